This design comes from an exercise in tuning for small area on the open sky130 flow, not from production work.
At most, simulation tests tie the RTL to the original design; equivalence was not proved.
The runs stand in the order in which they began. Some may have run side by side, so a run need not build on the results above it, and the first need not be the original design.
Some runs may be left out. An edit can pass the tests and still lose a function that they never use.
For runs 12 to 14 and 18, only the layout was checked, not whether the RTL still works.
Power and IR drop assume default switching activity. The clock port is modelled as an ideal driver; clocking choices that lean on that would not hold on a real chip.

==> run.sh <==
#!/bin/bash
# synth_recipe.tcl (not shown) runs the flow's synth.tcl, then flattens the netlist and writes it again
# the make line also repeats each setting of config.mk as NAME=value (left out here)
make -C /OpenROAD-flow-scripts/flow DESIGN_CONFIG=/design/flow/config.mk WORK_HOME=/design/flow/orfs CLKGATE_MAP_FILE= SYNTH_SCRIPT=/design/flow/synth_recipe.tcl finish
==> config.mk <==
export PLATFORM = sky130hd
export DESIGN_NAME = ecc_input_loader
export DESIGN_NICKNAME = ecc_input_loader
export VERILOG_FILES = /design/flow/design.v
export SDC_FILE = /design/flow/constraint.sdc
export NUM_CORES = 4
export LEC_CHECK = 0
export CAP_MARGIN = 20
export CORE_MARGIN = 2
export CORE_UTILIZATION = 40
export SLEW_MARGIN = 20
==> constraint.sdc <==
create_clock -name core_clock -period 5.0 [get_ports {i_clk}]
set_input_delay 1.0000 -clock core_clock [delete_from_list [all_inputs] [get_ports {i_clk}]]
set_output_delay 1.0000 -clock core_clock [all_outputs]
set_load 0.01 [all_outputs]
==> design.v <==
module ecc_input_loader #(
   parameter  int DATA_W  = 64,
   localparam int N_WORDS = 768 / DATA_W
) (
   input  logic              i_clk,
   input  logic              i_rst_n,
   input  logic              i_in_valid,
   output logic              o_in_ready,
   input  logic [DATA_W-1:0] i_in_data,
   output logic              o_start,
   input  logic              i_core_ack,
   input  logic              i_core_done,
   output logic [255:0]      o_scalar,
   output logic [255:0]      o_px,
   output logic [255:0]      o_py
   ,
   output logic              o_range_err
);
   logic       busy;
   logic [3:0] cnt;
   logic       accept;
   logic       last_word;
   assign accept    = i_in_valid & o_in_ready;
   assign last_word = accept & (cnt == 4'd11);
   always_ff @(posedge i_clk or negedge i_rst_n) begin
      if (!i_rst_n) begin
         o_in_ready <= 1'b0;
         o_start    <= 1'b0;
         busy       <= 1'b0;
      end else begin
         o_in_ready <= (o_in_ready & ~last_word) | (busy & i_core_done) |
                       (~o_in_ready & ~o_start & ~busy);
         o_start    <= (o_in_ready & last_word) | (o_start & ~i_core_ack);
         busy       <= (o_start & i_core_ack) | (busy & ~i_core_done);
      end
   end
   always_ff @(posedge i_clk) begin
      if (!o_in_ready) cnt <= 4'd0;
      else if (accept) cnt <= cnt + 4'd1;
   end
   always_ff @(posedge i_clk) begin
      if (accept) {o_scalar, o_px, o_py} <= {o_scalar[255-DATA_W:0], o_px, o_py, i_in_data};
   end
   logic r_all;    
   logic r_err;
   logic d_mid;    
   assign d_mid = &i_in_data[62:5];
   always_ff @(posedge i_clk) begin
      if (accept) begin
         if (cnt[3:2] == 2'b00) begin
            r_err <= 1'b0;
         end else if (cnt[1:0] == 2'b00) begin
            r_err <= r_err | i_in_data[63];
            r_all <= d_mid & (&i_in_data[4:0]);
         end else if (cnt[1:0] == 2'b11) begin
            r_err <= r_err | (r_all & i_in_data[63] & d_mid & (i_in_data[4:0] >= 5'd13));
         end else begin
            r_all <= r_all & i_in_data[63] & d_mid & (&i_in_data[4:0]);
         end
      end
   end
   assign o_range_err = r_err;
endmodule
==> flow_summary.ini, run 1 <==
[clock_network]
cts_tree = built
worstSkewPairLatency_ns = 0.61
holdBufCountCts = 0
numCtsBuffers = 81
clockBufferDepth = 3
path_clk_slew_ns = 0.06
cts_root_buf = clkbuf_16
cts_max_level = 3
post_cts_buffers = 0
clkSinkCount = 777
cts_resized = 0

[synth]
yosysTopAreaCellShare_pct = 97.8
synthTopCellsByCount = 770 x edfxtp_1, 16 x nand4_1, 5 x inv_1, 5 x nand2_1, 5 x nor2_1
synth-edff-count = 770
yosysWarnings = 1
synthArstFlopShare_pct = 0.386
netlist_top_cells_area = edfxtp_1 98%, nand4_1 0.42%, dfxtp_1 0.34%
ys_ff_latch = 777
netlist_instances = 836
yosysMostFrequentCell = edfxtp_1
synthFlopType = edfxtp_1
synth_cell_type_count = 23
synth.largest_area_cell = edfxtp_1
ys_seq_area_share_pct = 98.4
netlist_area_sq_um = 23600
syn_nets = 908
syn_area_per_cell_sq_um = 28.3

[placement]
place.gp.congestion = 0.920
dpl_worst_slack_ns = 1.36
port_buffers = 839
hpwl_microns = 57800

[drt]
drtIter0Drc = 898
drtPass1Iterations = 5
wire_per_inst_microns = 28.5
dr_total_vias = 12447
postRouteAntennaNets = 0
route.detailed.drc = 0
wl_microns = 74200
vias_per_cell = 4.77

[worst_setup_path]
critPathArrivalTime_ns = 3.24
path_delay_family = buffers and inverters
r2r_end = o_py[107]$_DFFE_PP_
critPathMaxStageDelay_ns = 0.80
crit_chain = clkdlybuf4s50_1 > nand2_8 > clkinvlp_4 > buf_4
crit_path_end_kind = flop
rr_worst_depth = 3
r2r-start = o_in_ready$_DFF_PN0_
crit_buf_inv = 3
crit_type = in2reg
crit_path_max_fanout = 70
startpoint_type = input port
rrSetupSlack_ns = 2.53
crit_required_ns = 5.23
critPathSlowestCell = buf_4

[floorplanning]
io_pins = 840
initial_core_util_pct = 40.3
die-area_sq_um = 61100
fp.dieH_microns = 247
die_w_microns = 247
num_rows = 89
core_sq_um = 58700

[power]
leakagePower_nw = 12.3
cellPowerDensity_nw_per_um2 = 588
peakVddDrop_v = 0.000396

[timing]
hold_ws_ns = 0.440
grt_setup_unrepaired = no
setup_viol = 0
fin_crit_ns = 3.01
finClkSkew_ns = 0.0262
drv_slew = 0
worst_pin_slew_ns = 0.937
period_share_pct = 60.3
slew_headroom_pct = 37.6
report.final.hold_viol_count = 0
max_freq_mhz = 332
worst_slack_ns = 1.99

[cells_and_area]
final_nets = 1848
areaGrowthSynthToFinish_pct = 51.4
antennaDiodeCount = 0
drive_gt1_share_pct = 6.82

[hold_path]
hold_class = reg2reg
whs_path_depth = 0
hold_end = o_scalar[55]$_DFFE_PP_
min-delay-start = o_px[247]$_DFFE_PP_

[global_routing]
grt_pass1_vias = 12248
grt_pass1_wl_microns = 98100
grt_remaining_overflow = 0
grt_max_degree = 80
grt.total_usage_pct = 23.5
antenna_found_initial = 3

[outcome]
status = no timing/DRC/antenna violations

[job]
maxCapViolCount = 0
## worst register-to-register path, stage by stage (launching register included)
cell        delay, ns
dfrtp_1          0.55
nand2_8          0.09
clkinvlp_4       0.56
buf_4            0.81
## sequential cells by signal, summed over array words and instances (netlist names)
name,count
o_scalar,256
o_in_ready,1
busy,1
o_start,1
cnt,4
o_py,256
r_err,1
o_px,256
r_all,1
## layout by cell type (no fill, tap or decap), types with 2 or more instances in the layout
master / n
clkdlybuf4s50_1: 839
and2_1: 3
dfxtp_1: 4
nor3_1: 4
a21oi_1: 2
dfrtp_1: 3
inv_6: 2
edfxtp_1: 770
buf_12: 6
buf_4: 12
nor2_1: 5
ha_1: 3
clkinv_2: 9
clkbuf_1: 16
bufinv_16: 9
nor4_1: 2
xnor2_1: 2
inv_1: 4
clkbuf_16: 82
nand4_1: 16
clkinv_1: 22
nand2_1: 4
## final cells by class
type | instances | area (sq um)
Clock buffer | 98 | 2110
Tap cell | 773 | 967
Multi-Input combinational cell | 54 | 378
Fill cell | 4197 | 22900
Timing Repair Buffer | 857 | 8610
Inverter | 5 | 22.5
Clock inverter | 43 | 432
Sequential cell | 777 | 23300
## where the power goes
part	internal [W]	total (W)	switching (W)
registers	0.00941	0.0103	0.000906
clock network	0.00345	0.00583	0.00237
logic	0.00238	0.00489	0.00251
## metrics by stage
stage	total power [W]	cells	setup TNS [ns]	instance area (sq um)	utilization, %
floorplan	0.0117	836	-6179.76	23700	-
global placement	0.0153	2466	0	33200	56.6
detailed placement	0.0154	2466	0	33200	56.6
CTS	0.0212	2607	0	35800	61.0
global route	0.0218	2607	0	35800	61.0
finish	0.0210	2607	0	35800	61.0
## how the worst max path moves through the flow
stage | startpoint | end | slack, ns | cells past startpoint
5_1_grt | i_in_valid | o_py[5]$_DFFE_PP_ | 1.90 | 4
2_1_floorplan | i_in_valid | o_px[0]$_DFFE_PP_ | -8.03 | 2
6_report | i_in_valid | o_py[107]$_DFFE_PP_ | 1.99 | 4
3_5_place_dp | i_in_valid | o_py[8]$_DFFE_PP_ | 1.36 | 4
3_3_place_gp | i_in_data[48] | r_all$_DFFE_PP_ | 1.40 | 5
4_1_cts | i_in_valid | o_py[39]$_DFFE_PP_ | 2.02 | 4
## logic make-up (layout without fill, tap and decap cells)
logic type | count (synthesis) | after routing | synth area share [%]
buffers and inverters | 5 | 1003 | 0.0794
adders and majority gates | 3 | 3 | 0.159
AOI/OAI and AO/OA | 7 | 7 | 0.190
DFF | 777 | 777 | 98.4
xor gates and xnor gates | 3 | 3 | 0.111
and+or+nand+nor | 40 | 40 | 0.989
muxes | 1 | 1 | 0.0423
## routing by layer
layer,vias up,wire length [microns],global-route usage [%]
met3,137,7910,9.36
met4,0,2870,9.90
li1,5314,-,-
met5,-,0,0
met1,6323,25200,25.9
met2,673,38200,40.1
==> inputs of run 2 (changes only) <==
==> flow/run.sh (new file) <==
#!/bin/bash
# Standard ORFS layout, with the port buffers made from the smallest buffer
# (buf_1) instead of the resizer's default choice.
set -euo pipefail
export BUFFER_PORTS_ARGS="-buffer_cell sky130_fd_sc_hd__buf_1"
bash standard.sh finish > run_standard.log 2>&1
==> standard.sh (new file) <==
#!/bin/bash
# synth_recipe.tcl (not shown) runs the flow's synth.tcl, then flattens the netlist and writes it again
# the make line also repeats each setting of config.mk as NAME=value (left out here)
make -C /OpenROAD-flow-scripts/flow DESIGN_CONFIG=/design/flow/config.mk WORK_HOME=/design/flow/orfs CLKGATE_MAP_FILE= SYNTH_SCRIPT=/design/flow/synth_recipe.tcl "${@:-finish}"
--- a/config.mk
+++ b/config.mk
@@ -8,4 +8,5 @@
 export CAP_MARGIN = 20
 export CORE_MARGIN = 2
 export CORE_UTILIZATION = 40
+export CTS_BUF_LIST = sky130_fd_sc_hd__clkbuf_4
 export SLEW_MARGIN = 20
removed: run.sh
==> flow_summary.ini, run 2 <==
[timing]
grt_setup_unrepaired = no
report.final.hold_viol_count = 0
drv_slew = 0
max_freq_mhz = 353
slew_headroom_pct = 33.8
worst_pin_slew_ns = 0.985
finClkSkew_ns = 0.0438
period_share_pct = 56.7
setup_viol = 0
fin_crit_ns = 2.83

[placement]
post_dp_cell_area_sq_um = 28000
hpwl_microns = 52200
place.gp.congestion = 0.911
port_buffers = 839

[global_routing]
grt_max_degree = 128
grt_pass1_wl_microns = 90000
antenna_found_initial = 5
grt_pass1_vias = 12691
grt.total_usage_pct = 21.4
grt_remaining_overflow = 0

[synth]
syn_area_per_cell_sq_um = 28.3
synth_compound_gate_area_share_pct = 0.190
ys_ff_latch = 777
synth.largest_area_cell = edfxtp_1
synth-simple-area-share_pct = 0.989
synthFlopType = edfxtp_1
synthAdderAreaFrac_pct = 0.159
netlist_top_cells_area = edfxtp_1 98%, nand4_1 0.42%, dfxtp_1 0.34%
yosysWarnings = 1
netlist_instances = 836
synth-edff-count = 770
ys_seq_area_share_pct = 98.4
synthMuxAreaShare_pct = 0.0423
yosysTopAreaCellShare_pct = 97.8
netlist_area_sq_um = 23600
synth_xor_area_share_pct = 0.111
synth_comb_area_leader = simple AND/OR/NAND/NOR gates
syn_nets = 908
yosysMostFrequentCell = edfxtp_1
synth_cell_type_count = 23
synthArstFlopShare_pct = 0.386
synthTopCellsByCount = 770 x edfxtp_1, 16 x nand4_1, 5 x inv_1, 5 x nand2_1, 5 x nor2_1

[drt]
wl_microns = 68500
route.detailed.drc = 0
vias_per_cell = 4.69
dr_total_vias = 13117
wire_per_inst_microns = 24.5
drtIter0Drc = 1078
postRouteAntennaNets = 0
drtPass1Iterations = 5

[worst_setup_path]
critPathMaxStageDelay_ns = 0.57
crit_path_max_fanout = 8
crit_chain = buf_1
path_delay_family = flip-flops
critPathArrivalTime_ns = 1.83
crit_required_ns = 4.00
crit_type = reg2out
critPathSlowestCell = dfrtp_1
crit_buf_inv = 1
startpoint_type = flop
crit_path_end_kind = output pin

[clock_network]
numCtsBuffers = 190
cts_tree = built
clockBufferDepth = 3
cts_resized = 0
holdBufCountCts = 1
cts_root_buf = clkbuf_4
path_clk_slew_ns = 0.07
clkSinkCount = 777
cts_max_level = 4
post_cts_buffers = 0
worstSkewPairLatency_ns = 0.98

[hold_path]
hold_class = in2reg

[cells_and_area]
final_nets = 1961
drive_gt1_share_pct = 15.4
layout_common_cells = 839 x buf_1, 770 x edfxtp_1, 265 x clkbuf_4
design_area_sq_um = 30400
areaGrowthSynthToFinish_pct = 28.6
fin_util_pct = 51.8
fillers = 4858
final_common_cell = buf_1

[floorplanning]
fp.dieH_microns = 247
initial_core_util_pct = 40.3
die-area_sq_um = 61100
die_w_microns = 247
num_rows = 89
core_sq_um = 58700
io_pins = 840

[power]
p_int_w = 0.0127
cellPowerDensity_nw_per_um2 = 607
switchingPower_w = 0.00576
swShare_pct = 31.2
p_seq_share_pct = 56.0
pwr-share-comb_pct = 16.4
leakagePower_nw = 10.2
clkPwrFrac_pct = 27.6
peakVddDrop_v = 0.000324

[job]
maxCapViolCount = 0

[outcome]
status = no timing/DRC/antenna violations
[run 2: final timing paths]
| kind | slack [ns] | startpoint | depth (start not counted) | to |
|---|---|---|---|---|
| setup / recovery | 2.17 | o_in_ready$_DFF_PN0_ | 1 | o_in_ready |
| hold / removal | 0.23 | i_in_data[11] | 1 | o_py[11]$_DFFE_PP_ |
| setup reg to reg | 2.64 | o_in_ready$_DFF_PN0_ | 4 | o_px[135]$_DFFE_PP_ |
| hold reg to reg | 0.42 | o_px[18]$_DFFE_PP_ | 0 | o_px[82]$_DFFE_PP_ |
| max in group asynchronous | 4.42 | i_rst_n | 2 | o_in_ready$_DFF_PN0_ |
| min in group asynchronous | 0.42 | i_rst_n | 2 | busy$_DFF_PN0_ |
[run 2: cell type report]
type	instances	area [sq um]	area share, %
clock buffer	265	1990	6.54
clock inverter	57	367	1.21
multi-input combinational	54	369	1.21
tap	773	967	3.18
inverter	5	22.5	0.0741
antenna	4	10.0	0.0329
timing repair buffer	861	3400	11.2
sequential	777	23300	76.6
[run 2: layer usage]
layer  share of wire [%]  track usage [%]
met1                  35             23.9
met2                  51             35.0
met5                   0                0
met4                 2.8             9.16
met3                  11             10.1
[run 2: through the flow]
stage | instances | setup WS, ns | total power (W) | setup TNS, ns | hold slack (ns)
2_1_floorplan | 836 | -8.03 | 0.0117 | -6179.76 | 0.499
3_3_place_gp | 2469 | 1.80 | 0.0135 | 0 | 0.428
3_5_place_dp | 2469 | 1.69 | 0.0135 | 0 | 0.431
4_1_cts | 2792 | 1.98 | 0.0187 | 0 | 0.0367
5_1_grt | 2795 | 2.01 | 0.0193 | 0 | 0.0922
6_report | 2796 | 2.17 | 0.0185 | 0 | 0.226
[run 2: cells by family (layout without fill, tap and decap cells)]
logic type,Yosys count,in the layout
xor+xnor,3,3
other cells,0,4
simple gates,40,40
compound gates,7,7
mux,1,1
flops,777,777
buf+inv,5,1188
fa+ha+maj,3,3
[run 2: power groups by stage]
stage,Sequential (W),Combinational (W),Clock (W)
after global placement,0.0104,0.00308,0
after global routing,0.0105,0.00323,0.00559
after floorplan,0.0112,0.000487,0
after detailed placement,0.0105,0.00308,0
after CTS,0.0103,0.00308,0.00526
final,0.0103,0.00304,0.00509
==> inputs of run 3 (changes only) <==
==> run.sh (new file) <==
#!/bin/bash
# synth_recipe.tcl (not shown) runs the flow's synth.tcl, then flattens the netlist and writes it again
# the make line also repeats each setting of config.mk as NAME=value (left out here)
make -C /OpenROAD-flow-scripts/flow DESIGN_CONFIG=/design/flow/config.mk WORK_HOME=/design/flow/orfs CLKGATE_MAP_FILE= SYNTH_SCRIPT=/design/flow/synth_recipe.tcl finish
--- a/config.mk
+++ b/config.mk
@@ -7,6 +7,6 @@
 export LEC_CHECK = 0
 export CAP_MARGIN = 20
 export CORE_MARGIN = 2
-export CORE_UTILIZATION = 40
+export CORE_UTILIZATION = 65
 export CTS_BUF_LIST = sky130_fd_sc_hd__clkbuf_4
 export SLEW_MARGIN = 20
removed: flow/run.sh
removed: standard.sh
==> flow_summary.ini, run 3 <==
[synth]
netlist_instances = 836
synth_compound_gate_area_share_pct = 0.190
synthAdderAreaFrac_pct = 0.159
syn_nets = 908
netlist_area_sq_um = 23600
synthArstFlopShare_pct = 0.386
synthMuxAreaShare_pct = 0.0423
netlist_top_cells_area = edfxtp_1 98%, nand4_1 0.42%, dfxtp_1 0.34%
yosysTopAreaCellShare_pct = 97.8
ys_ff_latch = 777
yosysMostFrequentCell = edfxtp_1
synth_cell_type_count = 23
yosysWarnings = 1
synthFlopType = edfxtp_1
ys_seq_area_share_pct = 98.4
synthTopCellsByCount = 770 x edfxtp_1, 16 x nand4_1, 5 x inv_1, 5 x nand2_1, 5 x nor2_1
synth-simple-area-share_pct = 0.989
synth-edff-count = 770
syn_area_per_cell_sq_um = 28.3
synth_comb_area_leader = simple AND/OR/NAND/NOR gates
synth_xor_area_share_pct = 0.111
synth.largest_area_cell = edfxtp_1

[outcome]
status = did not finish
firstError = [ERROR PPL-0024] Number of IO pins (840) exceeds maximum number of available positions (698). Increase the die perimeter from 778.98um to 1142.40um.
stop_stage = 3_2_place_iop

[floorplanning]
fp.dieH_microns = 195
die_w_microns = 195
num_rows = 69
initial_core_util_pct = 66.2
## run 3: kinds of logic after synthesis
family                   after synthesis
buffers and inverters                  5
AND/OR/NAND/NOR                       40
flip-flops                           777
adder cells (fa/ha/maj)                3
AO/OA/AOI/OAI                          7
XOR/XNOR                               3
multiplexers                           1
==> inputs of run 4 (changes only) <==
==> flow/run.sh (new file) <==
#!/bin/bash
# Standard ORFS layout, with the port buffers made from the smallest buffer
# (buf_1) and pins allowed on every routing track of the die edge.
set -euo pipefail
export BUFFER_PORTS_ARGS="-buffer_cell sky130_fd_sc_hd__buf_1"
export PLACE_PINS_ARGS="-min_distance 1 -min_distance_in_tracks"
bash standard.sh finish > run_standard.log 2>&1
==> standard.sh (new file) <==
#!/bin/bash
# synth_recipe.tcl (not shown) runs the flow's synth.tcl, then flattens the netlist and writes it again
# the make line also repeats each setting of config.mk as NAME=value (left out here)
make -C /OpenROAD-flow-scripts/flow DESIGN_CONFIG=/design/flow/config.mk WORK_HOME=/design/flow/orfs CLKGATE_MAP_FILE= SYNTH_SCRIPT=/design/flow/synth_recipe.tcl "${@:-finish}"
--- a/config.mk
+++ b/config.mk
@@ -7,6 +7,6 @@
 export LEC_CHECK = 0
 export CAP_MARGIN = 20
 export CORE_MARGIN = 2
-export CORE_UTILIZATION = 65
+export CORE_UTILIZATION = 70
 export CTS_BUF_LIST = sky130_fd_sc_hd__clkbuf_4
 export SLEW_MARGIN = 20
removed: run.sh
==> flow_summary.ini, run 4 <==
[clock_network]
path_clk_slew_ns = 0.07
numCtsBuffers = 174
clkSinkCount = 777
cts_root_buf = clkbuf_4
worstSkewPairLatency_ns = 0.85
cts_resized = 0
cts_tree = built
cts_max_level = 4
clockBufferDepth = 3

[placement]
place.gp.congestion = 0.975
port_buffers = 839
hpwl_microns = 44000

[floorplanning]
core_sq_um = 33400
die-area_sq_um = 35300
io_pins = 840
fp.dieH_microns = 188
initial_core_util_pct = 70.9
die_w_microns = 188
num_rows = 67

[worst_setup_path]
crit_required_ns = 4.00
crit_chain = buf_1
crit_type = reg2out
path_delay_family = flip-flops
crit_path_max_fanout = 8
startpoint_type = flop
critPathSlowestCell = dfrtp_1
crit_path_end_kind = output pin
critPathArrivalTime_ns = 1.71
crit_buf_inv = 1
critPathMaxStageDelay_ns = 0.57

[global_routing]
grt_pass1_vias = 13376
grt_remaining_overflow = 0
grt_max_degree = 79
grt_pass1_wl_microns = 87200
grt.total_usage_pct = 35.5
antenna_found_initial = 5

[drt]
postRouteAntennaNets = 0
vias_per_cell = 5.56
drtPass1Iterations = 7
wire_per_inst_microns = 25.7
route.detailed.drc = 0
drtIter0Drc = 1318
dr_total_vias = 13654
wl_microns = 63100

[power]
cellPowerDensity_nw_per_um2 = 608
total_power_w = 0.0182
pwr-share-comb_pct = 17.5
switchingPower_w = 0.00561
clkPwrFrac_pct = 26.2
swShare_pct = 30.9
leakagePower_nw = 10.1
peakVddDrop_v = 0.000453
p_seq_share_pct = 56.3
p_int_w = 0.0126

[timing]
finClkSkew_ns = 0.0464
grt_setup_unrepaired = no
report.final.hold_viol_count = 0
fin_crit_ns = 2.71
drv_slew = 0
hold_ws_ns = 0.355
period_share_pct = 54.1
slew_headroom_pct = 60.4
max_freq_mhz = 369
setup_viol = 0
worst_pin_slew_ns = 0.590

[synth]
synthFlopType = edfxtp_1
yosysWarnings = 1
netlist_area_sq_um = 23600
synthArstFlopShare_pct = 0.386
synthTopCellsByCount = 770 x edfxtp_1, 16 x nand4_1, 5 x inv_1, 5 x nand2_1, 5 x nor2_1
netlist_top_cells_area = edfxtp_1 98%, nand4_1 0.42%, dfxtp_1 0.34%
ys_ff_latch = 777
synth-edff-count = 770
netlist_instances = 836
ys_seq_area_share_pct = 98.4
synth_cell_type_count = 23
syn_nets = 908
synth.largest_area_cell = edfxtp_1
yosysTopAreaCellShare_pct = 97.8
yosysMostFrequentCell = edfxtp_1
syn_area_per_cell_sq_um = 28.3

[outcome]
status = no timing/DRC/antenna violations

[cells_and_area]
fin_util_pct = 89.5
final_nets = 1942
fillers = 1234
layout_common_cells = 839 x buf_1, 770 x edfxtp_1, 264 x clkbuf_4
areaGrowthSynthToFinish_pct = 26.3
drive_gt1_share_pct = 14.7
final_common_cell = buf_1

[job]
maxCapViolCount = 0

[hold_path]
hold_class = in2reg
run 4: cell counts after synthesis:
Identical to the previous run, type by type.
run 4: metrics by stage:
step / setup TNS, ns / area (sq um) / setup slack [ns] / cells
global placement: 0 / 27600 / 1.71 / 2140
detailed placement: 0 / 27600 / 1.67 / 2140
floorplan: -6179.76 / 23700 / -8.03 / 836
finish: 0 / 29900 / 2.29 / 2456
CTS: 0 / 29800 / 2.25 / 2452
global route: 0 / 29900 / 2.24 / 2454
run 4: final timing paths:
kind | startpoint | depth (start not counted) | slack [ns] | end
min in group asynchronous | i_rst_n | 2 | 0.56 | busy$_DFF_PN0_
hold / removal | i_in_data[54] | 1 | 0.36 | o_py[54]$_DFFE_PP_
setup / recovery | o_in_ready$_DFF_PN0_ | 1 | 2.29 | o_in_ready
max in group asynchronous | i_rst_n | 2 | 4.26 | o_start$_DFF_PN0_
hold reg to reg | o_py[87]$_DFFE_PP_ | 0 | 0.41 | o_py[151]$_DFFE_PP_
setup reg to reg | o_in_ready$_DFF_PN0_ | 4 | 2.89 | o_py[35]$_DFFE_PP_
run 4: final cells by class:
| class | count | area (sq um) | share of cell area, % |
|---|---|---|---|
| Sequential cell | 777 | 23300 | 78.0 |
| Tap cell | 448 | 561 | 1.88 |
| Clock inverter | 47 | 206 | 0.691 |
| Multi-Input combinational cell | 54 | 369 | 1.24 |
| Timing Repair Buffer | 858 | 3430 | 11.5 |
| Inverter | 5 | 22.5 | 0.0754 |
| Antenna cell | 3 | 7.51 | 0.0251 |
| Clock buffer | 264 | 1980 | 6.64 |
run 4: power groups by stage:
stage	Sequential (W)	Clock [W]	Combinational, W
6_report	0.0102	0.00476	0.00317
3_5_place_dp	0.0103	0	0.00304
3_3_place_gp	0.0102	0	0.00299
4_1_cts	0.0102	0.00484	0.00306
5_1_grt	0.0104	0.00512	0.00326
2_1_floorplan	0.0112	0	0.000487
run 4: logic make-up after synthesis:
kind of cell,share of synthesized area (%)
adder cells (fa/ha/maj),0.159
XOR/XNOR,0.111
buffers and inverters,0.0794
AND/OR/NAND/NOR,0.989
multiplexers,0.0423
flip-flops,98.4
AO/OA/AOI/OAI,0.190
run 4: worst register-to-register path, cell delays in order, from the launching register on:
cell        delay, ns
dfrtp_1          0.57
nand2_8          0.08
clkinvlp_4       0.34
buf_12           0.28
buf_4            0.46
run 4: timing repair:
item,in CTS,in global routing
setup buffers,0,0
hold buffers,1,0
hold endpoints to repair,3,0
run 4: routing by layer:
layer | vias to the layer above | global-route usage, % | wire length [microns]
met1 | 6583 | 38.8 | 18900
met4 | 4 | 24.0 | 4430
met2 | 1187 | 53.7 | 29500
met5 | - | 0 | 27
met3 | 255 | 19.4 | 10200
li1 | 5625 | - | -
==> inputs of run 5 (changes only) <==
==> flow/run.sh (replaced) <==
#!/bin/bash
# Standard ORFS layout, with the port buffers made from the smallest buffer
# (buf_1) instead of the resizer's default choice.
set -euo pipefail
export BUFFER_PORTS_ARGS="-buffer_cell sky130_fd_sc_hd__buf_1"
bash standard.sh finish > run_standard.log 2>&1
--- a/config.mk
+++ b/config.mk
@@ -7,6 +7,8 @@
 export LEC_CHECK = 0
 export CAP_MARGIN = 20
 export CORE_MARGIN = 2
-export CORE_UTILIZATION = 70
-export CTS_BUF_LIST = sky130_fd_sc_hd__clkbuf_4
+export CORE_UTILIZATION = 40
+export CTS_BUF_LIST = sky130_fd_sc_hd__clkbuf_8
+export CTS_CLUSTER_DIAMETER = 60
+export CTS_CLUSTER_SIZE = 16
 export SLEW_MARGIN = 20
==> flow_summary.ini, run 5 <==
[outcome]
status = no timing/DRC/antenna violations

[timing]
report.final.hold_viol_count = 0
fin_setup_tns_ns = 0
hold_ws_ns = 0.120
period_share_pct = 51.4
setup_viol = 0
fin_crit_ns = 2.57
grt_setup_unrepaired = no
drv_slew = 0
max_freq_mhz = 389
finClkSkew_ns = 0.0379
worst_pin_slew_ns = 1.08
slew_headroom_pct = 27.3

[synth]
synthArstFlopShare_pct = 0.386
synthTopCellsByCount = 770 x edfxtp_1, 16 x nand4_1, 5 x inv_1, 5 x nand2_1, 5 x nor2_1
synth.largest_area_cell = edfxtp_1
ys_seq_area_share_pct = 98.4
yosysTopAreaCellShare_pct = 97.8
synthFlopType = edfxtp_1
synth-edff-count = 770
netlist_top_cells_area = edfxtp_1 98%, nand4_1 0.42%, dfxtp_1 0.34%
netlist_instances = 836
syn_nets = 908
netlist_area_sq_um = 23600
yosysWarnings = 1
ys_ff_latch = 777
syn_area_per_cell_sq_um = 28.3
yosysMostFrequentCell = edfxtp_1
synth_cell_type_count = 23

[global_routing]
grt_pass1_wl_microns = 86500
grt_max_degree = 128
grt.busiest_layer = met2
use_met3_pct = 7.52
grt_pass1_vias = 11389
gr-usage-met2_pct = 34.7
grt.total_usage_pct = 20.4
antenna_found_initial = 4
grt_remaining_overflow = 0
globalRouteMet1Util_pct = 24.3

[drt]
route.detailed.drc = 0
vias_per_cell = 4.81
drtPass1Iterations = 5
dr_total_vias = 12261
drtIter0Drc = 902
postRouteAntennaNets = 0
wl_microns = 66600
wire_per_inst_microns = 26.1

[placement]
place_inst = 2469
port_buffers = 839
hpwl_microns = 52200
place.gp.congestion = 0.911

[clock_network]
holdBufCountCts = 0
worstSkewPairLatency_ns = 0.67
path_clk_slew_ns = 0.10
cts_resized = 0
post_cts_buffers = 0
numCtsBuffers = 57
clockBufferDepth = 3
cts_root_buf = clkbuf_8
cts_max_level = 2
clkSinkCount = 777
cts_tree = built

[worst_setup_path]
startpoint_type = input port
rrSetupSlack_ns = 2.67
crit_type = in2reg
crit_required_ns = 5.50
crit_path_end_kind = flop
rr_worst_depth = 4
crit_path_max_fanout = 2
critPathArrivalTime_ns = 3.07

[floorplanning]
die_w_microns = 247
fp.dieH_microns = 247
io_pins = 840
num_rows = 89
core_sq_um = 58700
initial_core_util_pct = 40.3
die-area_sq_um = 61100

[cells_and_area]
layout.cells.non_filler = 2551
areaGrowthSynthToFinish_pct = 22.6
final_common_cell = buf_1
final_nets = 1827
fillers = 4924
layout_common_cells = 839 x buf_1, 770 x edfxtp_1, 59 x clkbuf_8
drive_gt1_share_pct = 5.18

[power]
cellPowerDensity_nw_per_um2 = 567
leakagePower_nw = 9.31
peakVddDrop_v = 0.000376

[hold_path]
hold_class = in2async

[job]
maxCapViolCount = 0
[run 5: cell counts after synthesis]
Identical to the previous run, type by type.
[run 5: critical path: stages]
cell and delay [ns]:
buf_1 0.12, nand4_1 0.37, nor4_2 0.94, nand4_1 0.28, nor4_2 0.35
[run 5: final cells by class]
class	instances	area (sq um)	area share (%)
flip-flops and latches	777	23300	80.3
well taps	773	967	3.34
repair buffers	860	3390	11.7
clock buffers	59	812	2.80
clock inverters	21	144	0.496
inverters	5	22.5	0.0777
multi-input cells	54	369	1.27
diodes	2	5.00	0.0173
[run 5: kinds of logic after synthesis]
logic type	count (synthesis)	share of synthesized area, %
AO/OA/AOI/OAI	7	0.190
XOR/XNOR	3	0.111
adder cells (fa/ha/maj)	3	0.159
buffers and inverters	5	0.0794
flip-flops	777	98.4
multiplexers	1	0.0423
AND/OR/NAND/NOR	40	0.989
[run 5: metal layers]
layer / up-vias / share of wire (%)
li1: 5221 / -
met1: 6299 / 36
met2: 648 / 52
met3: 93 / 9.8
met4: 0 / 2.5
met5: - / 0
[run 5: stage by stage]
stage	instance area (sq um)	worst slack [ns]	power (W)	utilization, %
after floorplan	23700	-8.03	0.0117	-
after global placement	28000	1.80	0.0135	47.8
after detailed placement	28000	1.69	0.0135	47.8
after CTS	29000	2.39	0.0166	49.4
after global routing	29000	2.37	0.0171	49.4
final	29000	2.43	0.0164	49.4
[run 5: worst paths after layout]
check / start / end
hold / removal: i_rst_n / busy$_DFF_PN0_
setup / recovery: i_in_data[48] / r_all$_DFFE_PP_
max in group asynchronous: i_rst_n / o_in_ready$_DFF_PN0_
setup reg to reg: o_in_ready$_DFF_PN0_ / o_px[200]$_DFFE_PP_
min in group core_clock: o_scalar[41]$_DFFE_PP_ / o_scalar[105]$_DFFE_PP_
hold reg to reg: o_scalar[41]$_DFFE_PP_ / o_scalar[105]$_DFFE_PP_
[run 5: power by group]
group / leakage, nW / switching (W) / internal [W]
Combinational: 1.23 / 0.00234 / 0.000689
Clock: 0.527 / 0.00193 / 0.00115
Sequential: 7.55 / 0.000932 / 0.00938
Total: 9.31 / 0.00521 / 0.0112
==> inputs of run 6 (changes only) <==
==> flow/run.sh (replaced) <==
#!/bin/bash
# Standard ORFS layout, with the port buffers made from the smallest buffer
# (buf_1) and pins allowed on every routing track of the die edge.
set -euo pipefail
export BUFFER_PORTS_ARGS="-buffer_cell sky130_fd_sc_hd__buf_1"
export PLACE_PINS_ARGS="-min_distance 1 -min_distance_in_tracks"
bash standard.sh finish > run_standard.log 2>&1
--- a/config.mk
+++ b/config.mk
@@ -7,8 +7,8 @@
 export LEC_CHECK = 0
 export CAP_MARGIN = 20
 export CORE_MARGIN = 2
-export CORE_UTILIZATION = 40
+export CORE_UTILIZATION = 70
 export CTS_BUF_LIST = sky130_fd_sc_hd__clkbuf_8
-export CTS_CLUSTER_DIAMETER = 60
-export CTS_CLUSTER_SIZE = 16
+export CTS_CLUSTER_DIAMETER = 45
+export CTS_CLUSTER_SIZE = 20
 export SLEW_MARGIN = 20
==> flow_summary.ini, run 6 <==
[floorplanning]
die_w_microns = 188
core_sq_um = 33400
die-area_sq_um = 35300
io_pins = 840
num_rows = 67
initial_core_util_pct = 70.9
fp.dieH_microns = 188

[synth]
netlist_instances = 836
synthArstFlopShare_pct = 0.386
yosysWarnings = 1
yosysTopAreaCellShare_pct = 97.8
yosysMostFrequentCell = edfxtp_1
synth-edff-count = 770
syn_area_per_cell_sq_um = 28.3
synthFlopType = edfxtp_1
synth.largest_area_cell = edfxtp_1
ys_seq_area_share_pct = 98.4
ys_ff_latch = 777
syn_nets = 908
netlist_top_cells_area = edfxtp_1 98%, nand4_1 0.42%, dfxtp_1 0.34%
synthTopCellsByCount = 770 x edfxtp_1, 16 x nand4_1, 5 x inv_1, 5 x nand2_1, 5 x nor2_1
netlist_area_sq_um = 23600
synth_cell_type_count = 23

[worst_setup_path]
crit_required_ns = 4.00
crit_path_max_fanout = 8
path_delay_family = flip-flops
critPathMaxStageDelay_ns = 0.59
critPathArrivalTime_ns = 1.54
startpoint_type = flop
crit_buf_inv = 1
crit_path_end_kind = output pin
crit_chain = buf_1
critPathSlowestCell = dfrtp_1
crit_path_start = o_in_ready$_DFF_PN0_
r2r-start = o_in_ready$_DFF_PN0_
crit_type = reg2out

[timing]
slew_headroom_pct = 59.9
finClkSkew_ns = 0.0456
report.final.hold_viol_count = 0
drv_slew = 0
grt_setup_unrepaired = no
fin_crit_ns = 2.54
period_share_pct = 50.7
worst_slack_ns = 2.46
worst_pin_slew_ns = 0.596
max_freq_mhz = 394
setup_viol = 0

[cells_and_area]
final_common_cell = buf_1
layout_common_cells = 839 x buf_1, 770 x edfxtp_1, 55 x clkbuf_8
drive_gt1_share_pct = 5.87
layout.cells.non_filler = 2240
design_area_sq_um = 28800
areaGrowthSynthToFinish_pct = 21.6
final_nets = 1819
fin_util_pct = 86.2

[power]
cellPowerDensity_nw_per_um2 = 573
peakVddDrop_v = 0.000370
leakagePower_nw = 9.37

[clock_network]
clockBufferDepth = 3
path_clk_slew_ns = 0.11
cts_root_buf = clkbuf_8
holdBufCountCts = 0
numCtsBuffers = 52
post_cts_buffers = 0
cts_resized = 0
cts_tree = built
worstSkewPairLatency_ns = 0.64
cts_max_level = 2
clkSinkCount = 777

[drt]
drtIter0Drc = 1039
route.detailed.drc = 0
vias_per_cell = 5.65
wire_per_inst_microns = 26.3
wl_microns = 59000
drtPass1Iterations = 5
postRouteAntennaNets = 0
dr_total_vias = 12658

[global_routing]
grt.total_usage_pct = 32.9
grt_max_degree = 79
grt_pass1_wl_microns = 81200
grt_remaining_overflow = 0
grt_pass1_vias = 11976
antenna_found_initial = 5

[placement]
place_inst = 2140
post_dp_cell_area_sq_um = 27600
port_buffers = 839
hpwl_microns = 44000
dpl_worst_slack_ns = 1.67
place.gp.congestion = 0.975

[job]
maxCapViolCount = 0

[hold_path]
hold_class = in2async

[outcome]
status = no timing/DRC/antenna violations
==> run 6: cell counts after synthesis <==
Identical to the previous run, type by type.
==> run 6: routing by layer <==
metal / vias up / share of wire [%] / global-route usage (%)
met3: 224 / 16 / 16.5
met5: - / 0.049 / 0
met2: 1020 / 46 / 50.7
met4: 4 / 7.0 / 19.4
met1: 6171 / 31 / 37.3
li1: 5239 / - / -
==> run 6: area by class of cell <==
| class | instances | area (sq um) |
|---|---|---|
| Clock inverter | 41 | 335 |
| Inverter | 5 | 22.5 |
| Timing Repair Buffer | 857 | 3420 |
| Clock buffer | 55 | 757 |
| Multi-Input combinational cell | 54 | 369 |
| Tap cell | 448 | 561 |
| Fill cell | 1414 | 4610 |
| Antenna cell | 3 | 7.51 |
| Sequential cell | 777 | 23300 |
==> run 6: final timing paths <==
check,slack [ns],cells after the start,endpoint
max in group asynchronous,4.68,1,o_start$_DFF_PN0_
setup reg to reg,2.64,5,o_px[74]$_DFFE_PP_
min in group core_clock,0.44,0,o_py[103]$_DFFE_PP_
hold / removal,0.15,1,busy$_DFF_PN0_
hold reg to reg,0.44,0,o_py[103]$_DFFE_PP_
setup / recovery,2.46,1,o_in_ready
==> run 6: cell families after synthesis <==
family	after synthesis	share of synthesized area [%]
flops	777	98.4
simple gates	40	0.989
compound gates	7	0.190
buf+inv	5	0.0794
xor+xnor	3	0.111
fa+ha+maj	3	0.159
mux	1	0.0423
==> run 6: report_power, final <==
group          leakage [nW]  total, W  switching, W  internal (W)
clock network         0.583   0.00316       0.00192       0.00124
registers              7.55    0.0102      0.000814       0.00937
logic                  1.23   0.00314       0.00243      0.000707
total                  9.37    0.0165       0.00517        0.0113
==> run 6: metrics by stage <==
| step | setup TNS [ns] | hold slack, ns | total power [W] |
|---|---|---|---|
| 6_report | 0 | 0.152 | 0.0165 |
| 5_1_grt | 0 | 0.116 | 0.0170 |
| 4_1_cts | 0 | 0.126 | 0.0164 |
| 2_1_floorplan | -6179.76 | 0.499 | 0.0117 |
| 3_3_place_gp | 0 | 0.427 | 0.0132 |
| 3_5_place_dp | 0 | 0.431 | 0.0133 |
==> inputs of run 7 (changes only) <==
--- a/config.mk
+++ b/config.mk
@@ -9,6 +9,6 @@
 export CORE_MARGIN = 2
 export CORE_UTILIZATION = 70
 export CTS_BUF_LIST = sky130_fd_sc_hd__clkbuf_8
-export CTS_CLUSTER_DIAMETER = 45
-export CTS_CLUSTER_SIZE = 20
+export CTS_CLUSTER_DIAMETER = 60
+export CTS_CLUSTER_SIZE = 16
 export SLEW_MARGIN = 20
==> flow_summary.ini, run 7 <==
[outcome]
status = no timing/DRC/antenna violations

[cells_and_area]
drive_gt1_share_pct = 4.48
layout.cells.non_filler = 2213
layout_common_cells = 839 x buf_1, 770 x edfxtp_1, 55 x clkbuf_8
areaGrowthSynthToFinish_pct = 20.4
final_common_cell = buf_1
final_nets = 1821
fillers = 1444
fin_util_pct = 85.4

[global_routing]
grt.total_usage_pct = 32.2
grt_remaining_overflow = 0
grt_pass1_wl_microns = 79700
antenna_found_initial = 4
grt_pass1_vias = 11899
grt_max_degree = 79

[synth]
netlist_area_sq_um = 23600
syn_area_per_cell_sq_um = 28.3
yosysMostFrequentCell = edfxtp_1
yosysWarnings = 1
ys_ff_latch = 777
syn_nets = 908
synthTopCellsByCount = 770 x edfxtp_1, 16 x nand4_1, 5 x inv_1, 5 x nand2_1, 5 x nor2_1
synthFlopType = edfxtp_1
synthArstFlopShare_pct = 0.386
synth-edff-count = 770
netlist_top_cells_area = edfxtp_1 98%, nand4_1 0.42%, dfxtp_1 0.34%
synth.largest_area_cell = edfxtp_1
netlist_instances = 836
ys_seq_area_share_pct = 98.4
yosysTopAreaCellShare_pct = 97.8
synth_cell_type_count = 23

[floorplanning]
die-area_sq_um = 35300
io_pins = 840
initial_core_util_pct = 70.9
num_rows = 67
fp.dieH_microns = 188
core_sq_um = 33400
die_w_microns = 188

[drt]
postRouteAntennaNets = 0
dr_total_vias = 12523
drtPass1Iterations = 7
vias_per_cell = 5.66
drtIter0Drc = 1013
wire_per_inst_microns = 26.1
route.detailed.drc = 0
wl_microns = 57700

[worst_setup_path]
startpoint_type = flop
crit_chain = buf_1
crit_required_ns = 4.00
crit_path_end_kind = output pin
path_delay_family = flip-flops
crit_path_max_fanout = 8
critPathSlowestCell = dfrtp_1
critPathArrivalTime_ns = 1.53
rrSetupSlack_ns = 2.64
critPathMaxStageDelay_ns = 0.60
crit_type = reg2out
crit_buf_inv = 1

[timing]
slew_headroom_pct = 59.8
fin_crit_ns = 2.53
period_share_pct = 50.7
hold_ws_ns = 0.147
fin_setup_tns_ns = 0
grt_setup_unrepaired = no
report.final.hold_viol_count = 0
max_freq_mhz = 395
drv_slew = 0
worst_pin_slew_ns = 0.597
finClkSkew_ns = 0.0420
setup_viol = 0

[clock_network]
cts_root_buf = clkbuf_8
clockBufferDepth = 3
path_clk_slew_ns = 0.10
clkSinkCount = 777
cts_resized = 0
cts_max_level = 2
numCtsBuffers = 54
holdBufCountCts = 0
worstSkewPairLatency_ns = 0.65
post_cts_buffers = 0
cts_tree = built

[hold_path]
hold_class = in2async

[placement]
port_buffers = 839
place_inst = 2140
place.gp.congestion = 0.975
hpwl_microns = 44000

[power]
leakagePower_nw = 9.25
peakVddDrop_v = 0.000431
cellPowerDensity_nw_per_um2 = 564

[job]
maxCapViolCount = 0
-- run 7: metal layers --
layer  track usage [%]  wire (microns)  vias up
met5                 0              16        -
met4              19.8            4150        2
met3              17.3            9290      233
met2              48.8           26500      999
met1              36.2           17700     6081
li1                  -               -     5208
-- run 7: stage by stage --
| stage | power [W] | worst slack [ns] | cell area, sq um |
|---|---|---|---|
| floorplan | 0.0117 | -8.03 | 23700 |
| global placement | 0.0132 | 1.71 | 27600 |
| detailed placement | 0.0133 | 1.67 | 27600 |
| CTS | 0.0160 | 2.31 | 28400 |
| global route | 0.0166 | 2.39 | 28500 |
| finish | 0.0160 | 2.47 | 28500 |
-- run 7: logic make-up (layout without fill, tap and decap cells) --
kind of cell / after synthesis / count (layout) / synth area share, %
other cells: 0 / 3 / 0
fa+ha+maj: 3 / 3 / 0.159
buf+inv: 5 / 931 / 0.0794
flops: 777 / 777 / 98.4
simple gates: 40 / 40 / 0.989
xor+xnor: 3 / 3 / 0.111
compound gates: 7 / 7 / 0.190
mux: 1 / 1 / 0.0423
-- run 7: worst reg2reg max path, delay by kind of cell (launching register included) --
family,cells,cell delay [ns]
buffers and inverters,4,1.30
and+or+nand+nor,1,0.08
DFF,1,0.60
-- run 7: final timing paths --
kind	startpoint	endpoint	depth (start not counted)
worst max-delay path	o_in_ready$_DFF_PN0_	o_in_ready	1
worst min-delay path	i_rst_n	busy$_DFF_PN0_	1
worst max register to register	o_in_ready$_DFF_PN0_	o_px[253]$_DFFE_PP_	5
worst min register to register	o_scalar[75]$_DFFE_PP_	o_scalar[139]$_DFFE_PP_	0
max in group asynchronous	i_rst_n	o_start$_DFF_PN0_	1
min in group core_clock	o_scalar[75]$_DFFE_PP_	o_scalar[139]$_DFFE_PP_	0
-- run 7: area by class of cell --
cell class                      instances  area, sq um  area share, %
Inverter                                5         22.5         0.0791
Antenna cell                            3         7.51         0.0264
Tap cell                              448          561           1.97
Clock inverter                         14         61.3          0.215
Clock buffer                           55          757           2.66
Multi-Input combinational cell         54          369           1.30
Timing Repair Buffer                  857         3420           12.0
Sequential cell                       777        23300           81.7
-- run 7: where the power goes --
part	switching [W]	leakage, nW	internal, W
logic	0.00241	1.23	0.000707
clock network	0.00176	0.464	0.00100
registers	0.000800	7.55	0.00937
total	0.00497	9.25	0.0111
==> inputs of run 8 (changes only) <==
==> config.mk (replaced) <==
export PLATFORM = sky130hd
export DESIGN_NAME = ecc_input_loader
export DESIGN_NICKNAME = ecc_input_loader
export VERILOG_FILES = /design/flow/design.v
export SDC_FILE = /design/flow/constraint.sdc
export NUM_CORES = 4
export LEC_CHECK = 0
export ABC_AREA = 1
export CAP_MARGIN = 0
export CORE_MARGIN = 2
export CORE_UTILIZATION = 50
export CTS_BUF_LIST = sky130_fd_sc_hd__clkbuf_8
export CTS_CLUSTER_DIAMETER = 40
export CTS_CLUSTER_SIZE = 18
export SLEW_MARGIN = 0
==> flow_summary.ini, run 8 <==
[timing]
grt_setup_unrepaired = no
fin_setup_tns_ns = 0
period_share_pct = 50.3
fin_crit_ns = 2.51
worst_pin_slew_ns = 1.00
finClkSkew_ns = 0.0323
slew_headroom_pct = 33.3
max_freq_mhz = 398
setup_viol = 0
report.final.hold_viol_count = 0
drv_slew = 0

[clock_network]
post_cts_buffers = 0
cts_tree = built
cts_resized = 0
cts_max_level = 3
path_clk_slew_ns = 0.08
cts_root_buf = clkbuf_8
worstSkewPairLatency_ns = 0.68
clockBufferDepth = 3
clkSinkCount = 777
numCtsBuffers = 92
holdBufCountCts = 0

[floorplanning]
num_rows = 79
fp.dieH_microns = 222
die_w_microns = 222
io_pins = 840
core_sq_um = 46800
initial_core_util_pct = 50.8
die-area_sq_um = 49300

[global_routing]
grt.total_usage_pct = 23.2
grt_remaining_overflow = 0
grt_pass1_vias = 12511
grt_pass1_wl_microns = 81100
antenna_found_initial = 4
grt_max_degree = 280

[power]
cellPowerDensity_nw_per_um2 = 560
leakagePower_nw = 9.95
peakVddDrop_v = 0.000706

[worst_setup_path]
crit_path_start = o_in_ready$_DFF_PN0_
r2r-start = o_in_ready$_DFF_PN0_
critPathSlowestCell = clkinv_16
critPathArrivalTime_ns = 2.89
startpoint_type = flop
critPathMaxStageDelay_ns = 0.57
crit_path_max_fanout = 279
crit_chain = nand2_1 > clkinv_16 > buf_12
crit_type = reg2reg
crit_path_end_kind = flop
crit_buf_inv = 2
path_delay_family = buffers and inverters
crit_required_ns = 5.38

[synth]
synthTopCellsByCount = 770 x edfxtp_1, 32 x nand2_1, 20 x inv_1, 15 x nor2_1
synth_cell_type_count = 22
netlist_top_cells_area = edfxtp_1 97%, nand2_1 0.51%, dfxtp_1 0.34%
syn_nets = 951
yosysMostFrequentCell = edfxtp_1
yosysTopAreaCellShare_pct = 97.3
synth-edff-count = 770
ys_ff_latch = 777
yosysWarnings = 1
synthArstFlopShare_pct = 0.386
synth.largest_area_cell = edfxtp_1
syn_area_per_cell_sq_um = 27.0
netlist_instances = 879
synthFlopType = edfxtp_1
netlist_area_sq_um = 23800
ys_seq_area_share_pct = 97.9

[cells_and_area]
final_nets = 1894
antennaDiodeCount = 0
layout_common_cells = 839 x buf_1, 770 x edfxtp_1, 95 x clkbuf_8
drive_gt1_share_pct = 9.07
final_common_cell = buf_1
areaGrowthSynthToFinish_pct = 26.0
fillers = 3373
design_area_sq_um = 29900
fin_util_pct = 64.0

[placement]
post_dp_cell_area_sq_um = 27800
hpwl_microns = 43100
port_buffers = 839
place.gp.congestion = 0.961

[drt]
postRouteAntennaNets = 0
drtPass1Iterations = 5
wire_per_inst_microns = 23.7
drtIter0Drc = 828
wl_microns = 59200
dr_total_vias = 12624
route.detailed.drc = 0
vias_per_cell = 5.04

[job]
maxCapViolCount = 0

[hold_path]
hold_class = in2async

[outcome]
status = no timing/DRC/antenna violations
==> run 8: cell types whose count changed after synthesis, moves of 3 or more <==
cell	before	now
nor2_1	5	15
a21oi_1	2	6
nand2_1	5	32
nand4_1	16	6
and2_1	3	0
inv_1	5	20
==> run 8: final timing paths <==
path,end,slack (ns),cells after the start
worst min register to register,o_py[226]$_DFFE_PP_,0.43,0
min in group core_clock,o_py[226]$_DFFE_PP_,0.43,0
worst max register to register,o_px[229]$_DFFE_PP_,2.49,3
max in group asynchronous,busy$_DFF_PN0_,4.72,1
worst max-delay path,o_px[229]$_DFFE_PP_,2.49,3
worst min-delay path,o_in_ready$_DFF_PN0_,0.11,1
==> run 8: logic make-up (layout without fill, tap and decap cells) <==
family                     after synthesis  count (layout)  share of synthesized area [%]
adders and majority gates                3               3                          0.158
DFF                                    777             777                           97.9
and+or+nand+nor                         61              61                           1.16
AOI/OAI and AO/OA                       15              15                          0.369
xor gates and xnor gates                 1               1                         0.0369
buffers and inverters                   22            1039                          0.347
==> run 8: stage by stage <==
step / setup slack [ns] / hold slack [ns] / std cells / power [W]
6_report: 2.49 / 0.107 / 2503 / 0.0168
5_1_grt: 2.33 / 0.0626 / 2503 / 0.0174
4_1_cts: 2.54 / 0.0555 / 2503 / 0.0169
3_5_place_dp: 1.91 / 0.430 / 2335 / 0.0121
3_3_place_gp: 1.97 / 0.429 / 2335 / 0.0120
2_1_floorplan: 0.0480 / 0.457 / 879 / 0.0107
==> run 8: layout make-up <==
class | count | area, sq um | share of cell area (%)
flip-flops and latches | 777 | 23300 | 77.7
repair buffers | 849 | 3290 | 11.0
clock buffers | 95 | 1310 | 4.37
clock inverters | 73 | 791 | 2.64
well taps | 607 | 759 | 2.54
multi-input cells | 80 | 410 | 1.37
inverters | 22 | 109 | 0.364
==> run 8: report_power, final <==
| group | total (W) | internal, W | switching, W |
|---|---|---|---|
| logic | 0.00246 | 0.000512 | 0.00195 |
| clock network | 0.00485 | 0.00243 | 0.00241 |
| registers | 0.00947 | 0.00890 | 0.000565 |
| total | 0.0168 | 0.0118 | 0.00493 |
==> run 8: routing by layer <==
metal,wire [microns],up-vias,track usage [%]
li1,-,5415,-
met1,17700,6133,20.8
met2,28900,765,37.4
met3,5060,301,9.38
met4,7510,10,26.1
met5,70,-,0
==> inputs of run 9 (changes only) <==
--- a/config.mk
+++ b/config.mk
@@ -9,7 +9,7 @@
 export CAP_MARGIN = 0
 export CORE_MARGIN = 2
 export CORE_UTILIZATION = 50
-export CTS_BUF_LIST = sky130_fd_sc_hd__clkbuf_8
-export CTS_CLUSTER_DIAMETER = 40
-export CTS_CLUSTER_SIZE = 18
+export CTS_BUF_LIST = sky130_fd_sc_hd__clkbuf_16
+export CTS_CLUSTER_DIAMETER = 60
+export CTS_CLUSTER_SIZE = 40
 export SLEW_MARGIN = 0
==> flow_summary.ini, run 9 <==
[global_routing]
grt_max_degree = 280
grt_pass1_wl_microns = 79700
grt.total_usage_pct = 22.7
antenna_found_initial = 4
grt_remaining_overflow = 0
grt_pass1_vias = 11980

[synth]
synth_cell_type_count = 22
synth-edff-count = 770
yosysTopAreaCellShare_pct = 97.3
synthArstFlopShare_pct = 0.386
yosysWarnings = 1
netlist_top_cells_area = edfxtp_1 97%, nand2_1 0.51%, dfxtp_1 0.34%
netlist_area_sq_um = 23800
syn_area_per_cell_sq_um = 27.0
synthTopCellsByCount = 770 x edfxtp_1, 32 x nand2_1, 20 x inv_1, 15 x nor2_1
synthFlopType = edfxtp_1
ys_seq_area_share_pct = 97.9
synth.largest_area_cell = edfxtp_1
syn_nets = 951
ys_ff_latch = 777
yosysMostFrequentCell = edfxtp_1
netlist_instances = 879

[power]
clkPwrFrac_pct = 25.0
p_seq_share_pct = 59.6
peakVddDrop_v = 0.000604
swShare_pct = 29.9
p_int_w = 0.0111
pwr-share-comb_pct = 15.5
cellPowerDensity_nw_per_um2 = 542
leakagePower_nw = 9.58
switchingPower_w = 0.00474

[clock_network]
cts_resized = 0
path_clk_slew_ns = 0.09
holdBufCountCts = 0
cts_root_buf = clkbuf_16
numCtsBuffers = 41
clockBufferDepth = 3
clkSinkCount = 777
post_cts_buffers = 0
cts_max_level = 2
cts_tree = built
worstSkewPairLatency_ns = 0.59

[cells_and_area]
final_nets = 1843
antennaDiodeCount = 0
final_common_cell = buf_1
layout_common_cells = 839 x buf_1, 770 x edfxtp_1, 41 x clkbuf_16
areaGrowthSynthToFinish_pct = 23.3
drive_gt1_share_pct = 4.78
fillers = 3409

[timing]
worst_slack_ns = 2.36
fin_setup_tns_ns = 0
max_freq_mhz = 378
drv_slew = 0
period_share_pct = 52.9
worst_pin_slew_ns = 1.05
setup_viol = 0
finClkSkew_ns = 0.0284
grt_setup_unrepaired = no
report.final.hold_viol_count = 0
fin_crit_ns = 2.64
slew_headroom_pct = 30.0

[floorplanning]
initial_core_util_pct = 50.8
die_w_microns = 222
core_sq_um = 46800
num_rows = 79
fp.dieH_microns = 222
die-area_sq_um = 49300
io_pins = 840

[drt]
postRouteAntennaNets = 0
vias_per_cell = 5.12
wire_per_inst_microns = 24.2
route.detailed.drc = 0
drtPass1Iterations = 5
wl_microns = 58300
dr_total_vias = 12332
drtIter0Drc = 919

[worst_setup_path]
path_delay_family = buffers and inverters
crit_buf_inv = 3
crit_required_ns = 5.29
critPathArrivalTime_ns = 2.93
crit_chain = buf_1 > nand2_1 > clkinv_16 > buf_12
critPathMaxStageDelay_ns = 0.57
crit_path_max_fanout = 279
crit_path_end_kind = flop
critPathSlowestCell = clkinv_16
startpoint_type = input port
crit_type = in2reg

[placement]
hpwl_microns = 43100
port_buffers = 839
place.gp.congestion = 0.961
dpl_worst_slack_ns = 1.91

[job]
maxCapViolCount = 0

[hold_path]
hold_class = in2async

[outcome]
status = no timing/DRC/antenna violations
run 9: cell counts after synthesis:
No cell type changed its count.
run 9: power by group through the flow:
stage,sequential [W],combinational [W],clock [W]
after floorplan,0.0102,0.000492,0
after global placement,0.00954,0.00243,0
after detailed placement,0.00963,0.00243,0
after CTS,0.00948,0.00244,0.00407
after global routing,0.00961,0.00257,0.00428
final,0.00946,0.00246,0.00397
run 9: cell type report:
cell class	count	area, sq um	area share, %
Clock inverter	32	438	1.49
Inverter	22	109	0.371
Clock buffer	41	1030	3.50
Sequential cell	777	23300	79.4
Tap cell	607	759	2.59
Multi-Input combinational cell	80	410	1.40
Timing Repair Buffer	849	3290	11.2
run 9: worst reg2reg max path, delay by kind of cell, from the launching register on:
family	cells	cell delay (ns)
flops	1	0.44
buf+inv	2	1.45
simple gates	1	0.37
run 9: routing by layer:
| metal | vias to the layer above | GRT usage [%] | routed length [microns] |
|---|---|---|---|
| met3 | 309 | 7.77 | 4750 |
| met1 | 5999 | 21.1 | 17600 |
| met4 | 8 | 26.4 | 7620 |
| li1 | 5284 | - | - |
| met2 | 732 | 36.6 | 28200 |
| met5 | - | 0 | 68 |
run 9: metrics by stage:
stage | hold WS [ns] | std cells | total power (W) | instance area (sq um) | utilization (%)
finish | 0.192 | 2408 | 0.0159 | 29300 | 62.7
global route | 0.182 | 2408 | 0.0165 | 29300 | 62.7
CTS | 0.165 | 2408 | 0.0160 | 29300 | 62.7
detailed placement | 0.430 | 2335 | 0.0121 | 27800 | 59.6
global placement | 0.429 | 2335 | 0.0120 | 27800 | 59.6
floorplan | 0.457 | 879 | 0.0107 | 23800 | -
run 9: cell families (layout without fill, tap and decap cells):
kind of cell | Yosys count | in the layout | share of synthesized area [%]
DFF | 777 | 777 | 97.9
and+or+nand+nor | 61 | 61 | 1.16
buffers and inverters | 22 | 944 | 0.347
AOI/OAI and AO/OA | 15 | 15 | 0.369
adders and majority gates | 3 | 3 | 0.158
xor gates and xnor gates | 1 | 1 | 0.0369
run 9: final timing paths:
| kind | from | end | slack (ns) | cells past startpoint |
|---|---|---|---|---|
| min in group core_clock | o_px[247]$_DFFE_PP_ | o_scalar[55]$_DFFE_PP_ | 0.43 | 0 |
| worst max-delay path | i_in_valid | o_scalar[178]$_DFFE_PP_ | 2.36 | 4 |
| worst min-delay path | i_rst_n | o_in_ready$_DFF_PN0_ | 0.19 | 1 |
| max in group asynchronous | i_rst_n | busy$_DFF_PN0_ | 4.65 | 1 |
| worst max register to register | o_in_ready$_DFF_PN0_ | o_scalar[178]$_DFFE_PP_ | 2.37 | 3 |
| worst min register to register | o_px[247]$_DFFE_PP_ | o_scalar[55]$_DFFE_PP_ | 0.43 | 0 |
==> inputs of run 10 (changes only) <==
==> config.mk (replaced) <==
export PLATFORM = sky130hd
export DESIGN_NAME = ecc_input_loader
export DESIGN_NICKNAME = ecc_input_loader
export VERILOG_FILES = /design/flow/design.v
export SDC_FILE = /design/flow/constraint.sdc
export NUM_CORES = 4
export LEC_CHECK = 0
export CAP_MARGIN = 20
export CORE_MARGIN = 2
export CORE_UTILIZATION = 70
export CTS_BUF_LIST = sky130_fd_sc_hd__clkbuf_8
export CTS_CLUSTER_DIAMETER = 100
export CTS_CLUSTER_SIZE = 19
export SLEW_MARGIN = 20
==> flow_summary.ini, run 10 <==
[floorplanning]
fp.dieH_microns = 188
initial_core_util_pct = 70.9
core_sq_um = 33400
die_w_microns = 188
num_rows = 67
die-area_sq_um = 35300
io_pins = 840

[cells_and_area]
layout.cells.non_filler = 2205
drive_gt1_share_pct = 4.05
seq_area_sq_um = 23300
final_nets = 1813
areaGrowthSynthToFinish_pct = 20.0
final_common_cell = buf_1
multiInputGateArea_sq_um = 369
fin_util_pct = 85.1
design_area_sq_um = 28400
fillers = 1484
layout_common_cells = 839 x buf_1, 770 x edfxtp_1, 49 x clkbuf_8

[worst_setup_path]
rr_worst_depth = 5
crit_path_end_kind = output pin
critPathArrivalTime_ns = 1.52
critPathCapture = o_in_ready
path_depth = 1
critPathMaxStageDelay_ns = 0.59
r2r-start = o_in_ready$_DFF_PN0_
r2r_end = o_py[168]$_DFFE_PP_
startpoint_type = flop
rrSetupSlack_ns = 2.68
crit_required_ns = 4.00
critPathSlowestCell = dfrtp_1
crit_chain = buf_1
crit_buf_inv = 1
crit_path_max_fanout = 8
crit_type = reg2out
path_delay_family = flip-flops
crit_path_start = o_in_ready$_DFF_PN0_

[placement]
place_inst = 2140
port_buffers = 839
post_dp_cell_area_sq_um = 27600
hpwl_microns = 44000
place.gp.congestion = 0.975

[global_routing]
grt_remaining_overflow = 0
antenna_found_initial = 4
grt_pass1_wl_microns = 78800
grt_pass1_vias = 11799
grt_max_degree = 79
grt.total_usage_pct = 31.8

[synth]
netlist_top_cells_area = edfxtp_1 98%, nand4_1 0.42%, dfxtp_1 0.34%
synthArstFlopShare_pct = 0.386
synthFlopType = edfxtp_1
yosysTopAreaCellShare_pct = 97.8
synth.largest_area_cell = edfxtp_1
synthTopCellsByCount = 770 x edfxtp_1, 16 x nand4_1, 5 x inv_1, 5 x nand2_1, 5 x nor2_1
ys_seq_area_share_pct = 98.4
yosysMostFrequentCell = edfxtp_1
yosysWarnings = 1
syn_area_per_cell_sq_um = 28.3
synth_cell_type_count = 23
netlist_instances = 836
netlist_area_sq_um = 23600
synth-edff-count = 770
syn_nets = 908
ys_ff_latch = 777

[clock_network]
clockBufferDepth = 3
cts_root_buf = clkbuf_8
holdBufCountCts = 0
worstSkewPairLatency_ns = 0.61
numCtsBuffers = 46
cts_max_level = 2
clkSinkCount = 777
cts_resized = 0
cts_tree = built
path_clk_slew_ns = 0.11
post_cts_buffers = 0

[timing]
fin_crit_ns = 2.52
setup_viol = 0
max_freq_mhz = 398
finClkSkew_ns = 0.0304
worst_pin_slew_ns = 0.604
report.final.hold_viol_count = 0
period_share_pct = 50.3
drv_slew = 0
grt_setup_unrepaired = no
slew_headroom_pct = 59.4

[power]
p_int_w = 0.0110
swShare_pct = 30.9
p_seq_share_pct = 64.0
cellPowerDensity_nw_per_um2 = 559
pwr-share-comb_pct = 19.7
clkPwrFrac_pct = 16.3
peakVddDrop_v = 0.000468
leakagePower_nw = 9.19
switchingPower_w = 0.00490

[drt]
postRouteAntennaNets = 0
route.detailed.drc = 0
drtIter0Drc = 1044
wl_microns = 57300
drtPass1Iterations = 5
wire_per_inst_microns = 26.0
vias_per_cell = 5.68
dr_total_vias = 12535

[job]
maxCapViolCount = 0

[outcome]
status = no timing/DRC/antenna violations

[hold_path]
hold_class = in2async
==> run 10: how the worst min path moves through the flow <==
stage                             start             endpoint  slack (ns)  cells past startpoint
global placement    o_py[255]$_DFFE_PP_   o_px[63]$_DFFE_PP_        0.43                      0
CTS                             i_rst_n       busy$_DFF_PN0_        0.16                      1
finish                          i_rst_n       busy$_DFF_PN0_        0.18                      1
global route                    i_rst_n       busy$_DFF_PN0_        0.16                      1
floorplan           o_py[192]$_DFFE_PP_    o_px[0]$_DFFE_PP_        0.50                      0
detailed placement  o_py[186]$_DFFE_PP_  o_py[250]$_DFFE_PP_        0.43                      0
==> run 10: layout make-up <==
cell class                      count  share of cell area [%]
Tap cell                          448                    1.98
Sequential cell                   777                    82.0
Clock buffer                       49                    2.38
Antenna cell                        4                  0.0353
Timing Repair Buffer              857                    12.1
Multi-Input combinational cell     54                    1.30
Clock inverter                     11                   0.146
Inverter                            5                  0.0794
==> run 10: logic make-up after synthesis <==
group | share of synthesized area, %
muxes | 0.0423
adders and majority gates | 0.159
xor gates and xnor gates | 0.111
DFF | 98.4
buffers and inverters | 0.0794
AOI/OAI and AO/OA | 0.190
and+or+nand+nor | 0.989
==> run 10: per-stage QoR <==
step | power (W) | TNS [ns] | hold slack, ns | worst slack [ns]
5_1_grt | 0.0164 | 0 | 0.158 | 2.43
6_report | 0.0159 | 0 | 0.181 | 2.48
4_1_cts | 0.0158 | 0 | 0.158 | 2.29
2_1_floorplan | 0.0117 | -6179.76 | 0.499 | -8.03
3_3_place_gp | 0.0132 | 0 | 0.427 | 1.71
3_5_place_dp | 0.0133 | 0 | 0.431 | 1.67
==> run 10: power by group through the flow <==
stage / sequential [W] / combinational [W] / clock, W
6_report: 0.0102 / 0.00312 / 0.00259
2_1_floorplan: 0.0112 / 0.000487 / 0
3_3_place_gp: 0.0102 / 0.00299 / 0
5_1_grt: 0.0103 / 0.00323 / 0.00283
3_5_place_dp: 0.0103 / 0.00304 / 0
4_1_cts: 0.0102 / 0.00304 / 0.00263
==> run 10: routing by layer <==
layer	GRT usage [%]	share of wire, %	up-vias
met5	0	0	-
met4	19.3	7.5	0
met3	16.2	16	234
met2	48.1	45	1008
met1	36.6	31	6099
li1	-	-	5194
==> inputs of run 11 (changes only) <==
--- a/config.mk
+++ b/config.mk
@@ -7,7 +7,7 @@
 export LEC_CHECK = 0
 export CAP_MARGIN = 20
 export CORE_MARGIN = 2
-export CORE_UTILIZATION = 70
+export CORE_UTILIZATION = 78
 export CTS_BUF_LIST = sky130_fd_sc_hd__clkbuf_8
 export CTS_CLUSTER_DIAMETER = 100
 export CTS_CLUSTER_SIZE = 19
==> flow_summary.ini, run 11 <==
[synth]
netlist_top_cells_area = edfxtp_1 98%, nand4_1 0.42%, dfxtp_1 0.34%
synth.largest_area_cell = edfxtp_1
yosysMostFrequentCell = edfxtp_1
yosysTopAreaCellShare_pct = 97.8
synthFlopType = edfxtp_1
synth_cell_type_count = 23
synth-edff-count = 770
ys_seq_area_share_pct = 98.4
syn_area_per_cell_sq_um = 28.3
yosysWarnings = 1
synthArstFlopShare_pct = 0.386
netlist_area_sq_um = 23600
syn_nets = 908
ys_ff_latch = 777
synthTopCellsByCount = 770 x edfxtp_1, 16 x nand4_1, 5 x inv_1, 5 x nand2_1, 5 x nor2_1
netlist_instances = 836

[placement]
port_buffers = 839
hpwl_microns = 58000
place.gp.congestion = 0.988

[outcome]
stop_stage = 3_5_place_dp
status = did not finish
firstError = [ERROR DPL-0033] detailed placement checks failed during check placement.

[floorplanning]
fp.dieH_microns = 178
io_pins = 840
num_rows = 63
die_w_microns = 178
initial_core_util_pct = 79.6
run 11: cell counts after synthesis:
Identical to the previous run, type by type.
run 11: kinds of logic after synthesis:
group	share of synthesized area, %
buffers and inverters	0.0794
XOR/XNOR	0.111
AO/OA/AOI/OAI	0.190
adder cells (fa/ha/maj)	0.159
AND/OR/NAND/NOR	0.989
multiplexers	0.0423
flip-flops	98.4
run 11: worst max-delay path by stage:
stage,cells after the start,endpoint
2_1_floorplan,2,o_px[0]$_DFFE_PP_
3_3_place_gp,5,o_scalar[198]$_DFFE_PP_
run 11: metrics by stage:
| step | worst slack (ns) | cell area, sq um | hold slack [ns] | std cells |
|---|---|---|---|---|
| 2_1_floorplan | -8.03 | 23700 | 0.499 | 836 |
| 3_3_place_gp | 2.00 | 27500 | 0.427 | 2075 |
run 11: power by group through the flow:
stage,combinational (W),clock (W),sequential [W]
after floorplan,0.000487,0,0.0112
after global placement,0.00292,0,0.0102
==> inputs of run 12 (changes only) <==
==> design.v (replaced) <==
module ecc_input_loader #(
   parameter  int DATA_W  = 64,
   localparam int N_WORDS = 768 / DATA_W
) (
   input  logic              i_clk,
   input  logic              i_rst_n,
   input  logic              i_in_valid,
   output logic              o_in_ready,
   input  logic [DATA_W-1:0] i_in_data,
   output logic              o_start,
   input  logic              i_core_ack,
   input  logic              i_core_done,
   output logic [255:0]      o_scalar,
   output logic [255:0]      o_px,
   output logic [255:0]      o_py
   ,
   output logic              o_range_err
);
   localparam logic [3:0] S_START = 4'd12;
   localparam logic [3:0] S_BUSY  = 4'd13;
   localparam logic [3:0] S_RST   = 4'd15;
   logic [3:0] s;
   logic       accept;
   assign o_in_ready = ~(s[3] & s[2]);
   assign o_start    = (s == S_START);
   assign accept     = i_in_valid & o_in_ready;
   always_ff @(posedge i_clk or negedge i_rst_n) begin
      if (!i_rst_n) begin
         s <= S_RST;
      end else if ((s == S_BUSY && i_core_done) || s == S_RST || s == 4'd14) begin
         s <= 4'd0;
      end else if (accept || (o_start && i_core_ack)) begin
         s <= s + 4'd1;
      end
   end
   always_ff @(posedge i_clk) begin
      if (accept) {o_scalar, o_px, o_py} <= {o_scalar[255-DATA_W:0], o_px, o_py, i_in_data};
   end
   logic r_all;    
   logic r_err;
   logic d_mid;    
   assign d_mid = &i_in_data[62:5];
   always_ff @(posedge i_clk) begin
      if (accept) begin
         if (s[3:2] == 2'b00) begin
            r_err <= 1'b0;
         end else if (s[1:0] == 2'b00) begin
            r_err <= r_err | i_in_data[63];
            r_all <= d_mid & (&i_in_data[4:0]);
         end else if (s[1:0] == 2'b11) begin
            r_err <= r_err | (r_all & i_in_data[63] & d_mid & (i_in_data[4:0] >= 5'd13));
         end else begin
            r_all <= r_all & i_in_data[63] & d_mid & (&i_in_data[4:0]);
         end
      end
   end
   assign o_range_err = r_err;
endmodule
--- a/config.mk
+++ b/config.mk
@@ -7,7 +7,7 @@
 export LEC_CHECK = 0
 export CAP_MARGIN = 20
 export CORE_MARGIN = 2
-export CORE_UTILIZATION = 78
+export CORE_UTILIZATION = 70
 export CTS_BUF_LIST = sky130_fd_sc_hd__clkbuf_8
 export CTS_CLUSTER_DIAMETER = 100
 export CTS_CLUSTER_SIZE = 19
==> flow_summary.ini, run 12 <==
[synth]
synthMuxAreaShare_pct = 0.0423
synth-simple-area-share_pct = 0.900
yosysTopAreaCellShare_pct = 97.8
ys_ff_latch = 774
netlist_top_cells_area = edfxtp_1 98%, dfstp_2 0.44%, nand4_1 0.40%
synth.largest_area_cell = edfxtp_1
synthTopCellsByCount = 770 x edfxtp_1, 15 x nand4_1, 7 x nor2_1
synth_comb_area_leader = simple AND/OR/NAND/NOR gates
synth_compound_gate_area_share_pct = 0.429
yosysWarnings = 1
synthFlopType = edfxtp_1
synthArstFlopShare_pct = 0.517
yosysMostFrequentCell = edfxtp_1
synth_xor_area_share_pct = 0.0741
synth_cell_type_count = 27
netlist_instances = 837
syn_area_per_cell_sq_um = 28.2
syn_nets = 910
ys_seq_area_share_pct = 98.2
netlist_area_sq_um = 23600
synthAdderAreaFrac_pct = 0.212
synth-edff-count = 770

[floorplanning]
die-area_sq_um = 35300
num_rows = 67
die_w_microns = 188
fp.dieH_microns = 188
initial_core_util_pct = 70.9
io_pins = 840
core_sq_um = 33400

[global_routing]
antenna_found_initial = 1
grt_remaining_overflow = 0
grt_pass1_wl_microns = 78100
grt_pass1_vias = 11985
grt_max_degree = 129
grt.total_usage_pct = 31.5

[timing]
drv_slew = 0
period_share_pct = 59.3
worst_pin_slew_ns = 0.979
slew_headroom_pct = 34.2
max_freq_mhz = 337
report.final.hold_viol_count = 0
hold_ws_ns = 0.445
fin_crit_ns = 2.97
grt_setup_unrepaired = no
finClkSkew_ns = 0.0452
setup_viol = 0
fin_setup_tns_ns = 0

[power]
switchingPower_w = 0.00403
pwr-share-comb_pct = 16.0
clkPwrFrac_pct = 18.2
swShare_pct = 28.5
cellPowerDensity_nw_per_um2 = 501
p_seq_share_pct = 65.8
leakagePower_nw = 9.15
peakVddDrop_v = 0.000329
p_int_w = 0.0101

[clock_network]
cts_max_level = 2
path_clk_slew_ns = 0.11
worstSkewPairLatency_ns = 0.61
post_cts_buffers = 0
numCtsBuffers = 46
cts_root_buf = clkbuf_8
clkSinkCount = 774
clockBufferDepth = 3
cts_resized = 0
cts_tree = built
holdBufCountCts = 0

[cells_and_area]
final_nets = 1805
layout_common_cells = 839 x buf_1, 770 x edfxtp_1, 49 x clkbuf_8
areaGrowthSynthToFinish_pct = 19.4
drive_gt1_share_pct = 3.84
antennaDiodeCount = 0
final_common_cell = buf_1

[placement]
hpwl_microns = 43000
place.gp.congestion = 0.963
port_buffers = 839

[drt]
vias_per_cell = 5.63
route.detailed.drc = 0
wire_per_inst_microns = 25.6
dr_total_vias = 12334
postRouteAntennaNets = 0
drtIter0Drc = 958
drtPass1Iterations = 5
wl_microns = 56200

[worst_setup_path]
path_delay_family = flip-flops
crit_required_ns = 4.00
crit_chain = inv_1 > ha_1 > and3_4 > buf_1
critPathArrivalTime_ns = 1.97
critPathSlowestCell = dfstp_2
crit_path_max_fanout = 6
crit_type = reg2out
crit_path_end_kind = output pin
startpoint_type = flop
critPathMaxStageDelay_ns = 0.57
crit_buf_inv = 2

[outcome]
status = no timing/DRC/antenna violations

[hold_path]
hold_class = reg2reg

[job]
maxCapViolCount = 0
==> run 12: power by group through the flow <==
stage	combinational [W]	clock [W]	sequential, W
2_1_floorplan	0.000425	0	0.0101
3_3_place_gp	0.00217	0	0.00938
3_5_place_dp	0.00220	0	0.00947
4_1_cts	0.00221	0.00262	0.00932
5_1_grt	0.00236	0.00281	0.00944
6_report	0.00226	0.00257	0.00931
==> run 12: cell type report <==
class | instances | area (sq um)
Fill cell | 1507 | 5140
Clock inverter | 11 | 45.0
Tap cell | 448 | 561
Inverter | 4 | 15.0
Clock buffer | 49 | 674
Timing Repair Buffer | 848 | 3300
Sequential cell | 774 | 23200
Multi-Input combinational cell | 58 | 394
==> run 12: layer usage <==
layer	vias up	share of wire [%]	GRT usage, %
met5	-	0.027	0.275
met4	2	8.6	22.6
met3	256	15	16.7
met2	943	46	47.4
met1	5955	30	34.3
li1	5178	-	-
==> run 12: worst paths after layout <==
kind,from,end,slack [ns],cells past startpoint
worst min-delay path,o_px[179]$_DFFE_PP_,o_px[243]$_DFFE_PP_,0.45,0
worst max register to register,s[2]$_DFFE_PN1P_,o_scalar[68]$_DFFE_PP_,2.56,3
min in group asynchronous,i_rst_n,s[3]$_DFFE_PN1P_,0.47,1
worst max-delay path,s[0]$_DFFE_PN1P_,o_start,2.03,4
max in group asynchronous,i_rst_n,s[1]$_DFFE_PN1P_,4.50,1
worst min register to register,o_px[179]$_DFFE_PP_,o_px[243]$_DFFE_PP_,0.45,0
==> run 12: worst register-to-register path, stage by stage, from the launching register on <==
cell and delay [ns]:
dfstp_2 0.43, nand2_1 0.19, and2_4 0.78, buf_12 0.57
==> run 12: per-stage QoR <==
step / instance area, sq um / std cells / total power [W] / setup WS (ns) / utilization [%]
after floorplan: 23600 / 837 / 0.0105 / -1.73 / -
after global placement: 27500 / 2132 / 0.0115 / 1.98 / 82.4
after detailed placement: 27500 / 2132 / 0.0117 / 1.88 / 82.4
after CTS: 28200 / 2192 / 0.0141 / 2.04 / 84.6
after global routing: 28200 / 2192 / 0.0146 / 1.98 / 84.6
final: 28200 / 2192 / 0.0141 / 2.03 / 84.6
==> run 12: cell families (layout without fill, tap and decap cells) <==
logic type      Yosys count  in the layout
buf+inv                   5            912
mux                       1              1
fa+ha+maj                 4              4
flops                   774            774
xor+xnor                  2              2
simple gates             38             38
compound gates           13             13
==> inputs of run 13 (changes only) <==
==> flow/run.sh (replaced) <==
#!/bin/bash
# Standard ORFS layout, with the port buffers made from the smallest buffer
# (buf_1), pins allowed on every routing track of the die edge, and clock tree
# synthesis without dummy loads.
set -euo pipefail
export BUFFER_PORTS_ARGS="-buffer_cell sky130_fd_sc_hd__buf_1"
export PLACE_PINS_ARGS="-min_distance 1 -min_distance_in_tracks"
export CTS_ARGS="-sink_clustering_enable -repair_clock_nets -dont_use_dummy_load -sink_clustering_size 19 -sink_clustering_max_diameter 100 -buf_list sky130_fd_sc_hd__clkbuf_8"
bash standard.sh finish > run_standard.log 2>&1
==> flow_summary.ini, run 13 <==
[floorplanning]
num_rows = 67
io_pins = 840
core_sq_um = 33400
initial_core_util_pct = 70.9
die_w_microns = 188
die-area_sq_um = 35300
fp.dieH_microns = 188

[timing]
slew_headroom_pct = 37.3
grt_setup_unrepaired = no
worst_pin_slew_ns = 0.932
hold_ws_ns = 0.427
setup_viol = 0
fin_setup_tns_ns = 0
period_share_pct = 59.5
report.final.hold_viol_count = 0
finClkSkew_ns = 0.0540
max_freq_mhz = 336
fin_crit_ns = 2.98
drv_slew = 0

[worst_setup_path]
crit_path_max_fanout = 6
r2r-start = s[2]$_DFFE_PN1P_
critPathArrivalTime_ns = 1.98
crit_required_ns = 4.00
crit_path_end_kind = output pin
r2r_end = o_px[83]$_DFFE_PP_
rrSetupSlack_ns = 2.52
crit_type = reg2out
rr_worst_depth = 3
startpoint_type = flop

[synth]
synthFlopType = edfxtp_1
ys_seq_area_share_pct = 98.2
synth_compound_gate_area_share_pct = 0.429
ys_ff_latch = 774
synth-edff-count = 770
netlist_area_sq_um = 23600
netlist_top_cells_area = edfxtp_1 98%, dfstp_2 0.44%, nand4_1 0.40%
synth.largest_area_cell = edfxtp_1
syn_area_per_cell_sq_um = 28.2
yosysMostFrequentCell = edfxtp_1
synthTopCellsByCount = 770 x edfxtp_1, 15 x nand4_1, 7 x nor2_1
synth_xor_area_share_pct = 0.0741
synth_comb_area_leader = simple AND/OR/NAND/NOR gates
yosysTopAreaCellShare_pct = 97.8
synth-simple-area-share_pct = 0.900
netlist_instances = 837
syn_nets = 910
synthMuxAreaShare_pct = 0.0423
yosysWarnings = 1
synthArstFlopShare_pct = 0.517
synth_cell_type_count = 27
synthAdderAreaFrac_pct = 0.212

[drt]
wire_per_inst_microns = 25.9
postRouteAntennaNets = 0
route.detailed.drc = 0
dr_total_vias = 12355
wl_microns = 56400
vias_per_cell = 5.67
drtPass1Iterations = 5
drtIter0Drc = 1000

[cells_and_area]
drive_gt1_share_pct = 3.64
layout_common_cells = 839 x buf_1, 770 x edfxtp_1, 46 x clkbuf_8
final_common_cell = buf_1
final_nets = 1805
areaGrowthSynthToFinish_pct = 19.0
antennaDiodeCount = 0

[global_routing]
grt.total_usage_pct = 31.5
grt_remaining_overflow = 0
grt_pass1_vias = 12020
antenna_found_initial = 1
grt_pass1_wl_microns = 78200
grt_max_degree = 129

[clock_network]
clockBufferDepth = 3
cts_max_level = 2
post_cts_buffers = 0
worstSkewPairLatency_ns = 0.62
clkSinkCount = 774
holdBufCountCts = 0
cts_resized = 0
numCtsBuffers = 46
path_clk_slew_ns = 0.11
cts_tree = built
cts_root_buf = clkbuf_8

[power]
p_int_w = 0.0101
clkPwrFrac_pct = 17.6
pwr-share-comb_pct = 16.1
peakVddDrop_v = 0.000331
swShare_pct = 28.5
p_seq_share_pct = 66.2
switchingPower_w = 0.00400
leakagePower_nw = 9.07
cellPowerDensity_nw_per_um2 = 500

[hold_path]
hold_end = o_px[243]$_DFFE_PP_
min-delay-start = o_px[179]$_DFFE_PP_
whs_path_depth = 0
hold_class = reg2reg

[placement]
port_buffers = 839
place.gp.congestion = 0.963
hpwl_microns = 43000

[outcome]
status = no timing/DRC/antenna violations

[job]
maxCapViolCount = 0
run 13: cell types whose count changed in the layout (fill, tap and decap cells not counted), sizes merged:
| cell | previous run | this run |
|---|---|---|
| clkinvlp | 1 | 0 |
| clkbuf | 49 | 46 |
| inv | 14 | 4 |
run 13: cell type report:
| type | instances | area [sq um] |
|---|---|---|
| Tap cell | 448 | 561 |
| Inverter | 4 | 15.0 |
| Clock buffer | 46 | 633 |
| Timing Repair Buffer | 848 | 3300 |
| Fill cell | 1515 | 5230 |
| Multi-Input combinational cell | 58 | 394 |
| Sequential cell | 774 | 23200 |
run 13: logic make-up after synthesis:
family	after synthesis
multiplexers	1
flip-flops	774
AND/OR/NAND/NOR	38
adder cells (fa/ha/maj)	4
XOR/XNOR	2
AO/OA/AOI/OAI	13
buffers and inverters	5
run 13: worst max path at each step:
stage | endpoint | from | cells past startpoint
global placement | o_py[64]$_DFFE_PP_ | i_in_valid | 3
global route | o_start | s[0]$_DFFE_PN1P_ | 4
detailed placement | o_px[64]$_DFFE_PP_ | i_in_valid | 3
CTS | o_start | s[0]$_DFFE_PN1P_ | 4
floorplan | o_px[0]$_DFFE_PP_ | i_in_valid | 1
finish | o_start | s[0]$_DFFE_PN1P_ | 4
run 13: worst max-delay path, stage by stage, from the launching register on:
cell,delay [ns]
dfstp_2,0.57
inv_1,0.09
ha_1,0.30
and3_4,0.23
buf_1,0.17
run 13: stage by stage:
stage / setup WS (ns) / area (sq um) / std cells / utilization (%) / power (W)
2_1_floorplan: -1.73 / 23600 / 837 / - / 0.0105
3_3_place_gp: 1.98 / 27500 / 2132 / 82.4 / 0.0115
3_5_place_dp: 1.88 / 27500 / 2132 / 82.4 / 0.0117
4_1_cts: 2.05 / 28100 / 2178 / 84.3 / 0.0141
5_1_grt: 1.98 / 28100 / 2178 / 84.3 / 0.0145
6_report: 2.02 / 28100 / 2178 / 84.3 / 0.0141
run 13: routing by layer:
metal	vias to the layer above	global-route usage, %	wire, microns
met5	-	0.275	15
met3	251	16.5	8410
met2	943	47.3	25900
met1	5998	34.7	17300
met4	2	22.7	4810
li1	5161	-	-
run 13: power by group through the flow:
stage / logic, W / registers [W] / clock network [W]
floorplan: 0.000425 / 0.0101 / 0
global placement: 0.00217 / 0.00938 / 0
detailed placement: 0.00220 / 0.00947 / 0
CTS: 0.00221 / 0.00932 / 0.00253
global route: 0.00236 / 0.00944 / 0.00272
finish: 0.00227 / 0.00931 / 0.00248
==> inputs of run 14 (changes only) <==
==> flow/run.sh (replaced) <==
#!/bin/bash
# Standard ORFS layout, with the port buffers made from the smallest buffer
# (buf_1), pins allowed on every routing track of the die edge, and clock tree
# synthesis without dummy loads.
set -euo pipefail
export BUFFER_PORTS_ARGS="-buffer_cell sky130_fd_sc_hd__buf_1"
export PLACE_PINS_ARGS="-min_distance 1 -min_distance_in_tracks"
export CTS_ARGS="-sink_clustering_enable -repair_clock_nets -dont_use_dummy_load -sink_clustering_size 30 -sink_clustering_max_diameter 100 -buf_list sky130_fd_sc_hd__clkbuf_16"
bash standard.sh finish > run_standard.log 2>&1
==> flow_summary.ini, run 14 <==
[synth]
netlist_area_sq_um = 23600
yosysMostFrequentCell = edfxtp_1
synth_cell_type_count = 27
synthFlopType = edfxtp_1
synthTopCellsByCount = 770 x edfxtp_1, 15 x nand4_1, 7 x nor2_1
netlist_instances = 837
yosysTopAreaCellShare_pct = 97.8
netlist_top_cells_area = edfxtp_1 98%, dfstp_2 0.44%, nand4_1 0.40%
syn_nets = 910
ys_seq_area_share_pct = 98.2
synth.largest_area_cell = edfxtp_1
ys_ff_latch = 774
syn_area_per_cell_sq_um = 28.2
synth-edff-count = 770
yosysWarnings = 1
synthArstFlopShare_pct = 0.517

[global_routing]
grt.total_usage_pct = 32.4
antenna_found_initial = 1
grt_pass1_vias = 12053
grt_max_degree = 129
grt_pass1_wl_microns = 80500
grt_remaining_overflow = 0

[worst_setup_path]
critPathMaxStageDelay_ns = 0.57
critPathArrivalTime_ns = 1.94
startpoint_type = flop
crit_chain = inv_1 > ha_1 > and3_4 > buf_1
crit_buf_inv = 2
crit_path_end_kind = output pin
crit_required_ns = 4.00
crit_type = reg2out
crit_path_max_fanout = 6
path_delay_family = flip-flops
critPathSlowestCell = dfstp_2

[placement]
hpwl_microns = 43000
place.gp.congestion = 0.963
port_buffers = 839
place_inst = 2132
post_dp_cell_area_sq_um = 27500

[cells_and_area]
fin_util_pct = 84.6
layout_common_cells = 839 x buf_1, 770 x edfxtp_1, 29 x clkbuf_16
drive_gt1_share_pct = 2.69
areaGrowthSynthToFinish_pct = 19.4
layout.cells.non_filler = 2161
antennaDiodeCount = 0
design_area_sq_um = 28200
final_nets = 1788
final_common_cell = buf_1

[drt]
route.detailed.drc = 0
dr_total_vias = 12385
wl_microns = 58000
wire_per_inst_microns = 26.8
drtIter0Drc = 1015
postRouteAntennaNets = 0
drtPass1Iterations = 5
vias_per_cell = 5.73

[clock_network]
cts_max_level = 1
cts_tree = built
cts_resized = 0
cts_root_buf = clkbuf_16
path_clk_slew_ns = 0.11
holdBufCountCts = 0
numCtsBuffers = 29
clockBufferDepth = 3
post_cts_buffers = 0
clkSinkCount = 774
worstSkewPairLatency_ns = 0.59

[power]
peakVddDrop_v = 0.000388
leakagePower_nw = 9.10
total_power_w = 0.0143
cellPowerDensity_nw_per_um2 = 508

[outcome]
status = no timing/DRC/antenna violations

[floorplanning]
fp.dieH_microns = 188
num_rows = 67
core_sq_um = 33400
die-area_sq_um = 35300
io_pins = 840
initial_core_util_pct = 70.9
die_w_microns = 188

[timing]
period_share_pct = 58.8
fin_setup_tns_ns = 0
grt_setup_unrepaired = no
setup_viol = 0
finClkSkew_ns = 0.0219
fin_crit_ns = 2.94
drv_slew = 0
max_freq_mhz = 340
report.final.hold_viol_count = 0
slew_headroom_pct = 34.7
worst_pin_slew_ns = 0.971

[job]
maxCapViolCount = 0

[hold_path]
hold_class = reg2reg
==> run 14: cell counts after synthesis <==
Identical to the previous run, type by type.
==> run 14: area by class of cell <==
cell class,count,area (sq um)
clock buffer,29,726
fill,1471,5140
inverter,4,15.0
sequential,774,23200
timing repair buffer,848,3300
tap,448,561
multi-input combinational,58,394
==> run 14: logic make-up (layout without fill, tap and decap cells) <==
family / after synthesis / count (layout) / share of synthesized area (%)
flip-flops: 774 / 774 / 98.2
AND/OR/NAND/NOR: 38 / 38 / 0.900
buffers and inverters: 5 / 881 / 0.111
AO/OA/AOI/OAI: 13 / 13 / 0.429
XOR/XNOR: 2 / 2 / 0.0741
adder cells (fa/ha/maj): 4 / 4 / 0.212
multiplexers: 1 / 1 / 0.0423
==> run 14: path summary, 6_finish.rpt <==
check	slack, ns	depth (start not counted)	from	endpoint
max in group asynchronous	4.50	1	i_rst_n	s[2]$_DFFE_PN1P_
worst max-delay path	2.06	4	s[0]$_DFFE_PN1P_	o_start
worst max register to register	2.54	3	s[2]$_DFFE_PN1P_	o_py[130]$_DFFE_PP_
worst min-delay path	0.43	0	o_px[177]$_DFFE_PP_	o_px[241]$_DFFE_PP_
min in group asynchronous	0.48	1	i_rst_n	s[3]$_DFFE_PN1P_
worst min register to register	0.43	0	o_px[177]$_DFFE_PP_	o_px[241]$_DFFE_PP_
==> run 14: power by group <==
part	internal (W)	switching, W
combinational	0.000507	0.00177
clock	0.00104	0.00168
sequential	0.00872	0.000615
total	0.0103	0.00406
==> run 14: per-layer routing <==
layer	GRT usage (%)	share of wire, %	vias up
met1	34.9	30	6015
li1	-	-	5122
met3	16.0	15	265
met4	22.5	8.6	2
met2	50.5	47	981
met5	0	0.021	-
==> run 14: metrics by stage <==
| stage | hold WS, ns | setup WS (ns) |
|---|---|---|
| after floorplan | 0.499 | -1.73 |
| after global placement | 0.428 | 1.98 |
| after detailed placement | 0.430 | 1.88 |
| after CTS | 0.426 | 2.07 |
| after global routing | 0.446 | 2.01 |
| final | 0.432 | 2.06 |
==> inputs of run 15 (changes only) <==
--- a/design.v
+++ b/design.v
@@ -40,18 +40,15 @@
    logic r_err;
    logic d_mid;    
    assign d_mid = &i_in_data[62:5];
+   logic w_scalar, w_first, w_last;    
+   assign w_scalar = ~(s[3] | s[2]);
+   assign w_first  = ~(s[1] | s[0]);
+   assign w_last   = s[1] & s[0];
    always_ff @(posedge i_clk) begin
       if (accept) begin
-         if (s[3:2] == 2'b00) begin
-            r_err <= 1'b0;
-         end else if (s[1:0] == 2'b00) begin
-            r_err <= r_err | i_in_data[63];
-            r_all <= d_mid & (&i_in_data[4:0]);
-         end else if (s[1:0] == 2'b11) begin
-            r_err <= r_err | (r_all & i_in_data[63] & d_mid & (i_in_data[4:0] >= 5'd13));
-         end else begin
-            r_all <= r_all & i_in_data[63] & d_mid & (&i_in_data[4:0]);
-         end
+         r_all <= (w_first | r_all) & (w_first | i_in_data[63]) & d_mid & (&i_in_data[4:0]);
+         r_err <= ~w_scalar & (r_err | (w_first & i_in_data[63]) |
+                               (w_last & r_all & i_in_data[63] & d_mid & (i_in_data[4:0] >= 5'd13)));
       end
    end
    assign o_range_err = r_err;
==> flow/run.sh (replaced) <==
#!/bin/bash
# Standard ORFS layout, with the port buffers made from the smallest buffer
# (buf_1), pins allowed on every routing track of the die edge, and clock tree
# synthesis without dummy loads.
set -euo pipefail
export BUFFER_PORTS_ARGS="-buffer_cell sky130_fd_sc_hd__buf_1"
export PLACE_PINS_ARGS="-min_distance 1 -min_distance_in_tracks"
export CTS_ARGS="-sink_clustering_enable -repair_clock_nets -dont_use_dummy_load -sink_clustering_size 19 -sink_clustering_max_diameter 100 -buf_list sky130_fd_sc_hd__clkbuf_8"
bash standard.sh finish > run_standard.log 2>&1
==> flow_summary.ini, run 15 <==
[power]
p_seq_share_pct = 66.2
switchingPower_w = 0.00398
pwr-share-comb_pct = 16.0
p_int_w = 0.0100
leakagePower_nw = 9.06
swShare_pct = 28.4
peakVddDrop_v = 0.000344
clkPwrFrac_pct = 17.8
total_power_w = 0.0140
cellPowerDensity_nw_per_um2 = 499

[drt]
drtIter0Drc = 1000
wl_microns = 56400
dr_total_vias = 12238
route.detailed.drc = 0
wire_per_inst_microns = 25.9
drtPass1Iterations = 5
vias_per_cell = 5.63
postRouteAntennaNets = 0

[clock_network]
clockBufferDepth = 3
cts_resized = 0
clkSinkCount = 774
post_cts_buffers = 0
holdBufCountCts = 0
cts_max_level = 2
path_clk_slew_ns = 0.11
cts_root_buf = clkbuf_8
cts_tree = built
numCtsBuffers = 46
worstSkewPairLatency_ns = 0.60

[placement]
place.gp.congestion = 0.962
hpwl_microns = 42800
port_buffers = 839

[timing]
finClkSkew_ns = 0.0273
fin_crit_ns = 2.89
setup_viol = 0
report.final.hold_viol_count = 0
period_share_pct = 57.8
grt_setup_unrepaired = no
hold_ws_ns = 0.432
max_freq_mhz = 346
slew_headroom_pct = 44.7
worst_pin_slew_ns = 0.822
drv_slew = 0

[synth]
synthArstFlopShare_pct = 0.517
netlist_top_cells_area = edfxtp_1 98%, dfstp_2 0.45%, nand4_1 0.40%
yosysTopAreaCellShare_pct = 98.0
netlist_instances = 830
ys_ff_latch = 774
synth_cell_type_count = 23
synth-edff-count = 770
ys_seq_area_share_pct = 98.4
synth.largest_area_cell = edfxtp_1
yosysWarnings = 1
yosysMostFrequentCell = edfxtp_1
syn_nets = 903
synthFlopType = edfxtp_1
synthTopCellsByCount = 770 x edfxtp_1, 15 x nand4_1, 6 x nor2_1
netlist_area_sq_um = 23600
syn_area_per_cell_sq_um = 28.4

[worst_setup_path]
rr_worst_depth = 3
crit_path_end_kind = output pin
crit_path_max_fanout = 4
critPathMaxStageDelay_ns = 0.57
r2r-start = s[2]$_DFFE_PN1P_
crit_chain = inv_1 > ha_1 > and3_4 > buf_1
critPathArrivalTime_ns = 1.89
rrSetupSlack_ns = 2.55
r2r_end = o_scalar[136]$_DFFE_PP_
crit_type = reg2out
crit_required_ns = 4.00
critPathSlowestCell = dfstp_2
startpoint_type = flop

[cells_and_area]
final_common_cell = buf_1
areaGrowthSynthToFinish_pct = 19.0
final_nets = 1802
drive_gt1_share_pct = 3.76
layout_common_cells = 839 x buf_1, 770 x edfxtp_1, 46 x clkbuf_8
fin_util_pct = 84.2
antennaDiodeCount = 0

[hold_path]
min-delay-start = o_py[62]$_DFFE_PP_
whs_path_depth = 0
hold_class = reg2reg
hold_end = o_py[126]$_DFFE_PP_

[floorplanning]
fp.dieH_microns = 188
initial_core_util_pct = 70.7
die_w_microns = 188
die-area_sq_um = 35200
io_pins = 840
num_rows = 67
core_sq_um = 33400

[global_routing]
grt.total_usage_pct = 31.5
grt_pass1_wl_microns = 77700
grt_max_degree = 145
grt_pass1_vias = 11633
antenna_found_initial = 0
grt_remaining_overflow = 0

[outcome]
status = no timing/DRC/antenna violations

[job]
maxCapViolCount = 0
[run 15: changes by cell type in the layout (fill, tap and decap cells not counted), moves of 3 or more]
cell,before,now
buf_12,7,4
buf_4,2,8
clkbuf_16,29,0
clkbuf_8,0,46
[run 15: logic make-up (layout without fill, tap and decap cells)]
family / after synthesis / count (layout) / synth area share, %
compound gates: 11 / 11 / 0.376
buf+inv: 4 / 901 / 0.0636
flops: 774 / 774 / 98.4
mux: 1 / 1 / 0.0424
fa+ha+maj: 4 / 4 / 0.212
simple gates: 35 / 35 / 0.843
xor+xnor: 1 / 1 / 0.0371
[run 15: how the worst max path moves through the flow]
stage                     startpoint                       to  slack (ns)  cells past startpoint
floorplan                 i_in_valid        o_px[0]$_DFFE_PP_       -1.74                      1
global placement          i_in_valid  o_scalar[235]$_DFFE_PP_        2.03                      3
detailed placement        i_in_valid      o_py[239]$_DFFE_PP_        1.96                      3
CTS                 s[0]$_DFFE_PN1P_                  o_start        2.10                      4
global route        s[0]$_DFFE_PN1P_                  o_start        2.04                      4
finish              s[0]$_DFFE_PN1P_                  o_start        2.11                      4
[run 15: power by group through the flow]
stage	logic (W)	registers, W	clock network, W
2_1_floorplan	0.000389	0.0101	0
3_5_place_dp	0.00218	0.00944	0
5_1_grt	0.00233	0.00942	0.00273
6_report	0.00224	0.00929	0.00249
4_1_cts	0.00219	0.00930	0.00253
3_3_place_gp	0.00216	0.00933	0
[run 15: stage by stage]
stage          setup TNS (ns)  instance area [sq um]  cells  setup WS, ns
4_1_cts                     0                  28100   2175          2.10
3_5_place_dp                0                  27500   2129          1.96
3_3_place_gp                0                  27500   2129          2.03
5_1_grt                     0                  28100   2175          2.04
6_report                    0                  28100   2175          2.11
2_1_floorplan        -1343.17                  23600    830         -1.74
[run 15: final cells by class]
cell class                      count  area (sq um)
Clock buffer                       46           633
Fill cell                        1543          5280
Inverter                            4          15.0
Multi-Input combinational cell     52           359
Sequential cell                   774         23200
Tap cell                          448           561
Timing Repair Buffer              851          3290
[run 15: critical path: cells and delay by family (launching register included)]
kind                     cells  cell delay [ns]
AND/OR/NAND/NOR              1             0.22
flip-flops                   1             0.57
buffers and inverters        2             0.22
adder cells (fa/ha/maj)      1             0.27
[run 15: metal layers]
metal | part of all wire [%] | up-vias | track usage (%)
met3 | 14 | 277 | 16.4
li1 | - | 5125 | -
met5 | 0 | - | 0
met4 | 9.2 | 0 | 23.7
met1 | 31 | 5939 | 35.0
met2 | 45 | 897 | 46.6
==> inputs of run 16 (changes only) <==
==> flow/run.sh (replaced) <==
#!/bin/bash
# Standard ORFS layout, with the port buffers made from the smallest buffer
# (buf_1), pins allowed on every routing track of the die edge, and clock tree
# synthesis without dummy loads.
set -euo pipefail
export BUFFER_PORTS_ARGS="-buffer_cell sky130_fd_sc_hd__buf_1"
export PLACE_PINS_ARGS="-min_distance 1 -min_distance_in_tracks"
export CTS_ARGS="-sink_clustering_enable -repair_clock_nets -dont_use_dummy_load -sink_clustering_size 20 -sink_clustering_max_diameter 80 -buf_list sky130_fd_sc_hd__clkbuf_8"
bash standard.sh finish > run_standard.log 2>&1
==> flow_summary.ini, run 16 <==
[cells_and_area]
seq_area_sq_um = 23200
fillers = 1546
areaGrowthSynthToFinish_pct = 18.9
multiInputGateArea_sq_um = 359
final_nets = 1800
fin_util_pct = 84.1
drive_gt1_share_pct = 3.65
layout_common_cells = 839 x buf_1, 770 x edfxtp_1, 44 x clkbuf_8
final_common_cell = buf_1
layout.cells.non_filler = 2173
antennaDiodeCount = 0

[job]
maxCapViolCount = 0

[drt]
route.detailed.drc = 0
drtPass1Iterations = 5
drtIter0Drc = 1032
postRouteAntennaNets = 0
wl_microns = 56500
vias_per_cell = 5.66
dr_total_vias = 12294
wire_per_inst_microns = 26.0

[clock_network]
clockBufferDepth = 3
cts_tree = built
holdBufCountCts = 0
clkSinkCount = 774
cts_max_level = 2
worstSkewPairLatency_ns = 0.60
numCtsBuffers = 44
cts_root_buf = clkbuf_8
cts_resized = 0
path_clk_slew_ns = 0.12
post_cts_buffers = 0

[worst_setup_path]
critPathSlowestCell = dfstp_2
crit_path_end_kind = output pin
crit_required_ns = 4.00
r2r_end = o_py[239]$_DFFE_PP_
crit_path_max_fanout = 4
crit_type = reg2out
startpoint_type = flop
crit_chain = inv_1 > ha_1 > and3_4 > buf_1
critPathMaxStageDelay_ns = 0.58
critPathArrivalTime_ns = 1.88
rrSetupSlack_ns = 2.52
rr_worst_depth = 3
r2r-start = s[2]$_DFFE_PN1P_

[timing]
period_share_pct = 57.5
hold_ws_ns = 0.432
slew_headroom_pct = 46.0
report.final.hold_viol_count = 0
fin_setup_tns_ns = 0
max_freq_mhz = 348
fin_crit_ns = 2.88
drv_slew = 0
finClkSkew_ns = 0.0356
worst_pin_slew_ns = 0.803
grt_setup_unrepaired = no
setup_viol = 0

[floorplanning]
die-area_sq_um = 35200
num_rows = 67
io_pins = 840
initial_core_util_pct = 70.7
core_sq_um = 33400
die_w_microns = 188
fp.dieH_microns = 188

[synth]
synthFlopType = edfxtp_1
netlist_top_cells_area = edfxtp_1 98%, dfstp_2 0.45%, nand4_1 0.40%
yosysWarnings = 1
yosysTopAreaCellShare_pct = 98.0
netlist_instances = 830
synthArstFlopShare_pct = 0.517
ys_seq_area_share_pct = 98.4
ys_ff_latch = 774
synth_cell_type_count = 23
netlist_area_sq_um = 23600
yosysMostFrequentCell = edfxtp_1
synthTopCellsByCount = 770 x edfxtp_1, 15 x nand4_1, 6 x nor2_1
syn_nets = 903
syn_area_per_cell_sq_um = 28.4
synth-edff-count = 770
synth.largest_area_cell = edfxtp_1

[hold_path]
min-delay-start = o_py[62]$_DFFE_PP_
whs_path_depth = 0
hold_end = o_py[126]$_DFFE_PP_
hold_class = reg2reg

[placement]
place.gp.congestion = 0.962
hpwl_microns = 42800
place_inst = 2129
port_buffers = 839

[global_routing]
grt_pass1_vias = 11716
grt_max_degree = 145
grt.total_usage_pct = 31.4
grt_pass1_wl_microns = 77600
grt_remaining_overflow = 0
antenna_found_initial = 0

[outcome]
status = no timing/DRC/antenna violations

[power]
cellPowerDensity_nw_per_um2 = 498
total_power_w = 0.0140
leakagePower_nw = 9.04
peakVddDrop_v = 0.000365
run 16: changes by cell type in the layout (fill, tap and decap cells not counted):
cell,previous run,this run
clkbuf_8,46,44
run 16: kinds of logic (layout without fill, tap and decap cells):
group,Yosys count,in the layout,share of synthesized area (%)
mux,1,1,0.0424
compound gates,11,11,0.376
fa+ha+maj,4,4,0.212
xor+xnor,1,1,0.0371
simple gates,35,35,0.843
flops,774,774,98.4
buf+inv,4,899,0.0636
run 16: worst max path at each step:
stage	endpoint	cells after the start	start	slack [ns]
after floorplan	o_px[0]$_DFFE_PP_	1	i_in_valid	-1.74
after global placement	o_scalar[235]$_DFFE_PP_	3	i_in_valid	2.03
after detailed placement	o_py[239]$_DFFE_PP_	3	i_in_valid	1.96
after CTS	o_start	4	s[0]$_DFFE_PN1P_	2.11
after global routing	o_start	4	s[0]$_DFFE_PN1P_	2.05
final	o_start	4	s[0]$_DFFE_PN1P_	2.12
run 16: worst max-delay path, delay by kind of cell (launching register included):
kind / cells / cell delay (ns)
AND/OR/NAND/NOR: 1 / 0.22
flip-flops: 1 / 0.58
adder cells (fa/ha/maj): 1 / 0.27
buffers and inverters: 2 / 0.22
run 16: where the power goes:
group / total (W) / leakage, nW / switching (W) / internal (W)
Clock: 0.00244 / 0.316 / 0.00164 / 0.000798
Combinational: 0.00225 / 1.21 / 0.00176 / 0.000487
Sequential: 0.00929 / 7.52 / 0.000574 / 0.00872
Total: 0.0140 / 9.04 / 0.00397 / 0.0100
run 16: layout make-up:
| type | instances | area share, % |
|---|---|---|
| clock buffer | 44 | 2.16 |
| inverter | 4 | 0.0535 |
| multi-input combinational | 52 | 1.28 |
| sequential | 774 | 82.8 |
| tap | 448 | 2.00 |
| timing repair buffer | 851 | 11.7 |
run 16: layer usage:
layer | vias up | GRT usage (%) | part of all wire (%)
met1 | 5978 | 34.4 | 31
met2 | 920 | 47.1 | 46
met5 | - | 0 | 0
met3 | 267 | 16.1 | 15
met4 | 0 | 23.4 | 9.0
li1 | 5129 | - | -
run 16: stage by stage:
step	setup WS, ns	area, sq um
after floorplan	-1.74	23600
after global placement	2.03	27500
after detailed placement	1.96	27500
after CTS	2.11	28100
after global routing	2.05	28100
final	2.12	28100
==> inputs of run 17 (changes only) <==
--- a/config.mk
+++ b/config.mk
@@ -9,6 +9,7 @@
 export CORE_MARGIN = 2
 export CORE_UTILIZATION = 70
 export CTS_BUF_LIST = sky130_fd_sc_hd__clkbuf_8
-export CTS_CLUSTER_DIAMETER = 100
-export CTS_CLUSTER_SIZE = 19
+export CTS_CLUSTER_DIAMETER = 80
+export CTS_CLUSTER_SIZE = 20
+export GPL_TIMING_DRIVEN = 0
 export SLEW_MARGIN = 20
==> flow_summary.ini, run 17 <==
[synth]
netlist_instances = 830
syn_nets = 903
netlist_top_cells_area = edfxtp_1 98%, dfstp_2 0.45%, nand4_1 0.40%
synth_cell_type_count = 23
synthTopCellsByCount = 770 x edfxtp_1, 15 x nand4_1, 6 x nor2_1
synth.largest_area_cell = edfxtp_1
synthFlopType = edfxtp_1
synth-edff-count = 770
synthArstFlopShare_pct = 0.517
ys_ff_latch = 774
yosysWarnings = 1
yosysTopAreaCellShare_pct = 98.0
ys_seq_area_share_pct = 98.4
syn_area_per_cell_sq_um = 28.4
netlist_area_sq_um = 23600
yosysMostFrequentCell = edfxtp_1

[hold_path]
hold_class = reg2reg
whs_path_depth = 0
hold_end = o_py[178]$_DFFE_PP_
min-delay-start = o_py[114]$_DFFE_PP_

[drt]
postRouteAntennaNets = 0
route.detailed.drc = 0
drtIter0Drc = 1021
dr_total_vias = 12196
wire_per_inst_microns = 25.8
drtPass1Iterations = 7
wl_microns = 56200
vias_per_cell = 5.60

[global_routing]
grt_pass1_wl_microns = 77600
grt.total_usage_pct = 31.4
gr-usage-met2_pct = 48.0
globalRouteMet1Util_pct = 33.1
antenna_found_initial = 4
use_met3_pct = 16.0
grt.busiest_layer = met2
grt_max_degree = 65
grt_pass1_vias = 11808
grt_remaining_overflow = 0

[cells_and_area]
areaGrowthSynthToFinish_pct = 19.8
drive_gt1_share_pct = 3.76
design_area_sq_um = 28300
layout.cells.non_filler = 2178
final_nets = 1802
final_common_cell = buf_1
layout_common_cells = 839 x buf_1, 770 x edfxtp_1, 44 x clkbuf_8
fin_util_pct = 84.8

[clock_network]
cts_tree = built
worstSkewPairLatency_ns = 0.61
clockBufferDepth = 3
cts_max_level = 2
numCtsBuffers = 44
holdBufCountCts = 0
post_cts_buffers = 0
cts_root_buf = clkbuf_8
cts_resized = 0
path_clk_slew_ns = 0.11
clkSinkCount = 774

[worst_setup_path]
r2r-start = s[2]$_DFFE_PN1P_
crit_chain = inv_1 > ha_1 > and3_4 > buf_1
critPathMaxStageDelay_ns = 0.57
rr_worst_depth = 6
critPathArrivalTime_ns = 1.92
crit_type = reg2out
startpoint_type = flop
crit_required_ns = 4.00
path_delay_family = flip-flops
crit_path_max_fanout = 4
critPathSlowestCell = dfstp_2
r2r_end = o_px[176]$_DFFE_PP_
rrSetupSlack_ns = 2.13
crit_path_end_kind = output pin
crit_buf_inv = 2

[timing]
worst_slack_ns = 2.08
report.final.hold_viol_count = 0
slew_headroom_pct = 57.6
grt_setup_unrepaired = no
period_share_pct = 58.5
worst_pin_slew_ns = 0.630
max_freq_mhz = 342
drv_slew = 0
finClkSkew_ns = 0.0486
setup_viol = 0
fin_crit_ns = 2.92
hold_ws_ns = 0.429

[power]
cellPowerDensity_nw_per_um2 = 496
leakagePower_nw = 9.13
peakVddDrop_v = 0.000341

[placement]
port_buffers = 839
place_inst = 2131
dpl_worst_slack_ns = 1.52
place.gp.congestion = 0.930
post_dp_cell_area_sq_um = 27700
hpwl_microns = 42800

[floorplanning]
io_pins = 840
num_rows = 67
initial_core_util_pct = 70.7
die-area_sq_um = 35200
die_w_microns = 188
core_sq_um = 33400
fp.dieH_microns = 188

[job]
maxCapViolCount = 0

[outcome]
status = no timing/DRC/antenna violations
## run 17: cell counts after synthesis
Identical to the previous run, type by type.
## run 17: power by group
part,internal (W),leakage (nW),switching (W)
combinational,0.000553,1.30,0.00177
sequential,0.00871,7.52,0.000556
clock,0.000798,0.316,0.00165
total,0.0101,9.13,0.00397
## run 17: worst reg2reg max path, cell delays in order (launching register included)
cell and delay, ns:
dfstp_2 0.43, nand2_1 0.18, and2_4 0.55, buf_12 0.33
buf_16 0.34, buf_16 0.32, buf_16 0.32
## run 17: stage by stage
step	TNS [ns]	total power, W
2_1_floorplan	-1343.17	0.0104
3_3_place_gp	-2683.88	0.0117
3_5_place_dp	0	0.0117
4_1_cts	0	0.0140
5_1_grt	0	0.0145
6_report	0	0.0140
## run 17: worst max path at each step
stage	start	endpoint	slack, ns	cells past startpoint
2_1_floorplan	i_in_valid	o_px[0]$_DFFE_PP_	-1.74	1
3_3_place_gp	i_in_valid	o_scalar[239]$_DFFE_PP_	-3.55	2
3_5_place_dp	i_in_valid	o_scalar[199]$_DFFE_PP_	1.52	6
4_1_cts	s[0]$_DFFE_PN1P_	o_start	2.06	4
5_1_grt	s[2]$_DFFE_PN1P_	o_scalar[154]$_DFFE_PP_	1.96	6
6_report	s[0]$_DFFE_PN1P_	o_start	2.08	4
## run 17: per-layer routing
layer  vias up  part of all wire, %
met4         4                  9.4
met1      5878                   29
met2       920                   47
li1       5138                    -
met5         -                0.048
met3       256                   15
## run 17: kinds of logic after synthesis
group	count (synthesis)	share of synthesized area (%)
flip-flops	774	98.4
XOR/XNOR	1	0.0371
buffers and inverters	4	0.0636
adder cells (fa/ha/maj)	4	0.212
AO/OA/AOI/OAI	11	0.376
AND/OR/NAND/NOR	35	0.843
multiplexers	1	0.0424
## run 17: area by class of cell
cell class | count | area [sq um]
sequential | 774 | 23200
fill | 1524 | 5080
timing repair buffer | 853 | 3500
clock buffer | 44 | 606
tap | 448 | 561
multi-input combinational | 52 | 359
inverter | 4 | 15.0
antenna | 3 | 7.51
==> inputs of run 18 (changes only) <==
--- a/design.v
+++ b/design.v
@@ -33,9 +33,12 @@
          s <= s + 4'd1;
       end
    end
+   logic [767:0] vec;
    always_ff @(posedge i_clk) begin
-      if (accept) {o_scalar, o_px, o_py} <= {o_scalar[255-DATA_W:0], o_px, o_py, i_in_data};
+      for (int k = 0; k < N_WORDS; k++)
+         if (accept && s == 4'(k)) vec[767 - DATA_W*k -: DATA_W] <= i_in_data;
    end
+   assign {o_scalar, o_px, o_py} = vec;
    logic r_all;    
    logic r_err;
    logic d_mid;    
--- a/config.mk
+++ b/config.mk
@@ -9,7 +9,6 @@
 export CORE_MARGIN = 2
 export CORE_UTILIZATION = 70
 export CTS_BUF_LIST = sky130_fd_sc_hd__clkbuf_8
-export CTS_CLUSTER_DIAMETER = 80
-export CTS_CLUSTER_SIZE = 20
-export GPL_TIMING_DRIVEN = 0
+export CTS_CLUSTER_DIAMETER = 100
+export CTS_CLUSTER_SIZE = 19
 export SLEW_MARGIN = 20
==> flow_summary.ini, run 18 <==
[outcome]
status = no timing/DRC/antenna violations

[worst_setup_path]
crit_required_ns = 4.00
r2r-start = s[0]$_DFFE_PN1P_
crit_path_max_fanout = 5
path_depth = 4
critPathMaxStageDelay_ns = 0.57
r2r_end = vec[509]$_DFFE_PP_
crit_path_start = s[0]$_DFFE_PN1P_
rrSetupSlack_ns = 2.47
crit_chain = inv_1 > ha_1 > and3_4 > buf_1
critPathArrivalTime_ns = 1.93
startpoint_type = flop
crit_type = reg2out
crit_buf_inv = 2
critPathCapture = o_start
crit_path_end_kind = output pin
rr_worst_depth = 5
path_delay_family = flip-flops
critPathSlowestCell = dfstp_2

[timing]
finClkSkew_ns = 0.0518
setup_viol = 0
worst_pin_slew_ns = 0.998
worst_slack_ns = 2.07
fin_crit_ns = 2.93
max_freq_mhz = 341
grt_setup_unrepaired = no
report.final.hold_viol_count = 0
period_share_pct = 58.7
fin_setup_tns_ns = 0
drv_slew = 0
slew_headroom_pct = 33.3

[cells_and_area]
areaGrowthSynthToFinish_pct = 19.6
fillers = 1489
largest_register_ffs = 768
drive_gt1_share_pct = 4.63
top_register = vec
final_common_cell = buf_1
multiInputGateArea_sq_um = 518
seq_area_sq_um = 23200
final_nets = 1826
layout_common_cells = 839 x buf_1, 770 x edfxtp_1, 44 x clkbuf_8
layout.cells.non_filler = 2200
fin_util_pct = 84.6

[synth]
synthMuxAreaShare_pct = 0.0423
synthAdderAreaFrac_pct = 0.211
synth_compound_gate_area_share_pct = 0.328
synth.largest_area_cell = edfxtp_1
synth_xor_area_share_pct = 0.0370
synthFlopType = edfxtp_1
yosysWarnings = 1
syn_nets = 924
synth_comb_area_leader = simple AND/OR/NAND/NOR gates
netlist_top_cells_area = edfxtp_1 98%, dfstp_2 0.44%, nand4_1 0.40%
netlist_area_sq_um = 23700
synth_cell_type_count = 24
synthTopCellsByCount = 770 x edfxtp_1, 19 x nor2_1, 15 x nand4_1, 9 x nand2_1
yosysTopAreaCellShare_pct = 97.6
ys_seq_area_share_pct = 98.1
synthArstFlopShare_pct = 0.517
ys_ff_latch = 774
yosysMostFrequentCell = edfxtp_1
syn_area_per_cell_sq_um = 27.8
synth-simple-area-share_pct = 1.19
synth-edff-count = 770
netlist_instances = 851

[clock_network]
cts_max_level = 2
numCtsBuffers = 44
path_clk_slew_ns = 0.12
cts_tree = built
cts_root_buf = clkbuf_8
clkSinkCount = 774
cts_resized = 0
post_cts_buffers = 0
worstSkewPairLatency_ns = 0.63
clockBufferDepth = 3
holdBufCountCts = 0

[drt]
vias_per_cell = 5.96
route.detailed.drc = 0
drtIter0Drc = 1706
wire_per_inst_microns = 30.4
dr_total_vias = 13103
wl_microns = 66900
postRouteAntennaNets = 0
drtPass1Iterations = 5

[power]
leakagePower_nw = 8.60
total_power_w = 0.0120
peakVddDrop_v = 0.000299
cellPowerDensity_nw_per_um2 = 424

[floorplanning]
initial_core_util_pct = 70.8
io_pins = 840
core_sq_um = 33400
die-area_sq_um = 35300
die_w_microns = 188
fp.dieH_microns = 188
num_rows = 67

[global_routing]
grt_max_degree = 52
grt_pass1_vias = 12189
antenna_found_initial = 1
grt_remaining_overflow = 0
grt_pass1_wl_microns = 91500
grt.total_usage_pct = 37.8

[placement]
place.gp.congestion = 0.961
port_buffers = 839
hpwl_microns = 46100
place_inst = 2155
dpl_worst_slack_ns = 1.91

[job]
maxCapViolCount = 0

[hold_path]
hold_class = in2async
run 18: per-layer routing:
| layer | GRT usage [%] | part of all wire, % | wire length [microns] | vias up |
|---|---|---|---|---|
| met5 | 0 | 0 | 0 | - |
| met4 | 21.0 | 7.0 | 4690 | 0 |
| met3 | 17.1 | 16 | 10600 | 261 |
| met2 | 57.5 | 46 | 30800 | 1295 |
| met1 | 45.9 | 31 | 20800 | 6352 |
| li1 | - | - | - | 5195 |
run 18: worst min path at each step:
stage | startpoint | to | slack, ns | cells past startpoint
2_1_floorplan | s[1]$_DFFE_PN1P_ | s[1]$_DFFE_PN1P_ | 0.54 | 2
3_3_place_gp | s[2]$_DFFE_PN1P_ | s[2]$_DFFE_PN1P_ | 0.53 | 2
3_5_place_dp | s[2]$_DFFE_PN1P_ | s[2]$_DFFE_PN1P_ | 0.57 | 2
4_1_cts | i_rst_n | s[2]$_DFFE_PN1P_ | 0.42 | 1
5_1_grt | i_rst_n | s[3]$_DFFE_PN1P_ | 0.45 | 1
6_report | i_rst_n | s[2]$_DFFE_PN1P_ | 0.45 | 1
run 18: stage by stage:
stage          cell area, sq um  hold slack, ns
6_report                  28300           0.449
5_1_grt                   28300           0.450
4_1_cts                   28300           0.416
3_5_place_dp              27700           0.571
3_3_place_gp              27700           0.534
2_1_floorplan             23700           0.537
run 18: logic make-up (layout without fill, tap and decap cells):
logic type / after synthesis / after routing
DFF: 774 / 774
AOI/OAI and AO/OA: 10 / 10
muxes: 1 / 1
and+or+nand+nor: 56 / 56
buffers and inverters: 5 / 905
xor gates and xnor gates: 1 / 1
adders and majority gates: 4 / 4
other: 0 / 1
run 18: area by class of cell:
class	instances	area share, %
Multi-Input combinational cell	72	1.83
Antenna cell	1	0.00884
Timing Repair Buffer	857	12.0
Inverter	4	0.0530
Sequential cell	774	82.0
Tap cell	448	1.98
Clock buffer	44	2.14
run 18: power by group:
part | switching [W] | internal (W)
Sequential | 0.000170 | 0.00783
Combinational | 0.00123 | 0.000300
Clock | 0.00168 | 0.000798
Total | 0.00308 | 0.00893
==> inputs of run 19 (changes only) <==
--- a/design.v
+++ b/design.v
@@ -33,12 +33,9 @@
          s <= s + 4'd1;
       end
    end
-   logic [767:0] vec;
    always_ff @(posedge i_clk) begin
-      for (int k = 0; k < N_WORDS; k++)
-         if (accept && s == 4'(k)) vec[767 - DATA_W*k -: DATA_W] <= i_in_data;
+      if (accept) {o_scalar, o_px, o_py} <= {o_scalar[255-DATA_W:0], o_px, o_py, i_in_data};
    end
-   assign {o_scalar, o_px, o_py} = vec;
    logic r_all;    
    logic r_err;
    logic d_mid;    
==> flow/run.sh (replaced) <==
#!/bin/bash
# Standard ORFS layout, with the port buffers made from the smallest buffer
# (buf_1), pins allowed on every routing track of the die edge, clock tree
# synthesis without dummy loads, and (after the unchanged standard synthesis)
# the largest buffers and inverters kept out of the resizer's buffer trees.
set -euo pipefail
bash standard.sh synth > run_synth.log 2>&1
export BUFFER_PORTS_ARGS="-buffer_cell sky130_fd_sc_hd__buf_1"
export PLACE_PINS_ARGS="-min_distance 1 -min_distance_in_tracks"
export CTS_ARGS="-sink_clustering_enable -repair_clock_nets -dont_use_dummy_load -sink_clustering_size 20 -sink_clustering_max_diameter 80 -buf_list sky130_fd_sc_hd__clkbuf_8"
export DONT_USE_CELLS="sky130_fd_sc_hd__buf_8 sky130_fd_sc_hd__buf_12 sky130_fd_sc_hd__buf_16 sky130_fd_sc_hd__bufbuf_8 sky130_fd_sc_hd__bufbuf_16 sky130_fd_sc_hd__bufinv_8 sky130_fd_sc_hd__bufinv_16 sky130_fd_sc_hd__inv_8 sky130_fd_sc_hd__inv_12 sky130_fd_sc_hd__inv_16 sky130_fd_sc_hd__clkinv_8 sky130_fd_sc_hd__clkinv_16 sky130_fd_sc_hd__clkbuf_16"
bash standard.sh finish > run_standard.log 2>&1
==> flow_summary.ini, run 19 <==
[outcome]
status = no timing/DRC/antenna violations

[timing]
report.final.hold_viol_count = 0
worst_pin_slew_ns = 0.803
drv_slew = 0
period_share_pct = 57.5
max_freq_mhz = 348
fin_crit_ns = 2.88
finClkSkew_ns = 0.0356
grt_setup_unrepaired = no
slew_headroom_pct = 46.0
setup_viol = 0

[cells_and_area]
final_nets = 1800
layout.cells.non_filler = 2173
final_common_cell = buf_1
layout_common_cells = 839 x buf_1, 770 x edfxtp_1, 44 x clkbuf_8
antennaDiodeCount = 0
fin_util_pct = 84.1
areaGrowthSynthToFinish_pct = 18.9
drive_gt1_share_pct = 3.65

[clock_network]
cts_resized = 0
numCtsBuffers = 44
cts_max_level = 2
cts_tree = built
holdBufCountCts = 0
clkSinkCount = 774
worstSkewPairLatency_ns = 0.60
clockBufferDepth = 3
cts_root_buf = clkbuf_8
path_clk_slew_ns = 0.12
post_cts_buffers = 0

[synth]
synthTopCellsByCount = 770 x edfxtp_1, 15 x nand4_1, 6 x nor2_1
synth.largest_area_cell = edfxtp_1
synthAdderAreaFrac_pct = 0.212
netlist_instances = 830
syn_nets = 903
synth-edff-count = 770
synthFlopType = edfxtp_1
ys_ff_latch = 774
synth_xor_area_share_pct = 0.0371
synthArstFlopShare_pct = 0.517
syn_area_per_cell_sq_um = 28.4
netlist_area_sq_um = 23600
yosysTopAreaCellShare_pct = 98.0
yosysWarnings = 1
synth_cell_type_count = 23
synth-simple-area-share_pct = 0.843
netlist_top_cells_area = edfxtp_1 98%, dfstp_2 0.45%, nand4_1 0.40%
yosysMostFrequentCell = edfxtp_1
synth_compound_gate_area_share_pct = 0.376
ys_seq_area_share_pct = 98.4
synthMuxAreaShare_pct = 0.0424
synth_comb_area_leader = simple AND/OR/NAND/NOR gates

[global_routing]
grt_max_degree = 145
antenna_found_initial = 0
grt.total_usage_pct = 31.4
grt_remaining_overflow = 0
grt_pass1_wl_microns = 77600
grt_pass1_vias = 11716

[power]
cellPowerDensity_nw_per_um2 = 498
peakVddDrop_v = 0.000365
leakagePower_nw = 9.04
switchingPower_w = 0.00397
clkPwrFrac_pct = 17.4
swShare_pct = 28.4
p_seq_share_pct = 66.5
p_int_w = 0.0100
pwr-share-comb_pct = 16.1

[drt]
drtPass1Iterations = 5
wl_microns = 56500
postRouteAntennaNets = 0
vias_per_cell = 5.66
dr_total_vias = 12294
drtIter0Drc = 1032
route.detailed.drc = 0
wire_per_inst_microns = 26.0

[worst_setup_path]
crit_required_ns = 4.00
startpoint_type = flop
crit_type = reg2out
crit_chain = inv_1 > ha_1 > and3_4 > buf_1
path_delay_family = flip-flops
crit_buf_inv = 2
crit_path_end_kind = output pin
critPathMaxStageDelay_ns = 0.58
critPathSlowestCell = dfstp_2
critPathArrivalTime_ns = 1.88
crit_path_max_fanout = 4

[placement]
place_inst = 2129
hpwl_microns = 42800
port_buffers = 839
place.gp.congestion = 0.962

[floorplanning]
io_pins = 840
die_w_microns = 188
core_sq_um = 33400
initial_core_util_pct = 70.7
die-area_sq_um = 35200
num_rows = 67
fp.dieH_microns = 188

[job]
maxCapViolCount = 0

[hold_path]
hold_class = reg2reg
run 19: cell types whose count changed after synthesis:
cell,change
or2_2,-1
o21ai_0,-1
buf_6,-1
o22ai_1,-1
o21bai_1,+1
a211oi_1,+1
nor2_1,-13
and3_1,+1
nand2_1,-6
nand2b_1,-1
nor3_1,-1
a21boi_0,+1
run 19: cell type report:
class                           instances  area (sq um)
Clock buffer                           44           606
Fill cell                            1546          5310
Inverter                                4          15.0
Multi-Input combinational cell         52           359
Sequential cell                       774         23200
Tap cell                              448           561
Timing Repair Buffer                  851          3290
run 19: cells by family after synthesis:
kind of cell / Yosys count
flops: 774
simple gates: 35
compound gates: 11
buf+inv: 4
fa+ha+maj: 4
xor+xnor: 1
mux: 1
run 19: layer usage:
metal	global-route usage (%)	part of all wire, %
met5	0	0
met4	23.4	9.0
met3	16.1	15
met2	47.1	46
met1	34.4	31
run 19: power by group through the flow:
stage | clock, W | sequential [W] | combinational (W)
5_1_grt | 0.00266 | 0.00942 | 0.00233
2_1_floorplan | 0 | 0.0101 | 0.000389
3_5_place_dp | 0 | 0.00944 | 0.00218
4_1_cts | 0.00248 | 0.00930 | 0.00219
3_3_place_gp | 0 | 0.00933 | 0.00216
6_report | 0.00244 | 0.00929 | 0.00225
run 19: stage by stage:
| stage | TNS (ns) | setup slack [ns] | cell area, sq um | hold slack (ns) | total power (W) |
|---|---|---|---|---|---|
| 2_1_floorplan | -1343.17 | -1.74 | 23600 | 0.499 | 0.0104 |
| 3_3_place_gp | 0 | 2.03 | 27500 | 0.426 | 0.0115 |
| 3_5_place_dp | 0 | 1.96 | 27500 | 0.429 | 0.0116 |
| 4_1_cts | 0 | 2.11 | 28100 | 0.431 | 0.0140 |
| 5_1_grt | 0 | 2.05 | 28100 | 0.449 | 0.0144 |
| 6_report | 0 | 2.12 | 28100 | 0.432 | 0.0140 |
run 19: worst paths after layout:
check | start | endpoint | slack [ns] | cells past startpoint
worst max-delay path | s[0]$_DFFE_PN1P_ | o_start | 2.12 | 4
worst min-delay path | o_py[62]$_DFFE_PP_ | o_py[126]$_DFFE_PP_ | 0.43 | 0
worst max register to register | s[2]$_DFFE_PN1P_ | o_py[239]$_DFFE_PP_ | 2.52 | 3
worst min register to register | o_py[62]$_DFFE_PP_ | o_py[126]$_DFFE_PP_ | 0.43 | 0
max in group asynchronous | i_rst_n | s[1]$_DFFE_PN1P_ | 4.48 | 1
min in group asynchronous | i_rst_n | s[3]$_DFFE_PN1P_ | 0.50 | 1
==> inputs of run 20 (changes only) <==
==> flow/run.sh (replaced) <==
#!/bin/bash
# Standard ORFS layout, with the port buffers made from the smallest buffer
# (buf_1), pins allowed on every routing track of the die edge, and clock tree
# synthesis without dummy loads.
set -euo pipefail
export BUFFER_PORTS_ARGS="-buffer_cell sky130_fd_sc_hd__buf_1"
export PLACE_PINS_ARGS="-min_distance 1 -min_distance_in_tracks"
export CTS_ARGS="-sink_clustering_enable -repair_clock_nets -dont_use_dummy_load -sink_clustering_size 10 -sink_clustering_max_diameter 60 -buf_list sky130_fd_sc_hd__clkbuf_4"
bash standard.sh finish > run_standard.log 2>&1
==> flow_summary.ini, run 20 <==
[outcome]
status = no timing/DRC/antenna violations

[drt]
postRouteAntennaNets = 0
vias_per_cell = 5.66
wire_per_inst_microns = 25.6
wl_microns = 56800
drtIter0Drc = 1015
route.detailed.drc = 0
drtPass1Iterations = 5
dr_total_vias = 12550

[placement]
hpwl_microns = 42800
port_buffers = 839
place_inst = 2129
place.gp.congestion = 0.962
post_dp_cell_area_sq_um = 27500

[timing]
finClkSkew_ns = 0.0419
hold_ws_ns = 0.325
fin_setup_tns_ns = 0
slew_headroom_pct = 45.5
grt_setup_unrepaired = no
period_share_pct = 60.7
drv_slew = 0
max_freq_mhz = 330
worst_pin_slew_ns = 0.810
setup_viol = 0
fin_crit_ns = 3.03
report.final.hold_viol_count = 0

[worst_setup_path]
crit_type = reg2out
startpoint_type = flop
critPathArrivalTime_ns = 2.03
path_delay_family = flip-flops
crit_required_ns = 4.00
critPathSlowestCell = dfstp_2
crit_path_end_kind = output pin
critPathMaxStageDelay_ns = 0.57
crit_buf_inv = 2
crit_path_max_fanout = 4
crit_chain = inv_1 > ha_1 > and3_4 > buf_1

[floorplanning]
core_sq_um = 33400
die_w_microns = 188
initial_core_util_pct = 70.7
io_pins = 840
die-area_sq_um = 35200
num_rows = 67
fp.dieH_microns = 188

[global_routing]
grt_remaining_overflow = 0
grt_max_degree = 145
antenna_found_initial = 1
grt.total_usage_pct = 31.9
grt_pass1_wl_microns = 78200
grt_pass1_vias = 11987

[power]
pwr-share-comb_pct = 16.0
cellPowerDensity_nw_per_um2 = 500
p_seq_share_pct = 66.0
clkPwrFrac_pct = 18.0
switchingPower_w = 0.00405
swShare_pct = 28.8
p_int_w = 0.0100
total_power_w = 0.0141
leakagePower_nw = 9.13
peakVddDrop_v = 0.000381

[clock_network]
cts_tree = built
holdBufCountCts = 0
cts_resized = 0
cts_max_level = 3
clockBufferDepth = 3
path_clk_slew_ns = 0.11
clkSinkCount = 774
post_cts_buffers = 0
numCtsBuffers = 87
cts_root_buf = clkbuf_4
worstSkewPairLatency_ns = 0.77

[synth]
synth_cell_type_count = 23
synth.largest_area_cell = edfxtp_1
netlist_top_cells_area = edfxtp_1 98%, dfstp_2 0.45%, nand4_1 0.40%
yosysMostFrequentCell = edfxtp_1
yosysTopAreaCellShare_pct = 98.0
yosysWarnings = 1
synthArstFlopShare_pct = 0.517
ys_ff_latch = 774
synthFlopType = edfxtp_1
netlist_area_sq_um = 23600
synthTopCellsByCount = 770 x edfxtp_1, 15 x nand4_1, 6 x nor2_1
synth-edff-count = 770
netlist_instances = 830
ys_seq_area_share_pct = 98.4
syn_area_per_cell_sq_um = 28.4
syn_nets = 903

[hold_path]
hold_class = in2async

[cells_and_area]
layout_common_cells = 839 x buf_1, 770 x edfxtp_1, 87 x clkbuf_4
design_area_sq_um = 28100
layout.cells.non_filler = 2217
final_nets = 1843
final_common_cell = buf_1
areaGrowthSynthToFinish_pct = 19.1
drive_gt1_share_pct = 6.00

[job]
maxCapViolCount = 0
-- run 20: cell families (layout without fill, tap and decap cells) --
group,Yosys count,count (layout),synth area share (%)
other cells,0,1,0
flops,774,774,98.4
fa+ha+maj,4,4,0.212
xor+xnor,1,1,0.0371
buf+inv,4,942,0.0636
mux,1,1,0.0424
simple gates,35,35,0.843
compound gates,11,11,0.376
-- run 20: cell type report --
| cell class | instances | area, sq um |
|---|---|---|
| sequential | 774 | 23200 |
| fill | 1586 | 5260 |
| timing repair buffer | 851 | 3290 |
| clock buffer | 87 | 653 |
| tap | 448 | 561 |
| multi-input combinational | 52 | 359 |
| inverter | 4 | 15.0 |
| antenna | 1 | 2.50 |
-- run 20: per-stage QoR --
step,util [%],setup WS (ns)
floorplan,-,-1.74
global placement,82.3,2.03
detailed placement,82.3,1.96
CTS,84.2,1.93
global route,84.2,1.87
finish,84.2,1.97
-- run 20: per-layer routing --
layer / track usage (%) / part of all wire (%)
met2: 46.9 / 46
met5: 0 / 0
met1: 34.6 / 30
met4: 24.3 / 8.5
met3: 17.6 / 16
-- run 20: power by group through the flow --
stage,clock network (W),registers (W),logic (W)
2_1_floorplan,0,0.0101,0.000389
3_3_place_gp,0,0.00933,0.00216
3_5_place_dp,0,0.00944,0.00218
4_1_cts,0.00259,0.00929,0.00219
5_1_grt,0.00280,0.00941,0.00233
6_report,0.00253,0.00928,0.00225
-- run 20: path summary, 6_finish.rpt --
path | cells after the start | slack (ns) | endpoint | start
worst max-delay path | 4 | 1.97 | o_start | s[0]$_DFFE_PN1P_
max in group asynchronous | 1 | 4.65 | s[0]$_DFFE_PN1P_ | i_rst_n
min in group core_clock | 0 | 0.42 | o_px[114]$_DFFE_PP_ | o_px[50]$_DFFE_PP_
worst min-delay path | 1 | 0.32 | s[3]$_DFFE_PN1P_ | i_rst_n
worst min register to register | 0 | 0.42 | o_px[114]$_DFFE_PP_ | o_px[50]$_DFFE_PP_
worst max register to register | 3 | 2.58 | o_py[181]$_DFFE_PP_ | s[2]$_DFFE_PN1P_
==> inputs of run 21 (changes only) <==
==> flow/run.sh (replaced) <==
#!/bin/bash
# Standard ORFS layout, with the port buffers made from the smallest buffer
# (buf_1), pins allowed on every routing track of the die edge, and clock tree
# synthesis without dummy loads.
set -euo pipefail
export BUFFER_PORTS_ARGS="-buffer_cell sky130_fd_sc_hd__buf_1"
export PLACE_PINS_ARGS="-min_distance 1 -min_distance_in_tracks"
export CTS_ARGS="-sink_clustering_enable -repair_clock_nets -dont_use_dummy_load -sink_clustering_size 21 -sink_clustering_max_diameter 60 -buf_list sky130_fd_sc_hd__clkbuf_8"
bash standard.sh finish > run_standard.log 2>&1
==> flow_summary.ini, run 21 <==
[outcome]
status = no timing/DRC/antenna violations

[synth]
syn_nets = 903
synth_comb_area_leader = simple AND/OR/NAND/NOR gates
yosysTopAreaCellShare_pct = 98.0
synthAdderAreaFrac_pct = 0.212
synth-simple-area-share_pct = 0.843
netlist_top_cells_area = edfxtp_1 98%, dfstp_2 0.45%, nand4_1 0.40%
netlist_area_sq_um = 23600
synthTopCellsByCount = 770 x edfxtp_1, 15 x nand4_1, 6 x nor2_1
ys_seq_area_share_pct = 98.4
ys_ff_latch = 774
yosysMostFrequentCell = edfxtp_1
synthArstFlopShare_pct = 0.517
synth_compound_gate_area_share_pct = 0.376
synth_xor_area_share_pct = 0.0371
synthMuxAreaShare_pct = 0.0424
netlist_instances = 830
syn_area_per_cell_sq_um = 28.4
synthFlopType = edfxtp_1
synth_cell_type_count = 23
synth.largest_area_cell = edfxtp_1
synth-edff-count = 770
yosysWarnings = 1

[cells_and_area]
layout_common_cells = 839 x buf_1, 770 x edfxtp_1, 43 x clkbuf_8
fillers = 1576
layout.cells.non_filler = 2172
antennaDiodeCount = 0
drive_gt1_share_pct = 3.60
final_common_cell = buf_1
areaGrowthSynthToFinish_pct = 18.8
fin_util_pct = 84.1
final_nets = 1799

[clock_network]
holdBufCountCts = 0
cts_tree = built
clkSinkCount = 774
cts_resized = 0
path_clk_slew_ns = 0.11
post_cts_buffers = 0
worstSkewPairLatency_ns = 0.60
cts_root_buf = clkbuf_8
cts_max_level = 2
numCtsBuffers = 43
clockBufferDepth = 3

[drt]
dr_total_vias = 12285
drtPass1Iterations = 5
postRouteAntennaNets = 0
wire_per_inst_microns = 25.8
route.detailed.drc = 0
wl_microns = 56000
vias_per_cell = 5.66
drtIter0Drc = 1012

[placement]
place_inst = 2129
place.gp.congestion = 0.962
port_buffers = 839
hpwl_microns = 42800

[hold_path]
min-delay-start = o_py[0]$_DFFE_PP_
hold_end = o_py[64]$_DFFE_PP_
hold_class = reg2reg
whs_path_depth = 0

[floorplanning]
io_pins = 840
initial_core_util_pct = 70.7
num_rows = 67
die-area_sq_um = 35200
fp.dieH_microns = 188
die_w_microns = 188
core_sq_um = 33400

[worst_setup_path]
rr_worst_depth = 3
crit_path_end_kind = output pin
r2r_end = o_py[246]$_DFFE_PP_
rrSetupSlack_ns = 2.59
crit_path_max_fanout = 4
critPathArrivalTime_ns = 1.84
crit_type = reg2out
crit_required_ns = 4.00
startpoint_type = flop
r2r-start = s[2]$_DFFE_PN1P_

[timing]
fin_setup_tns_ns = 0
worst_pin_slew_ns = 0.816
report.final.hold_viol_count = 0
period_share_pct = 56.7
drv_slew = 0
grt_setup_unrepaired = no
finClkSkew_ns = 0.0405
fin_crit_ns = 2.84
slew_headroom_pct = 45.1
max_freq_mhz = 353
setup_viol = 0

[power]
peakVddDrop_v = 0.000384
cellPowerDensity_nw_per_um2 = 497
leakagePower_nw = 9.04
total_power_w = 0.0139

[global_routing]
grt_pass1_wl_microns = 77100
antenna_found_initial = 0
grt_remaining_overflow = 0
grt_pass1_vias = 11578
grt.total_usage_pct = 31.3
grt_max_degree = 145

[job]
maxCapViolCount = 0
==> run 21: changes by cell type in the layout (fill, tap and decap cells not counted) <==
cell / delta
clkbuf_8: +43
clkbuf_4: -87
diode_2: -1
==> run 21: kinds of logic (layout without fill, tap and decap cells) <==
family	Yosys count	after routing
flops	774	774
compound gates	11	11
mux	1	1
fa+ha+maj	4	4
buf+inv	4	898
simple gates	35	35
xor+xnor	1	1
==> run 21: worst max path at each step <==
stage,startpoint,to,slack [ns],depth (start not counted)
2_1_floorplan,i_in_valid,o_px[0]$_DFFE_PP_,-1.74,1
5_1_grt,s[0]$_DFFE_PN1P_,o_start,2.08,4
3_5_place_dp,i_in_valid,o_py[239]$_DFFE_PP_,1.96,3
4_1_cts,s[0]$_DFFE_PN1P_,o_start,2.15,4
3_3_place_gp,i_in_valid,o_scalar[235]$_DFFE_PP_,2.03,3
6_report,s[0]$_DFFE_PN1P_,o_start,2.16,4
==> run 21: final cells by class <==
type / count / area, sq um / share of cell area (%)
clock buffer: 43 / 592 / 2.11
inverter: 4 / 15.0 / 0.0535
multi-input combinational: 52 / 359 / 1.28
sequential: 774 / 23200 / 82.8
tap: 448 / 561 / 2.00
timing repair buffer: 851 / 3290 / 11.7
==> run 21: through the flow <==
| stage | hold WS (ns) | instance area, sq um | worst slack, ns |
|---|---|---|---|
| after floorplan | 0.499 | 23600 | -1.74 |
| final | 0.446 | 28000 | 2.16 |
| after global routing | 0.440 | 28000 | 2.08 |
| after CTS | 0.442 | 28000 | 2.15 |
| after global placement | 0.426 | 27500 | 2.03 |
| after detailed placement | 0.429 | 27500 | 1.96 |
==> run 21: per-layer routing <==
layer	part of all wire [%]	GRT usage [%]	routed length, microns	vias up
li1	-	-	-	5121
met1	30	34.3	17000	5914
met2	46	46.6	25500	981
met3	15	16.3	8340	269
met4	9.1	23.4	5120	0
met5	0	0	0	-
==> run 21: where the power goes <==
part / internal, W / switching, W / leakage [nW]
clock: 0.000781 / 0.00163 / 0.309
combinational: 0.000487 / 0.00176 / 1.21
sequential: 0.00872 / 0.000568 / 7.52
total: 0.00999 / 0.00395 / 9.04
==> run 21: worst max-delay path, stage by stage, from the launching register on <==
cell and delay (ns):
dfstp_2 0.56, inv_1 0.08, ha_1 0.27, and3_4 0.22, buf_1 0.14
==> inputs of run 22 (changes only) <==
==> flow/run.sh (replaced) <==
#!/bin/bash
# Standard ORFS layout, with the port buffers made from the smallest buffer
# (buf_1), pins allowed on every routing track of the die edge, and clock tree
# synthesis without dummy loads.
set -euo pipefail
export BUFFER_PORTS_ARGS="-buffer_cell sky130_fd_sc_hd__buf_1"
export PLACE_PINS_ARGS="-min_distance 1 -min_distance_in_tracks"
export CTS_ARGS="-sink_clustering_enable -repair_clock_nets -dont_use_dummy_load -sink_clustering_size 22 -sink_clustering_max_diameter 50 -buf_list sky130_fd_sc_hd__clkbuf_8"
bash standard.sh finish > run_standard.log 2>&1
==> flow_summary.ini, run 22 <==
[outcome]
status = no timing/DRC/antenna violations

[synth]
yosysTopAreaCellShare_pct = 98.0
netlist_instances = 830
ys_seq_area_share_pct = 98.4
synth_cell_type_count = 23
synthFlopType = edfxtp_1
synth-edff-count = 770
syn_area_per_cell_sq_um = 28.4
netlist_top_cells_area = edfxtp_1 98%, dfstp_2 0.45%, nand4_1 0.40%
netlist_area_sq_um = 23600
synth.largest_area_cell = edfxtp_1
syn_nets = 903
synthTopCellsByCount = 770 x edfxtp_1, 15 x nand4_1, 6 x nor2_1
ys_ff_latch = 774
yosysWarnings = 1
yosysMostFrequentCell = edfxtp_1
synthArstFlopShare_pct = 0.517

[power]
peakVddDrop_v = 0.000395
cellPowerDensity_nw_per_um2 = 499
leakagePower_nw = 9.06

[floorplanning]
core_sq_um = 33400
fp.dieH_microns = 188
die-area_sq_um = 35200
die_w_microns = 188
num_rows = 67
io_pins = 840
initial_core_util_pct = 70.7

[cells_and_area]
antennaDiodeCount = 0
final_nets = 1802
drive_gt1_share_pct = 3.76
final_common_cell = buf_1
layout_common_cells = 839 x buf_1, 770 x edfxtp_1, 46 x clkbuf_8
areaGrowthSynthToFinish_pct = 19.0

[placement]
port_buffers = 839
hpwl_microns = 42800
place.gp.congestion = 0.962

[clock_network]
clockBufferDepth = 3
post_cts_buffers = 0
cts_root_buf = clkbuf_8
path_clk_slew_ns = 0.11
cts_tree = built
holdBufCountCts = 0
cts_max_level = 2
clkSinkCount = 774
numCtsBuffers = 46
cts_resized = 0
worstSkewPairLatency_ns = 0.64

[worst_setup_path]
crit_chain = inv_1 > ha_1 > and3_4 > buf_1
r2r_end = o_py[239]$_DFFE_PP_
path_depth = 4
crit_path_end_kind = output pin
critPathMaxStageDelay_ns = 0.57
rr_worst_depth = 3
path_delay_family = flip-flops
crit_path_max_fanout = 4
crit_buf_inv = 2
critPathCapture = o_start
crit_path_start = s[0]$_DFFE_PN1P_
critPathArrivalTime_ns = 1.91
critPathSlowestCell = dfstp_2
crit_required_ns = 4.00
crit_type = reg2out
rrSetupSlack_ns = 2.52
r2r-start = s[2]$_DFFE_PN1P_
startpoint_type = flop

[global_routing]
antenna_found_initial = 0
grt_pass1_vias = 11610
grt_pass1_wl_microns = 77500
grt.total_usage_pct = 31.5
grt_remaining_overflow = 0
grt_max_degree = 145

[timing]
fin_setup_tns_ns = 0
slew_headroom_pct = 44.5
fin_crit_ns = 2.91
finClkSkew_ns = 0.0579
hold_ws_ns = 0.423
report.final.hold_viol_count = 0
drv_slew = 0
period_share_pct = 58.2
setup_viol = 0
worst_pin_slew_ns = 0.825
max_freq_mhz = 344
grt_setup_unrepaired = no

[job]
maxCapViolCount = 0

[drt]
vias_per_cell = 5.64
wire_per_inst_microns = 26.0
dr_total_vias = 12268
drtPass1Iterations = 5
route.detailed.drc = 0
wl_microns = 56500
postRouteAntennaNets = 0
drtIter0Drc = 1123

[hold_path]
whs_path_depth = 0
hold_class = reg2reg
==> run 22: kinds of logic (layout without fill, tap and decap cells) <==
group	Yosys count	in the layout	share of synthesized area [%]
buf+inv	4	901	0.0636
fa+ha+maj	4	4	0.212
mux	1	1	0.0424
simple gates	35	35	0.843
flops	774	774	98.4
compound gates	11	11	0.376
xor+xnor	1	1	0.0371
==> run 22: cell type report <==
class | instances | area, sq um
tap | 448 | 561
inverter | 4 | 15.0
fill | 1574 | 5280
multi-input combinational | 52 | 359
clock buffer | 46 | 633
sequential | 774 | 23200
timing repair buffer | 851 | 3290
==> run 22: metal layers <==
| metal | global-route usage (%) | part of all wire (%) | up-vias |
|---|---|---|---|
| met3 | 17.2 | 15 | 249 |
| li1 | - | - | 5126 |
| met4 | 23.3 | 8.6 | 0 |
| met1 | 34.6 | 30 | 5947 |
| met5 | 0 | 0 | - |
| met2 | 46.6 | 46 | 946 |
==> run 22: worst min path at each step <==
stage                     slack [ns]             endpoint           startpoint
after CTS                       0.41     s[3]$_DFFE_PN1P_              i_rst_n
after floorplan                 0.50    o_px[0]$_DFFE_PP_  o_py[192]$_DFFE_PP_
after global placement          0.43    o_px[8]$_DFFE_PP_  o_py[200]$_DFFE_PP_
after global routing            0.42  o_px[202]$_DFFE_PP_  o_px[138]$_DFFE_PP_
after detailed placement        0.43  o_py[180]$_DFFE_PP_  o_py[116]$_DFFE_PP_
final                           0.42  o_px[206]$_DFFE_PP_  o_px[142]$_DFFE_PP_
==> run 22: power breakdown <==
part           switching [W]  total [W]  internal [W]
Clock                0.00165    0.00249      0.000832
Sequential          0.000567    0.00928       0.00872
Combinational        0.00176    0.00225      0.000487
==> run 22: metrics by stage <==
step	cells	power [W]	cell area (sq um)	util (%)	setup WS, ns
floorplan	830	0.0104	23600	-	-1.74
global placement	2129	0.0115	27500	82.3	2.03
detailed placement	2129	0.0116	27500	82.3	1.96
CTS	2175	0.0140	28100	84.2	2.07
global route	2175	0.0145	28100	84.2	2.01
finish	2175	0.0140	28100	84.2	2.09

[what the ideal ports hide]
How much do the figures lean on ideal ports? The routed layouts below were timed once more, with nothing changed but the port constraints. Step 1, drivers: a clkbuf_16 drives i_clk and a buf_2 each remaining input, both assumed. Step 2 times the ports against the registers' clock, not the clock port: input delays grow and output delays shrink by t, the midpoint of the rising clock arrivals with the driver on. a / b / c = ideal / step 1 / step 2; a / b = the first two.
run | shift t [ns] | setup WS [ns] | latest minus earliest clock arrival (ns) | cell pins on the clock port's net
run 1 | 0.661 | 1.987 / 1.924 / 1.264 | 0.029 / 0.029 | 1
run 2 | 1.013 | 2.167 / 2.108 / 1.738 | 0.050 / 0.050 | 1
run 4 | 0.874 | 2.293 / 2.246 / 2.035 | 0.050 / 0.050 | 1
run 5 | 0.712 | 2.428 / 2.410 / 1.748 | 0.048 / 0.048 | 1
run 6 | 0.666 | 2.465 / 2.414 / 1.824 | 0.049 / 0.050 | 1
run 7 | 0.678 | 2.467 / 2.418 / 1.834 | 0.050 / 0.050 | 1
run 8 | 0.720 | 2.486 / 2.486 / 1.856 | 0.041 / 0.042 | 1
run 9 | 0.635 | 2.357 / 2.373 / 1.748 | 0.042 / 0.043 | 1
run 10 | 0.646 | 2.485 / 2.431 / 1.837 | 0.042 / 0.042 | 1
run 12 | 0.635 | 2.034 / 1.985 / 1.862 | 0.046 / 0.046 | 1
run 13 | 0.640 | 2.023 / 1.975 / 1.834 | 0.055 / 0.054 | 1
run 14 | 0.637 | 2.062 / 2.009 / 1.826 | 0.026 / 0.026 | 1
run 15 | 0.639 | 2.112 / 2.064 / 1.922 | 0.033 / 0.033 | 1
run 16 | 0.633 | 2.125 / 2.078 / 1.896 | 0.042 / 0.042 | 1
run 17 | 0.632 | 2.076 / 2.027 / 1.450 | 0.051 / 0.050 | 1
run 18 | 0.651 | 2.067 / 2.019 / 1.849 | 0.057 / 0.057 | 1
run 19 | 0.633 | 2.125 / 2.078 / 1.896 | 0.042 / 0.042 | 1
run 20 | 0.794 | 1.966 / 1.921 / 1.940 | 0.047 / 0.047 | 1
run 21 | 0.625 | 2.164 / 2.114 / 1.932 | 0.041 / 0.040 | 1
run 22 | 0.656 | 2.090 / 2.042 / 1.904 | 0.068 / 0.068 | 1
After both steps setup and hold are still met in every run listed. The setup slack of run 1, which loses most, moves by -0.063 ns with the drivers and by -0.723 ns with both steps.
